This design comes from an exercise in tuning for small area, a short achievable clock period and few clock cycles on the open sky130 flow, not from production work. RTL that was checked went through simulation tests only; none was proved equivalent to the original. Order is by start time. A run may have started before the one above it ended, and the first run may already hold edits. Not every run is shown, and edits may drop behaviour that the tests do not exercise. The RTL of runs 1 to 7, 9 to 11 and 27 was laid out without a check of its function.

## flow/config.mk

```make
export PLATFORM = sky130hd
export DESIGN_NAME = huffman
export DESIGN_NICKNAME = huffman
export VERILOG_FILES = /design/flow/design.v
export SDC_FILE = /design/flow/constraint.sdc
export NUM_CORES = 4
export LEC_CHECK = 0
export CAP_MARGIN = 20
export CORE_MARGIN = 2
export CORE_UTILIZATION = 40
export SLEW_MARGIN = 20
```

## flow/constraint.sdc

```tcl
create_clock -name core_clock -period 6.0 [get_ports {clk}]
set_input_delay 1.2000 -clock core_clock [delete_from_list [all_inputs] [get_ports {clk}]]
set_output_delay 1.2000 -clock core_clock [all_outputs]
set_load 0.01 [all_outputs]
```

## flow/design.v

```verilog
module freq_counter #(
	parameter int NUM_SYMBOLS = 6,
	parameter int CNT_W       = 8,
	parameter int SAMPLE_W    = 8
) (
	input  logic                               clk,
	input  logic                               reset,
	input  logic                               gray_valid,
	input  logic [SAMPLE_W-1:0]                gray_data,
	output logic [NUM_SYMBOLS-1:0][CNT_W-1:0]  cnt,
	output logic                               cnt_valid,
	output logic                               burst_end     
);
	localparam logic CNT_IDLE    = 1'b0;
	localparam logic CNT_RECEIVE = 1'b1;
	logic state;
	assign burst_end = (state == CNT_RECEIVE) && !gray_valid;
	always_ff @(posedge clk) begin
		if (reset) begin
			state     <= CNT_IDLE;
			cnt_valid <= 1'b0;
		end else begin
			cnt_valid <= burst_end;
			if (gray_valid)
				state <= CNT_RECEIVE;
			else
				state <= CNT_IDLE;
		end
	end
	always_ff @(posedge clk) begin
		for (int k = 0; k < NUM_SYMBOLS; k++) begin
			if (gray_valid) begin
				if (state == CNT_IDLE)
					cnt[k] <= (gray_data == SAMPLE_W'(k + 1)) ? CNT_W'(1) : '0;
				else if (gray_data == SAMPLE_W'(k + 1))
					cnt[k] <= cnt[k] + CNT_W'(1);
			end
		end
	end
endmodule
module count_sorter #(
	parameter int NUM_SYMBOLS = 6,
	parameter int CNT_W       = 8,
	parameter int IDX_W       = 3
) (
	input  logic [NUM_SYMBOLS-1:0][CNT_W-1:0]  cnt,
	output logic [NUM_SYMBOLS-1:0][CNT_W-1:0]  sorted_cnt,    
	output logic [NUM_SYMBOLS-1:0][IDX_W-1:0]  rank           
);
	logic [NUM_SYMBOLS-1:0][NUM_SYMBOLS-1:0] ahead;
	always_comb begin
		ahead = '0;
		for (int j = 0; j < NUM_SYMBOLS; j++) begin
			for (int k = j + 1; k < NUM_SYMBOLS; k++) begin
				ahead[j][k] = cnt[j] < cnt[k];
				ahead[k][j] = !ahead[j][k];
			end
		end
		for (int k = 0; k < NUM_SYMBOLS; k++) begin
			rank[k] = '0;
			for (int j = 0; j < NUM_SYMBOLS; j++) begin
				if (j != k)
					rank[k] = rank[k] + IDX_W'(ahead[j][k]);
			end
		end
		for (int p = 0; p < NUM_SYMBOLS; p++) begin
			sorted_cnt[p] = '0;
			for (int k = 0; k < NUM_SYMBOLS; k++) begin
				if (rank[k] == IDX_W'(p))
					sorted_cnt[p] = sorted_cnt[p] | cnt[k];
			end
		end
	end
endmodule
module tree_merger #(
	parameter int NUM_SYMBOLS = 6,
	parameter int CNT_W       = 8,
	parameter int IDX_W       = 3
) (
	input  logic                                    clk,
	input  logic                                    reset,
	input  logic                                    load,          
	input  logic [NUM_SYMBOLS-1:0][CNT_W-1:0]       sorted_cnt,
	input  logic [NUM_SYMBOLS-1:0][IDX_W-1:0]       rank,
	output logic                                    merge,         
	output logic                                    last,          
	output logic [NUM_SYMBOLS-1:0]                  sym_a,         
	output logic [NUM_SYMBOLS-1:0]                  sym_b,         
	output logic [NUM_SYMBOLS-1:0]                  sym_c,         
	output logic                                    c_first        
);
	logic [NUM_SYMBOLS-1:0][CNT_W-1:0] w;
	logic [NUM_SYMBOLS-1:0][IDX_W-1:0] pos;      
	logic [1:0]                        step;
	logic                              active;
	logic [CNT_W-1:0]                  sum;
	logic [NUM_SYMBOLS-1:0]            lt;       
	logic [IDX_W-1:0]                  slot;
	assign sum = w[0] + w[1];
	always_comb begin
		lt = '0;
		for (int p = 2; p < NUM_SYMBOLS; p++)
			lt[p] = w[p] < sum;
		slot = '0;
		for (int p = 2; p < NUM_SYMBOLS; p++)
			slot = slot + IDX_W'(lt[p]);
		for (int k = 0; k < NUM_SYMBOLS; k++) begin
			sym_a[k] = (pos[k] == IDX_W'(0));
			sym_b[k] = (pos[k] == IDX_W'(1));
			sym_c[k] = (pos[k] == IDX_W'(2));
		end
	end
	assign merge   = active;
	assign last    = active && (step == 2'd3);
	assign c_first = lt[2];
	always_ff @(posedge clk) begin
		if (reset) begin
			active <= 1'b0;
		end else if (load) begin
			active <= 1'b1;
		end else if (last) begin
			active <= 1'b0;
		end
	end
	always_ff @(posedge clk) begin
		if (load) begin
			w    <= sorted_cnt;
			pos  <= rank;
			step <= '0;
		end else if (active) begin
			step <= step + 2'd1;
			for (int q = 0; q < NUM_SYMBOLS - 1; q++) begin
				if (q + 2 < NUM_SYMBOLS && lt[q + 2])
					w[q] <= w[q + 2];
				else if (q == 0 || lt[q + 1])
					w[q] <= sum;
				else
					w[q] <= w[q + 1];
			end
			w[NUM_SYMBOLS - 1] <= '1;
			for (int k = 0; k < NUM_SYMBOLS; k++) begin
				if (pos[k] < IDX_W'(2))
					pos[k] <= slot;
				else if (lt[pos[k]])
					pos[k] <= pos[k] - IDX_W'(2);
				else
					pos[k] <= pos[k] - IDX_W'(1);
			end
		end
	end
endmodule
module code_builder #(
	parameter int NUM_SYMBOLS = 6,
	parameter int CODE_W      = 8
) (
	input  logic                                    clk,
	input  logic                                    reset,
	input  logic                                    start,         
	input  logic                                    merge,
	input  logic                                    last,
	input  logic [NUM_SYMBOLS-1:0]                  sym_a,
	input  logic [NUM_SYMBOLS-1:0]                  sym_b,
	input  logic [NUM_SYMBOLS-1:0]                  sym_c,
	input  logic                                    c_first,
	output logic [NUM_SYMBOLS-1:0][CODE_W-1:0]      hc,
	output logic [NUM_SYMBOLS-1:0][CODE_W-1:0]      m,
	output logic                                    code_valid
);
	localparam int LEN_W = NUM_SYMBOLS - 1;
	logic [NUM_SYMBOLS-1:0][LEN_W-1:0] hc_q;
	logic [NUM_SYMBOLS-1:0][LEN_W-1:0] m_q;
	always_comb begin
		for (int s = 0; s < NUM_SYMBOLS; s++) begin
			hc[s] = CODE_W'(hc_q[s]);
			m[s]  = CODE_W'(m_q[s]);
		end
	end
	always_ff @(posedge clk) begin
		if (reset)
			code_valid <= 1'b0;
		else
			code_valid <= last;
	end
	always_ff @(posedge clk) begin
		for (int s = 0; s < NUM_SYMBOLS; s++) begin
			if (start) begin
				hc_q[s] <= '0;
				m_q[s]  <= '0;
			end else if (merge) begin
				if (last) begin
					if (sym_a[s] || sym_b[s]) begin
						hc_q[s] <= hc_q[s] | ((LEN_W'(sym_a[s]) | (LEN_W'(!c_first) << 1)) << count1(m_q[s]));
						m_q[s]  <= {m_q[s][LEN_W-3:0], 2'b11};
					end else if (sym_c[s]) begin
						hc_q[s] <= hc_q[s] | (LEN_W'(c_first) << count1(m_q[s]));
						m_q[s]  <= {m_q[s][LEN_W-2:0], 1'b1};
					end
				end else if (sym_a[s] || sym_b[s]) begin
					hc_q[s] <= hc_q[s] | (LEN_W'(sym_a[s]) << count1(m_q[s]));
					m_q[s]  <= {m_q[s][LEN_W-2:0], 1'b1};
				end
			end
		end
	end
	function automatic logic [2:0] count1(logic [LEN_W-1:0] t);
		count1 = '0;
		for (int i = 0; i < LEN_W; i++)
			count1 = count1 + 3'(t[i]);
	endfunction
endmodule
module huffman (
	input  logic        clk,
	input  logic        reset,
	input  logic        gray_valid,
	input  logic [7:0]  gray_data,
	output logic        cnt_valid,
	output logic [47:0] cnt,           
	output logic        code_valid,
	output logic [47:0] hc,            
	output logic [47:0] m              
);
	localparam int NUM_SYMBOLS = 6;
	localparam int CNT_W       = 8;
	localparam int CODE_W      = 8;
	localparam int SAMPLE_W    = 8;
	localparam int IDX_W       = 3;
	logic                                    burst_end;
	logic [NUM_SYMBOLS-1:0][CNT_W-1:0]       sorted_cnt;
	logic [NUM_SYMBOLS-1:0][IDX_W-1:0]       rank;
	logic                                    merge;
	logic                                    last;
	logic [NUM_SYMBOLS-1:0]                  sym_a;
	logic [NUM_SYMBOLS-1:0]                  sym_b;
	logic [NUM_SYMBOLS-1:0]                  sym_c;
	logic                                    c_first;
	freq_counter #(
		.NUM_SYMBOLS (NUM_SYMBOLS),
		.CNT_W       (CNT_W),
		.SAMPLE_W    (SAMPLE_W)
	) freq_counter_i (
		.clk        (clk),
		.reset      (reset),
		.gray_valid (gray_valid),
		.gray_data  (gray_data),
		.cnt        (cnt),
		.cnt_valid  (cnt_valid),
		.burst_end  (burst_end)
	);
	count_sorter #(
		.NUM_SYMBOLS (NUM_SYMBOLS),
		.CNT_W       (CNT_W),
		.IDX_W       (IDX_W)
	) count_sorter_i (
		.cnt        (cnt),
		.sorted_cnt (sorted_cnt),
		.rank       (rank)
	);
	tree_merger #(
		.NUM_SYMBOLS (NUM_SYMBOLS),
		.CNT_W       (CNT_W),
		.IDX_W       (IDX_W)
	) tree_merger_i (
		.clk        (clk),
		.reset      (reset),
		.load       (burst_end),
		.sorted_cnt (sorted_cnt),
		.rank       (rank),
		.merge      (merge),
		.last       (last),
		.sym_a      (sym_a),
		.sym_b      (sym_b),
		.sym_c      (sym_c),
		.c_first    (c_first)
	);
	code_builder #(
		.NUM_SYMBOLS (NUM_SYMBOLS),
		.CODE_W      (CODE_W)
	) code_builder_i (
		.clk        (clk),
		.reset      (reset),
		.start      (burst_end),
		.merge      (merge),
		.last       (last),
		.sym_a      (sym_a),
		.sym_b      (sym_b),
		.sym_c      (sym_c),
		.c_first    (c_first),
		.hc         (hc),
		.m          (m),
		.code_valid (code_valid)
	);
endmodule
```

## flow/run.sh

```bash
#!/bin/bash
# synth_recipe.tcl (not shown) runs the flow's synth.tcl, then flattens the netlist and writes it again
# the make line also repeats each setting of config.mk as NAME=value (left out here)
make -C /OpenROAD-flow-scripts/flow DESIGN_CONFIG=/design/flow/config.mk WORK_HOME=/design/flow/orfs CLKGATE_MAP_FILE= SYNTH_SCRIPT=/design/flow/synth_recipe.tcl finish
```

==> results of run 1 <==
-- sequential cells by signal, indices dropped and copies added (netlist names), 2 cells and up --
| signal | flops |
|---|---|
| tree_merger_i.w | 48 |
| freq_counter_i.cnt | 48 |
| code_builder_i.m_q | 30 |
| code_builder_i.hc_q | 30 |
| tree_merger_i.step | 2 |
| tree_merger_i.pos | 18 |
-- cell families (layout without fill, tap and decap cells) --
logic type / after synthesis / in the layout / synth area share
AO/OA/AOI/OAI: 594 / 594 / 0.251
XOR/XNOR: 49 / 49 / 0.0259
adder cells (fa/ha/maj): 229 / 229 / 0.185
buffers and inverters: 305 / 382 / 0.0787
flip-flops: 180 / 180 / 0.286
multiplexers: 21 / 21 / 0.0128
other: 1 / 36 / 0.000226
AND/OR/NAND/NOR: 533 / 533 / 0.160
-- final timing paths --
check / cells after the start / end / slack (ps)
worst min-delay path: 2 / code_builder_i.hc_q[19] / 460
worst max-delay path: 16 / tree_merger_i.w[9] / 600
worst max register to register: 16 / tree_merger_i.w[9] / 600
worst min register to register: 2 / code_builder_i.hc_q[19] / 460
-- cells in the mapped netlist, types with 7 or more instances --
library cell	instances
sky130_fd_sc_hd__a211o_1	17
sky130_fd_sc_hd__a211oi_1	32
sky130_fd_sc_hd__a21boi_0	8
sky130_fd_sc_hd__a21o_1	44
sky130_fd_sc_hd__a21oi_1	97
sky130_fd_sc_hd__a221oi_1	15
sky130_fd_sc_hd__a222oi_1	8
sky130_fd_sc_hd__a22o_1	11
sky130_fd_sc_hd__a22oi_1	94
sky130_fd_sc_hd__a31oi_1	36
sky130_fd_sc_hd__a41oi_1	11
sky130_fd_sc_hd__and2_1	44
sky130_fd_sc_hd__and3_1	27
sky130_fd_sc_hd__and3b_1	8
sky130_fd_sc_hd__buf_1	7
sky130_fd_sc_hd__buf_4	37
sky130_fd_sc_hd__clkbuf_1	117
sky130_fd_sc_hd__dfxtp_1	66
sky130_fd_sc_hd__edfxtp_1	114
sky130_fd_sc_hd__fa_1	26
sky130_fd_sc_hd__ha_1	203
sky130_fd_sc_hd__inv_1	136
sky130_fd_sc_hd__mux2i_1	20
sky130_fd_sc_hd__nand2_1	140
sky130_fd_sc_hd__nand2b_1	33
sky130_fd_sc_hd__nand3_1	63
sky130_fd_sc_hd__nor2_1	117
sky130_fd_sc_hd__nor2b_1	11
sky130_fd_sc_hd__nor3_1	36
sky130_fd_sc_hd__nor3b_1	23
sky130_fd_sc_hd__o211a_1	7
sky130_fd_sc_hd__o211ai_1	11
sky130_fd_sc_hd__o21a_1	35
sky130_fd_sc_hd__o21ai_0	68
sky130_fd_sc_hd__o21bai_1	7
sky130_fd_sc_hd__o22ai_1	21
sky130_fd_sc_hd__o31a_1	7
sky130_fd_sc_hd__o31ai_1	27
sky130_fd_sc_hd__xnor2_1	35
sky130_fd_sc_hd__xor2_1	14
-- routing by layer --
metal,vias up,routed length (um),global-route usage
li1,7179,-,-
met1,7559,27400,0.397
met2,730,25800,0.408
met3,102,4880,0.0419
met4,2,1400,0.0884
met5,-,12,0
-- metrics by stage --
stage / instance area, um2 / hold slack [ps]
final: 19100 / 456
after CTS: 19100 / 466
after floorplan: 16700 / 465
after global placement: 18500 / 438
after global routing: 19100 / 477
after detailed placement: 18500 / 453
-- cell type report --
class                      count  area (um2)  share of cell area
multi-input combinational   1462       10700               0.558
sequential                   180        4740               0.248
timing repair buffer         212        1900              0.0996
tap                          532         666              0.0348
inverter                     138         518              0.0271
clock buffer                  19         454              0.0238
clock inverter                13         161             0.00844
-- worst max-delay path, stage by stage (launching register included) --
cell and delay (ps):
sky130_fd_sc_hd__edfxtp_1 730, sky130_fd_sc_hd__ha_1 340, sky130_fd_sc_hd__a21o_1 160, sky130_fd_sc_hd__a21o_1 160
sky130_fd_sc_hd__a211oi_1 280, sky130_fd_sc_hd__o21bai_1 170, sky130_fd_sc_hd__a31oi_1 360, sky130_fd_sc_hd__ha_1 320
sky130_fd_sc_hd__fa_1 480, sky130_fd_sc_hd__ha_1 220, sky130_fd_sc_hd__fa_1 610, sky130_fd_sc_hd__nor3b_1 710
sky130_fd_sc_hd__buf_4 270, sky130_fd_sc_hd__a22oi_1 70, sky130_fd_sc_hd__nand2_1 110, sky130_fd_sc_hd__a221oi_1 80
sky130_fd_sc_hd__o22ai_1 180
==> flow_summary.toml, run 1 <==
[status]
status = "complete, no violations"

[clocking]
htreeDepth = 4
cts_hold_buffers = 0
post-cts-setup-buffer-count = 0
path_clk_slew_ps = 80
cts.sinks = 180
postCtsResizedCells = 0
cts_tree = "done"
clkLatencyLatePin_ps = 480
clockBufferDepth = 2
clock_tree.root_cell = "sky130_fd_sc_hd__clkbuf_16"
cts_buffers = 17

[cells_and_area]
finish.net_count = 2251
share_of_layout_cells_above_drive_strength_1 = 0.0667
filler_cell_count = 3908
area_delta_synth_final_pct = 15.4
instances_no_fill = 2556
fin_util = 0.468
layout.cells.most_common = "sky130_fd_sc_hd__ha_1"
top_library_cells_by_usage_in_the_layout_fill_and_taps_aside = "203 x sky130_fd_sc_hd__ha_1, 140 x sky130_fd_sc_hd__nand2_1, 135 x sky130_fd_sc_hd__inv_1"
num_antenna_cells = 0

[route]
routed_via_density = 6.09
route.detailed.wl_per_inst_um = 23.3
drc_errors = 0
first_iter_violations = 1698
drt-pass1-iter-count = 7
detail-route-antenna-nets = 0
finalWirelength_mm = 59.5
vias = 15572

[floorplan]
floorplan.die.height_um = 208
fp-row-count = 74
design.core.area_um2 = 40800
chipWidth_um = 208
i_o_pins = 157
floorplan.initialDensity = 0.406
dieArea_um2 = 43100

[sta]
timing.setup.tns_ps = 0
timing.fmax_mhz = 185
final_critical_path_setup_slack_ps = 598
max_slew.worst_pin.slew_ps = 1050
grt_setup_unrepaired = "no"
final_max_slew_viol_count = 0
final_setup_fails = 0
fin_crit_ps = 5400
tcrit_tclk_final = 0.900
fin_skew_ps = 13.5
timing.max_slew.rel_slack = 0.302
final-hold-violation-count = 0

[worst_setup_path]
crit_path_start = "freq_counter_i.cnt[9]"
cp_data_required_time_ps = 6330
critPathLaunchType = "flip-flop"
crit-reg2reg-launch = "freq_counter_i.cnt[9]"
type_of_the_worst_setup_path = "reg2reg"
critical_path_peak_fanout = 14
critPathArrivalTime_ps = 5730
timing.critical_path.to_type = "flip-flop"

[grt]
first_global_vias = 15021
grt.overflow.total = 0
antenna_violations_before_repair = 1
grt_start_max_net_pins = 69
grt_util_all_layers = 0.272
grt_pass1_wl_mm = 91.4

[logic_synthesis]
share_of_flip_flops_with_an_asynchronous_set_or_reset_after_synthesis = 0
post_syn_area_um2 = 16600
ys_ff_latch = 180
synth_cell_types = 75
synth_cells = 1912
synth_top_flop_cell = "sky130_fd_sc_hd__edfxtp_1"
synthesis.yosys.warnings = 6
number_of_synthesized_flops_with_an_enable_pin = 114
synth.top_cell.area_share = 0.207
syn-mean-instance-area_um2 = 8.67
yosys-top-cells-area = "sky130_fd_sc_hd__edfxtp_1 21%, sky130_fd_sc_hd__ha_1 15%, sky130_fd_sc_hd__dfxtp_1 8.0%"
netlist.top_cell.by_area = "sky130_fd_sc_hd__edfxtp_1"
synth-seq-area-share = 0.286

[place]
placement.setup.worst_slack_ps = 739
place_congestion = 0.951
dp_hpwl_mm = 44.1
dp_cells = 2524
io_buffers = 120

[min_path]
min_delay_worst_type = "reg2reg"
hold_path.startpoint = "code_builder_i.hc_q[19]"

[flow_run]
max-cap-violations = 0
Power of run 1 is not shown: the default activity estimate is doubtful for this run.
==> run 2: changes to the inputs <==
--- a/flow/design.v
+++ b/flow/design.v
@@ -44,31 +44,15 @@
 	parameter int IDX_W       = 3
 ) (
 	input  logic [NUM_SYMBOLS-1:0][CNT_W-1:0]  cnt,
-	output logic [NUM_SYMBOLS-1:0][CNT_W-1:0]  sorted_cnt,    
-	output logic [NUM_SYMBOLS-1:0][IDX_W-1:0]  rank           
-);
-	logic [NUM_SYMBOLS-1:0][NUM_SYMBOLS-1:0] ahead;
+	output logic [NUM_SYMBOLS-1:0][CNT_W-1:0]  init_cnt,    
+	output logic [NUM_SYMBOLS-1:0][IDX_W-1:0]  init_pos     
+);
 	always_comb begin
-		ahead = '0;
-		for (int j = 0; j < NUM_SYMBOLS; j++) begin
-			for (int k = j + 1; k < NUM_SYMBOLS; k++) begin
-				ahead[j][k] = cnt[j] < cnt[k];
-				ahead[k][j] = !ahead[j][k];
-			end
-		end
-		for (int k = 0; k < NUM_SYMBOLS; k++) begin
-			rank[k] = '0;
-			for (int j = 0; j < NUM_SYMBOLS; j++) begin
-				if (j != k)
-					rank[k] = rank[k] + IDX_W'(ahead[j][k]);
-			end
-		end
-		for (int p = 0; p < NUM_SYMBOLS; p++) begin
-			sorted_cnt[p] = '0;
-			for (int k = 0; k < NUM_SYMBOLS; k++) begin
-				if (rank[k] == IDX_W'(p))
-					sorted_cnt[p] = sorted_cnt[p] | cnt[k];
-			end
+		init_cnt[NUM_SYMBOLS-1] = cnt[0];
+		init_pos[0]             = IDX_W'(NUM_SYMBOLS - 1);
+		for (int k = 1; k < NUM_SYMBOLS; k++) begin
+			init_cnt[k - 1] = cnt[k];
+			init_pos[k]     = IDX_W'(k - 1);
 		end
 	end
 endmodule
@@ -80,8 +64,8 @@
 	input  logic                                    clk,
 	input  logic                                    reset,
 	input  logic                                    load,          
-	input  logic [NUM_SYMBOLS-1:0][CNT_W-1:0]       sorted_cnt,
-	input  logic [NUM_SYMBOLS-1:0][IDX_W-1:0]       rank,
+	input  logic [NUM_SYMBOLS-1:0][CNT_W-1:0]       init_cnt,
+	input  logic [NUM_SYMBOLS-1:0][IDX_W-1:0]       init_pos,
 	output logic                                    merge,         
 	output logic                                    last,          
 	output logic [NUM_SYMBOLS-1:0]                  sym_a,         
@@ -89,29 +73,42 @@
 	output logic [NUM_SYMBOLS-1:0]                  sym_c,         
 	output logic                                    c_first        
 );
-	logic [NUM_SYMBOLS-1:0][CNT_W-1:0] w;
-	logic [NUM_SYMBOLS-1:0][IDX_W-1:0] pos;      
-	logic [1:0]                        step;
-	logic                              active;
-	logic [CNT_W-1:0]                  sum;
-	logic [NUM_SYMBOLS-1:0]            lt;       
-	logic [IDX_W-1:0]                  slot;
-	assign sum = w[0] + w[1];
+	localparam int N         = NUM_SYMBOLS;
+	localparam int SORT_STEPS = NUM_SYMBOLS - 1;
+	logic [N-1:0][CNT_W-1:0]  e;
+	logic [N-1:0][IDX_W-1:0]  pos;      
+	logic [3:0]               step;     
+	logic                     active;
+	logic                     sorting;
+	logic [CNT_W-1:0]         x;        
+	logic [N+1:0]             lt;       
+	logic [N+1:0][CNT_W-1:0]  ex;       
+	logic [IDX_W-1:0]         slot;
+	assign sorting = (step < 4'(SORT_STEPS));
+	assign x       = e[0] + (sorting ? CNT_W'(0) : e[1]);
 	always_comb begin
+		for (int p = 0; p < N + 2; p++)
+			ex[p] = (p < N) ? e[p] : '1;
 		lt = '0;
-		for (int p = 2; p < NUM_SYMBOLS; p++)
-			lt[p] = w[p] < sum;
+		for (int p = 1; p < N; p++)
+			lt[p] = (e[p] < x)
+				|| (sorting && (p + int'(step) <= SORT_STEPS - 1));    
+		lt[0] = 1'b1;
+		if (!sorting)
+			lt[1] = 1'b1;
 		slot = '0;
-		for (int p = 2; p < NUM_SYMBOLS; p++)
+		for (int p = 2; p < N; p++)
 			slot = slot + IDX_W'(lt[p]);
-		for (int k = 0; k < NUM_SYMBOLS; k++) begin
+		if (sorting)
+			slot = slot + IDX_W'(lt[1]);
+		for (int k = 0; k < N; k++) begin
 			sym_a[k] = (pos[k] == IDX_W'(0));
 			sym_b[k] = (pos[k] == IDX_W'(1));
 			sym_c[k] = (pos[k] == IDX_W'(2));
 		end
 	end
-	assign merge   = active;
-	assign last    = active && (step == 2'd3);
+	assign merge   = active && !sorting;
+	assign last    = active && (step == 4'(SORT_STEPS + NUM_SYMBOLS - 3));
 	assign c_first = lt[2];
 	always_ff @(posedge clk) begin
 		if (reset) begin
@@ -124,27 +121,33 @@
 	end
 	always_ff @(posedge clk) begin
 		if (load) begin
-			w    <= sorted_cnt;
-			pos  <= rank;
+			e    <= init_cnt;
+			pos  <= init_pos;
 			step <= '0;
-		end else if (active) begin
-			step <= step + 2'd1;
-			for (int q = 0; q < NUM_SYMBOLS - 1; q++) begin
-				if (q + 2 < NUM_SYMBOLS && lt[q + 2])
-					w[q] <= w[q + 2];
-				else if (q == 0 || lt[q + 1])
-					w[q] <= sum;
+		end else begin
+			step <= step + 4'd1;
+			for (int q = 0; q < N; q++) begin
+				if (sorting) begin
+					if (lt[q + 1])
+						e[q] <= ex[q + 1];
+					else if (lt[q])
+						e[q] <= x;
+					else
+						e[q] <= ex[q];
+				end else begin
+					if (lt[q + 2])
+						e[q] <= ex[q + 2];
+					else if (lt[q + 1])
+						e[q] <= x;
+					else
+						e[q] <= ex[q + 1];
+				end
+			end
+			for (int k = 0; k < N; k++) begin
+				if (pos[k] == IDX_W'(0) || (!sorting && pos[k] == IDX_W'(1)))
+					pos[k] <= slot;
 				else
-					w[q] <= w[q + 1];
-			end
-			w[NUM_SYMBOLS - 1] <= '1;
-			for (int k = 0; k < NUM_SYMBOLS; k++) begin
-				if (pos[k] < IDX_W'(2))
-					pos[k] <= slot;
-				else if (lt[pos[k]])
-					pos[k] <= pos[k] - IDX_W'(2);
-				else
-					pos[k] <= pos[k] - IDX_W'(1);
+					pos[k] <= pos[k] - (sorting ? IDX_W'(1) : IDX_W'(2)) + IDX_W'(!lt[pos[k]]);
 			end
 		end
 	end
@@ -169,10 +172,12 @@
 	localparam int LEN_W = NUM_SYMBOLS - 1;
 	logic [NUM_SYMBOLS-1:0][LEN_W-1:0] hc_q;
 	logic [NUM_SYMBOLS-1:0][LEN_W-1:0] m_q;
+	logic [NUM_SYMBOLS-1:0][LEN_W-1:0] nxt;     
 	always_comb begin
 		for (int s = 0; s < NUM_SYMBOLS; s++) begin
-			hc[s] = CODE_W'(hc_q[s]);
-			m[s]  = CODE_W'(m_q[s]);
+			hc[s]  = CODE_W'(hc_q[s]);
+			m[s]   = CODE_W'(m_q[s]);
+			nxt[s] = ~m_q[s] & {m_q[s][LEN_W-2:0], 1'b1};
 		end
 	end
 	always_ff @(posedge clk) begin
@@ -187,26 +192,20 @@
 				hc_q[s] <= '0;
 				m_q[s]  <= '0;
 			end else if (merge) begin
-				if (last) begin
-					if (sym_a[s] || sym_b[s]) begin
-						hc_q[s] <= hc_q[s] | ((LEN_W'(sym_a[s]) | (LEN_W'(!c_first) << 1)) << count1(m_q[s]));
-						m_q[s]  <= {m_q[s][LEN_W-3:0], 2'b11};
-					end else if (sym_c[s]) begin
-						hc_q[s] <= hc_q[s] | (LEN_W'(c_first) << count1(m_q[s]));
-						m_q[s]  <= {m_q[s][LEN_W-2:0], 1'b1};
-					end
-				end else if (sym_a[s] || sym_b[s]) begin
-					hc_q[s] <= hc_q[s] | (LEN_W'(sym_a[s]) << count1(m_q[s]));
+				if (last && (sym_a[s] || sym_b[s])) begin
+					hc_q[s] <= hc_q[s] | (sym_a[s] ? nxt[s] : '0)
+					                   | (c_first ? '0 : {nxt[s][LEN_W-2:0], 1'b0});
+					m_q[s]  <= {m_q[s][LEN_W-3:0], 2'b11};
+				end else if (last && sym_c[s]) begin
+					hc_q[s] <= hc_q[s] | (c_first ? nxt[s] : '0);
+					m_q[s]  <= {m_q[s][LEN_W-2:0], 1'b1};
+				end else if (!last && (sym_a[s] || sym_b[s])) begin
+					hc_q[s] <= hc_q[s] | (sym_a[s] ? nxt[s] : '0);
 					m_q[s]  <= {m_q[s][LEN_W-2:0], 1'b1};
 				end
 			end
 		end
 	end
-	function automatic logic [2:0] count1(logic [LEN_W-1:0] t);
-		count1 = '0;
-		for (int i = 0; i < LEN_W; i++)
-			count1 = count1 + 3'(t[i]);
-	endfunction
 endmodule
 module huffman (
 	input  logic        clk,
@@ -225,8 +224,8 @@
 	localparam int SAMPLE_W    = 8;
 	localparam int IDX_W       = 3;
 	logic                                    burst_end;
-	logic [NUM_SYMBOLS-1:0][CNT_W-1:0]       sorted_cnt;
-	logic [NUM_SYMBOLS-1:0][IDX_W-1:0]       rank;
+	logic [NUM_SYMBOLS-1:0][CNT_W-1:0]       init_cnt;
+	logic [NUM_SYMBOLS-1:0][IDX_W-1:0]       init_pos;
 	logic                                    merge;
 	logic                                    last;
 	logic [NUM_SYMBOLS-1:0]                  sym_a;
@@ -252,8 +251,8 @@
 		.IDX_W       (IDX_W)
 	) count_sorter_i (
 		.cnt        (cnt),
-		.sorted_cnt (sorted_cnt),
-		.rank       (rank)
+		.init_cnt (init_cnt),
+		.init_pos   (init_pos)
 	);
 	tree_merger #(
 		.NUM_SYMBOLS (NUM_SYMBOLS),
@@ -263,8 +262,8 @@
 		.clk        (clk),
 		.reset      (reset),
 		.load       (burst_end),
-		.sorted_cnt (sorted_cnt),
-		.rank       (rank),
+		.init_cnt (init_cnt),
+		.init_pos   (init_pos),
 		.merge      (merge),
 		.last       (last),
 		.sym_a      (sym_a),
--- a/flow/config.mk
+++ b/flow/config.mk
@@ -5,7 +5,9 @@
 export SDC_FILE = /design/flow/constraint.sdc
 export NUM_CORES = 4
 export LEC_CHECK = 0
+export ABC_CLOCK_PERIOD_IN_PS = 3000
 export CAP_MARGIN = 20
 export CORE_MARGIN = 2
 export CORE_UTILIZATION = 40
+export SETUP_SLACK_MARGIN = 3.0
 export SLEW_MARGIN = 20
==> run 2 against run 1 <==
  * Non-clock buffer count rose by 29
  * Core utilization increased by 9.1 points
  * Critical path type unchanged
  * Still clean
  * Design area is 16% lower
  * Fmax hardly changed
  * Critical path depth grew 11
  * Hold slack worse by 8.4 ps
  * Critical endpoint is now tree_merger_i.pos[1]
  * First-iteration DRC count down 54%
  * Largest cell class unchanged
==> flow_summary.toml, run 2 <==
[status]
status = "complete, no violations"

[floorplan]
fp-row-count = 62
chipWidth_um = 175
design.core.area_um2 = 28700
floorplan.initialDensity = 0.407
i_o_pins = 157
floorplan.die.height_um = 175
dieArea_um2 = 30600

[route]
drt-pass1-iter-count = 5
finalWirelength_mm = 35.3
drc_errors = 0
routed_via_density = 5.62
detail-route-antenna-nets = 0
first_iter_violations = 782
vias = 10666
route.detailed.wl_per_inst_um = 18.6

[sta]
timing.fmax_mhz = 185
timing.setup.tns_ps = 0
final-hold-violation-count = 0
final_setup_fails = 0
fin_skew_ps = 17.6
max_slew.worst_pin.slew_ps = 1120
grt_setup_unrepaired = "yes"
fin_crit_ps = 5400
timing.max_slew.rel_slack = 0.235
tcrit_tclk_final = 0.900
final_max_slew_viol_count = 0

[cells_and_area]
filler_cell_count = 2486
share_of_layout_cells_above_drive_strength_1 = 0.235
layout.cells.most_common = "sky130_fd_sc_hd__dfxtp_1"
area_delta_synth_final_pct = 37.5
postLayoutCellArea_um2 = 16100
top_library_cells_by_usage_in_the_layout_fill_and_taps_aside = "132 x sky130_fd_sc_hd__dfxtp_1, 121 x sky130_fd_sc_hd__nor2_1, 120 x sky130_fd_sc_hd__clkdlybuf4s50_1"
biggestRegsByFlops = "freq_counter_i.cnt x48, tree_merger_i.e x48"
multi_input_comb_area_um2 = 8050
fin_util = 0.560
num_antenna_cells = 0
sequential_cell_area_um2 = 4130
finish.net_count = 1587

[flow_run]
max-cap-violations = 0

[place]
place_congestion = 0.884
dp_hpwl_mm = 22.3
io_buffers = 120
placed_area_um2 = 13200

[clocking]
clockBufferDepth = 2
cts.sinks = 182
cts_hold_buffers = 0
cts_buffers = 17
htreeDepth = 4
path_clk_slew_ps = 80
clock_tree.root_cell = "sky130_fd_sc_hd__clkbuf_16"
clkLatencyLatePin_ps = 450
cts_tree = "done"

[grt]
grt_util_all_layers = 0.220
grt_start_max_net_pins = 52
grt_pass1_wl_mm = 54.4
first_global_vias = 10294
gr-usage-met3 = 0.0305
antenna_violations_before_repair = 0
busiest_layer = "met2"
grt_util_met1 = 0.287
met2_usage = 0.371
grt.overflow.total = 0

[logic_synthesis]
synth_commonest_cells = "134 x sky130_fd_sc_hd__dfxtp_1, 133 x sky130_fd_sc_hd__nor2_1, 90 x sky130_fd_sc_hd__a21oi_1"
synthesis.yosys.warnings = 4
ys_ff_latch = 182
share_of_flip_flops_with_an_asynchronous_set_or_reset_after_synthesis = 0
synth_cells = 1318
yosys-top-cells-area = "sky130_fd_sc_hd__dfxtp_1 23%, sky130_fd_sc_hd__edfxtp_1 12%, sky130_fd_sc_hd__ha_1 7.2%"
synth_cell_types = 83
synth_top_flop_cell = "sky130_fd_sc_hd__dfxtp_1"
syn-mean-instance-area_um2 = 8.86
post_syn_area_um2 = 11700
yosys.cell_count.top_type = "sky130_fd_sc_hd__dfxtp_1"
synth-seq-area-share = 0.353
synth.top_cell.area_share = 0.230
number_of_synthesized_flops_with_an_enable_pin = 48
netlist.top_cell.by_area = "sky130_fd_sc_hd__dfxtp_1"

[worst_setup_path]
timing.critical_path.to_type = "flip-flop"
critPathArrivalTime_ps = 5770
critPathLaunchType = "flip-flop"
cp_data_required_time_ps = 6370
type_of_the_worst_setup_path = "reg2reg"
critical_path_peak_fanout = 6

[min_path]
min_delay_worst_type = "reg2reg"
[run 2: cell count changes in the layout (fill, tap and decap cells not counted), moves of 36 or more]
cell | previous run | this run
sky130_fd_sc_hd__a21o_1 | 44 | 8
sky130_fd_sc_hd__dfxtp_1 | 66 | 132
sky130_fd_sc_hd__a22oi_1 | 94 | 1
sky130_fd_sc_hd__ha_1 | 203 | 52
sky130_fd_sc_hd__nand2_1 | 140 | 80
sky130_fd_sc_hd__inv_1 | 135 | 27
sky130_fd_sc_hd__edfxtp_1 | 114 | 48
[run 2: critical path, cell delays in order, from the launching register on]
cell and delay, ps:
sky130_fd_sc_hd__dfxtp_4 360, sky130_fd_sc_hd__inv_4 60, sky130_fd_sc_hd__ha_4 140, sky130_fd_sc_hd__inv_2 30
sky130_fd_sc_hd__a21o_4 230, sky130_fd_sc_hd__and2_4 170, sky130_fd_sc_hd__ha_4 160, sky130_fd_sc_hd__fa_2 340
sky130_fd_sc_hd__a21o_1 180, sky130_fd_sc_hd__a21oi_2 190, sky130_fd_sc_hd__xnor2_2 150, sky130_fd_sc_hd__inv_2 110
sky130_fd_sc_hd__buf_4 150, sky130_fd_sc_hd__buf_6 110, sky130_fd_sc_hd__ha_4 210, sky130_fd_sc_hd__a21oi_2 150
sky130_fd_sc_hd__o21ai_2 80, sky130_fd_sc_hd__maj3_2 350, sky130_fd_sc_hd__o2111ai_4 100, sky130_fd_sc_hd__and2_4 220
sky130_fd_sc_hd__inv_4 50, sky130_fd_sc_hd__fa_1 570, sky130_fd_sc_hd__inv_2 50, sky130_fd_sc_hd__ha_4 150
sky130_fd_sc_hd__fa_2 540, sky130_fd_sc_hd__mux2i_4 100, sky130_fd_sc_hd__buf_4 160, sky130_fd_sc_hd__a211oi_1 200
[run 2: worst paths after layout]
kind / from / to / slack [ps] / cells after the start
max: tree_merger_i.step[0] / tree_merger_i.pos[1] / 600 / 27
min: code_builder_i.hc_q[20] / code_builder_i.hc_q[20] / 450 / 2
max reg2reg: tree_merger_i.step[0] / tree_merger_i.pos[1] / 600 / 27
min reg2reg: code_builder_i.hc_q[20] / code_builder_i.hc_q[20] / 450 / 2
[run 2: per-layer routing]
| metal | wire (um) | part of all wire | vias up |
|---|---|---|---|
| met5 | 0 | 0 | - |
| met4 | 769 | 0.022 | 0 |
| met3 | 1630 | 0.046 | 56 |
| met2 | 17100 | 0.48 | 335 |
| met1 | 15800 | 0.45 | 5184 |
| li1 | - | - | 5091 |
[run 2: metrics by stage]
step | std cells | setup WS, ps | hold WS, ps
after floorplan | 1353 | 129 | 461
final | 1897 | 603 | 448
after CTS | 1862 | 685 | 450
after detailed placement | 1770 | 251 | 444
after global routing | 1897 | 393 | 486
after global placement | 1769 | 378 | 441
[run 2: layout make-up]
cell class,count,share of cell area
Multi-Input combinational cell,1018,0.501
Sequential cell,182,0.257
Tap cell,384,0.0299
Timing Repair Buffer,241,0.162
Clock inverter,15,0.0133
Clock buffer,17,0.0265
Inverter,40,0.00997
[run 2: cell families (layout without fill, tap and decap cells)]
family | Yosys count | count (layout) | share of synthesized area
fa+ha+maj | 79 | 79 | 0.0900
buf+inv | 154 | 313 | 0.0677
compound gates | 350 | 350 | 0.207
simple gates | 427 | 428 | 0.179
flops | 182 | 182 | 0.353
other cells | 1 | 36 | 0.000321
mux | 67 | 67 | 0.0583
xor+xnor | 58 | 58 | 0.0441
[run 2: what timing repair did]
item,4_1_cts,5_1_grt
cloned,5,2
resized for setup,174,105
pin swaps,62,48
setup endpoints to repair,146,150
setup buffers,55,33
Power of run 2 is left out: the tool's default activity adds up to more than one toggle a clock period on the data nets, which glitch-free logic cannot reach.
==> run 3: changes to the inputs <==
==> flow/config.mk (replaced) <==
export PLATFORM = sky130hd
export DESIGN_NAME = huffman
export DESIGN_NICKNAME = huffman
export VERILOG_FILES = /design/flow/design.v
export SDC_FILE = /design/flow/constraint.sdc
export NUM_CORES = 4
export LEC_CHECK = 0
export ABC_CLOCK_PERIOD_IN_PS = 2500
export CAP_MARGIN = 20
export CORE_MARGIN = 2
export CORE_UTILIZATION = 40
export SETUP_SLACK_MARGIN = 3.5
export SLEW_MARGIN = 20
==> run 3 against run 2 <==
  * Still clean on timing, DRC and antenna
  * First-iteration DRC count down 4.3%
  * Critical path depth unchanged
  * Count of clock-buffer cells in the layout unchanged
  * Register-to-register slack worse by 30 ps
  * Core utilization up 2.5 points
  * Fmax down 0.57%
  * Worst setup slack worse by 31 ps
  * Critical path type unchanged
  * Highest routed layer unchanged
==> flow_summary.toml, run 3 <==
[status]
status = "complete, no violations"

[sta]
timing.fmax_mhz = 184
tcrit_tclk_final = 0.905
fin_crit_ps = 5430
final_max_slew_viol_count = 0
timing.max_slew.rel_slack = 0.401
final_setup_fails = 0
timing.setup.tns_ps = 0
fin_skew_ps = 13.2
grt_setup_unrepaired = "yes"
final-hold-violation-count = 0
max_slew.worst_pin.slew_ps = 876

[clocking]
clkLatencyLatePin_ps = 450
path_clk_slew_ps = 80
cts.sinks = 182
htreeDepth = 4
clock_tree.root_cell = "sky130_fd_sc_hd__clkbuf_16"
cts_tree = "done"
cts_buffers = 17
clockBufferDepth = 2

[logic_synthesis]
yosys-top-cells-area = "sky130_fd_sc_hd__dfxtp_1 23%, sky130_fd_sc_hd__edfxtp_1 12%, sky130_fd_sc_hd__ha_1 7.2%"
yosys.cell_count.top_type = "sky130_fd_sc_hd__dfxtp_1"
netlist.top_cell.by_area = "sky130_fd_sc_hd__dfxtp_1"
synth-seq-area-share = 0.353
number_of_synthesized_flops_with_an_enable_pin = 48
synth.top_cell.area_share = 0.230
synth_cells = 1318
synthesis.yosys.warnings = 4
synth_cell_types = 83
ys_ff_latch = 182
synth_top_flop_cell = "sky130_fd_sc_hd__dfxtp_1"
synth_commonest_cells = "134 x sky130_fd_sc_hd__dfxtp_1, 133 x sky130_fd_sc_hd__nor2_1, 90 x sky130_fd_sc_hd__a21oi_1"
post_syn_area_um2 = 11700
syn-mean-instance-area_um2 = 8.86
share_of_flip_flops_with_an_asynchronous_set_or_reset_after_synthesis = 0

[cells_and_area]
biggestRegsByFlops = "freq_counter_i.cnt x48, tree_merger_i.e x48"
sequential_cell_area_um2 = 4160
finish.net_count = 1669
top_library_cells_by_usage_in_the_layout_fill_and_taps_aside = "136 x sky130_fd_sc_hd__buf_4, 129 x sky130_fd_sc_hd__nor2_1, 110 x sky130_fd_sc_hd__dfxtp_1"
layout.cells.most_common = "sky130_fd_sc_hd__buf_4"
multi_input_comb_area_um2 = 8200
area_delta_synth_final_pct = 43.7
share_of_layout_cells_above_drive_strength_1 = 0.305
filler_cell_count = 2461

[worst_setup_path]
slowest_stage = "sky130_fd_sc_hd__fa_2"
critPathLaunchType = "flip-flop"
reg2reg_slack_ps = 570
critPathMostFrequentCell = "sky130_fd_sc_hd__ha_4"
timing.critical_path.to_type = "flip-flop"
critical_path.top_delay_family = "adder cells"
critical-path-max-stage-delay_ps = 540
critPathArrivalTime_ps = 5800
cp_data_required_time_ps = 6370
type_of_the_worst_setup_path = "reg2reg"
combined_buffer_and_inverter_count_along_the_critical_path = 7
critical_path_peak_fanout = 6

[grt]
grt_pass1_wl_mm = 56.0
antenna_violations_before_repair = 0
grt_start_max_net_pins = 79
grt.overflow.total = 0
first_global_vias = 10391
grt_util_all_layers = 0.229

[floorplan]
chipWidth_um = 175
fp-row-count = 62
floorplan.die.height_um = 175
dieArea_um2 = 30600
floorplan.initialDensity = 0.407
i_o_pins = 157
design.core.area_um2 = 28700

[place]
place_congestion = 0.870
io_buffers = 120
dp_hpwl_mm = 22.0

[route]
route.detailed.wl_per_inst_um = 18.8
first_iter_violations = 748
drc_errors = 0
drt-pass1-iter-count = 5
vias = 11108
detail-route-antenna-nets = 0
routed_via_density = 5.61
finalWirelength_mm = 37.2

[min_path]
min_delay_worst_type = "reg2reg"

[flow_run]
max-cap-violations = 0
run 3: cell counts after synthesis:
No cell type changed its count.
run 3: path summary, 6_finish.rpt:
check	startpoint	endpoint	cells past startpoint
hold reg to reg	code_builder_i.hc_q[23]	code_builder_i.hc_q[23]	2
setup reg to reg	tree_merger_i.step[0]	tree_merger_i.pos[7]	27
setup / recovery	tree_merger_i.step[0]	tree_merger_i.pos[7]	27
hold / removal	code_builder_i.hc_q[23]	code_builder_i.hc_q[23]	2
run 3: what timing repair did:
| item | 4_1_cts | 5_1_grt |
|---|---|---|
| setup endpoints to repair | 285 | 159 |
| pin swaps | 51 | 96 |
| cloned | 6 | 3 |
| hold buffers | 0 | 0 |
| setup buffers | 118 | 50 |
| gates resized for setup | 297 | 164 |
run 3: routing by layer:
metal	track usage	vias to the layer above	part of all wire
met3	0.0326	66	0.055
met4	0.0684	0	0.022
met1	0.303	5368	0.44
met5	0	-	0
met2	0.387	401	0.48
li1	-	5273	-
run 3: cell families after synthesis:
kind of cell             count (synthesis)  synth area share
AND/OR/NAND/NOR                        427             0.179
AO/OA/AOI/OAI                          350             0.207
flip-flops                             182             0.353
buffers and inverters                  154            0.0677
adder cells (fa/ha/maj)                 79            0.0900
multiplexers                            67            0.0583
XOR/XNOR                                58            0.0441
other                                    1          0.000321
run 3: cell type report:
type | count | share of cell area
timing repair buffer | 323 | 0.188
clock inverter | 15 | 0.0113
clock buffer | 17 | 0.0253
tap | 384 | 0.0286
inverter | 40 | 0.00999
multi-input combinational | 1018 | 0.489
antenna | 1 | 0.000149
sequential | 182 | 0.248
run 3: stage by stage:
step	util	hold WS [ps]	cells	setup WS [ps]	cell area (um2)
6_report	0.585	451	1980	571	16800
4_1_cts	0.544	450	1926	689	15600
2_1_floorplan	-	461	1353	129	12100
3_3_place_gp	0.464	441	1770	421	13300
3_5_place_dp	0.464	442	1770	341	13300
5_1_grt	0.585	475	1979	412	16800
run 3: worst min-delay path, stage by stage, from the launching register on:
cell                      delay [ps]
sky130_fd_sc_hd__dfxtp_1         320
sky130_fd_sc_hd__nand2_1          50
sky130_fd_sc_hd__o21ai_1          50
Power of run 3 is left out for the same reason.
==> run 4: changes to the inputs <==
--- a/flow/design.v
+++ b/flow/design.v
@@ -73,59 +73,58 @@
 	output logic [NUM_SYMBOLS-1:0]                  sym_c,         
 	output logic                                    c_first        
 );
-	localparam int N         = NUM_SYMBOLS;
-	localparam int SORT_STEPS = NUM_SYMBOLS - 1;
+	localparam int N          = NUM_SYMBOLS;
+	localparam int SORT_STEPS = N - 1;
+	localparam int STEPS      = SORT_STEPS + N - 2;    
 	logic [N-1:0][CNT_W-1:0]  e;
-	logic [N-1:0][IDX_W-1:0]  pos;      
-	logic [3:0]               step;     
-	logic                     active;
+	logic [N-1:0][N-1:0]      at;       
+	logic [STEPS-1:0]         run;      
 	logic                     sorting;
+	logic [CNT_W-1:0]         addend;
 	logic [CNT_W-1:0]         x;        
 	logic [N+1:0]             lt;       
 	logic [N+1:0][CNT_W-1:0]  ex;       
-	logic [IDX_W-1:0]         slot;
-	assign sorting = (step < 4'(SORT_STEPS));
-	assign x       = e[0] + (sorting ? CNT_W'(0) : e[1]);
+	logic [N-1:0]             ins;      
+	logic [N-1:0]             head;     
+	assign sorting = run[STEPS - SORT_STEPS];
+	assign addend  = sorting ? CNT_W'(0) : e[1];
+	assign x       = e[0] + addend;
 	always_comb begin
 		for (int p = 0; p < N + 2; p++)
 			ex[p] = (p < N) ? e[p] : '1;
 		lt = '0;
 		for (int p = 1; p < N; p++)
-			lt[p] = (e[p] < x)
-				|| (sorting && (p + int'(step) <= SORT_STEPS - 1));    
+			lt[p] = less_than_sum(e[p], e[0], addend)
+				|| (p <= SORT_STEPS - 1 && run[STEPS - SORT_STEPS + p]);    
 		lt[0] = 1'b1;
 		if (!sorting)
 			lt[1] = 1'b1;
-		slot = '0;
-		for (int p = 2; p < N; p++)
-			slot = slot + IDX_W'(lt[p]);
-		if (sorting)
-			slot = slot + IDX_W'(lt[1]);
+		for (int q = 0; q < N; q++)
+			ins[q] = sorting ? (lt[q] && !lt[q + 1]) : (lt[q + 1] && !lt[q + 2]);
 		for (int k = 0; k < N; k++) begin
-			sym_a[k] = (pos[k] == IDX_W'(0));
-			sym_b[k] = (pos[k] == IDX_W'(1));
-			sym_c[k] = (pos[k] == IDX_W'(2));
-		end
-	end
-	assign merge   = active && !sorting;
-	assign last    = active && (step == 4'(SORT_STEPS + NUM_SYMBOLS - 3));
+			sym_a[k] = at[k][0];
+			sym_b[k] = at[k][1];
+			sym_c[k] = at[k][2];
+			head[k]  = at[k][0] || (!sorting && at[k][1]);
+		end
+	end
+	assign merge   = run[0] && !sorting;
+	assign last    = run[0] && !run[1];
 	assign c_first = lt[2];
 	always_ff @(posedge clk) begin
-		if (reset) begin
-			active <= 1'b0;
-		end else if (load) begin
-			active <= 1'b1;
-		end else if (last) begin
-			active <= 1'b0;
-		end
+		if (reset)
+			run <= '0;
+		else if (load)
+			run <= '1;
+		else
+			run <= run >> 1;
 	end
 	always_ff @(posedge clk) begin
 		if (load) begin
-			e    <= init_cnt;
-			pos  <= init_pos;
-			step <= '0;
+			e <= init_cnt;
+			for (int k = 0; k < N; k++)
+				at[k] <= N'(1) << init_pos[k];
 		end else begin
-			step <= step + 4'd1;
 			for (int q = 0; q < N; q++) begin
 				if (sorting) begin
 					if (lt[q + 1])
@@ -144,13 +143,31 @@
 				end
 			end
 			for (int k = 0; k < N; k++) begin
-				if (pos[k] == IDX_W'(0) || (!sorting && pos[k] == IDX_W'(1)))
-					pos[k] <= slot;
-				else
-					pos[k] <= pos[k] - (sorting ? IDX_W'(1) : IDX_W'(2)) + IDX_W'(!lt[pos[k]]);
+				for (int q = 0; q < N; q++) begin
+					if (sorting)
+						at[k][q] <= (q + 1 < N && at[k][q + 1] && lt[q + 1])
+						         || (q >= 1 && at[k][q] && !lt[q])
+						         || (head[k] && ins[q]);
+					else
+						at[k][q] <= (q + 2 < N && at[k][q + 2] && lt[q + 2])
+						         || (q >= 1 && q + 1 < N && at[k][q + 1] && !lt[q + 1])
+						         || (head[k] && ins[q]);
+				end
 			end
 		end
 	end
+	function automatic logic less_than_sum(logic [CNT_W-1:0] w, logic [CNT_W-1:0] a,
+	                                       logic [CNT_W-1:0] b);
+		logic [CNT_W:0] s;
+		logic [CNT_W:0] c;
+		logic [CNT_W:0] wn;
+		logic [CNT_W+1:0] t;
+		wn = {1'b1, ~w};
+		s  = {1'b0, a} ^ {1'b0, b} ^ wn;
+		c  = ({1'b0, a} & {1'b0, b}) | ({1'b0, a} & wn) | ({1'b0, b} & wn);
+		t  = {1'b0, s} + {c, 1'b0};
+		less_than_sum = t[CNT_W + 1];
+	endfunction
 endmodule
 module code_builder #(
 	parameter int NUM_SYMBOLS = 6,
==> run 4 against run 3 <==
  * Synthesized area increased by 5.4%
  * Core utilization increased by 1.3 points
  * Design area increased by 8.3%
  * Fmax increased by 62%
  * Die area increased by 5.2%
  * Critical endpoint is now tree_merger_i.e[19]
  * Largest cell class unchanged
==> flow_summary.toml, run 4 <==
[floorplan]
design.core.area_um2 = 30400
fp-row-count = 64
floorplan.die.height_um = 179
chipWidth_um = 179
dieArea_um2 = 32200
floorplan.initialDensity = 0.405
i_o_pins = 157

[logic_synthesis]
netlist.top_cell.by_area = "sky130_fd_sc_hd__dfxtp_1"
synth.top_cell.area_share = 0.252
synth-compound-area-share = 0.222
combinational_family_with_the_most_area_after_synthesis = "compound AO/OA/AOI/OAI gates"
synth-seq-area-share = 0.369
yosys-top-cells-area = "sky130_fd_sc_hd__dfxtp_1 25%, sky130_fd_sc_hd__edfxtp_1 12%, sky130_fd_sc_hd__fa_1 5.9%"
syn-mean-instance-area_um2 = 8.61
synthesis.yosys.warnings = 9
number_of_synthesized_flops_with_an_enable_pin = 48
post_syn_area_um2 = 12300
synth_cell_types = 73
post_synth_xor_area_fraction = 0.0285
share_of_flip_flops_with_an_asynchronous_set_or_reset_after_synthesis = 0
synth_commonest_cells = "155 x sky130_fd_sc_hd__dfxtp_1, 147 x sky130_fd_sc_hd__nand2_1, 135 x sky130_fd_sc_hd__nor2_1"
yosys.cell_count.top_type = "sky130_fd_sc_hd__dfxtp_1"
ys_ff_latch = 203
synth_top_flop_cell = "sky130_fd_sc_hd__dfxtp_1"
simple_gate_share_of_the_synthesized_area = 0.177
post_synth_fa_ha_maj_area_fraction = 0.103
synthMuxAreaShare = 0.0279
synth_cells = 1429

[route]
highest_layer = "met4"
drt-pass1-iter-count = 5
route.detailed.wl_per_inst_um = 21.7
finalWirelength_mm = 45.9
detail-route-antenna-nets = 0
routed_via_density = 5.91
drc_errors = 0
met1Wirelength_mm = 19.2
met2_length_mm = 20.4
first_iter_violations = 1291
vias = 12502
wl_met3_mm = 4.07

[sta]
fin_crit_ps = 3360
timing.max_slew.rel_slack = 0.329
final_max_slew_viol_count = 0
fin_skew_ps = 28.3
timing.fmax_mhz = 298
tcrit_tclk_final = 0.560
timing.setup.tns_ps = 0
final_setup_fails = 0
grt_setup_unrepaired = "yes"
final_critical_path_setup_slack_ps = 2640
max_slew.worst_pin.slew_ps = 1000
final-hold-violation-count = 0

[worst_setup_path]
slowest_stage = "sky130_fd_sc_hd__fa_1"
crit-reg2reg-launch = "tree_merger_i.run[4]"
reg2regPathDepth = 14
timing.critical_path.to_type = "flip-flop"
worst_r2r_endpoint = "tree_merger_i.e[19]"
critPathArrivalTime_ps = 3760
type_of_the_worst_setup_path = "reg2reg"
critical-path-max-stage-delay_ps = 490
cp_data_required_time_ps = 6400
combined_buffer_and_inverter_count_along_the_critical_path = 4
cell_chain_critical_path = "buf_8, nor2b_4, inv_4, fa_1, inv_2, ha_4, nand4b_1, a21oi_2, nor4_4, o21ai_4, buf_6, mux2i_2, a21oi_1, a221o_1"
critical_path.top_delay_family = "compound AO/OA/AOI/OAI gates"
critPathLaunchType = "flip-flop"
critical_path_peak_fanout = 6
reg2reg_slack_ps = 2640

[clocking]
cts_hold_buffers = 0
clockBufferDepth = 3
clock_tree.root_cell = "sky130_fd_sc_hd__clkbuf_16"
clkLatencyLatePin_ps = 540
cts_tree = "done"
htreeDepth = 1
path_clk_slew_ps = 60
cts.sinks = 203
cts_buffers = 24

[grt]
grt_start_max_net_pins = 77
grt_pass1_wl_mm = 66.5
antenna_violations_before_repair = 0
grt_util_all_layers = 0.255
first_global_vias = 11884
grt.overflow.total = 0

[cells_and_area]
num_antenna_cells = 0
layout.cells.most_common = "sky130_fd_sc_hd__dfxtp_1"
top_library_cells_by_usage_in_the_layout_fill_and_taps_aside = "132 x sky130_fd_sc_hd__dfxtp_1, 128 x sky130_fd_sc_hd__nor2_1, 121 x sky130_fd_sc_hd__nand2_1"
finish.net_count = 1793
area_delta_synth_final_pct = 47.8
biggestRegsByFlops = "freq_counter_i.cnt x48, tree_merger_i.e x48, tree_merger_i.at x36"
share_of_layout_cells_above_drive_strength_1 = 0.299
postLayoutCellArea_um2 = 18200

[status]
status = "complete, no violations"

[place]
place_congestion = 0.902
placement.setup.worst_slack_ps = 1760
placed_area_um2 = 13900
dp_hpwl_mm = 25.9
io_buffers = 120

[min_path]
hold-path-endpoint = "tree_merger_i.run[1]"
hold_path.startpoint = "tree_merger_i.run[2]"
min_delay_worst_type = "reg2reg"
timing.hold.worst_path_depth = 2

[flow_run]
max-cap-violations = 0
==> run 4: layout make-up <==
class	count	area, um2
Multi-Input combinational cell	1073	8790
Clock inverter	14	133
Tap cell	396	495
Timing Repair Buffer	324	3270
Inverter	76	288
Clock buffer	28	636
Sequential cell	203	4580
Fill cell	2466	12200
==> run 4: per-layer routing <==
metal | vias up | global-route usage
met4 | 0 | 0.0972
li1 | 5630 | -
met3 | 168 | 0.0407
met2 | 697 | 0.399
met1 | 6007 | 0.353
met5 | - | 0
==> run 4: metrics by stage <==
| step | util | instances | hold slack (ps) |
|---|---|---|---|
| 6_report | 0.598 | 2114 | 438 |
| 5_1_grt | 0.598 | 2114 | 490 |
| 4_1_cts | 0.555 | 2071 | 444 |
| 3_5_place_dp | 0.458 | 1880 | 441 |
| 3_3_place_gp | 0.458 | 1880 | 428 |
| 2_1_floorplan | - | 1464 | 416 |
==> run 4: how the worst max path moves through the flow <==
| stage | startpoint | endpoint | slack [ps] | cells past startpoint |
|---|---|---|---|---|
| global placement | tree_merger_i.run[4] | code_builder_i.hc_q[17] | 1870 | 13 |
| global route | tree_merger_i.run[4] | tree_merger_i.e[20] | 2580 | 14 |
| floorplan | tree_merger_i.run[4] | tree_merger_i.e[3] | 2340 | 14 |
| finish | tree_merger_i.run[4] | tree_merger_i.e[19] | 2640 | 14 |
| CTS | tree_merger_i.run[4] | tree_merger_i.e[16] | 2830 | 13 |
| detailed placement | tree_merger_i.run[4] | code_builder_i.hc_q[17] | 1760 | 13 |
==> run 4: kinds of logic after synthesis <==
| group | after synthesis |
|---|---|
| fa+ha+maj | 80 |
| xor+xnor | 40 |
| mux | 34 |
| buf+inv | 195 |
| compound gates | 409 |
| other cells | 1 |
| simple gates | 467 |
| flops | 203 |
==> run 4: worst reg2reg max path, cell delays in order, from the launching register on <==
cell,delay [ps]
sky130_fd_sc_hd__dfxtp_4,400
sky130_fd_sc_hd__buf_8,160
sky130_fd_sc_hd__nor2b_4,140
sky130_fd_sc_hd__inv_4,70
sky130_fd_sc_hd__fa_1,490
sky130_fd_sc_hd__inv_2,50
sky130_fd_sc_hd__ha_4,260
sky130_fd_sc_hd__nand4b_1,160
sky130_fd_sc_hd__a21oi_2,230
sky130_fd_sc_hd__nor4_4,80
sky130_fd_sc_hd__o21ai_4,340
sky130_fd_sc_hd__buf_6,210
sky130_fd_sc_hd__mux2i_2,250
sky130_fd_sc_hd__a21oi_1,90
sky130_fd_sc_hd__a221o_1,270
==> run 4: repair_timing <==
action / in CTS / in global routing
endpoints found under the setup margin: 311 / 190
pin swaps: 129 / 116
gates resized for setup: 370 / 180
setup buffers: 138 / 38
cloned: 11 / 5
Power of run 4 is left out for the same reason.
==> run 5: changes to the inputs <==
==> flow/config.mk (replaced) <==
export PLATFORM = sky130hd
export DESIGN_NAME = huffman
export DESIGN_NICKNAME = huffman
export VERILOG_FILES = /design/flow/design.v
export SDC_FILE = /design/flow/constraint.sdc
export NUM_CORES = 4
export LEC_CHECK = 0
export CAP_MARGIN = 20
export CORE_MARGIN = 2
export CORE_UTILIZATION = 40
export SETUP_SLACK_MARGIN = 2.3
export SLEW_MARGIN = 20
==> run 5 against run 4 <==
  * Count of clock-buffer cells in the layout up 5
  * Critical path type unchanged
  * Non-clock buffer count fell by 163
  * Global-route usage fell by 3.1 points
  * Highest routed layer unchanged
  * First-iteration DRC count shrank 17%
  * Clock skew decreased by 14 ps
  * Worst setup slack got worse by 230 ps
  * Critical path depth decreased by 1
==> flow_summary.toml, run 5 <==
[floorplan]
fp-row-count = 64
floorplan.die.height_um = 179
dieArea_um2 = 32200
chipWidth_um = 179
floorplan.initialDensity = 0.405
i_o_pins = 157
design.core.area_um2 = 30400

[worst_setup_path]
reg2reg_slack_ps = 2410
critPathLaunchType = "flip-flop"
type_of_the_worst_setup_path = "reg2reg"
reg2regPathDepth = 13
critPathArrivalTime_ps = 4000
critical_path_peak_fanout = 20
cp_data_required_time_ps = 6410
timing.critical_path.to_type = "flip-flop"

[sta]
timing.max_slew.rel_slack = 0.302
final_max_slew_viol_count = 0
grt_setup_unrepaired = "no"
fin_skew_ps = 14.4
max_slew.worst_pin.slew_ps = 1050
final_setup_fails = 0
tcrit_tclk_final = 0.599
timing.setup.tns_ps = 0
fin_crit_ps = 3590
final-hold-violation-count = 0
timing.fmax_mhz = 278

[cells_and_area]
num_antenna_cells = 0
layout.cells.most_common = "sky130_fd_sc_hd__dfxtp_1"
filler_cell_count = 2873
top_library_cells_by_usage_in_the_layout_fill_and_taps_aside = "153 x sky130_fd_sc_hd__dfxtp_1, 145 x sky130_fd_sc_hd__nand2_1, 131 x sky130_fd_sc_hd__nor2_1"
biggestRegsByFlops = "freq_counter_i.cnt x48, tree_merger_i.e x48, tree_merger_i.at x36"
area_delta_synth_final_pct = 21.2
share_of_layout_cells_above_drive_strength_1 = 0.0779
finish.net_count = 1627
instances_no_fill = 1949

[logic_synthesis]
synth_cells = 1429
yosys-top-cells-area = "sky130_fd_sc_hd__dfxtp_1 25%, sky130_fd_sc_hd__edfxtp_1 12%, sky130_fd_sc_hd__fa_1 5.9%"
netlist.top_cell.by_area = "sky130_fd_sc_hd__dfxtp_1"
synthesis.yosys.warnings = 9
post_syn_area_um2 = 12300
synth.top_cell.area_share = 0.252
share_of_flip_flops_with_an_asynchronous_set_or_reset_after_synthesis = 0
synth_cell_types = 73
synth_top_flop_cell = "sky130_fd_sc_hd__dfxtp_1"
synth_commonest_cells = "155 x sky130_fd_sc_hd__dfxtp_1, 147 x sky130_fd_sc_hd__nand2_1, 135 x sky130_fd_sc_hd__nor2_1"
synth-seq-area-share = 0.369
yosys.cell_count.top_type = "sky130_fd_sc_hd__dfxtp_1"
ys_ff_latch = 203
number_of_synthesized_flops_with_an_enable_pin = 48
syn-mean-instance-area_um2 = 8.61

[route]
route.detailed.wl_per_inst_um = 18.9
vias = 10996
first_iter_violations = 1067
routed_via_density = 5.64
drc_errors = 0
finalWirelength_mm = 36.8
detail-route-antenna-nets = 0
drt-pass1-iter-count = 5

[clocking]
htreeDepth = 1
cts_hold_buffers = 0
cts.sinks = 203
cts_buffers = 24
clkLatencyLatePin_ps = 530
cts_tree = "done"
path_clk_slew_ps = 60
clock_tree.root_cell = "sky130_fd_sc_hd__clkbuf_16"
clockBufferDepth = 3

[place]
dp_cells = 1879
io_buffers = 120
place_congestion = 0.863
dp_hpwl_mm = 25.2

[min_path]
timing.hold.worst_path_depth = 2
min_delay_worst_type = "reg2reg"

[grt]
grt_util_all_layers = 0.224
first_global_vias = 10403
grt_pass1_wl_mm = 59.0
grt_start_max_net_pins = 79
grt.overflow.total = 0
antenna_violations_before_repair = 0

[status]
status = "complete, no violations"

[flow_run]
max-cap-violations = 0
## run 5: critical path, cell delays in order, from the launching register on
cell and delay [ps]:
sky130_fd_sc_hd__dfxtp_4 440, sky130_fd_sc_hd__nor2b_2 200, sky130_fd_sc_hd__inv_2 120, sky130_fd_sc_hd__fa_1 550, sky130_fd_sc_hd__inv_1 40, sky130_fd_sc_hd__ha_1 310, sky130_fd_sc_hd__nand4_1 90, sky130_fd_sc_hd__nand2_1 90
sky130_fd_sc_hd__nor4_4 570, sky130_fd_sc_hd__o21ai_4 190, sky130_fd_sc_hd__buf_4 210, sky130_fd_sc_hd__a41o_1 280, sky130_fd_sc_hd__a311oi_2 300, sky130_fd_sc_hd__nor2_1 70
## run 5: area by class of cell
class | instances | area [um2] | area share
multi-input cells | 1070 | 7280 | 0.488
flip-flops and latches | 203 | 4550 | 0.305
repair buffers | 161 | 1510 | 0.101
clock buffers | 33 | 664 | 0.0445
well taps | 396 | 495 | 0.0332
inverters | 76 | 285 | 0.0191
clock inverters | 10 | 131 | 0.00881
## run 5: cell families after synthesis
| logic type | synth area share |
|---|---|
| AOI/OAI and AO/OA | 0.222 |
| DFF | 0.369 |
| adders and majority gates | 0.103 |
| other | 0.000305 |
| and+or+nand+nor | 0.177 |
| muxes | 0.0279 |
| buffers and inverters | 0.0725 |
| xor gates and xnor gates | 0.0285 |
## run 5: worst paths after layout
path                             start                 endpoint
setup / recovery  tree_merger_i.run[4]  code_builder_i.hc_q[29]
hold / removal    tree_merger_i.run[3]     tree_merger_i.run[2]
setup reg to reg  tree_merger_i.run[4]  code_builder_i.hc_q[29]
hold reg to reg   tree_merger_i.run[3]     tree_merger_i.run[2]
## run 5: metrics by stage
| stage | area, um2 | util | setup WS (ps) | hold WS, ps |
|---|---|---|---|---|
| after detailed placement | 13700 | 0.451 | 1900 | 431 |
| after floorplan | 12500 | - | 2300 | 416 |
| after CTS | 14700 | 0.484 | 2280 | 442 |
| after global routing | 14900 | 0.490 | 2280 | 478 |
| after global placement | 13700 | 0.451 | 2000 | 422 |
| final | 14900 | 0.490 | 2410 | 442 |
## run 5: repair_timing
item                       4_1_cts  5_1_grt
setup buffers                   12       11
resized for setup               17       21
setup endpoints to repair       96       94
gates cloned                     3        1
pin swaps                        5        5
## run 5: routing by layer
| metal | track usage | wire (um) | vias to the layer above |
|---|---|---|---|
| met2 | 0.334 | 15800 | 373 |
| met4 | 0.0621 | 997 | 0 |
| li1 | - | - | 5269 |
| met3 | 0.0340 | 2610 | 66 |
| met1 | 0.335 | 17400 | 5288 |
| met5 | 0 | 0 | - |
Power of run 5 is not shown: the default activity estimate is doubtful for this run.
==> run 6: changes to the inputs <==
--- a/flow/config.mk
+++ b/flow/config.mk
@@ -8,5 +8,5 @@
 export CAP_MARGIN = 20
 export CORE_MARGIN = 2
 export CORE_UTILIZATION = 40
-export SETUP_SLACK_MARGIN = 2.3
+export SETUP_SLACK_MARGIN = 2.8
 export SLEW_MARGIN = 20
==> run 6 against run 5 <==
  * Largest cell class unchanged
  * Non-clock buffer count increased by 74
  * Core utilization rose by 5.6 points
  * Clock skew increased by 16 ps
==> flow_summary.toml, run 6 <==
[grt]
first_global_vias = 10874
gr-usage-met3 = 0.0515
grt_util_all_layers = 0.234
met2_usage = 0.357
grt_pass1_wl_mm = 61.1
grt_start_max_net_pins = 60
grt_util_met1 = 0.331
busiest_layer = "met2"
antenna_violations_before_repair = 0
grt.overflow.total = 0

[sta]
grt_setup_unrepaired = "yes"
fin_crit_ps = 3370
timing.fmax_mhz = 297
tcrit_tclk_final = 0.562
timing.max_slew.rel_slack = 0.309
fin_skew_ps = 30.5
final_setup_fails = 0
final-hold-violation-count = 0
whs_ps = 446
final_max_slew_viol_count = 0
max_slew.worst_pin.slew_ps = 1030
timing.setup.tns_ps = 0

[clocking]
htreeDepth = 1
clkLatencyLatePin_ps = 530
cts_hold_buffers = 0
path_clk_slew_ps = 60
clock_tree.root_cell = "sky130_fd_sc_hd__clkbuf_16"
cts_buffers = 23
cts_tree = "done"
cts.sinks = 203
clockBufferDepth = 3

[place]
dp_cells = 1884
io_buffers = 120
place_congestion = 0.886
dp_hpwl_mm = 25.7

[route]
first_iter_violations = 1317
finalWirelength_mm = 40.3
drt-pass1-iter-count = 6
vias = 11638
detail-route-antenna-nets = 0
drc_errors = 0
routed_via_density = 5.76
route.detailed.wl_per_inst_um = 19.9

[logic_synthesis]
post_synth_fa_ha_maj_area_fraction = 0.103
synth_commonest_cells = "155 x sky130_fd_sc_hd__dfxtp_1, 147 x sky130_fd_sc_hd__nand2_1, 135 x sky130_fd_sc_hd__nor2_1"
yosys-top-cells-area = "sky130_fd_sc_hd__dfxtp_1 25%, sky130_fd_sc_hd__edfxtp_1 12%, sky130_fd_sc_hd__fa_1 5.9%"
combinational_family_with_the_most_area_after_synthesis = "compound AO/OA/AOI/OAI gates"
synth-seq-area-share = 0.369
synthesis.yosys.warnings = 9
synth_cell_types = 73
yosys.cell_count.top_type = "sky130_fd_sc_hd__dfxtp_1"
synth_cells = 1429
post_syn_area_um2 = 12300
netlist.top_cell.by_area = "sky130_fd_sc_hd__dfxtp_1"
simple_gate_share_of_the_synthesized_area = 0.177
synthMuxAreaShare = 0.0279
share_of_flip_flops_with_an_asynchronous_set_or_reset_after_synthesis = 0
synth-compound-area-share = 0.222
synth.top_cell.area_share = 0.252
number_of_synthesized_flops_with_an_enable_pin = 48
synth_top_flop_cell = "sky130_fd_sc_hd__dfxtp_1"
ys_ff_latch = 203
syn-mean-instance-area_um2 = 8.61
post_synth_xor_area_fraction = 0.0285

[cells_and_area]
instances_no_fill = 2021
fin_util = 0.546
num_antenna_cells = 0
finish.net_count = 1700
top_library_cells_by_usage_in_the_layout_fill_and_taps_aside = "151 x sky130_fd_sc_hd__dfxtp_1, 136 x sky130_fd_sc_hd__nand2_1, 126 x sky130_fd_sc_hd__nor2_1"
biggestRegsByFlops = "freq_counter_i.cnt x48, tree_merger_i.e x48, tree_merger_i.at x36"
layout.cells.most_common = "sky130_fd_sc_hd__dfxtp_1"
area_delta_synth_final_pct = 35.1
share_of_layout_cells_above_drive_strength_1 = 0.193

[floorplan]
i_o_pins = 157
chipWidth_um = 179
design.core.area_um2 = 30400
floorplan.die.height_um = 179
floorplan.initialDensity = 0.405
fp-row-count = 64
dieArea_um2 = 32200

[worst_setup_path]
critical_path_peak_fanout = 7
critPathArrivalTime_ps = 3750
timing.critical_path.to_type = "flip-flop"
critPathLaunchType = "flip-flop"
type_of_the_worst_setup_path = "reg2reg"
cp_data_required_time_ps = 6380

[min_path]
min_delay_worst_type = "reg2reg"

[flow_run]
max-cap-violations = 0

[status]
status = "complete, no violations"
[run 6: cell counts after synthesis]
Identical to the previous run, type by type.
[run 6: what timing repair did]
action | in CTS | in global routing
setup buffers | 58 | 31
endpoints found under the setup margin | 137 | 118
pin swaps | 37 | 95
gates resized for setup | 97 | 151
gates cloned | 7 | 0
[run 6: kinds of logic after synthesis]
group                    Yosys count
AND/OR/NAND/NOR                  467
adder cells (fa/ha/maj)           80
multiplexers                      34
other                              1
AO/OA/AOI/OAI                    409
flip-flops                       203
XOR/XNOR                          40
buffers and inverters            195
[run 6: layer usage]
layer  part of all wire  routed length (um)
met5                  0                   0
met4              0.028                1140
met3              0.088                3540
met2               0.44               17800
met1               0.44               17800
[run 6: final cells by class]
| type | instances | area, um2 |
|---|---|---|
| Fill cell | 2694 | 13800 |
| Multi-Input combinational cell | 1070 | 8120 |
| Sequential cell | 203 | 4550 |
| Timing Repair Buffer | 235 | 2370 |
| Clock buffer | 33 | 653 |
| Tap cell | 396 | 495 |
| Inverter | 76 | 293 |
| Clock inverter | 8 | 144 |
[run 6: worst max-delay path, cell delays in order (launching register included)]
cell                       delay (ps)
sky130_fd_sc_hd__dfxtp_4          380
sky130_fd_sc_hd__buf_6            150
sky130_fd_sc_hd__nor2_4           120
sky130_fd_sc_hd__fa_1             420
sky130_fd_sc_hd__ha_2             180
sky130_fd_sc_hd__or4b_4           490
sky130_fd_sc_hd__or3_4            350
sky130_fd_sc_hd__a211oi_4         240
sky130_fd_sc_hd__or2_4            220
sky130_fd_sc_hd__buf_6            120
sky130_fd_sc_hd__mux2_4           290
sky130_fd_sc_hd__a22oi_1          140
sky130_fd_sc_hd__o21ai_1          110
[run 6: per-stage QoR]
step                      area (um2)  setup WS, ps
final                          16600          2630
after global placement         13900          1970
after CTS                      15700          2680
after floorplan                12700          2340
after detailed placement       13900          1900
after global routing           16600          2510
[run 6: path summary, 6_finish.rpt]
kind	start	end	slack [ps]	cells past startpoint
max	tree_merger_i.run[4]	tree_merger_i.e[3]	2630	12
min	tree_merger_i.run[2]	tree_merger_i.run[1]	450	2
max reg2reg	tree_merger_i.run[4]	tree_merger_i.e[3]	2630	12
min reg2reg	tree_merger_i.run[2]	tree_merger_i.run[1]	450	2
Power of run 6 is left out: the tool's default activity adds up to more than one toggle a clock period on the data nets, which glitch-free logic cannot reach.
==> run 7: changes to the inputs <==
--- a/flow/design.v
+++ b/flow/design.v
@@ -80,21 +80,30 @@
 	logic [N-1:0][N-1:0]      at;       
 	logic [STEPS-1:0]         run;      
 	logic                     sorting;
-	logic [CNT_W-1:0]         addend;
-	logic [CNT_W-1:0]         x;        
-	logic [N+1:0]             lt;       
-	logic [N+1:0][CNT_W-1:0]  ex;       
-	logic [N-1:0]             ins;      
-	logic [N-1:0]             head;     
-	assign sorting = run[STEPS - SORT_STEPS];
-	assign addend  = sorting ? CNT_W'(0) : e[1];
-	assign x       = e[0] + addend;
+	logic                     sort_next;    
+	logic [CNT_W-1:0]         x;            
+	logic [N+1:0]             lt;           
+	logic [N+1:0][CNT_W-1:0]  ex;           
+	logic [N-1:0]             ins;          
+	logic [N-1:0]             head;         
+	logic [CNT_W-1:0]         u;
+	logic [CNT_W-1:0]         v;
+	logic [CNT_W-1:0]         sum_uv;
+	logic [CNT_W-1:0]         sum_ux;
+	logic                     take_uv;
+	assign sorting   = run[STEPS - SORT_STEPS];
+	assign sort_next = run[STEPS - SORT_STEPS + 1];
+	assign u      = sorting ? e[1] : e[2];
+	assign v      = sorting ? e[2] : e[3];
+	assign sum_uv = u + v;
+	assign sum_ux = u + x;
+	assign take_uv = sorting ? lt[2] : lt[3];
 	always_comb begin
 		for (int p = 0; p < N + 2; p++)
 			ex[p] = (p < N) ? e[p] : '1;
 		lt = '0;
 		for (int p = 1; p < N; p++)
-			lt[p] = less_than_sum(e[p], e[0], addend)
+			lt[p] = (e[p] < x)
 				|| (p <= SORT_STEPS - 1 && run[STEPS - SORT_STEPS + p]);    
 		lt[0] = 1'b1;
 		if (!sorting)
@@ -120,6 +129,14 @@
 			run <= run >> 1;
 	end
 	always_ff @(posedge clk) begin
+		if (load)
+			x <= init_cnt[0];
+		else if (sort_next)
+			x <= lt[1] ? e[1] : x;
+		else
+			x <= ({CNT_W{take_uv}} & sum_uv) | ({CNT_W{!take_uv}} & sum_ux);
+	end
+	always_ff @(posedge clk) begin
 		if (load) begin
 			e <= init_cnt;
 			for (int k = 0; k < N; k++)
@@ -156,18 +173,6 @@
 			end
 		end
 	end
-	function automatic logic less_than_sum(logic [CNT_W-1:0] w, logic [CNT_W-1:0] a,
-	                                       logic [CNT_W-1:0] b);
-		logic [CNT_W:0] s;
-		logic [CNT_W:0] c;
-		logic [CNT_W:0] wn;
-		logic [CNT_W+1:0] t;
-		wn = {1'b1, ~w};
-		s  = {1'b0, a} ^ {1'b0, b} ^ wn;
-		c  = ({1'b0, a} & {1'b0, b}) | ({1'b0, a} & wn) | ({1'b0, b} & wn);
-		t  = {1'b0, s} + {c, 1'b0};
-		less_than_sum = t[CNT_W + 1];
-	endfunction
 endmodule
 module code_builder #(
 	parameter int NUM_SYMBOLS = 6,
--- a/flow/config.mk
+++ b/flow/config.mk
@@ -8,5 +8,5 @@
 export CAP_MARGIN = 20
 export CORE_MARGIN = 2
 export CORE_UTILIZATION = 40
-export SETUP_SLACK_MARGIN = 2.8
+export SETUP_SLACK_MARGIN = 3.3
 export SLEW_MARGIN = 20
==> run 7 against run 6 <==
  * Hold slack worse by 5.1 ps
  * Critical path depth decreased by 3
  * Fmax is 19% higher
  * Wire length rose by 1.0%
  * Via count grew 2.8%
  * Count of clock-buffer cells in the layout is 5 higher
  * Worst setup slack improved by 540 ps
  * Critical path type unchanged
==> flow_summary.toml, run 7 <==
[logic_synthesis]
synthesis.yosys.warnings = 9
synth.top_cell.area_share = 0.221
synth-seq-area-share = 0.373
synth_cells = 1444
ys_ff_latch = 203
synth_cell_types = 89
yosys-top-cells-area = "sky130_fd_sc_hd__dfxtp_1 22%, sky130_fd_sc_hd__edfxtp_1 15%, sky130_fd_sc_hd__ha_1 5.5%"
post_syn_area_um2 = 12600
syn-mean-instance-area_um2 = 8.73
share_of_flip_flops_with_an_asynchronous_set_or_reset_after_synthesis = 0
netlist.top_cell.by_area = "sky130_fd_sc_hd__dfxtp_1"
number_of_synthesized_flops_with_an_enable_pin = 64
synth_commonest_cells = "148 x sky130_fd_sc_hd__nand2_1, 148 x sky130_fd_sc_hd__nor2_1, 139 x sky130_fd_sc_hd__dfxtp_1"
synth_top_flop_cell = "sky130_fd_sc_hd__dfxtp_1"

[route]
finalWirelength_mm = 40.7
routed_via_density = 5.82
drc_errors = 0
detail-route-antenna-nets = 0
first_iter_violations = 837
route.detailed.wl_per_inst_um = 19.8
drt-pass1-iter-count = 5
vias = 11966

[grt]
busiest_layer = "met2"
grt_util_all_layers = 0.237
first_global_vias = 11267
antenna_violations_before_repair = 0
grt_pass1_wl_mm = 62.8
gr-usage-met3 = 0.0267
grt_util_met1 = 0.310
met2_usage = 0.392
grt_start_max_net_pins = 59
grt.overflow.total = 0

[floorplan]
i_o_pins = 157
floorplan.initialDensity = 0.403
floorplan.die.height_um = 182
fp-row-count = 65
chipWidth_um = 182
design.core.area_um2 = 31300
dieArea_um2 = 33000

[cells_and_area]
largest_reg_flops = 48
num_antenna_cells = 0
biggestRegsByFlops = "freq_counter_i.cnt x48, tree_merger_i.at x36, tree_merger_i.e x32"
share_of_layout_cells_above_drive_strength_1 = 0.208
finish.net_count = 1706
layout.cells.most_common = "sky130_fd_sc_hd__nand2_1"
postLayoutCellArea_um2 = 16700
regMostFlops = "freq_counter_i.cnt"
top_library_cells_by_usage_in_the_layout_fill_and_taps_aside = "145 x sky130_fd_sc_hd__nand2_1, 144 x sky130_fd_sc_hd__nor2_1, 120 x sky130_fd_sc_hd__dfxtp_1"
multi_input_comb_area_um2 = 8110
filler_cell_count = 2844
sequential_cell_area_um2 = 4740
area_delta_synth_final_pct = 32.4

[clocking]
clockBufferDepth = 3
clkLatencyLatePin_ps = 530
cts_tree = "done"
cts_hold_buffers = 0
clock_tree.root_cell = "sky130_fd_sc_hd__clkbuf_16"
cts.sinks = 203
htreeDepth = 1
path_clk_slew_ps = 60
cts_buffers = 24

[sta]
final_max_slew_viol_count = 0
timing.fmax_mhz = 353
max_slew.worst_pin.slew_ps = 867
fin_crit_ps = 2830
final-hold-violation-count = 0
timing.setup.tns_ps = 0
timing.max_slew.rel_slack = 0.421
fin_skew_ps = 16.7
tcrit_tclk_final = 0.472
grt_setup_unrepaired = "yes"
final_setup_fails = 0

[worst_setup_path]
combined_buffer_and_inverter_count_along_the_critical_path = 3
critPathArrivalTime_ps = 3080
slowest_stage = "sky130_fd_sc_hd__edfxtp_1"
type_of_the_worst_setup_path = "reg2reg"
critical_path.top_delay_family = "compound AO/OA/AOI/OAI gates"
critPathLaunchType = "flip-flop"
critical-path-max-stage-delay_ps = 510
cell_chain_critical_path = "clkinvlp_4, ha_4, a2111oi_4, o32ai_4, buf_6, mux2i_4, buf_12, mux2i_2, a21oi_1"
timing.critical_path.to_type = "flip-flop"
cp_data_required_time_ps = 6250
critical_path_peak_fanout = 6

[place]
io_buffers = 120
placed_area_um2 = 14100
place_congestion = 0.858
dp_hpwl_mm = 25.3

[status]
status = "complete, no violations"

[min_path]
min_delay_worst_type = "reg2reg"

[flow_run]
max-cap-violations = 0
-- run 7: changes by cell type after synthesis, moves of 16 or more --
cell / change
sky130_fd_sc_hd__a22o_1: -18
sky130_fd_sc_hd__fa_1: -34
sky130_fd_sc_hd__inv_1: -44
sky130_fd_sc_hd__dfxtp_1: -16
sky130_fd_sc_hd__edfxtp_1: +16
sky130_fd_sc_hd__mux2_2: +16
-- run 7: tightest hold or removal path: stages (launching register included) --
cell	delay, ps
sky130_fd_sc_hd__dfxtp_1	310
sky130_fd_sc_hd__nor2_1	40
sky130_fd_sc_hd__nor2_1	70
-- run 7: kinds of logic after synthesis --
kind of cell    share of synthesized area
flops                               0.373
xor+xnor                           0.0326
simple gates                        0.194
other cells                      0.000595
buf+inv                            0.0624
mux                                0.0377
compound gates                      0.242
fa+ha+maj                          0.0577
-- run 7: path summary, 6_finish.rpt --
check	startpoint	end	slack, ps	cells after the start
setup / recovery	flip-flop	flip-flop	3170	9
setup reg to reg	flip-flop	flip-flop	3170	9
hold / removal	tree_merger_i.run[2]	tree_merger_i.run[1]	440	2
hold reg to reg	tree_merger_i.run[2]	tree_merger_i.run[1]	440	2
-- run 7: layout make-up --
type,count,area share
clock buffer,38,0.0458
multi-input combinational,1131,0.486
sequential,203,0.284
timing repair buffer,245,0.145
tap,402,0.0301
inverter,33,0.00779
clock inverter,5,0.00157
-- run 7: metrics by stage --
step                instances  setup slack (ps)  utilization  hold slack, ps
floorplan                1486              3250            -             416
global placement         1895              2410        0.448             418
detailed placement       1896              2350        0.449             429
CTS                      2029              3170        0.511             440
global route             2057              3110        0.533             482
finish                   2057              3170        0.533             441
-- run 7: timing repair --
action | CTS | global route
pin swaps | 22 | 35
hold endpoints to repair | 0 | 0
cloned | 7 | 2
setup endpoints to repair | 262 | 185
gates resized for setup | 104 | 98
setup buffers | 83 | 26
-- run 7: metal layers --
metal	routed length, um	up-vias
met2	19000	439
met4	1730	0
li1	-	5673
met3	2340	91
met5	0	-
met1	17600	5763
Power of run 7 is not shown: the default activity estimate is doubtful for this run.
==> run 8: changes to the inputs <==
--- a/flow/design.v
+++ b/flow/design.v
@@ -66,6 +66,7 @@
 	input  logic                                    load,          
 	input  logic [NUM_SYMBOLS-1:0][CNT_W-1:0]       init_cnt,
 	input  logic [NUM_SYMBOLS-1:0][IDX_W-1:0]       init_pos,
+	output logic                                    first,         
 	output logic                                    merge,         
 	output logic                                    last,          
 	output logic [NUM_SYMBOLS-1:0]                  sym_a,         
@@ -117,6 +118,7 @@
 			head[k]  = at[k][0] || (!sorting && at[k][1]);
 		end
 	end
+	assign first   = run[STEPS - 1];
 	assign merge   = run[0] && !sorting;
 	assign last    = run[0] && !run[1];
 	assign c_first = lt[2];
@@ -129,7 +131,7 @@
 			run <= run >> 1;
 	end
 	always_ff @(posedge clk) begin
-		if (load)
+		if (!run[0])
 			x <= init_cnt[0];
 		else if (sort_next)
 			x <= lt[1] ? e[1] : x;
@@ -137,7 +139,7 @@
 			x <= ({CNT_W{take_uv}} & sum_uv) | ({CNT_W{!take_uv}} & sum_ux);
 	end
 	always_ff @(posedge clk) begin
-		if (load) begin
+		if (!run[0]) begin
 			e <= init_cnt;
 			for (int k = 0; k < N; k++)
 				at[k] <= N'(1) << init_pos[k];
@@ -248,6 +250,7 @@
 	logic                                    burst_end;
 	logic [NUM_SYMBOLS-1:0][CNT_W-1:0]       init_cnt;
 	logic [NUM_SYMBOLS-1:0][IDX_W-1:0]       init_pos;
+	logic                                    first;
 	logic                                    merge;
 	logic                                    last;
 	logic [NUM_SYMBOLS-1:0]                  sym_a;
@@ -286,6 +289,7 @@
 		.load       (burst_end),
 		.init_cnt (init_cnt),
 		.init_pos   (init_pos),
+		.first      (first),
 		.merge      (merge),
 		.last       (last),
 		.sym_a      (sym_a),
@@ -299,7 +303,7 @@
 	) code_builder_i (
 		.clk        (clk),
 		.reset      (reset),
-		.start      (burst_end),
+		.start      (first),
 		.merge      (merge),
 		.last       (last),
 		.sym_a      (sym_a),
--- a/flow/config.mk
+++ b/flow/config.mk
@@ -8,5 +8,5 @@
 export CAP_MARGIN = 20
 export CORE_MARGIN = 2
 export CORE_UTILIZATION = 40
-export SETUP_SLACK_MARGIN = 3.3
+export SETUP_SLACK_MARGIN = 3.5
 export SLEW_MARGIN = 20
==> run 8 against run 7 <==
  * Design area grew 0.23%
  * Critical path depth grew 1
  * Global-route usage grew 0.70 points
  * First-iteration DRC count grew 24%
  * Synthesized cell count shrank 5.3%
  * Largest cell class unchanged
  * Still clean on timing, DRC and antenna
  * Core utilization grew 2.7 points
  * Die area shrank 3.1%
  * Hold slack gained 7.8 ps
==> flow_summary.toml, run 8 <==
[sta]
final-hold-violation-count = 0
timing.fmax_mhz = 375
final_max_slew_viol_count = 0
max_slew.worst_pin.slew_ps = 975
timing.max_slew.rel_slack = 0.350
tcrit_tclk_final = 0.444
fin_crit_ps = 2670
whs_ps = 448
timing.setup.tns_ps = 0
fin_skew_ps = 19.3
final_setup_fails = 0
grt_setup_unrepaired = "yes"

[min_path]
hold_path.startpoint = "tree_merger_i.run[3]"
hold-path-endpoint = "tree_merger_i.run[2]"
timing.hold.worst_path_depth = 2
min_delay_worst_type = "reg2reg"

[logic_synthesis]
share_of_flip_flops_with_an_asynchronous_set_or_reset_after_synthesis = 0
synth_commonest_cells = "147 x sky130_fd_sc_hd__nor2_1, 139 x sky130_fd_sc_hd__dfxtp_1, 93 x sky130_fd_sc_hd__a21oi_1"
synth_cell_types = 74
yosys-top-cells-area = "sky130_fd_sc_hd__dfxtp_1 23%, sky130_fd_sc_hd__edfxtp_1 16%, sky130_fd_sc_hd__ha_1 5.6%"
yosys.cell_count.top_type = "sky130_fd_sc_hd__nor2_1"
post_syn_area_um2 = 12200
synth.top_cell.area_share = 0.228
netlist.top_cell.by_area = "sky130_fd_sc_hd__dfxtp_1"
synthesis.yosys.warnings = 9
number_of_synthesized_flops_with_an_enable_pin = 64
synth-seq-area-share = 0.385
ys_ff_latch = 203
synth_top_flop_cell = "sky130_fd_sc_hd__dfxtp_1"
synth_cells = 1368
syn-mean-instance-area_um2 = 8.92

[clocking]
htreeDepth = 1
cts_hold_buffers = 0
path_clk_slew_ps = 60
clock_tree.root_cell = "sky130_fd_sc_hd__clkbuf_16"
cts_buffers = 24
cts_tree = "done"
cts.sinks = 203
clockBufferDepth = 3
clkLatencyLatePin_ps = 540

[floorplan]
design.core.area_um2 = 29900
floorplan.initialDensity = 0.409
fp-row-count = 63
floorplan.die.height_um = 179
dieArea_um2 = 31900
chipWidth_um = 179
i_o_pins = 157

[route]
routed_via_density = 5.88
route.detailed.wl_per_inst_um = 20.6
drc_errors = 0
finalWirelength_mm = 41.3
drt-pass1-iter-count = 5
first_iter_violations = 1040
vias = 11802
detail-route-antenna-nets = 0

[place]
dp_hpwl_mm = 24.1
io_buffers = 120
dp_cells = 1816
place_congestion = 0.866

[worst_setup_path]
critical_path_peak_fanout = 8
reg2reg_slack_ps = 3330
reg2regPathDepth = 10
critical-path-max-stage-delay_ps = 470
slowest_stage = "sky130_fd_sc_hd__edfxtp_1"
type_of_the_worst_setup_path = "reg2reg"
cp_data_required_time_ps = 6270
critPathArrivalTime_ps = 2940
critical_path.top_delay_family = "compound AO/OA/AOI/OAI gates"
combined_buffer_and_inverter_count_along_the_critical_path = 3
timing.critical_path.to_type = "flip-flop"
critPathLaunchType = "flip-flop"
critPathMostFrequentCell = "sky130_fd_sc_hd__o32ai_4"
cell_chain_critical_path = "inv_2, ha_4, a211o_1, a21oi_4, o32ai_4, clkbuf_16, buf_12, nand2_8, o32ai_4, a221o_1"

[grt]
grt.overflow.total = 0
grt_start_max_net_pins = 56
first_global_vias = 10983
grt_pass1_wl_mm = 61.7
antenna_violations_before_repair = 0
grt_util_all_layers = 0.244

[cells_and_area]
largest_reg_flops = 48
share_of_layout_cells_above_drive_strength_1 = 0.241
layout.cells.most_common = "sky130_fd_sc_hd__nor2_1"
sequential_cell_area_um2 = 4740
regMostFlops = "freq_counter_i.cnt"
area_delta_synth_final_pct = 37.1
finish.net_count = 1667
biggestRegsByFlops = "freq_counter_i.cnt x48, tree_merger_i.at x36, tree_merger_i.e x32"
instances_no_fill = 2006
multi_input_comb_area_um2 = 7850
num_antenna_cells = 0
top_library_cells_by_usage_in_the_layout_fill_and_taps_aside = "136 x sky130_fd_sc_hd__nor2_1, 121 x sky130_fd_sc_hd__buf_4, 116 x sky130_fd_sc_hd__dfxtp_1"
filler_cell_count = 2633

[status]
status = "complete, no violations"

[flow_run]
max-cap-violations = 0
-- run 8: worst reg2reg max path, stage by stage (launching register included) --
cell and delay (ps):
sky130_fd_sc_hd__edfxtp_1 470, sky130_fd_sc_hd__inv_2 160, sky130_fd_sc_hd__ha_4 220, sky130_fd_sc_hd__a211o_1 290, sky130_fd_sc_hd__a21oi_4 190, sky130_fd_sc_hd__o32ai_4 160, sky130_fd_sc_hd__clkbuf_16 210, sky130_fd_sc_hd__buf_12 130
sky130_fd_sc_hd__nand2_8 90, sky130_fd_sc_hd__o32ai_4 140, sky130_fd_sc_hd__a221o_1 350
-- run 8: final cells by class --
class                   count  share of cell area
clock inverters             6             0.00411
repair buffers            281               0.162
multi-input cells        1047               0.469
well taps                 390              0.0292
flip-flops and latches    203               0.283
clock buffers              37              0.0424
inverters                  42              0.0100
-- run 8: per-stage QoR --
step | util | cell area [um2] | worst slack (ps)
3_3_place_gp | 0.463 | 13800 | 2320
3_5_place_dp | 0.463 | 13800 | 2220
6_report | 0.560 | 16700 | 3330
5_1_grt | 0.560 | 16700 | 3300
2_1_floorplan | - | 12600 | 3370
4_1_cts | 0.533 | 15900 | 3310
-- run 8: worst max path at each step --
stage	end	slack (ps)	cells after the start
finish	flip-flop	3330	10
global route	flip-flop	3300	9
CTS	flip-flop	3310	9
detailed placement	flip-flop	2220	8
global placement	flip-flop	2320	8
floorplan	freq_counter_i.cnt[24]	3370	4
-- run 8: timing repair --
item	4_1_cts	5_1_grt
setup buffers	101	32
gates cloned	8	5
pin swaps	32	48
resized for setup	229	99
endpoints found under the setup margin	280	149
-- run 8: cells by family after synthesis --
family	after synthesis	synth area share
fa+ha+maj	57	0.0597
simple gates	440	0.174
flops	203	0.385
mux	68	0.0574
xor+xnor	47	0.0337
compound gates	387	0.225
buf+inv	164	0.0641
other cells	2	0.000615
-- run 8: metal layers --
metal | share of wire | track usage | vias up | routed length, um
met5 | 0 | 0 | - | 0
met4 | 0.034 | 0.0918 | 0 | 1420
met3 | 0.080 | 0.0386 | 104 | 3300
met2 | 0.45 | 0.374 | 544 | 18400
met1 | 0.44 | 0.344 | 5692 | 18100
li1 | - | - | 5462 | -
Testbench counts for the RTL of run 8, summed over its fixed seeds: cycles 19,476.
Power of run 8 is not shown: the default activity estimate is doubtful for this run.
==> run 9: changes to the inputs <==
--- a/flow/design.v
+++ b/flow/design.v
@@ -104,7 +104,7 @@
 			ex[p] = (p < N) ? e[p] : '1;
 		lt = '0;
 		for (int p = 1; p < N; p++)
-			lt[p] = (e[p] < x)
+			lt[p] = lighter(e[p], x)
 				|| (p <= SORT_STEPS - 1 && run[STEPS - SORT_STEPS + p]);    
 		lt[0] = 1'b1;
 		if (!sorting)
@@ -175,6 +175,11 @@
 			end
 		end
 	end
+	function automatic logic lighter(logic [CNT_W-1:0] a, logic [CNT_W-1:0] b);
+		lighter = 1'b0;
+		for (int i = 0; i < CNT_W; i++)
+			lighter = (!a[i] && b[i]) || ((!a[i] || b[i]) && lighter);
+	endfunction
 endmodule
 module code_builder #(
 	parameter int NUM_SYMBOLS = 6,
--- a/flow/config.mk
+++ b/flow/config.mk
@@ -8,5 +8,5 @@
 export CAP_MARGIN = 20
 export CORE_MARGIN = 2
 export CORE_UTILIZATION = 40
-export SETUP_SLACK_MARGIN = 3.5
+export SETUP_SLACK_MARGIN = 3.0
 export SLEW_MARGIN = 20
==> run 9 against run 8 <==
  * Still clean
  * Via count shrank 7.0%
  * Fmax shrank 11%
  * Global-route usage down 2.1 points
  * Final cell count down 4.8%
  * Die area down 2.9%
  * Register-to-register slack worse by 340 ps
  * Synthesized cell count decreased by 0.95%
  * Critical path type unchanged
  * Largest cell class unchanged
==> flow_summary.toml, run 9 <==
[status]
status = "complete, no violations"

[route]
first_iter_violations = 911
detail-route-antenna-nets = 0
routed_via_density = 5.75
drc_errors = 0
drt-pass1-iter-count = 5
vias = 10975
finalWirelength_mm = 35.9
route.detailed.wl_per_inst_um = 18.8

[clocking]
cts_tree = "done"
cts_buffers = 24
cts.sinks = 203
clock_tree.root_cell = "sky130_fd_sc_hd__clkbuf_16"
htreeDepth = 1
clockBufferDepth = 3
path_clk_slew_ps = 60
clkLatencyLatePin_ps = 530

[logic_synthesis]
synth_cells = 1355
post_syn_area_um2 = 11800
synth-compound-area-share = 0.237
simple_gate_share_of_the_synthesized_area = 0.170
syn-mean-instance-area_um2 = 8.74
synth.top_cell.area_share = 0.235
ys_ff_latch = 203
synth-seq-area-share = 0.397
synth_commonest_cells = "139 x sky130_fd_sc_hd__dfxtp_1, 125 x sky130_fd_sc_hd__nor2_1, 109 x sky130_fd_sc_hd__a21oi_1"
synth_cell_types = 81
netlist.top_cell.by_area = "sky130_fd_sc_hd__dfxtp_1"
yosys-top-cells-area = "sky130_fd_sc_hd__dfxtp_1 23%, sky130_fd_sc_hd__edfxtp_1 16%, sky130_fd_sc_hd__a21oi_1 4.6%"
share_of_flip_flops_with_an_asynchronous_set_or_reset_after_synthesis = 0
number_of_synthesized_flops_with_an_enable_pin = 64
combinational_family_with_the_most_area_after_synthesis = "compound AO/OA/AOI/OAI gates"
yosys.cell_count.top_type = "sky130_fd_sc_hd__dfxtp_1"
post_synth_fa_ha_maj_area_fraction = 0.0351
synthMuxAreaShare = 0.0539
synthesis.yosys.warnings = 9
synth_top_flop_cell = "sky130_fd_sc_hd__dfxtp_1"
post_synth_xor_area_fraction = 0.0370

[grt]
grt_pass1_wl_mm = 55.7
grt_start_max_net_pins = 56
grt_util_all_layers = 0.223
antenna_violations_before_repair = 0
first_global_vias = 10005
grt.overflow.total = 0

[floorplan]
i_o_pins = 157
fp-row-count = 62
floorplan.die.height_um = 176
chipWidth_um = 176
floorplan.initialDensity = 0.409
dieArea_um2 = 31000
design.core.area_um2 = 28900

[cells_and_area]
share_of_layout_cells_above_drive_strength_1 = 0.168
sequential_cell_area_um2 = 4710
largest_reg_flops = 48
regMostFlops = "freq_counter_i.cnt"
num_antenna_cells = 0
biggestRegsByFlops = "freq_counter_i.cnt x48, tree_merger_i.at x36, tree_merger_i.e x32"
top_library_cells_by_usage_in_the_layout_fill_and_taps_aside = "136 x sky130_fd_sc_hd__dfxtp_1, 120 x sky130_fd_sc_hd__clkdlybuf4s50_1, 119 x sky130_fd_sc_hd__nor2_1"
multi_input_comb_area_um2 = 7290
area_delta_synth_final_pct = 30.2
filler_cell_count = 2611
layout.cells.most_common = "sky130_fd_sc_hd__dfxtp_1"
finish.net_count = 1541

[sta]
grt_setup_unrepaired = "yes"
final_setup_fails = 0
timing.max_slew.rel_slack = 0.254
max_slew.worst_pin.slew_ps = 1120
fin_skew_ps = 24.8
tcrit_tclk_final = 0.502
timing.fmax_mhz = 332
timing.setup.tns_ps = 0
fin_crit_ps = 3010
final_max_slew_viol_count = 0
final-hold-violation-count = 0

[place]
io_buffers = 120
place_congestion = 0.848
dp_hpwl_mm = 22.7

[min_path]
min_delay_worst_type = "reg2reg"

[worst_setup_path]
type_of_the_worst_setup_path = "reg2reg"
cp_data_required_time_ps = 6260
critical_path_peak_fanout = 6
critPathLaunchType = "flip-flop"
timing.critical_path.to_type = "flip-flop"
critPathArrivalTime_ps = 3270
reg2reg_slack_ps = 2990

[flow_run]
max-cap-violations = 0
run 9: cells by family (layout without fill, tap and decap cells):
logic type,count (synthesis),count (layout)
AOI/OAI and AO/OA,419,419
xor gates and xnor gates,50,50
adders and majority gates,34,34
buffers and inverters,168,288
DFF,203,203
muxes,62,62
other,2,44
and+or+nand+nor,417,426
run 9: area by class of cell:
| type | instances | share of cell area |
|---|---|---|
| multi-input combinational | 1035 | 0.473 |
| sequential | 203 | 0.305 |
| timing repair buffer | 198 | 0.128 |
| clock buffer | 36 | 0.0458 |
| tap | 384 | 0.0312 |
| inverter | 46 | 0.0118 |
| clock inverter | 8 | 0.00495 |
run 9: per-stage QoR:
step | hold WS [ps] | worst slack, ps | instances | instance area [um2] | util
3_5_place_dp | 431 | 2070 | 1794 | 13200 | 0.455
4_1_cts | 445 | 2980 | 1883 | 14700 | 0.509
2_1_floorplan | 416 | 2920 | 1397 | 12000 | -
6_report | 444 | 2990 | 1910 | 15400 | 0.533
5_1_grt | 492 | 2910 | 1910 | 15400 | 0.533
3_3_place_gp | 423 | 2300 | 1794 | 13200 | 0.455
run 9: worst paths after layout:
path                              from              endpoint  cells past startpoint
hold / removal    tree_merger_i.run[3]  tree_merger_i.run[2]                      2
setup / recovery             flip-flop             flip-flop                     10
hold reg to reg   tree_merger_i.run[3]  tree_merger_i.run[2]                      2
setup reg to reg             flip-flop             flip-flop                     10
run 9: routing by layer:
metal  share of wire  up-vias  global-route usage
met2            0.45      445               0.343
met4           0.029        0              0.0699
li1                -     5217                   -
met5               0        -                   0
met3           0.074       79              0.0381
met1            0.45     5234               0.318
run 9: critical path, stage by stage (launching register included):
cell and delay (ps):
sky130_fd_sc_hd__edfxtp_1 540, sky130_fd_sc_hd__maj3_2 350, sky130_fd_sc_hd__maj3_2 380, sky130_fd_sc_hd__a2111oi_4 320, sky130_fd_sc_hd__o211ai_1 130, sky130_fd_sc_hd__buf_4 180
sky130_fd_sc_hd__and2_4 190, sky130_fd_sc_hd__o21ai_4 190, sky130_fd_sc_hd__buf_12 150, sky130_fd_sc_hd__mux2i_1 200, sky130_fd_sc_hd__o21ai_0 120
run 9: what timing repair did:
action	4_1_cts	5_1_grt
setup buffers	36	25
hold buffers	0	0
resized for setup	76	93
pin swaps	25	40
cloned	9	2
endpoints found under the setup margin	155	157
Power of run 9 is not shown: the default activity estimate is doubtful for this run.
==> run 10: changes to the inputs <==
--- a/flow/config.mk
+++ b/flow/config.mk
@@ -8,5 +8,5 @@
 export CAP_MARGIN = 20
 export CORE_MARGIN = 2
 export CORE_UTILIZATION = 40
-export SETUP_SLACK_MARGIN = 3.0
+export SETUP_SLACK_MARGIN = 3.3
 export SLEW_MARGIN = 20
==> run 10 against run 9 <==
  * Via count up 4.1%
  * Die area is the same
  * Wire length is 9.1% higher
  * Count of clock-buffer cells in the layout shrank 2
==> flow_summary.toml, run 10 <==
[route]
routed_via_density = 5.80
drc_errors = 0
route.detailed.wl_per_inst_um = 19.9
finalWirelength_mm = 39.1
detail-route-antenna-nets = 0
drt-pass1-iter-count = 6
vias = 11429
first_iter_violations = 870

[floorplan]
fp-row-count = 62
floorplan.initialDensity = 0.409
dieArea_um2 = 31000
i_o_pins = 157
floorplan.die.height_um = 176
design.core.area_um2 = 28900
chipWidth_um = 176

[logic_synthesis]
synth_cell_types = 81
yosys.cell_count.top_type = "sky130_fd_sc_hd__dfxtp_1"
ys_ff_latch = 203
synthesis.yosys.warnings = 9
synth_top_flop_cell = "sky130_fd_sc_hd__dfxtp_1"
post_syn_area_um2 = 11800
netlist.top_cell.by_area = "sky130_fd_sc_hd__dfxtp_1"
number_of_synthesized_flops_with_an_enable_pin = 64
yosys-top-cells-area = "sky130_fd_sc_hd__dfxtp_1 23%, sky130_fd_sc_hd__edfxtp_1 16%, sky130_fd_sc_hd__a21oi_1 4.6%"
synth.top_cell.area_share = 0.235
synth_commonest_cells = "139 x sky130_fd_sc_hd__dfxtp_1, 125 x sky130_fd_sc_hd__nor2_1, 109 x sky130_fd_sc_hd__a21oi_1"
share_of_flip_flops_with_an_asynchronous_set_or_reset_after_synthesis = 0
synth_cells = 1355
syn-mean-instance-area_um2 = 8.74
synth-seq-area-share = 0.397

[grt]
grt_start_max_net_pins = 56
antenna_violations_before_repair = 0
grt_pass1_wl_mm = 59.7
grt_util_all_layers = 0.240
grt.overflow.total = 0
first_global_vias = 10723

[clocking]
cts_tree = "done"
htreeDepth = 1
clock_tree.root_cell = "sky130_fd_sc_hd__clkbuf_16"
clockBufferDepth = 3
clkLatencyLatePin_ps = 530
path_clk_slew_ps = 70
cts.sinks = 203
cts_buffers = 24

[status]
status = "complete, no violations"

[worst_setup_path]
cp_data_required_time_ps = 6390
critPathLaunchType = "flip-flop"
slowest_stage = "sky130_fd_sc_hd__edfxtp_1"
critical_path_peak_fanout = 8
reg2regPathDepth = 12
reg2reg_slack_ps = 2900
critical-path-max-stage-delay_ps = 410
type_of_the_worst_setup_path = "reg2reg"
critPathArrivalTime_ps = 3490
cell_chain_critical_path = "buf_6, nor2b_4, maj3_2, maj3_2, a2111oi_4, o211ai_1, buf_4, and2_4, o21ai_4, buf_12, mux2_4, o21ai_1"
critPathMostFrequentCell = "sky130_fd_sc_hd__maj3_2"
timing.critical_path.to_type = "flip-flop"

[sta]
final_max_slew_viol_count = 0
fin_crit_ps = 3100
grt_setup_unrepaired = "yes"
timing.fmax_mhz = 322
final-hold-violation-count = 0
tcrit_tclk_final = 0.517
timing.setup.tns_ps = 0
timing.max_slew.rel_slack = 0.225
final_critical_path_setup_slack_ps = 2900
fin_skew_ps = 13.6
final_setup_fails = 0
max_slew.worst_pin.slew_ps = 1160

[place]
dp_hpwl_mm = 23.0
dp_cells = 1795
io_buffers = 120
place_congestion = 0.855
placement.setup.worst_slack_ps = 2380

[cells_and_area]
share_of_layout_cells_above_drive_strength_1 = 0.237
finish.net_count = 1604
num_antenna_cells = 0
top_library_cells_by_usage_in_the_layout_fill_and_taps_aside = "122 x sky130_fd_sc_hd__dfxtp_1, 118 x sky130_fd_sc_hd__nor2_1, 94 x sky130_fd_sc_hd__buf_4"
largest_reg_flops = 48
regMostFlops = "freq_counter_i.cnt"
biggestRegsByFlops = "freq_counter_i.cnt x48, tree_merger_i.at x36, tree_merger_i.e x32"
instances_no_fill = 1971
layout.cells.most_common = "sky130_fd_sc_hd__dfxtp_1"
area_delta_synth_final_pct = 38.4

[flow_run]
max-cap-violations = 0

[min_path]
min_delay_worst_type = "reg2reg"
[run 10: cell counts after synthesis]
Identical to the previous run, type by type.
[run 10: cell type report]
| class | count | area (um2) |
|---|---|---|
| Timing Repair Buffer | 261 | 2650 |
| Multi-Input combinational cell | 1035 | 7620 |
| Tap cell | 384 | 480 |
| Clock buffer | 34 | 658 |
| Sequential cell | 203 | 4730 |
| Clock inverter | 8 | 58.8 |
| Inverter | 46 | 185 |
| Fill cell | 2572 | 12500 |
[run 10: worst max-delay path, delay by kind of cell, from the launching register on]
family	cells	cell delay [ps]
and+or+nand+nor	2	310
adders and majority gates	2	690
AOI/OAI and AO/OA	4	760
DFF	1	410
buffers and inverters	3	470
muxes	1	290
[run 10: worst min-delay path by stage]
stage	startpoint	end	slack (ps)	depth (start not counted)
floorplan	tree_merger_i.run[2]	tree_merger_i.run[1]	420	2
CTS	tree_merger_i.run[2]	tree_merger_i.run[1]	450	2
finish	code_builder_i.hc_q[25]	code_builder_i.hc_q[25]	450	2
global route	code_builder_i.hc_q[25]	code_builder_i.hc_q[25]	490	2
detailed placement	tree_merger_i.run[2]	tree_merger_i.run[1]	440	2
global placement	tree_merger_i.run[2]	tree_merger_i.run[1]	420	2
[run 10: cell families after synthesis]
logic type / after synthesis / share of synthesized area
AO/OA/AOI/OAI: 419 / 0.237
AND/OR/NAND/NOR: 417 / 0.170
flip-flops: 203 / 0.397
buffers and inverters: 168 / 0.0685
multiplexers: 62 / 0.0539
XOR/XNOR: 50 / 0.0370
adder cells (fa/ha/maj): 34 / 0.0351
other: 2 / 0.000634
[run 10: timing repair]
item | CTS | global route
gates cloned | 12 | 4
setup endpoints to repair | 234 | 157
resized for setup | 150 | 140
hold buffers | 0 | 0
pin swaps | 57 | 68
setup buffers | 101 | 17
[run 10: metal layers]
metal,vias up,global-route usage,share of wire
met2,469,0.380,0.46
met4,0,0.0768,0.025
met3,78,0.0280,0.071
li1,5351,-,-
met5,-,0,0
met1,5531,0.341,0.44
[run 10: metrics by stage]
stage | instance area, um2 | hold WS, ps | util
global placement | 13300 | 422 | 0.460
detailed placement | 13300 | 436 | 0.460
global route | 16400 | 491 | 0.566
CTS | 15600 | 451 | 0.539
floorplan | 12200 | 416 | -
finish | 16400 | 451 | 0.566
Power of run 10 is not shown: the default activity estimate is doubtful for this run.
==> run 11: changes to the inputs <==
==> flow/flow/run.sh (new file) <==
#!/bin/bash
# The standard layout, with plain buffers on the ports and the resizer free to
# change a cell's footprint (the platform holds it to the same footprint).
set -euo pipefail
bash standard.sh MATCH_CELL_FOOTPRINT=0 \
	"BUFFER_PORTS_ARGS=-buffer_cell sky130_fd_sc_hd__buf_2" \
	finish > standard_flow.log 2>&1
==> flow/standard.sh (new file) <==
#!/bin/bash
# synth_recipe.tcl (not shown) runs the flow's synth.tcl, then flattens the netlist and writes it again
# the make line also repeats each setting of config.mk as NAME=value (left out here)
make -C /OpenROAD-flow-scripts/flow DESIGN_CONFIG=/design/flow/config.mk WORK_HOME=/design/flow/orfs CLKGATE_MAP_FILE= SYNTH_SCRIPT=/design/flow/synth_recipe.tcl "${@:-finish}"
removed: flow/run.sh
==> run 11 against run 10 <==
  * Sequential cell count unchanged
  * Critical path depth down 1
  * Register-to-register slack about the same
  * Non-clock buffer count down 54
  * Sequential share of layout area up 2.3 points
  * Via count down 2.5%
  * Hold slack worse by 8.0 ps
==> flow_summary.toml, run 11 <==
[floorplan]
i_o_pins = 157
floorplan.die.height_um = 176
fp-row-count = 62
chipWidth_um = 176
dieArea_um2 = 31000
floorplan.initialDensity = 0.409
design.core.area_um2 = 28900

[logic_synthesis]
synth_commonest_cells = "139 x sky130_fd_sc_hd__dfxtp_1, 125 x sky130_fd_sc_hd__nor2_1, 109 x sky130_fd_sc_hd__a21oi_1"
yosys-top-cells-area = "sky130_fd_sc_hd__dfxtp_1 23%, sky130_fd_sc_hd__edfxtp_1 16%, sky130_fd_sc_hd__a21oi_1 4.6%"
synth_cell_types = 81
yosys.cell_count.top_type = "sky130_fd_sc_hd__dfxtp_1"
ys_ff_latch = 203
post_syn_area_um2 = 11800
synth_top_flop_cell = "sky130_fd_sc_hd__dfxtp_1"
synth_cells = 1355
synthesis.yosys.warnings = 9
syn-mean-instance-area_um2 = 8.74
netlist.top_cell.by_area = "sky130_fd_sc_hd__dfxtp_1"
number_of_synthesized_flops_with_an_enable_pin = 64
synth-seq-area-share = 0.397
synth.top_cell.area_share = 0.235
share_of_flip_flops_with_an_asynchronous_set_or_reset_after_synthesis = 0

[cells_and_area]
layout.cells.most_common = "sky130_fd_sc_hd__dfxtp_1"
area_delta_synth_final_pct = 27.5
num_antenna_cells = 0
multi_input_comb_area_um2 = 7520
top_library_cells_by_usage_in_the_layout_fill_and_taps_aside = "135 x sky130_fd_sc_hd__dfxtp_1, 120 x sky130_fd_sc_hd__buf_2, 118 x sky130_fd_sc_hd__nor2_1"
instances_no_fill = 1918
filler_cell_count = 2646
share_of_layout_cells_above_drive_strength_1 = 0.271
finish.net_count = 1550
biggestRegsByFlops = "freq_counter_i.cnt x48, tree_merger_i.at x36, tree_merger_i.e x32"
largest_reg_flops = 48
regMostFlops = "freq_counter_i.cnt"
fin_util = 0.522
sequential_cell_area_um2 = 4710

[route]
detail-route-antenna-nets = 0
drt-pass1-iter-count = 5
first_iter_violations = 1020
route.detailed.wl_per_inst_um = 19.2
routed_via_density = 5.81
finalWirelength_mm = 36.8
vias = 11138
drc_errors = 0

[worst_setup_path]
critPathLaunchType = "flip-flop"
critical_path.top_delay_family = "compound AO/OA/AOI/OAI gates"
type_of_the_worst_setup_path = "reg2reg"
timing.critical_path.to_type = "flip-flop"
critical-path-max-stage-delay_ps = 500
critical_path_peak_fanout = 9
cell_chain_critical_path = "clkinvlp_4, a22o_4, a211oi_4, a2111oi_4, o211ai_1, buf_4, buf_6, nand2_8, nand2_1, a31oi_4, a221o_1"
reg2reg_slack_ps = 2910
slowest_stage = "sky130_fd_sc_hd__edfxtp_1"
combined_buffer_and_inverter_count_along_the_critical_path = 3
critPathArrivalTime_ps = 3360
cp_data_required_time_ps = 6270

[place]
dp_hpwl_mm = 22.9
dp_cells = 1794
placement.setup.worst_slack_ps = 2190
io_buffers = 120
place_congestion = 0.866

[grt]
antenna_violations_before_repair = 1
first_global_vias = 10124
grt_start_max_net_pins = 56
grt_util_all_layers = 0.223
grt.overflow.total = 0
grt_pass1_wl_mm = 56.1

[sta]
tcrit_tclk_final = 0.515
final_critical_path_setup_slack_ps = 2910
timing.setup.tns_ps = 0
max_slew.worst_pin.slew_ps = 1140
grt_setup_unrepaired = "yes"
final_setup_fails = 0
final_max_slew_viol_count = 0
timing.fmax_mhz = 324
timing.max_slew.rel_slack = 0.236
final-hold-violation-count = 0
fin_crit_ps = 3090
fin_skew_ps = 28.6

[clocking]
clockBufferDepth = 3
cts_buffers = 24
htreeDepth = 1
cts_tree = "done"
cts.sinks = 203
clkLatencyLatePin_ps = 540
clock_tree.root_cell = "sky130_fd_sc_hd__clkbuf_16"
path_clk_slew_ps = 60

[flow_run]
max-cap-violations = 0

[min_path]
min_delay_worst_type = "reg2reg"

[status]
status = "complete, no violations"
[run 11: cell counts after synthesis]
Identical to the previous run, type by type.
[run 11: layout make-up]
class | instances | share of cell area
Clock inverter | 6 | 0.00315
Inverter | 46 | 0.0126
Timing Repair Buffer | 207 | 0.0946
Clock buffer | 37 | 0.0477
Multi-Input combinational cell | 1035 | 0.498
Sequential cell | 203 | 0.312
Tap cell | 384 | 0.0318
[run 11: cell families (layout without fill, tap and decap cells)]
group / after synthesis / after routing / synth area share
DFF: 203 / 203 / 0.397
xor gates and xnor gates: 50 / 50 / 0.0370
other: 2 / 44 / 0.000634
muxes: 62 / 62 / 0.0539
AOI/OAI and AO/OA: 419 / 420 / 0.237
buffers and inverters: 168 / 296 / 0.0685
adders and majority gates: 34 / 34 / 0.0351
and+or+nand+nor: 417 / 425 / 0.170
[run 11: what timing repair did]
| action | CTS | global route |
|---|---|---|
| gates resized for setup | 107 | 77 |
| gates cloned | 9 | 1 |
| setup buffers | 51 | 20 |
| hold buffers | 0 | 0 |
| setup endpoints to repair | 127 | 128 |
| pin swaps | 42 | 29 |
[run 11: through the flow]
step / hold slack [ps] / instance area, um2
finish: 443 / 15100
global route: 463 / 15100
floorplan: 416 / 12200
detailed placement: 438 / 12700
global placement: 422 / 12700
CTS: 446 / 14500
[run 11: worst register-to-register path, cell delays in order (launching register included)]
cell	delay (ps)
sky130_fd_sc_hd__edfxtp_1	500
sky130_fd_sc_hd__clkinvlp_4	200
sky130_fd_sc_hd__a22o_4	310
sky130_fd_sc_hd__a211oi_4	360
sky130_fd_sc_hd__a2111oi_4	110
sky130_fd_sc_hd__o211ai_1	250
sky130_fd_sc_hd__buf_4	210
sky130_fd_sc_hd__buf_6	140
sky130_fd_sc_hd__nand2_8	110
sky130_fd_sc_hd__nand2_1	180
sky130_fd_sc_hd__a31oi_4	110
sky130_fd_sc_hd__a221o_1	340
[run 11: routing by layer]
metal  GRT usage  routed length, um
met1       0.322              16500
met2       0.339              16300
met3      0.0349               2830
met4      0.0778               1110
met5           0                  0
[run 11: final timing paths]
kind	cells after the start	to	startpoint
setup / recovery	11	flip-flop	flip-flop
setup reg to reg	11	flip-flop	flip-flop
hold / removal	2	code_builder_i.hc_q[25]	code_builder_i.hc_q[25]
hold reg to reg	2	code_builder_i.hc_q[25]	code_builder_i.hc_q[25]
Power of run 11 is not shown: the default activity estimate is doubtful for this run.
==> run 12: changes to the inputs <==
--- a/flow/design.v
+++ b/flow/design.v
@@ -104,7 +104,7 @@
 			ex[p] = (p < N) ? e[p] : '1;
 		lt = '0;
 		for (int p = 1; p < N; p++)
-			lt[p] = lighter(e[p], x)
+			lt[p] = (e[p] < x)
 				|| (p <= SORT_STEPS - 1 && run[STEPS - SORT_STEPS + p]);    
 		lt[0] = 1'b1;
 		if (!sorting)
@@ -175,11 +175,6 @@
 			end
 		end
 	end
-	function automatic logic lighter(logic [CNT_W-1:0] a, logic [CNT_W-1:0] b);
-		lighter = 1'b0;
-		for (int i = 0; i < CNT_W; i++)
-			lighter = (!a[i] && b[i]) || ((!a[i] || b[i]) && lighter);
-	endfunction
 endmodule
 module code_builder #(
 	parameter int NUM_SYMBOLS = 6,
==> flow/flow/run.sh (replaced) <==
#!/bin/bash
# The standard layout, with the smallest plain buffer on the ports and the
# resizer free to change a cell's footprint (the platform holds it to the same
# footprint, which keeps the port buffers in the slow delay-buffer family).
set -euo pipefail
bash standard.sh MATCH_CELL_FOOTPRINT=0 \
	"BUFFER_PORTS_ARGS=-buffer_cell sky130_fd_sc_hd__buf_1" \
	finish > standard_flow.log 2>&1
--- a/flow/config.mk
+++ b/flow/config.mk
@@ -8,5 +8,5 @@
 export CAP_MARGIN = 20
 export CORE_MARGIN = 2
 export CORE_UTILIZATION = 40
-export SETUP_SLACK_MARGIN = 3.3
+export SETUP_SLACK_MARGIN = 3.6
 export SLEW_MARGIN = 20
==> run 12 against run 11 <==
  * Still clean on timing, DRC and antenna
  * Count of clock-buffer cells in the layout up 1
  * Final cell count up 4.6%
  * Wire length up 14%
  * Core utilization up 3.1 points
  * First-iteration DRC count up 14%
  * Via count up 8.0%
  * Non-clock buffer count up 72
  * Design area up 9.3%
  * Worst setup slack better by 240 ps
  * Fmax up 8.6%
  * Die area up 3.0%
  * Global-route usage up 1.4 points
  * Critical path type unchanged
==> flow_summary.toml, run 12 <==
[status]
status = "complete, no violations"

[floorplan]
design.core.area_um2 = 29900
floorplan.die.height_um = 179
fp-row-count = 63
chipWidth_um = 179
floorplan.initialDensity = 0.409
dieArea_um2 = 31900
i_o_pins = 157

[worst_setup_path]
critPathArrivalTime_ps = 3110
reg2regPathDepth = 8
timing.critical_path.to_type = "flip-flop"
type_of_the_worst_setup_path = "reg2reg"
critical_path_peak_fanout = 8
cp_data_required_time_ps = 6270
reg2reg_slack_ps = 3150
critPathLaunchType = "flip-flop"

[sta]
fin_crit_ps = 2850
final_setup_fails = 0
final_max_slew_viol_count = 0
tcrit_tclk_final = 0.474
fin_skew_ps = 12.3
final-hold-violation-count = 0
grt_setup_unrepaired = "yes"
timing.setup.tns_ps = 0
timing.max_slew.rel_slack = 0.338
timing.fmax_mhz = 351
max_slew.worst_pin.slew_ps = 993

[logic_synthesis]
synth_cells = 1368
synth_commonest_cells = "147 x sky130_fd_sc_hd__nor2_1, 139 x sky130_fd_sc_hd__dfxtp_1, 93 x sky130_fd_sc_hd__a21oi_1"
synth-seq-area-share = 0.385
synth_cell_types = 74
share_of_flip_flops_with_an_asynchronous_set_or_reset_after_synthesis = 0
post_synth_fa_ha_maj_area_fraction = 0.0597
synth.top_cell.area_share = 0.228
yosys.cell_count.top_type = "sky130_fd_sc_hd__nor2_1"
simple_gate_share_of_the_synthesized_area = 0.174
post_syn_area_um2 = 12200
synthMuxAreaShare = 0.0574
netlist.top_cell.by_area = "sky130_fd_sc_hd__dfxtp_1"
synthesis.yosys.warnings = 9
synth-compound-area-share = 0.225
ys_ff_latch = 203
syn-mean-instance-area_um2 = 8.92
combinational_family_with_the_most_area_after_synthesis = "compound AO/OA/AOI/OAI gates"
synth_top_flop_cell = "sky130_fd_sc_hd__dfxtp_1"
yosys-top-cells-area = "sky130_fd_sc_hd__dfxtp_1 23%, sky130_fd_sc_hd__edfxtp_1 16%, sky130_fd_sc_hd__ha_1 5.6%"
number_of_synthesized_flops_with_an_enable_pin = 64
post_synth_xor_area_fraction = 0.0337

[route]
detail-route-antenna-nets = 0
vias = 12033
route.detailed.wl_per_inst_um = 21.0
drc_errors = 0
routed_via_density = 6.00
drt-pass1-iter-count = 5
first_iter_violations = 1160
finalWirelength_mm = 42.1

[cells_and_area]
regMostFlops = "freq_counter_i.cnt"
area_delta_synth_final_pct = 35.2
top_library_cells_by_usage_in_the_layout_fill_and_taps_aside = "135 x sky130_fd_sc_hd__nor2_1, 127 x sky130_fd_sc_hd__dfxtp_1, 117 x sky130_fd_sc_hd__buf_1"
num_antenna_cells = 0
share_of_layout_cells_above_drive_strength_1 = 0.262
layout.cells.most_common = "sky130_fd_sc_hd__nor2_1"
largest_reg_flops = 48
finish.net_count = 1668
biggestRegsByFlops = "freq_counter_i.cnt x48, tree_merger_i.at x36, tree_merger_i.e x32"

[place]
dp_hpwl_mm = 23.9
io_buffers = 120
place_congestion = 0.843

[grt]
grt_start_max_net_pins = 56
first_global_vias = 10790
antenna_violations_before_repair = 0
grt_pass1_wl_mm = 60.3
grt_util_all_layers = 0.238
grt.overflow.total = 0

[flow_run]
max-cap-violations = 0

[clocking]
clockBufferDepth = 3
cts.sinks = 203
path_clk_slew_ps = 60
clkLatencyLatePin_ps = 520
cts_hold_buffers = 0
cts_buffers = 24
clock_tree.root_cell = "sky130_fd_sc_hd__clkbuf_16"
htreeDepth = 1
cts_tree = "done"

[min_path]
min_delay_worst_type = "reg2reg"
[run 12: changes by cell type in the layout (fill, tap and decap cells not counted), sizes merged, moves of 9 or more]
| cell | previous run | this run |
|---|---|---|
| clkbuf | 39 | 50 |
| a211oi | 12 | 24 |
| a221oi | 14 | 5 |
| nor2 | 126 | 147 |
| buf | 205 | 267 |
| and2 | 54 | 44 |
| a21oi | 109 | 95 |
| nand2 | 101 | 85 |
| ha | 20 | 55 |
| o21ai | 87 | 46 |
| maj3 | 12 | 0 |
[run 12: area by class of cell]
cell class	count	area, um2
Fill cell	2627	13400
Multi-Input combinational cell	1050	8270
Sequential cell	203	4720
Timing Repair Buffer	279	2040
Clock buffer	38	747
Tap cell	390	488
Inverter	42	171
Clock inverter	5	76.3
[run 12: worst min path at each step]
| stage | startpoint | end | slack (ps) | cells after the start |
|---|---|---|---|---|
| 6_report | tree_merger_i.run[3] | tree_merger_i.run[2] | 440 | 2 |
| 5_1_grt | tree_merger_i.run[2] | tree_merger_i.run[1] | 460 | 2 |
| 4_1_cts | tree_merger_i.run[3] | tree_merger_i.run[2] | 450 | 2 |
| 3_5_place_dp | tree_merger_i.run[2] | tree_merger_i.run[1] | 440 | 2 |
| 3_3_place_gp | tree_merger_i.run[2] | tree_merger_i.run[1] | 430 | 2 |
| 2_1_floorplan | tree_merger_i.run[2] | tree_merger_i.run[1] | 420 | 2 |
[run 12: metrics by stage]
| step | worst slack (ps) | hold WS, ps | instances | area [um2] | utilization |
|---|---|---|---|---|---|
| 2_1_floorplan | 3370 | 416 | 1410 | 12600 | - |
| 3_3_place_gp | 2690 | 426 | 1813 | 13000 | 0.436 |
| 4_1_cts | 3390 | 449 | 1943 | 15100 | 0.506 |
| 6_report | 3150 | 441 | 2007 | 16500 | 0.553 |
| 5_1_grt | 3160 | 461 | 2007 | 16500 | 0.553 |
| 3_5_place_dp | 2610 | 436 | 1813 | 13000 | 0.436 |
[run 12: critical path: stages (launching register included)]
cell	delay, ps
sky130_fd_sc_hd__edfxtp_1	500
sky130_fd_sc_hd__clkinv_4	160
sky130_fd_sc_hd__ha_4	310
sky130_fd_sc_hd__nor2_2	60
sky130_fd_sc_hd__or4_4	500
sky130_fd_sc_hd__or4_4	470
sky130_fd_sc_hd__nand3_4	100
sky130_fd_sc_hd__o32ai_4	130
sky130_fd_sc_hd__a221o_1	360
[run 12: timing repair]
action	in CTS	in global routing
resized for setup	119	156
pin swaps	29	60
setup buffers	77	51
setup endpoints to repair	181	193
cloned	10	13
[run 12: cell families after synthesis]
logic type / after synthesis
xor gates and xnor gates: 47
adders and majority gates: 57
DFF: 203
AOI/OAI and AO/OA: 387
muxes: 68
other: 2
buffers and inverters: 164
and+or+nand+nor: 440
[run 12: per-layer routing]
| metal | up-vias | GRT usage | wire length (um) |
|---|---|---|---|
| met5 | - | 0 | 0 |
| met3 | 133 | 0.0259 | 3280 |
| met4 | 0 | 0.0908 | 1890 |
| met1 | 5781 | 0.337 | 17900 |
| met2 | 626 | 0.372 | 19000 |
| li1 | 5493 | - | - |
Testbench counts for the RTL of run 12, summed over its fixed seeds: cycles 19,476.
Power of run 12 is not shown: the default activity estimate is doubtful for this run.
==> run 13: changes to the inputs <==
--- a/flow/config.mk
+++ b/flow/config.mk
@@ -8,5 +8,5 @@
 export CAP_MARGIN = 20
 export CORE_MARGIN = 2
 export CORE_UTILIZATION = 40
-export SETUP_SLACK_MARGIN = 3.6
+export SETUP_SLACK_MARGIN = 3.4
 export SLEW_MARGIN = 20
==> run 13 against run 12 <==
  * Still clean on timing, DRC and antenna
  * Final cell count decreased by 4.2%
  * Sequential share of layout area grew 2.9 points
  * Synthesized cell count unchanged
  * Die area is the same
  * Clock skew rose by 6.9 ps
  * Fmax up 7.1%
  * Worst setup slack improved by 190 ps
  * Sequential cell count stayed put
  * Register-to-register slack improved by 190 ps
  * Design area decreased by 9.3%
  * Core utilization down 5.2 points
  * Critical path type unchanged
  * Largest cell class unchanged
==> flow_summary.toml, run 13 <==
[route]
first_iter_violations = 1167
routed_via_density = 5.85
vias = 11252
finalWirelength_mm = 37.9
drc_errors = 0
detail-route-antenna-nets = 0
route.detailed.wl_per_inst_um = 19.7
drt-pass1-iter-count = 6

[cells_and_area]
filler_cell_count = 2744
area_delta_synth_final_pct = 22.6
top_library_cells_by_usage_in_the_layout_fill_and_taps_aside = "139 x sky130_fd_sc_hd__nor2_1, 134 x sky130_fd_sc_hd__dfxtp_1, 120 x sky130_fd_sc_hd__buf_1"
instances_no_fill = 1922
share_of_layout_cells_above_drive_strength_1 = 0.166
regMostFlops = "freq_counter_i.cnt"
finish.net_count = 1581
layout.cells.most_common = "sky130_fd_sc_hd__nor2_1"
num_antenna_cells = 0
largest_reg_flops = 48
biggestRegsByFlops = "freq_counter_i.cnt x48, tree_merger_i.at x36, tree_merger_i.e x32"
fin_util = 0.501

[place]
place_congestion = 0.884
dp_cells = 1812
dp_hpwl_mm = 23.7
io_buffers = 120
placement.setup.worst_slack_ps = 2130

[worst_setup_path]
critical_path_peak_fanout = 8
critPathArrivalTime_ps = 2940
cp_data_required_time_ps = 6280
timing.critical_path.to_type = "flip-flop"
critical_path.top_delay_family = "simple AND/OR/NAND/NOR gates"
cell_chain_critical_path = "inv_4, ha_4, nor2_1, or4_4, or4_4, nand3_4, o32ai_4, a221o_1"
critPathMostFrequentCell = "sky130_fd_sc_hd__or4_4"
critPathLaunchType = "flip-flop"
combined_buffer_and_inverter_count_along_the_critical_path = 1
critical-path-max-stage-delay_ps = 480
slowest_stage = "sky130_fd_sc_hd__or4_4"
type_of_the_worst_setup_path = "reg2reg"

[logic_synthesis]
yosys-top-cells-area = "sky130_fd_sc_hd__dfxtp_1 23%, sky130_fd_sc_hd__edfxtp_1 16%, sky130_fd_sc_hd__ha_1 5.6%"
netlist.top_cell.by_area = "sky130_fd_sc_hd__dfxtp_1"
yosys.cell_count.top_type = "sky130_fd_sc_hd__nor2_1"
share_of_flip_flops_with_an_asynchronous_set_or_reset_after_synthesis = 0
syn-mean-instance-area_um2 = 8.92
synthesis.yosys.warnings = 9
synth_commonest_cells = "147 x sky130_fd_sc_hd__nor2_1, 139 x sky130_fd_sc_hd__dfxtp_1, 93 x sky130_fd_sc_hd__a21oi_1"
number_of_synthesized_flops_with_an_enable_pin = 64
ys_ff_latch = 203
synth_cells = 1368
post_syn_area_um2 = 12200
synth.top_cell.area_share = 0.228
synth_top_flop_cell = "sky130_fd_sc_hd__dfxtp_1"
synth-seq-area-share = 0.385
synth_cell_types = 74

[sta]
fin_skew_ps = 19.2
timing.setup.tns_ps = 0
timing.max_slew.rel_slack = 0.421
final_setup_fails = 0
timing.fmax_mhz = 376
final_critical_path_setup_slack_ps = 3340
fin_crit_ps = 2660
final_max_slew_viol_count = 0
grt_setup_unrepaired = "yes"
tcrit_tclk_final = 0.443
final-hold-violation-count = 0
max_slew.worst_pin.slew_ps = 867

[status]
status = "complete, no violations"

[clocking]
clock_tree.root_cell = "sky130_fd_sc_hd__clkbuf_16"
cts_buffers = 25
clkLatencyLatePin_ps = 540
htreeDepth = 1
clockBufferDepth = 3
cts_hold_buffers = 0
path_clk_slew_ps = 60
cts_tree = "done"
cts.sinks = 203

[grt]
grt_util_all_layers = 0.229
antenna_violations_before_repair = 0
grt_pass1_wl_mm = 57.9
first_global_vias = 10167
grt.overflow.total = 0
grt_start_max_net_pins = 55

[floorplan]
floorplan.die.height_um = 179
design.core.area_um2 = 29900
dieArea_um2 = 31900
chipWidth_um = 179
i_o_pins = 157
fp-row-count = 63
floorplan.initialDensity = 0.409

[min_path]
min_delay_worst_type = "reg2reg"

[flow_run]
max-cap-violations = 0
-- run 13: path summary, 6_finish.rpt --
check,startpoint,endpoint,slack (ps),cells past startpoint
setup / recovery,flip-flop,flip-flop,3340,8
hold / removal,tree_merger_i.run[3],tree_merger_i.run[2],450,2
setup reg to reg,flip-flop,flip-flop,3340,8
hold reg to reg,tree_merger_i.run[3],tree_merger_i.run[2],450,2
-- run 13: timing repair --
action | in CTS | in global routing
setup endpoints to repair | 139 | 90
setup buffers | 32 | 21
resized for setup | 67 | 65
gates cloned | 8 | 3
pin swaps | 16 | 23
-- run 13: kinds of logic after synthesis --
| logic type | Yosys count | share of synthesized area |
|---|---|---|
| and+or+nand+nor | 440 | 0.174 |
| AOI/OAI and AO/OA | 387 | 0.225 |
| DFF | 203 | 0.385 |
| buffers and inverters | 164 | 0.0641 |
| muxes | 68 | 0.0574 |
| adders and majority gates | 57 | 0.0597 |
| xor gates and xnor gates | 47 | 0.0337 |
| other | 2 | 0.000615 |
-- run 13: worst register-to-register path, stage by stage (launching register included) --
cell and delay [ps]:
sky130_fd_sc_hd__edfxtp_1 450, sky130_fd_sc_hd__inv_4 90, sky130_fd_sc_hd__ha_4 270, sky130_fd_sc_hd__nor2_1 30
sky130_fd_sc_hd__or4_4 480, sky130_fd_sc_hd__or4_4 480, sky130_fd_sc_hd__nand3_4 120, sky130_fd_sc_hd__o32ai_4 120
sky130_fd_sc_hd__a221o_1 350
-- run 13: per-layer routing --
metal / track usage / share of wire / wire length [um]
met3: 0.0299 / 0.074 / 2790
met1: 0.341 / 0.46 / 17400
met5: 0 / 0 / 0
met4: 0.0742 / 0.027 / 1010
met2: 0.340 / 0.44 / 16600
-- run 13: per-stage QoR --
stage	hold WS, ps	area (um2)
after detailed placement	429	12900
after global placement	431	12900
final	450	15000
after global routing	478	15000
after CTS	456	14500
after floorplan	416	12500
-- run 13: area by class of cell --
class                      instances  area [um2]  area share
clock buffer                      31         698      0.0466
clock inverter                    15         123     0.00819
inverter                          42         165      0.0110
multi-input combinational       1048        7590       0.507
sequential                       203        4720       0.315
tap                              390         488      0.0326
timing repair buffer             193        1190      0.0795
Power of run 13 is not shown: the default activity estimate is doubtful for this run.
==> run 14: changes to the inputs <==
--- a/flow/config.mk
+++ b/flow/config.mk
@@ -8,5 +8,7 @@
 export CAP_MARGIN = 20
 export CORE_MARGIN = 2
 export CORE_UTILIZATION = 40
-export SETUP_SLACK_MARGIN = 3.4
+export CTS_CLUSTER_DIAMETER = 100
+export CTS_CLUSTER_SIZE = 30
+export SETUP_SLACK_MARGIN = 3.2
 export SLEW_MARGIN = 20
==> run 14 against run 13 <==
  * Global-route usage shrank 1.6 points
  * Worst setup slack lost 110 ps
  * Hold slack gained 8.7 ps
  * Non-clock buffer count shrank 30
  * Register-to-register slack lost 110 ps
  * Design area shrank 8.6%
  * Wire length shrank 7.9%
  * First-iteration DRC count shrank 28%
  * Highest routed layer unchanged
==> flow_summary.toml, run 14 <==
[place]
io_buffers = 120
place_congestion = 0.877
dp_hpwl_mm = 23.6

[sta]
grt_setup_unrepaired = "yes"
timing.fmax_mhz = 361
final_max_slew_viol_count = 0
final-hold-violation-count = 0
final_setup_fails = 0
fin_skew_ps = 19.1
fin_crit_ps = 2770
timing.max_slew.rel_slack = 0.308
max_slew.worst_pin.slew_ps = 1040
tcrit_tclk_final = 0.462
timing.setup.tns_ps = 0

[logic_synthesis]
yosys.cell_count.top_type = "sky130_fd_sc_hd__nor2_1"
ys_ff_latch = 203
post_syn_area_um2 = 12200
yosys-top-cells-area = "sky130_fd_sc_hd__dfxtp_1 23%, sky130_fd_sc_hd__edfxtp_1 16%, sky130_fd_sc_hd__ha_1 5.6%"
synth-seq-area-share = 0.385
netlist.top_cell.by_area = "sky130_fd_sc_hd__dfxtp_1"
synth_top_flop_cell = "sky130_fd_sc_hd__dfxtp_1"
syn-mean-instance-area_um2 = 8.92
synth_cell_types = 74
synth_cells = 1368
synth_commonest_cells = "147 x sky130_fd_sc_hd__nor2_1, 139 x sky130_fd_sc_hd__dfxtp_1, 93 x sky130_fd_sc_hd__a21oi_1"
synth.top_cell.area_share = 0.228
number_of_synthesized_flops_with_an_enable_pin = 64
synthesis.yosys.warnings = 9
share_of_flip_flops_with_an_asynchronous_set_or_reset_after_synthesis = 0

[grt]
grt_start_max_net_pins = 56
gr-usage-met3 = 0.0250
grt_util_met1 = 0.312
met2_usage = 0.326
grt.overflow.total = 0
antenna_violations_before_repair = 0
grt_util_all_layers = 0.213
busiest_layer = "met2"
grt_pass1_wl_mm = 54.3
first_global_vias = 9787

[worst_setup_path]
critical-path-max-stage-delay_ps = 460
critPathMostFrequentCell = "sky130_fd_sc_hd__or4_4"
reg2regPathDepth = 9
combined_buffer_and_inverter_count_along_the_critical_path = 2
critPathArrivalTime_ps = 3000
cell_chain_critical_path = "inv_2, buf_4, ha_1, nor3_1, or4_4, or4_4, nand3_4, o32ai_4, a221o_1"
type_of_the_worst_setup_path = "reg2reg"
critPathLaunchType = "flip-flop"
timing.critical_path.to_type = "flip-flop"
cp_data_required_time_ps = 6230
reg2reg_slack_ps = 3230
critical_path.top_delay_family = "simple AND/OR/NAND/NOR gates"
critical_path_peak_fanout = 8
slowest_stage = "sky130_fd_sc_hd__edfxtp_1"

[min_path]
hold-path-endpoint = "tree_merger_i.run[1]"
timing.hold.worst_path_depth = 2
hold_path.startpoint = "tree_merger_i.run[2]"
min_delay_worst_type = "reg2reg"

[floorplan]
floorplan.initialDensity = 0.409
dieArea_um2 = 31900
i_o_pins = 157
fp-row-count = 63
design.core.area_um2 = 29900
chipWidth_um = 179
floorplan.die.height_um = 179

[cells_and_area]
area_delta_synth_final_pct = 12.1
num_antenna_cells = 0
finish.net_count = 1532
top_library_cells_by_usage_in_the_layout_fill_and_taps_aside = "140 x sky130_fd_sc_hd__nor2_1, 135 x sky130_fd_sc_hd__dfxtp_1, 120 x sky130_fd_sc_hd__buf_1"
share_of_layout_cells_above_drive_strength_1 = 0.100
biggestRegsByFlops = "freq_counter_i.cnt x48, tree_merger_i.at x36, tree_merger_i.e x32"
layout.cells.most_common = "sky130_fd_sc_hd__nor2_1"
regMostFlops = "freq_counter_i.cnt"
largest_reg_flops = 48

[flow_run]
max-cap-violations = 0

[route]
finalWirelength_mm = 34.9
first_iter_violations = 835
detail-route-antenna-nets = 0
route.detailed.wl_per_inst_um = 18.8
vias = 10719
drt-pass1-iter-count = 5
routed_via_density = 5.77
drc_errors = 0

[clocking]
htreeDepth = 1
cts_hold_buffers = 0
clockBufferDepth = 3
path_clk_slew_ps = 120
cts.sinks = 203
clkLatencyLatePin_ps = 490
cts_tree = "done"
cts_buffers = 11
clock_tree.root_cell = "sky130_fd_sc_hd__clkbuf_16"

[status]
status = "complete, no violations"
run 14: cell count changes in the layout (fill, tap and decap cells not counted), sizes merged:
cell,before,now
o32a,8,5
a31o,9,8
inv,44,45
bufinv,1,0
clkbuf,37,13
clkinv,10,0
buf,187,163
clkinvlp,2,1
o31a,6,5
run 14: area by class of cell:
| type | count | area [um2] |
|---|---|---|
| clock buffers | 13 | 283 |
| clock inverters | 4 | 43.8 |
| fillers | 2897 | 16200 |
| inverters | 42 | 160 |
| multi-input cells | 1043 | 7160 |
| flip-flops and latches | 203 | 4710 |
| well taps | 390 | 488 |
| repair buffers | 163 | 827 |
run 14: cell families (layout without fill, tap and decap cells):
logic type / count (synthesis) / in the layout / synth area share
AO/OA/AOI/OAI: 387 / 387 / 0.225
XOR/XNOR: 47 / 47 / 0.0337
adder cells (fa/ha/maj): 57 / 57 / 0.0597
buffers and inverters: 164 / 222 / 0.0641
flip-flops: 203 / 203 / 0.385
multiplexers: 68 / 68 / 0.0574
other: 2 / 44 / 0.000615
AND/OR/NAND/NOR: 440 / 440 / 0.174
run 14: tightest hold or removal path, delay by kind of cell (launching register included):
kind | cells | cell delay, ps
DFF | 1 | 330
and+or+nand+nor | 2 | 100
run 14: worst max-delay path by stage:
stage | from | to | slack (ps) | depth (start not counted)
floorplan | tree_merger_i.run[4] | flip-flop | 3210 | 12
global placement | flip-flop | flip-flop | 2510 | 8
detailed placement | flip-flop | flip-flop | 2370 | 8
CTS | tree_merger_i.run[4] | code_builder_i.hc_q[4] | 3200 | 6
global route | flip-flop | tree_merger_i.at[3] | 3130 | 8
finish | flip-flop | flip-flop | 3230 | 9
run 14: timing repair:
action | 4_1_cts | 5_1_grt
endpoints found under the setup margin | 115 | 67
gates cloned | 1 | 0
pin swaps | 2 | 5
resized for setup | 33 | 21
setup buffers | 12 | 16
run 14: per-layer routing:
layer | routed length, um | vias to the layer above
li1 | - | 5160
met1 | 16700 | 5187
met2 | 15400 | 326
met3 | 1890 | 46
met4 | 928 | 0
met5 | 0 | -
run 14: per-stage QoR:
step / std cells / hold slack [ps] / setup slack (ps) / util / area [um2]
finish: 1858 / 459 / 3230 / 0.458 / 13700
global route: 1858 / 488 / 3130 / 0.458 / 13700
CTS: 1841 / 466 / 3200 / 0.449 / 13400
detailed placement: 1811 / 436 / 2370 / 0.430 / 12900
global placement: 1811 / 420 / 2510 / 0.430 / 12900
floorplan: 1410 / 416 / 3210 / - / 12400
Power of run 14 is not shown: the default activity estimate is doubtful for this run.
==> run 15: changes to the inputs <==
--- a/flow/config.mk
+++ b/flow/config.mk
@@ -10,5 +10,5 @@
 export CORE_UTILIZATION = 40
 export CTS_CLUSTER_DIAMETER = 100
 export CTS_CLUSTER_SIZE = 30
-export SETUP_SLACK_MARGIN = 3.2
+export SETUP_SLACK_MARGIN = 3.4
 export SLEW_MARGIN = 20
==> run 15 against run 14 <==
  * Sequential share of layout area is 2.4 points lower
  * Hold slack better by 2.3 ps
  * Still clean
  * Design area is 7.4% higher
  * Die area stayed put
  * Via count is 5.0% higher
==> flow_summary.toml, run 15 <==
[clocking]
clkLatencyLatePin_ps = 490
path_clk_slew_ps = 110
cts_buffers = 11
clock_tree.root_cell = "sky130_fd_sc_hd__clkbuf_16"
cts.sinks = 203
clockBufferDepth = 3
cts_tree = "done"
htreeDepth = 1

[logic_synthesis]
synthesis.yosys.warnings = 9
synth_cell_types = 74
syn-mean-instance-area_um2 = 8.92
yosys-top-cells-area = "sky130_fd_sc_hd__dfxtp_1 23%, sky130_fd_sc_hd__edfxtp_1 16%, sky130_fd_sc_hd__ha_1 5.6%"
netlist.top_cell.by_area = "sky130_fd_sc_hd__dfxtp_1"
share_of_flip_flops_with_an_asynchronous_set_or_reset_after_synthesis = 0
yosys.cell_count.top_type = "sky130_fd_sc_hd__nor2_1"
synth_cells = 1368
ys_ff_latch = 203
synth_top_flop_cell = "sky130_fd_sc_hd__dfxtp_1"
number_of_synthesized_flops_with_an_enable_pin = 64
synth_commonest_cells = "147 x sky130_fd_sc_hd__nor2_1, 139 x sky130_fd_sc_hd__dfxtp_1, 93 x sky130_fd_sc_hd__a21oi_1"
post_syn_area_um2 = 12200
synth.top_cell.area_share = 0.228
synth-seq-area-share = 0.385

[worst_setup_path]
critical_path_peak_fanout = 8
critPathArrivalTime_ps = 2910
cp_data_required_time_ps = 6230
timing.critical_path.to_type = "flip-flop"
critPathLaunchType = "flip-flop"
type_of_the_worst_setup_path = "reg2reg"

[sta]
fin_skew_ps = 24.5
grt_setup_unrepaired = "yes"
timing.setup.tns_ps = 0
max_slew.worst_pin.slew_ps = 864
timing.max_slew.rel_slack = 0.423
final_setup_fails = 0
timing.fmax_mhz = 374
whs_ps = 461
final_max_slew_viol_count = 0
final-hold-violation-count = 0
fin_crit_ps = 2680
tcrit_tclk_final = 0.446

[place]
placed_area_um2 = 12900
io_buffers = 120
dp_hpwl_mm = 23.7
place_congestion = 0.884
dp_cells = 1812

[route]
finalWirelength_mm = 37.8
routed_via_density = 5.93
drt-pass1-iter-count = 7
detail-route-antenna-nets = 0
drc_errors = 0
route.detailed.wl_per_inst_um = 19.9
first_iter_violations = 1030
vias = 11251

[grt]
grt_util_all_layers = 0.225
grt_start_max_net_pins = 55
first_global_vias = 9908
grt_pass1_wl_mm = 56.9
grt.overflow.total = 0
antenna_violations_before_repair = 0

[status]
status = "complete, no violations"

[cells_and_area]
layout.cells.most_common = "sky130_fd_sc_hd__nor2_1"
num_antenna_cells = 0
share_of_layout_cells_above_drive_strength_1 = 0.164
instances_no_fill = 1898
biggestRegsByFlops = "freq_counter_i.cnt x48, tree_merger_i.at x36, tree_merger_i.e x32"
postLayoutCellArea_um2 = 14700
filler_cell_count = 2765
finish.net_count = 1572
regMostFlops = "freq_counter_i.cnt"
area_delta_synth_final_pct = 20.4
largest_reg_flops = 48
top_library_cells_by_usage_in_the_layout_fill_and_taps_aside = "136 x sky130_fd_sc_hd__nor2_1, 135 x sky130_fd_sc_hd__dfxtp_1, 120 x sky130_fd_sc_hd__buf_1"

[floorplan]
floorplan.die.height_um = 179
design.core.area_um2 = 29900
dieArea_um2 = 31900
floorplan.initialDensity = 0.409
fp-row-count = 63
chipWidth_um = 179
i_o_pins = 157

[flow_run]
max-cap-violations = 0

[min_path]
min_delay_worst_type = "reg2reg"
## run 15: cell counts after synthesis
No cell type changed its count.
## run 15: cell families (layout without fill, tap and decap cells)
| group | Yosys count | after routing | share of synthesized area |
|---|---|---|---|
| fa+ha+maj | 57 | 57 | 0.0597 |
| other cells | 2 | 44 | 0.000615 |
| simple gates | 440 | 440 | 0.174 |
| compound gates | 387 | 391 | 0.225 |
| buf+inv | 164 | 258 | 0.0641 |
| mux | 68 | 68 | 0.0574 |
| flops | 203 | 203 | 0.385 |
| xor+xnor | 47 | 47 | 0.0337 |
## run 15: per-stage QoR
| stage | setup WS, ps | util |
|---|---|---|
| after floorplan | 3370 | - |
| after global placement | 2360 | 0.433 |
| after detailed placement | 2130 | 0.433 |
| after CTS | 3180 | 0.469 |
| after global routing | 3280 | 0.492 |
| final | 3320 | 0.492 |
## run 15: path summary, 6_finish.rpt
path	startpoint	depth (start not counted)	slack, ps	to
worst max-delay path	flip-flop	8	3320	flip-flop
worst min register to register	tree_merger_i.run[3]	2	460	tree_merger_i.run[2]
worst min-delay path	tree_merger_i.run[3]	2	460	tree_merger_i.run[2]
worst max register to register	flip-flop	8	3320	flip-flop
## run 15: layout make-up
type / count / area (um2) / share of cell area
multi-input cells: 1047 / 7750 / 0.528
flip-flops and latches: 203 / 4710 / 0.321
repair buffers: 199 / 1240 / 0.0845
well taps: 390 / 488 / 0.0332
clock buffers: 13 / 304 / 0.0207
inverters: 42 / 163 / 0.0111
clock inverters: 4 / 31.3 / 0.00213
## run 15: layer usage
layer / routed length (um) / part of all wire / track usage
met4: 1040 / 0.027 / 0.0654
met2: 16900 / 0.45 / 0.338
met1: 17100 / 0.45 / 0.341
met5: 0 / 0 / 0
met3: 2690 / 0.071 / 0.0216
## run 15: timing repair
action	CTS	global route
gates cloned	7	2
pin swaps	7	39
setup buffers	36	24
resized for setup	71	96
hold buffers	0	0
endpoints found under the setup margin	143	109
## run 15: worst max-delay path, stage by stage (launching register included)
cell and delay [ps]:
sky130_fd_sc_hd__edfxtp_1 450, sky130_fd_sc_hd__inv_2 90, sky130_fd_sc_hd__ha_4 270, sky130_fd_sc_hd__nor2_2 30
sky130_fd_sc_hd__or4_4 490, sky130_fd_sc_hd__or4_4 490, sky130_fd_sc_hd__nand3_4 130, sky130_fd_sc_hd__o32ai_4 120
sky130_fd_sc_hd__a221o_1 370
Power of run 15 is not shown: the default activity estimate is doubtful for this run.
==> run 16: changes to the inputs <==
--- a/flow/config.mk
+++ b/flow/config.mk
@@ -8,7 +8,7 @@
 export CAP_MARGIN = 20
 export CORE_MARGIN = 2
 export CORE_UTILIZATION = 40
-export CTS_CLUSTER_DIAMETER = 100
-export CTS_CLUSTER_SIZE = 30
-export SETUP_SLACK_MARGIN = 3.4
+export CTS_CLUSTER_DIAMETER = 90
+export CTS_CLUSTER_SIZE = 25
+export SETUP_SLACK_MARGIN = 3.2
 export SLEW_MARGIN = 20
==> run 16 against run 15 <==
  * Non-clock buffer count fell by 37
  * Highest routed layer unchanged
  * Largest cell class unchanged
  * Sequential share of layout area rose by 2.1 points
  * Die area did not move
  * Global-route usage fell by 1.4 points
  * Clock skew rose by 17 ps
  * Register-to-register slack got worse by 120 ps
  * Design area fell by 6.3%
  * Via count fell by 4.1%
  * Hold slack got worse by 21 ps
  * Final cell count fell by 1.9%
==> flow_summary.toml, run 16 <==
[status]
status = "complete, no violations"

[route]
routed_via_density = 5.79
route.detailed.wl_per_inst_um = 18.8
detail-route-antenna-nets = 0
drc_errors = 0
finalWirelength_mm = 35.1
first_iter_violations = 980
drt-pass1-iter-count = 6
vias = 10786

[logic_synthesis]
netlist.top_cell.by_area = "sky130_fd_sc_hd__dfxtp_1"
share_of_flip_flops_with_an_asynchronous_set_or_reset_after_synthesis = 0
synthesis.yosys.warnings = 9
synth.top_cell.area_share = 0.228
synth_cells = 1368
post_syn_area_um2 = 12200
yosys-top-cells-area = "sky130_fd_sc_hd__dfxtp_1 23%, sky130_fd_sc_hd__edfxtp_1 16%, sky130_fd_sc_hd__ha_1 5.6%"
synth_commonest_cells = "147 x sky130_fd_sc_hd__nor2_1, 139 x sky130_fd_sc_hd__dfxtp_1, 93 x sky130_fd_sc_hd__a21oi_1"
synth_top_flop_cell = "sky130_fd_sc_hd__dfxtp_1"
synth-seq-area-share = 0.385
number_of_synthesized_flops_with_an_enable_pin = 64
yosys.cell_count.top_type = "sky130_fd_sc_hd__nor2_1"
synth_cell_types = 74
ys_ff_latch = 203
syn-mean-instance-area_um2 = 8.92

[sta]
max_slew.worst_pin.slew_ps = 1040
final_max_slew_viol_count = 0
fin_skew_ps = 41.6
tcrit_tclk_final = 0.466
final-hold-violation-count = 0
fin_crit_ps = 2800
final_setup_fails = 0
timing.fmax_mhz = 357
grt_setup_unrepaired = "yes"
timing.max_slew.rel_slack = 0.306
timing.setup.tns_ps = 0

[cells_and_area]
filler_cell_count = 2882
multi_input_comb_area_um2 = 7160
num_antenna_cells = 0
top_library_cells_by_usage_in_the_layout_fill_and_taps_aside = "143 x sky130_fd_sc_hd__nor2_1, 135 x sky130_fd_sc_hd__dfxtp_1, 120 x sky130_fd_sc_hd__buf_1"
finish.net_count = 1534
layout.cells.most_common = "sky130_fd_sc_hd__nor2_1"
biggestRegsByFlops = "freq_counter_i.cnt x48, tree_merger_i.at x36, tree_merger_i.e x32"
largest_reg_flops = 48
area_delta_synth_final_pct = 12.8
share_of_layout_cells_above_drive_strength_1 = 0.101
regMostFlops = "freq_counter_i.cnt"
sequential_cell_area_um2 = 4710

[floorplan]
dieArea_um2 = 31900
i_o_pins = 157
design.core.area_um2 = 29900
fp-row-count = 63
floorplan.die.height_um = 179
floorplan.initialDensity = 0.409
chipWidth_um = 179

[place]
place_congestion = 0.877
dp_hpwl_mm = 23.6
io_buffers = 120

[flow_run]
max-cap-violations = 0

[grt]
grt_pass1_wl_mm = 54.2
grt.overflow.total = 0
grt_util_all_layers = 0.212
grt_start_max_net_pins = 56
first_global_vias = 9775
antenna_violations_before_repair = 0

[clocking]
clock_tree.root_cell = "sky130_fd_sc_hd__clkbuf_16"
path_clk_slew_ps = 110
cts.sinks = 203
clockBufferDepth = 3
clkLatencyLatePin_ps = 500
cts_buffers = 13
htreeDepth = 1
cts_tree = "done"

[worst_setup_path]
critPathLaunchType = "flip-flop"
timing.critical_path.to_type = "flip-flop"
type_of_the_worst_setup_path = "reg2reg"
critPathArrivalTime_ps = 3170
critical_path_peak_fanout = 54
cp_data_required_time_ps = 6380

[min_path]
min_delay_worst_type = "reg2reg"
[run 16: cell counts after synthesis]
No cell type changed its count.
[run 16: logic make-up (layout without fill, tap and decap cells)]
kind of cell             count (synthesis)  after routing  share of synthesized area
multiplexers                            68             68                     0.0574
AND/OR/NAND/NOR                        440            440                      0.174
other                                    2             44                   0.000615
AO/OA/AOI/OAI                          387            388                      0.225
XOR/XNOR                                47             47                     0.0337
flip-flops                             203            203                      0.385
adder cells (fa/ha/maj)                 57             57                     0.0597
buffers and inverters                  164            225                     0.0641
[run 16: worst max-delay path, cell delays in order, from the launching register on]
cell and delay [ps]:
sky130_fd_sc_hd__dfxtp_2 350, sky130_fd_sc_hd__buf_4 510, sky130_fd_sc_hd__nand2b_1 480, sky130_fd_sc_hd__nor2_1 780
sky130_fd_sc_hd__o311ai_0 290, sky130_fd_sc_hd__a31oi_1 220, sky130_fd_sc_hd__nor2_1 50
[run 16: area by class of cell]
type,count,share of cell area
Clock buffer,15,0.0249
Sequential cell,203,0.342
Timing Repair Buffer,162,0.0595
Inverter,42,0.0116
Clock inverter,6,0.00618
Multi-Input combinational cell,1044,0.520
Tap cell,390,0.0354
[run 16: worst paths after layout]
check / from / endpoint / slack, ps / depth (start not counted)
hold reg to reg: tree_merger_i.run[2] / tree_merger_i.run[1] / 440 / 2
setup / recovery: tree_merger_i.run[0] / code_builder_i.hc_q[7] / 3200 / 6
setup reg to reg: tree_merger_i.run[0] / code_builder_i.hc_q[7] / 3200 / 6
hold / removal: tree_merger_i.run[2] / tree_merger_i.run[1] / 440 / 2
[run 16: repair_timing]
action	in CTS	in global routing
resized for setup	29	24
pin swaps	1	4
endpoints found under the setup margin	113	78
gates cloned	0	2
setup buffers	12	15
hold buffers	0	0
[run 16: per-stage QoR]
| step | instance area, um2 | worst slack, ps | hold WS [ps] | utilization | cells |
|---|---|---|---|---|---|
| floorplan | 12400 | 3210 | 416 | - | 1410 |
| global placement | 12900 | 2510 | 420 | 0.430 | 1811 |
| detailed placement | 12900 | 2370 | 436 | 0.430 | 1811 |
| CTS | 13500 | 3200 | 454 | 0.452 | 1844 |
| global route | 13800 | 2960 | 481 | 0.461 | 1862 |
| finish | 13800 | 3200 | 441 | 0.461 | 1862 |
[run 16: metal layers]
layer | wire (um) | track usage | up-vias
met3 | 2250 | 0.0269 | 54
met1 | 16600 | 0.314 | 5202
met5 | 0 | 0 | -
li1 | - | - | 5161
met2 | 15400 | 0.322 | 369
met4 | 851 | 0.0600 | 0
Power of run 16 is not shown: the default activity estimate is doubtful for this run.
==> run 17: changes to the inputs <==
--- a/flow/config.mk
+++ b/flow/config.mk
@@ -8,7 +8,7 @@
 export CAP_MARGIN = 20
 export CORE_MARGIN = 2
 export CORE_UTILIZATION = 40
-export CTS_CLUSTER_DIAMETER = 90
-export CTS_CLUSTER_SIZE = 25
-export SETUP_SLACK_MARGIN = 3.2
+export CTS_CLUSTER_DIAMETER = 80
+export CTS_CLUSTER_SIZE = 20
+export SETUP_SLACK_MARGIN = 3.0
 export SLEW_MARGIN = 20
==> run 17 against run 16 <==
  * Count of clock-buffer cells in the layout rose by 4
  * Worst setup slack got worse by 110 ps
  * Largest cell class unchanged
  * Fmax fell by 3.6%
==> flow_summary.toml, run 17 <==
[clocking]
cts.sinks = 203
path_clk_slew_ps = 90
clock_tree.root_cell = "sky130_fd_sc_hd__clkbuf_16"
htreeDepth = 1
clockBufferDepth = 3
cts_buffers = 15
clkLatencyLatePin_ps = 500
cts_tree = "done"

[logic_synthesis]
synth_cell_types = 74
synth.top_cell.area_share = 0.228
synth-seq-area-share = 0.385
yosys-top-cells-area = "sky130_fd_sc_hd__dfxtp_1 23%, sky130_fd_sc_hd__edfxtp_1 16%, sky130_fd_sc_hd__ha_1 5.6%"
synthesis.yosys.warnings = 9
share_of_flip_flops_with_an_asynchronous_set_or_reset_after_synthesis = 0
synth_commonest_cells = "147 x sky130_fd_sc_hd__nor2_1, 139 x sky130_fd_sc_hd__dfxtp_1, 93 x sky130_fd_sc_hd__a21oi_1"
syn-mean-instance-area_um2 = 8.92
post_syn_area_um2 = 12200
number_of_synthesized_flops_with_an_enable_pin = 64
netlist.top_cell.by_area = "sky130_fd_sc_hd__dfxtp_1"
synth_top_flop_cell = "sky130_fd_sc_hd__dfxtp_1"
yosys.cell_count.top_type = "sky130_fd_sc_hd__nor2_1"
synth_cells = 1368
ys_ff_latch = 203

[worst_setup_path]
cell_chain_critical_path = "inv_1, ha_1, a211o_1, a21oi_1, o32ai_2, clkbuf_4, a22oi_1, nor2_1, or4_1"
critPathArrivalTime_ps = 3290
critPathLaunchType = "flip-flop"
critical_path_peak_fanout = 14
timing.critical_path.to_type = "flip-flop"
cp_data_required_time_ps = 6380
critical-path-max-stage-delay_ps = 570
slowest_stage = "sky130_fd_sc_hd__edfxtp_1"
type_of_the_worst_setup_path = "reg2reg"

[floorplan]
dieArea_um2 = 31900
i_o_pins = 157
design.core.area_um2 = 29900
chipWidth_um = 179
floorplan.initialDensity = 0.409
floorplan.die.height_um = 179
fp-row-count = 63

[route]
first_iter_violations = 960
routed_via_density = 5.82
finalWirelength_mm = 35.4
vias = 10773
route.detailed.wl_per_inst_um = 19.1
detail-route-antenna-nets = 0
drc_errors = 0
drt-pass1-iter-count = 7

[sta]
tcrit_tclk_final = 0.484
max_slew.worst_pin.slew_ps = 789
final_max_slew_viol_count = 0
grt_setup_unrepaired = "yes"
fin_crit_ps = 2900
timing.fmax_mhz = 344
timing.max_slew.rel_slack = 0.473
fin_skew_ps = 28.6
timing.setup.tns_ps = 0
final_setup_fails = 0
final-hold-violation-count = 0

[cells_and_area]
largest_reg_flops = 48
area_delta_synth_final_pct = 11.5
layout.cells.most_common = "sky130_fd_sc_hd__nor2_1"
finish.net_count = 1525
biggestRegsByFlops = "freq_counter_i.cnt x48, tree_merger_i.at x36, tree_merger_i.e x32"
regMostFlops = "freq_counter_i.cnt"
top_library_cells_by_usage_in_the_layout_fill_and_taps_aside = "144 x sky130_fd_sc_hd__nor2_1, 136 x sky130_fd_sc_hd__dfxtp_1, 120 x sky130_fd_sc_hd__buf_1"
share_of_layout_cells_above_drive_strength_1 = 0.0876
num_antenna_cells = 0

[grt]
grt_pass1_wl_mm = 54.8
grt_start_max_net_pins = 69
grt.overflow.total = 0
first_global_vias = 9738
grt_util_all_layers = 0.214
antenna_violations_before_repair = 0

[min_path]
min_delay_worst_type = "reg2reg"

[flow_run]
max-cap-violations = 0

[place]
dp_hpwl_mm = 24.2
place_congestion = 0.873
io_buffers = 120

[status]
status = "complete, no violations"
-- run 17: worst paths after layout --
path	from	endpoint	slack, ps	cells past startpoint
setup / recovery	flip-flop	tree_merger_i.at[20]	3100	9
hold / removal	tree_merger_i.run[2]	tree_merger_i.run[1]	460	2
setup reg to reg	flip-flop	tree_merger_i.at[20]	3100	9
hold reg to reg	tree_merger_i.run[2]	tree_merger_i.run[1]	460	2
-- run 17: layout make-up --
type                            count  area (um2)
Tap cell                          390         488
Multi-Input combinational cell   1044        7080
Timing Repair Buffer              151         712
Sequential cell                   203        4710
Fill cell                        2924       16300
Inverter                           42         160
Clock buffer                       19         422
Clock inverter                      3        33.8
-- run 17: logic make-up after synthesis --
kind of cell	count (synthesis)	synth area share
other cells	2	0.000615
mux	68	0.0574
xor+xnor	47	0.0337
simple gates	440	0.174
buf+inv	164	0.0641
compound gates	387	0.225
fa+ha+maj	57	0.0597
flops	203	0.385
-- run 17: metal layers --
layer | vias up | global-route usage | routed length [um]
met2 | 360 | 0.337 | 15700
li1 | 5153 | - | -
met4 | 0 | 0.0440 | 655
met5 | - | 0 | 0
met3 | 44 | 0.0223 | 2120
met1 | 5216 | 0.316 | 17000
-- run 17: metrics by stage --
stage          hold WS, ps  setup WS (ps)  instances  instance area, um2  utilization
3_3_place_gp           422           2600       1813               12800        0.429
2_1_floorplan          416           3020       1410               12400            -
6_report               460           3100       1852               13600        0.455
5_1_grt                486           2960       1852               13600        0.455
3_5_place_dp           436           2450       1813               12800        0.429
4_1_cts                460           3020       1839               13400        0.448
-- run 17: critical path: cells and delay by family, from the launching register on --
family,cells,cell delay (ps)
and+or+nand+nor,2,520
adders and majority gates,1,240
AOI/OAI and AO/OA,4,980
DFF,1,570
buffers and inverters,2,480
-- run 17: what timing repair did --
action / CTS / global route
gates cloned: 0 / 2
setup buffers: 4 / 10
pin swaps: 0 / 3
hold buffers: 0 / 0
setup endpoints to repair: 88 / 79
resized for setup: 19 / 25
hold endpoints to repair: 0 / 0
Power of run 17 is not shown: the default activity estimate is doubtful for this run.
==> run 18: changes to the inputs <==
--- a/flow/config.mk
+++ b/flow/config.mk
@@ -10,5 +10,5 @@
 export CORE_UTILIZATION = 40
 export CTS_CLUSTER_DIAMETER = 80
 export CTS_CLUSTER_SIZE = 20
-export SETUP_SLACK_MARGIN = 3.0
+export SETUP_SLACK_MARGIN = 3.2
 export SLEW_MARGIN = 20
==> run 18 against run 17 <==
  * Sequential cell count stayed put
  * Via count up 0.90%
  * Critical path depth shrank 1
  * Core utilization grew 0.88 points
  * Synthesized cell count unchanged
  * Final cell count is 0.70% higher
  * Register-to-register slack better by 150 ps
  * Synthesized area unchanged
  * Wire length is 0.34% higher
  * Non-clock buffer count increased by 12
  * Critical path type unchanged
==> flow_summary.toml, run 18 <==
[worst_setup_path]
critical_path_peak_fanout = 8
critPathArrivalTime_ps = 2990
reg2reg_slack_ps = 3250
reg2regPathDepth = 8
critPathLaunchType = "flip-flop"
timing.critical_path.to_type = "flip-flop"
type_of_the_worst_setup_path = "reg2reg"
cp_data_required_time_ps = 6240

[min_path]
min_delay_worst_type = "reg2reg"
hold_path.startpoint = "tree_merger_i.run[2]"
timing.hold.worst_path_depth = 2
hold-path-endpoint = "tree_merger_i.run[1]"

[floorplan]
dieArea_um2 = 31900
chipWidth_um = 179
floorplan.die.height_um = 179
floorplan.initialDensity = 0.409
fp-row-count = 63
design.core.area_um2 = 29900
i_o_pins = 157

[logic_synthesis]
synthesis.yosys.warnings = 9
synth_cell_types = 74
yosys.cell_count.top_type = "sky130_fd_sc_hd__nor2_1"
synth_top_flop_cell = "sky130_fd_sc_hd__dfxtp_1"
synth_cells = 1368
netlist.top_cell.by_area = "sky130_fd_sc_hd__dfxtp_1"
yosys-top-cells-area = "sky130_fd_sc_hd__dfxtp_1 23%, sky130_fd_sc_hd__edfxtp_1 16%, sky130_fd_sc_hd__ha_1 5.6%"
post_syn_area_um2 = 12200
synth-seq-area-share = 0.385
synth.top_cell.area_share = 0.228
syn-mean-instance-area_um2 = 8.92
synth_commonest_cells = "147 x sky130_fd_sc_hd__nor2_1, 139 x sky130_fd_sc_hd__dfxtp_1, 93 x sky130_fd_sc_hd__a21oi_1"
ys_ff_latch = 203
number_of_synthesized_flops_with_an_enable_pin = 64
share_of_flip_flops_with_an_asynchronous_set_or_reset_after_synthesis = 0

[route]
route.detailed.wl_per_inst_um = 19.1
highest_layer = "met4"
routed_via_density = 5.83
vias = 10870
met1Wirelength_mm = 16.8
met2_length_mm = 15.7
drc_errors = 0
detail-route-antenna-nets = 0
first_iter_violations = 1070
wl_met3_mm = 2.23
drt-pass1-iter-count = 7
finalWirelength_mm = 35.5

[cells_and_area]
instances_no_fill = 1865
finish.net_count = 1537
layout.cells.most_common = "sky130_fd_sc_hd__nor2_1"
fin_util = 0.464
num_antenna_cells = 0
largest_reg_flops = 48
biggestRegsByFlops = "freq_counter_i.cnt x48, tree_merger_i.at x36, tree_merger_i.e x32"
area_delta_synth_final_pct = 13.6
share_of_layout_cells_above_drive_strength_1 = 0.104
top_library_cells_by_usage_in_the_layout_fill_and_taps_aside = "140 x sky130_fd_sc_hd__nor2_1, 135 x sky130_fd_sc_hd__dfxtp_1, 120 x sky130_fd_sc_hd__buf_1"
regMostFlops = "freq_counter_i.cnt"

[place]
dp_hpwl_mm = 23.6
dp_cells = 1811
place_congestion = 0.877
io_buffers = 120

[clocking]
cts_hold_buffers = 0
cts_buffers = 15
cts_tree = "done"
cts.sinks = 203
clkLatencyLatePin_ps = 490
path_clk_slew_ps = 80
htreeDepth = 1
clock_tree.root_cell = "sky130_fd_sc_hd__clkbuf_16"
clockBufferDepth = 3

[sta]
fin_crit_ps = 2750
grt_setup_unrepaired = "yes"
final_max_slew_viol_count = 0
timing.max_slew.rel_slack = 0.295
timing.setup.tns_ps = 0
timing.fmax_mhz = 363
final-hold-violation-count = 0
max_slew.worst_pin.slew_ps = 1060
final_setup_fails = 0
tcrit_tclk_final = 0.459
fin_skew_ps = 19.8

[grt]
grt_start_max_net_pins = 56
grt.overflow.total = 0
antenna_violations_before_repair = 0
first_global_vias = 9790
grt_util_all_layers = 0.213
grt_pass1_wl_mm = 54.4

[flow_run]
max-cap-violations = 0

[status]
status = "complete, no violations"
## run 18: cell types whose count changed in the layout (fill, tap and decap cells not counted), moves of 2 or more
cell                       before  now
sky130_fd_sc_hd__buf_4         26   34
sky130_fd_sc_hd__a21boi_1       4    0
sky130_fd_sc_hd__nor2_1       144  140
sky130_fd_sc_hd__nor2_2         3    7
sky130_fd_sc_hd__a21boi_4       0    3
sky130_fd_sc_hd__buf_12         2    4
sky130_fd_sc_hd__inv_1         37   35
## run 18: layout make-up
class	count	area (um2)
Fill cell	2875	16000
Multi-Input combinational cell	1044	7180
Clock inverter	4	51.3
Clock buffer	19	412
Tap cell	390	488
Timing Repair Buffer	163	858
Inverter	42	163
Sequential cell	203	4710
## run 18: worst max-delay path by stage
| stage | to | slack [ps] | cells after the start |
|---|---|---|---|
| 2_1_floorplan | flip-flop | 3210 | 12 |
| 4_1_cts | flip-flop | 3190 | 9 |
| 3_5_place_dp | flip-flop | 2370 | 8 |
| 5_1_grt | flip-flop | 3160 | 9 |
| 3_3_place_gp | flip-flop | 2510 | 8 |
| 6_report | flip-flop | 3250 | 8 |
## run 18: stage by stage
stage	area, um2	worst slack [ps]	hold WS, ps
after floorplan	12400	3210	416
after global placement	12900	2510	420
after detailed placement	12900	2370	436
after CTS	13500	3190	457
after global routing	13900	3160	479
final	13900	3250	450
## run 18: kinds of logic after synthesis
group / Yosys count / synth area share
buf+inv: 164 / 0.0641
other cells: 2 / 0.000615
mux: 68 / 0.0574
flops: 203 / 0.385
compound gates: 387 / 0.225
fa+ha+maj: 57 / 0.0597
xor+xnor: 47 / 0.0337
simple gates: 440 / 0.174
## run 18: critical path, cell delays in order (launching register included)
cell and delay, ps:
sky130_fd_sc_hd__edfxtp_1 470, sky130_fd_sc_hd__inv_2 160, sky130_fd_sc_hd__ha_1 210, sky130_fd_sc_hd__nor2_1 50, sky130_fd_sc_hd__or4_4 480, sky130_fd_sc_hd__or4_4 530
sky130_fd_sc_hd__nand3_4 120, sky130_fd_sc_hd__o32ai_4 120, sky130_fd_sc_hd__a221o_1 350
## run 18: routing by layer
| layer | track usage | up-vias |
|---|---|---|
| met2 | 0.325 | 375 |
| met3 | 0.0288 | 50 |
| met1 | 0.312 | 5279 |
| met5 | 0 | - |
| li1 | - | 5166 |
| met4 | 0.0606 | 0 |
## run 18: timing repair
item	4_1_cts	5_1_grt
gates resized for setup	27	31
setup buffers	12	15
gates cloned	0	3
pin swaps	1	6
setup endpoints to repair	115	89
Power of run 18 is not shown: the default activity estimate is doubtful for this run.
==> run 19: changes to the inputs <==
--- a/flow/config.mk
+++ b/flow/config.mk
@@ -10,5 +10,5 @@
 export CORE_UTILIZATION = 40
 export CTS_CLUSTER_DIAMETER = 80
 export CTS_CLUSTER_SIZE = 20
-export SETUP_SLACK_MARGIN = 3.2
+export SETUP_SLACK_MARGIN = 3.4
 export SLEW_MARGIN = 20
==> run 19 against run 18 <==
  * Still clean
  * Count of clock-buffer cells in the layout is 1 lower
  * Fmax about the same
  * Non-clock buffer count up 39
  * Sequential cell count is the same
  * Synthesized cell count is the same
  * Worst setup slack worse by 1.0 ps
  * Critical path type unchanged
==> flow_summary.toml, run 19 <==
[worst_setup_path]
slowest_stage = "sky130_fd_sc_hd__or4_4"
timing.critical_path.to_type = "flip-flop"
critical_path_peak_fanout = 8
critPathLaunchType = "flip-flop"
critical_path.top_delay_family = "simple AND/OR/NAND/NOR gates"
critical-path-max-stage-delay_ps = 490
critPathMostFrequentCell = "sky130_fd_sc_hd__or4_4"
critPathArrivalTime_ps = 3020
type_of_the_worst_setup_path = "reg2reg"
combined_buffer_and_inverter_count_along_the_critical_path = 1
cell_chain_critical_path = "inv_2, ha_2, nor2_1, or4_4, or4_4, nand3_4, o32ai_4, a221o_1"
cp_data_required_time_ps = 6260

[cells_and_area]
postLayoutCellArea_um2 = 14700
area_delta_synth_final_pct = 20.7
regMostFlops = "freq_counter_i.cnt"
biggestRegsByFlops = "freq_counter_i.cnt x48, tree_merger_i.at x36, tree_merger_i.e x32"
finish.net_count = 1579
filler_cell_count = 2778
num_antenna_cells = 0
instances_no_fill = 1908
layout.cells.most_common = "sky130_fd_sc_hd__nor2_1"
share_of_layout_cells_above_drive_strength_1 = 0.161
largest_reg_flops = 48
top_library_cells_by_usage_in_the_layout_fill_and_taps_aside = "138 x sky130_fd_sc_hd__nor2_1, 134 x sky130_fd_sc_hd__dfxtp_1, 119 x sky130_fd_sc_hd__buf_1"

[place]
placed_area_um2 = 12900
dp_hpwl_mm = 23.7
dp_cells = 1812
place_congestion = 0.884
io_buffers = 120

[clocking]
clkLatencyLatePin_ps = 510
cts_hold_buffers = 0
clockBufferDepth = 3
htreeDepth = 1
clock_tree.root_cell = "sky130_fd_sc_hd__clkbuf_16"
path_clk_slew_ps = 90
cts.sinks = 203
cts_buffers = 16
cts_tree = "done"

[logic_synthesis]
ys_ff_latch = 203
synth_cells = 1368
synthesis.yosys.warnings = 9
synth-seq-area-share = 0.385
synth_cell_types = 74
synth.top_cell.area_share = 0.228
synth_top_flop_cell = "sky130_fd_sc_hd__dfxtp_1"
post_syn_area_um2 = 12200
netlist.top_cell.by_area = "sky130_fd_sc_hd__dfxtp_1"
yosys.cell_count.top_type = "sky130_fd_sc_hd__nor2_1"
synth_commonest_cells = "147 x sky130_fd_sc_hd__nor2_1, 139 x sky130_fd_sc_hd__dfxtp_1, 93 x sky130_fd_sc_hd__a21oi_1"
share_of_flip_flops_with_an_asynchronous_set_or_reset_after_synthesis = 0
number_of_synthesized_flops_with_an_enable_pin = 64
yosys-top-cells-area = "sky130_fd_sc_hd__dfxtp_1 23%, sky130_fd_sc_hd__edfxtp_1 16%, sky130_fd_sc_hd__ha_1 5.6%"
syn-mean-instance-area_um2 = 8.92

[grt]
grt_util_all_layers = 0.225
grt_start_max_net_pins = 55
grt_pass1_wl_mm = 56.8
antenna_violations_before_repair = 0
grt.overflow.total = 0
first_global_vias = 9848

[sta]
timing.max_slew.rel_slack = 0.411
grt_setup_unrepaired = "yes"
timing.setup.tns_ps = 0
final-hold-violation-count = 0
final_setup_fails = 0
tcrit_tclk_final = 0.459
timing.fmax_mhz = 363
max_slew.worst_pin.slew_ps = 882
fin_crit_ps = 2750
final_max_slew_viol_count = 0
fin_skew_ps = 28.7

[route]
highest_layer = "met4"
vias = 11209
finalWirelength_mm = 37.5
route.detailed.wl_per_inst_um = 19.7
routed_via_density = 5.87
met1Wirelength_mm = 17.0
drc_errors = 0
met2_length_mm = 16.7
detail-route-antenna-nets = 0
wl_met3_mm = 2.90
drt-pass1-iter-count = 6
first_iter_violations = 1286

[min_path]
hold_path.startpoint = "tree_merger_i.run[3]"
min_delay_worst_type = "reg2reg"

[floorplan]
floorplan.die.height_um = 179
fp-row-count = 63
chipWidth_um = 179
dieArea_um2 = 31900
floorplan.initialDensity = 0.409
design.core.area_um2 = 29900
i_o_pins = 157

[status]
status = "complete, no violations"

[flow_run]
max-cap-violations = 0
## run 19: cell counts after synthesis
No cell type changed its count.
## run 19: worst paths after layout
kind                          endpoint  slack [ps]  depth (start not counted)
setup / recovery             flip-flop        3250                          8
hold / removal    tree_merger_i.run[2]         450                          2
setup reg to reg             flip-flop        3250                          8
hold reg to reg   tree_merger_i.run[2]         450                          2
## run 19: cell type report
cell class / count / area, um2 / share of cell area
Clock buffer: 18 / 429 / 0.0291
Clock inverter: 7 / 93.8 / 0.00637
Inverter: 42 / 163 / 0.0110
Multi-Input combinational cell: 1046 / 7560 / 0.513
Sequential cell: 203 / 4720 / 0.320
Tap cell: 390 / 488 / 0.0331
Timing Repair Buffer: 202 / 1280 / 0.0869
## run 19: timing repair
item / in CTS / in global routing
resized for setup: 66 / 63
setup endpoints to repair: 146 / 94
cloned: 6 / 2
pin swaps: 8 / 35
setup buffers: 31 / 32
## run 19: per-stage QoR
stage	hold WS, ps	setup WS, ps	util
floorplan	416	3370	-
global placement	431	2360	0.433
detailed placement	429	2130	0.433
CTS	461	3290	0.473
global route	487	3200	0.493
finish	455	3250	0.493
## run 19: logic make-up after synthesis
| logic type | count (synthesis) | synth area share |
|---|---|---|
| DFF | 203 | 0.385 |
| AOI/OAI and AO/OA | 387 | 0.225 |
| buffers and inverters | 164 | 0.0641 |
| muxes | 68 | 0.0574 |
| and+or+nand+nor | 440 | 0.174 |
| xor gates and xnor gates | 47 | 0.0337 |
| other | 2 | 0.000615 |
| adders and majority gates | 57 | 0.0597 |
## run 19: metal layers
layer | vias to the layer above | GRT usage
met5 | - | 0
met4 | 0 | 0.0556
met3 | 56 | 0.0242
met2 | 455 | 0.342
met1 | 5411 | 0.340
li1 | 5287 | -
## run 19: worst register-to-register path, cell delays in order, from the launching register on
cell	delay [ps]
sky130_fd_sc_hd__edfxtp_1	450
sky130_fd_sc_hd__inv_2	100
sky130_fd_sc_hd__ha_2	330
sky130_fd_sc_hd__nor2_1	40
sky130_fd_sc_hd__or4_4	490
sky130_fd_sc_hd__or4_4	480
sky130_fd_sc_hd__nand3_4	130
sky130_fd_sc_hd__o32ai_4	120
sky130_fd_sc_hd__a221o_1	380
Power of run 19 is not shown: the default activity estimate is doubtful for this run.
==> run 20: changes to the inputs <==
--- a/flow/design.v
+++ b/flow/design.v
@@ -47,13 +47,18 @@
 	output logic [NUM_SYMBOLS-1:0][CNT_W-1:0]  init_cnt,    
 	output logic [NUM_SYMBOLS-1:0][IDX_W-1:0]  init_pos     
 );
+	localparam int N = NUM_SYMBOLS;
+	logic two_first;    
+	assign two_first = (cnt[1] <= cnt[0]);
 	always_comb begin
-		init_cnt[NUM_SYMBOLS-1] = cnt[0];
-		init_pos[0]             = IDX_W'(NUM_SYMBOLS - 1);
-		for (int k = 1; k < NUM_SYMBOLS; k++) begin
-			init_cnt[k - 1] = cnt[k];
-			init_pos[k]     = IDX_W'(k - 1);
+		for (int k = 2; k < N; k++) begin
+			init_cnt[k - 2] = cnt[k];
+			init_pos[k]     = IDX_W'(k - 2);
 		end
+		init_cnt[N - 2] = two_first ? cnt[1] : cnt[0];
+		init_cnt[N - 1] = two_first ? cnt[0] : cnt[1];
+		init_pos[0]     = two_first ? IDX_W'(N - 1) : IDX_W'(N - 2);
+		init_pos[1]     = two_first ? IDX_W'(N - 2) : IDX_W'(N - 1);
 	end
 endmodule
 module tree_merger #(
@@ -75,7 +80,7 @@
 	output logic                                    c_first        
 );
 	localparam int N          = NUM_SYMBOLS;
-	localparam int SORT_STEPS = N - 1;
+	localparam int SORT_STEPS = N - 2;
 	localparam int STEPS      = SORT_STEPS + N - 2;    
 	logic [N-1:0][CNT_W-1:0]  e;
 	logic [N-1:0][N-1:0]      at;       
@@ -119,16 +124,21 @@
 		end
 	end
 	assign first   = run[STEPS - 1];
-	assign merge   = run[0] && !sorting;
-	assign last    = run[0] && !run[1];
 	assign c_first = lt[2];
 	always_ff @(posedge clk) begin
-		if (reset)
-			run <= '0;
-		else if (load)
-			run <= '1;
-		else
-			run <= run >> 1;
+		if (reset) begin
+			run   <= '0;
+			merge <= 1'b0;
+			last  <= 1'b0;
+		end else if (load) begin
+			run   <= '1;
+			merge <= 1'b0;
+			last  <= 1'b0;
+		end else begin
+			run   <= run >> 1;
+			merge <= run[1] && !run[STEPS - SORT_STEPS + 1];
+			last  <= run[1] && !run[2];
+		end
 	end
 	always_ff @(posedge clk) begin
 		if (!run[0])
--- a/flow/config.mk
+++ b/flow/config.mk
@@ -10,5 +10,5 @@
 export CORE_UTILIZATION = 40
 export CTS_CLUSTER_DIAMETER = 80
 export CTS_CLUSTER_SIZE = 20
-export SETUP_SLACK_MARGIN = 3.4
+export SETUP_SLACK_MARGIN = 3.2
 export SLEW_MARGIN = 20
==> run 20 against run 19 <==
  * Register-to-register slack barely moved
  * Core utilization fell by 3.6 points
  * Die area rose by 2.6%
  * Critical path type unchanged
  * Worst setup slack got worse by 8.3 ps
  * Count of clock-buffer cells in the layout did not move
  * Final cell count rose by 2.7%
==> flow_summary.toml, run 20 <==
[cells_and_area]
largest_reg_flops = 48
layout.cells.most_common = "sky130_fd_sc_hd__nand2_1"
num_antenna_cells = 0
share_of_layout_cells_above_drive_strength_1 = 0.0774
biggestRegsByFlops = "freq_counter_i.cnt x48, tree_merger_i.e x40, tree_merger_i.at x36"
regMostFlops = "freq_counter_i.cnt"
top_library_cells_by_usage_in_the_layout_fill_and_taps_aside = "146 x sky130_fd_sc_hd__nand2_1, 140 x sky130_fd_sc_hd__nor2_1, 136 x sky130_fd_sc_hd__dfxtp_1"
finish.net_count = 1633
area_delta_synth_final_pct = 12.2

[floorplan]
floorplan.die.height_um = 181
fp-row-count = 64
dieArea_um2 = 32700
design.core.area_um2 = 30700
i_o_pins = 157
floorplan.initialDensity = 0.407
chipWidth_um = 181

[place]
placement.setup.worst_slack_ps = 2570
place_congestion = 0.952
io_buffers = 120
dp_hpwl_mm = 24.7

[min_path]
hold_path.startpoint = "tree_merger_i.run[2]"
min_delay_worst_type = "reg2reg"
hold-path-endpoint = "tree_merger_i.last"
timing.hold.worst_path_depth = 1

[sta]
max_slew.worst_pin.slew_ps = 919
fin_crit_ps = 2760
tcrit_tclk_final = 0.460
final_max_slew_viol_count = 0
final_setup_fails = 0
timing.max_slew.rel_slack = 0.385
timing.fmax_mhz = 362
final-hold-violation-count = 0
grt_setup_unrepaired = "yes"
fin_skew_ps = 17.6
final_critical_path_setup_slack_ps = 3240
timing.setup.tns_ps = 0

[route]
drc_errors = 0
routed_via_density = 5.67
route.detailed.wl_per_inst_um = 18.2
met2_length_mm = 16.1
highest_layer = "met4"
vias = 11104
detail-route-antenna-nets = 0
drt-pass1-iter-count = 6
finalWirelength_mm = 35.6
first_iter_violations = 729
met1Wirelength_mm = 16.3
wl_met3_mm = 2.06

[logic_synthesis]
ys_ff_latch = 204
synth-seq-area-share = 0.377
synthesis.yosys.warnings = 10
synth_cells = 1455
post_syn_area_um2 = 12500
yosys.cell_count.top_type = "sky130_fd_sc_hd__nand2_1"
synth_cell_types = 68
share_of_flip_flops_with_an_asynchronous_set_or_reset_after_synthesis = 0
synth_commonest_cells = "146 x sky130_fd_sc_hd__nand2_1, 142 x sky130_fd_sc_hd__nor2_1, 140 x sky130_fd_sc_hd__dfxtp_1"
syn-mean-instance-area_um2 = 8.61
yosys-top-cells-area = "sky130_fd_sc_hd__dfxtp_1 22%, sky130_fd_sc_hd__edfxtp_1 15%, sky130_fd_sc_hd__ha_1 6.3%"
netlist.top_cell.by_area = "sky130_fd_sc_hd__dfxtp_1"
synth_top_flop_cell = "sky130_fd_sc_hd__dfxtp_1"
number_of_synthesized_flops_with_an_enable_pin = 64
synth.top_cell.area_share = 0.224

[grt]
grt_pass1_wl_mm = 56.3
grt.overflow.total = 0
first_global_vias = 10302
antenna_violations_before_repair = 0
grt_util_all_layers = 0.209
grt_start_max_net_pins = 69

[flow_run]
max-cap-violations = 0

[status]
status = "complete, no violations"

[clocking]
clockBufferDepth = 3
clock_tree.root_cell = "sky130_fd_sc_hd__clkbuf_16"
cts_tree = "done"
clkLatencyLatePin_ps = 490
htreeDepth = 1
path_clk_slew_ps = 80
cts.sinks = 204
cts_buffers = 14

[worst_setup_path]
cp_data_required_time_ps = 6240
critical_path_peak_fanout = 41
critPathArrivalTime_ps = 3000
crit-reg2reg-launch = "tree_merger_i.x[1]"
timing.critical_path.to_type = "flip-flop"
worst_r2r_endpoint = "tree_merger_i.e[9]"
reg2regPathDepth = 8
type_of_the_worst_setup_path = "reg2reg"
reg2reg_slack_ps = 3240
critPathLaunchType = "flip-flop"
crit_path_start = "tree_merger_i.x[1]"
run 20: area by class of cell:
| cell class | count | area (um2) |
|---|---|---|
| Tap cell | 396 | 495 |
| Clock buffer | 18 | 408 |
| Fill cell | 3059 | 16700 |
| Multi-Input combinational cell | 1131 | 7350 |
| Clock inverter | 4 | 71.3 |
| Inverter | 38 | 143 |
| Timing Repair Buffer | 168 | 860 |
| Sequential cell | 204 | 4730 |
run 20: worst max path at each step:
stage | to | slack [ps] | cells past startpoint
global placement | tree_merger_i.x[1] | 2700 | 8
detailed placement | tree_merger_i.x[1] | 2570 | 8
CTS | tree_merger_i.e[9] | 3190 | 8
finish | tree_merger_i.e[9] | 3240 | 8
global route | code_builder_i.hc_q[3] | 3140 | 9
floorplan | tree_merger_i.x[7] | 3220 | 12
run 20: repair_timing:
| action | 4_1_cts | 5_1_grt |
|---|---|---|
| setup buffers | 11 | 11 |
| endpoints found under the setup margin | 104 | 61 |
| endpoints found under the hold margin | 0 | 0 |
| gates resized for setup | 28 | 7 |
| hold buffers | 0 | 0 |
| pin swaps | 1 | 2 |
run 20: metal layers:
| layer | vias to the layer above | track usage |
|---|---|---|
| met5 | - | 0 |
| met4 | 0 | 0.0680 |
| met3 | 63 | 0.0282 |
| met2 | 378 | 0.343 |
| met1 | 5262 | 0.286 |
| li1 | 5401 | - |
run 20: cells by family (layout without fill, tap and decap cells):
logic type,after synthesis,count (layout),share of synthesized area
xor+xnor,48,48,0.0336
other cells,2,44,0.000600
fa+ha+maj,65,65,0.0661
mux,76,76,0.0621
simple gates,496,496,0.186
compound gates,402,402,0.212
buf+inv,162,228,0.0631
flops,204,204,0.377
run 20: critical path: stages (launching register included):
cell and delay, ps:
sky130_fd_sc_hd__edfxtp_1 480, sky130_fd_sc_hd__inv_2 180, sky130_fd_sc_hd__ha_1 290, sky130_fd_sc_hd__a2111oi_4 410
sky130_fd_sc_hd__o21a_2 300, sky130_fd_sc_hd__buf_12 270, sky130_fd_sc_hd__nor3_4 120, sky130_fd_sc_hd__a222oi_1 340
sky130_fd_sc_hd__nand2_1 90
run 20: through the flow:
stage,instances,utilization,hold WS [ps],area (um2)
after global routing,1959,0.457,431,14100
after global placement,1915,0.431,418,13300
after floorplan,1497,-,402,12700
after detailed placement,1915,0.431,414,13300
after CTS,1948,0.454,415,13900
final,1959,0.457,417,14100
Testbench counts for the RTL of run 20, summed over its fixed seeds: cycles 19,092.
Power of run 20 is not shown: the default activity estimate is doubtful for this run.
==> run 21: changes to the inputs <==
--- a/flow/design.v
+++ b/flow/design.v
@@ -47,18 +47,13 @@
 	output logic [NUM_SYMBOLS-1:0][CNT_W-1:0]  init_cnt,    
 	output logic [NUM_SYMBOLS-1:0][IDX_W-1:0]  init_pos     
 );
-	localparam int N = NUM_SYMBOLS;
-	logic two_first;    
-	assign two_first = (cnt[1] <= cnt[0]);
 	always_comb begin
-		for (int k = 2; k < N; k++) begin
-			init_cnt[k - 2] = cnt[k];
-			init_pos[k]     = IDX_W'(k - 2);
+		init_cnt[NUM_SYMBOLS-1] = cnt[0];
+		init_pos[0]             = IDX_W'(NUM_SYMBOLS - 1);
+		for (int k = 1; k < NUM_SYMBOLS; k++) begin
+			init_cnt[k - 1] = cnt[k];
+			init_pos[k]     = IDX_W'(k - 1);
 		end
-		init_cnt[N - 2] = two_first ? cnt[1] : cnt[0];
-		init_cnt[N - 1] = two_first ? cnt[0] : cnt[1];
-		init_pos[0]     = two_first ? IDX_W'(N - 1) : IDX_W'(N - 2);
-		init_pos[1]     = two_first ? IDX_W'(N - 2) : IDX_W'(N - 1);
 	end
 endmodule
 module tree_merger #(
@@ -80,7 +75,7 @@
 	output logic                                    c_first        
 );
 	localparam int N          = NUM_SYMBOLS;
-	localparam int SORT_STEPS = N - 2;
+	localparam int SORT_STEPS = N - 1;
 	localparam int STEPS      = SORT_STEPS + N - 2;    
 	logic [N-1:0][CNT_W-1:0]  e;
 	logic [N-1:0][N-1:0]      at;       
@@ -124,21 +119,16 @@
 		end
 	end
 	assign first   = run[STEPS - 1];
+	assign merge   = run[0] && !sorting;
+	assign last    = run[0] && !run[1];
 	assign c_first = lt[2];
 	always_ff @(posedge clk) begin
-		if (reset) begin
-			run   <= '0;
-			merge <= 1'b0;
-			last  <= 1'b0;
-		end else if (load) begin
-			run   <= '1;
-			merge <= 1'b0;
-			last  <= 1'b0;
-		end else begin
-			run   <= run >> 1;
-			merge <= run[1] && !run[STEPS - SORT_STEPS + 1];
-			last  <= run[1] && !run[2];
-		end
+		if (reset)
+			run <= '0;
+		else if (load)
+			run <= '1;
+		else
+			run <= run >> 1;
 	end
 	always_ff @(posedge clk) begin
 		if (!run[0])
--- a/flow/config.mk
+++ b/flow/config.mk
@@ -7,7 +7,7 @@
 export LEC_CHECK = 0
 export CAP_MARGIN = 20
 export CORE_MARGIN = 2
-export CORE_UTILIZATION = 40
+export CORE_UTILIZATION = 60
 export CTS_CLUSTER_DIAMETER = 80
 export CTS_CLUSTER_SIZE = 20
 export SETUP_SLACK_MARGIN = 3.2
==> run 21 against run 20 <==
  * Core utilization rose by 22 points
  * Final cell count fell by 11%
  * Design area fell by 2.7%
  * Critical path type unchanged
  * Count of clock-buffer cells in the layout rose by 1
  * Die area fell by 34%
  * Synthesized cell count fell by 6.0%
==> flow_summary.toml, run 21 <==
[grt]
antenna_violations_before_repair = 0
grt.overflow.total = 0
first_global_vias = 9788
grt_util_all_layers = 0.303
grt_pass1_wl_mm = 53.0
grt_start_max_net_pins = 66

[sta]
final_setup_fails = 0
timing.setup.tns_ps = 0
timing.max_slew.rel_slack = 0.307
fin_crit_ps = 2770
final-hold-violation-count = 0
final_max_slew_viol_count = 0
fin_skew_ps = 19.5
whs_ps = 443
timing.fmax_mhz = 361
grt_setup_unrepaired = "yes"
tcrit_tclk_final = 0.462
max_slew.worst_pin.slew_ps = 1040

[logic_synthesis]
ys_ff_latch = 203
synth_top_flop_cell = "sky130_fd_sc_hd__dfxtp_1"
synth-seq-area-share = 0.385
yosys-top-cells-area = "sky130_fd_sc_hd__dfxtp_1 23%, sky130_fd_sc_hd__edfxtp_1 16%, sky130_fd_sc_hd__ha_1 5.6%"
synth_cell_types = 74
post_syn_area_um2 = 12200
syn-mean-instance-area_um2 = 8.92
number_of_synthesized_flops_with_an_enable_pin = 64
yosys.cell_count.top_type = "sky130_fd_sc_hd__nor2_1"
synthesis.yosys.warnings = 9
share_of_flip_flops_with_an_asynchronous_set_or_reset_after_synthesis = 0
netlist.top_cell.by_area = "sky130_fd_sc_hd__dfxtp_1"
synth_commonest_cells = "147 x sky130_fd_sc_hd__nor2_1, 139 x sky130_fd_sc_hd__dfxtp_1, 93 x sky130_fd_sc_hd__a21oi_1"
synth_cells = 1368
synth.top_cell.area_share = 0.228

[floorplan]
floorplan.die.height_um = 147
chipWidth_um = 147
dieArea_um2 = 21500
floorplan.initialDensity = 0.607
fp-row-count = 52
i_o_pins = 157
design.core.area_um2 = 20100

[worst_setup_path]
critPathMostFrequentCell = "sky130_fd_sc_hd__or4_4"
critPathLaunchType = "flip-flop"
critical_path.top_delay_family = "simple AND/OR/NAND/NOR gates"
cp_data_required_time_ps = 6220
timing.critical_path.to_type = "flip-flop"
critical_path_peak_fanout = 8
cell_chain_critical_path = "inv_2, buf_4, ha_1, nor3_1, or4_4, or4_4, nand3_4, o32ai_4, a221o_1"
slowest_stage = "sky130_fd_sc_hd__or4_4"
combined_buffer_and_inverter_count_along_the_critical_path = 2
critical-path-max-stage-delay_ps = 530
type_of_the_worst_setup_path = "reg2reg"
critPathArrivalTime_ps = 3000

[cells_and_area]
finish.net_count = 1537
regMostFlops = "freq_counter_i.cnt"
share_of_layout_cells_above_drive_strength_1 = 0.100
layout.cells.most_common = "sky130_fd_sc_hd__nor2_1"
fin_util = 0.680
top_library_cells_by_usage_in_the_layout_fill_and_taps_aside = "144 x sky130_fd_sc_hd__nor2_1, 135 x sky130_fd_sc_hd__dfxtp_1, 120 x sky130_fd_sc_hd__buf_1"
area_delta_synth_final_pct = 12.0
biggestRegsByFlops = "freq_counter_i.cnt x48, tree_merger_i.at x36, tree_merger_i.e x32"
largest_reg_flops = 48
num_antenna_cells = 0

[route]
detail-route-antenna-nets = 0
route.detailed.wl_per_inst_um = 19.7
routed_via_density = 6.30
first_iter_violations = 1177
finalWirelength_mm = 34.3
drt-pass1-iter-count = 6
drc_errors = 0
vias = 10999

[place]
io_buffers = 120
dp_hpwl_mm = 22.6
place_congestion = 0.877

[clocking]
path_clk_slew_ps = 90
cts.sinks = 203
cts_hold_buffers = 0
cts_buffers = 14
clock_tree.root_cell = "sky130_fd_sc_hd__clkbuf_16"
htreeDepth = 1
clockBufferDepth = 3
clkLatencyLatePin_ps = 490
cts_tree = "done"

[min_path]
hold_path.startpoint = "tree_merger_i.run[3]"
min_delay_worst_type = "reg2reg"

[status]
status = "complete, no violations"

[flow_run]
max-cap-violations = 0
[run 21: cells by family (layout without fill, tap and decap cells)]
logic type               Yosys count  in the layout  synth area share
AND/OR/NAND/NOR                  440            440             0.174
AO/OA/AOI/OAI                    387            388             0.225
adder cells (fa/ha/maj)           57             57            0.0597
buffers and inverters            164            228            0.0641
XOR/XNOR                          47             47            0.0337
multiplexers                      68             68            0.0574
other                              2             44          0.000615
flip-flops                       203            203             0.385
[run 21: final timing paths]
kind / cells past startpoint / end / slack [ps]
worst max register to register: 9 / flip-flop / 3230
worst min register to register: 2 / tree_merger_i.run[2] / 440
worst max-delay path: 9 / flip-flop / 3230
worst min-delay path: 2 / tree_merger_i.run[2] / 440
[run 21: per-layer routing]
metal	track usage	wire length [um]	up-vias	share of wire
li1	-	-	5179	-
met1	0.450	15600	5308	0.45
met2	0.466	15200	459	0.44
met3	0.0403	2710	53	0.079
met4	0.0811	815	0	0.024
met5	0	0	-	0
[run 21: repair_timing]
action	CTS	global route
setup buffers	18	8
cloned	1	1
pin swaps	2	5
setup endpoints to repair	121	75
resized for setup	38	18
[run 21: worst min-delay path: cells and delay by family, from the launching register on]
family | cells | cell delay, ps
flops | 1 | 320
simple gates | 2 | 100
[run 21: area by class of cell]
| cell class | count | area, um2 |
|---|---|---|
| clock buffers | 19 | 390 |
| clock inverters | 3 | 26.3 |
| fillers | 1683 | 6430 |
| inverters | 42 | 160 |
| multi-input cells | 1044 | 7190 |
| flip-flops and latches | 203 | 4710 |
| well taps | 270 | 338 |
| repair buffers | 164 | 855 |
[run 21: stage by stage]
| step | instance area (um2) | cells | setup WS, ps |
|---|---|---|---|
| finish | 13700 | 1745 | 3230 |
| global route | 13700 | 1745 | 3160 |
| CTS | 13500 | 1736 | 3210 |
| detailed placement | 12700 | 1695 | 2330 |
| global placement | 12700 | 1695 | 2470 |
| floorplan | 12400 | 1410 | 3210 |
Testbench counts for the RTL of run 21, summed over its fixed seeds: cycles 19,476.
Power of run 21 is not shown: the default activity estimate is doubtful for this run.
==> run 22: changes to the inputs <==
--- a/flow/design.v
+++ b/flow/design.v
@@ -47,13 +47,18 @@
 	output logic [NUM_SYMBOLS-1:0][CNT_W-1:0]  init_cnt,    
 	output logic [NUM_SYMBOLS-1:0][IDX_W-1:0]  init_pos     
 );
+	localparam int N = NUM_SYMBOLS;
+	logic two_first;    
+	assign two_first = (cnt[1] <= cnt[0]);
 	always_comb begin
-		init_cnt[NUM_SYMBOLS-1] = cnt[0];
-		init_pos[0]             = IDX_W'(NUM_SYMBOLS - 1);
-		for (int k = 1; k < NUM_SYMBOLS; k++) begin
-			init_cnt[k - 1] = cnt[k];
-			init_pos[k]     = IDX_W'(k - 1);
+		for (int k = 2; k < N; k++) begin
+			init_cnt[k - 2] = cnt[k];
+			init_pos[k]     = IDX_W'(k - 2);
 		end
+		init_cnt[N - 2] = two_first ? cnt[1] : cnt[0];
+		init_cnt[N - 1] = two_first ? cnt[0] : cnt[1];
+		init_pos[0]     = two_first ? IDX_W'(N - 1) : IDX_W'(N - 2);
+		init_pos[1]     = two_first ? IDX_W'(N - 2) : IDX_W'(N - 1);
 	end
 endmodule
 module tree_merger #(
@@ -75,7 +80,7 @@
 	output logic                                    c_first        
 );
 	localparam int N          = NUM_SYMBOLS;
-	localparam int SORT_STEPS = N - 1;
+	localparam int SORT_STEPS = N - 2;
 	localparam int STEPS      = SORT_STEPS + N - 2;    
 	logic [N-1:0][CNT_W-1:0]  e;
 	logic [N-1:0][N-1:0]      at;       
@@ -119,16 +124,21 @@
 		end
 	end
 	assign first   = run[STEPS - 1];
-	assign merge   = run[0] && !sorting;
-	assign last    = run[0] && !run[1];
 	assign c_first = lt[2];
 	always_ff @(posedge clk) begin
-		if (reset)
-			run <= '0;
-		else if (load)
-			run <= '1;
-		else
-			run <= run >> 1;
+		if (reset) begin
+			run   <= '0;
+			merge <= 1'b0;
+			last  <= 1'b0;
+		end else if (load) begin
+			run   <= '1;
+			merge <= 1'b0;
+			last  <= 1'b0;
+		end else begin
+			run   <= run >> 1;
+			merge <= run[1] && !run[STEPS - SORT_STEPS + 1];
+			last  <= run[1] && !run[2];
+		end
 	end
 	always_ff @(posedge clk) begin
 		if (!run[0])
--- a/flow/config.mk
+++ b/flow/config.mk
@@ -7,8 +7,8 @@
 export LEC_CHECK = 0
 export CAP_MARGIN = 20
 export CORE_MARGIN = 2
-export CORE_UTILIZATION = 60
+export CORE_UTILIZATION = 40
 export CTS_CLUSTER_DIAMETER = 80
 export CTS_CLUSTER_SIZE = 20
-export SETUP_SLACK_MARGIN = 3.2
+export SETUP_SLACK_MARGIN = 3.0
 export SLEW_MARGIN = 20
==> run 22 against run 21 <==
  * Still clean
  * Fmax down 3.7%
  * Die area up 52%
  * Global-route usage is 10 points lower
  * Design area increased by 1.4%
  * Synthesized area increased by 2.6%
  * Non-clock buffer count decreased by 1
  * First-iteration DRC count decreased by 23%
  * Core utilization fell by 23 points
  * Sequential share of layout area shrank 0.33 points
  * Hold slack got worse by 18 ps
  * Synthesized cell count up 6.4%
  * Register-to-register slack lost 110 ps
  * Critical path type unchanged
==> flow_summary.toml, run 22 <==
[status]
status = "complete, no violations"

[floorplan]
floorplan.initialDensity = 0.407
dieArea_um2 = 32700
floorplan.die.height_um = 181
fp-row-count = 64
i_o_pins = 157
chipWidth_um = 181
design.core.area_um2 = 30700

[sta]
fin_crit_ps = 2880
timing.setup.tns_ps = 0
final-hold-violation-count = 0
max_slew.worst_pin.slew_ps = 1020
fin_skew_ps = 18.0
final_setup_fails = 0
final_max_slew_viol_count = 0
timing.max_slew.rel_slack = 0.321
tcrit_tclk_final = 0.480
timing.fmax_mhz = 347
grt_setup_unrepaired = "yes"

[cells_and_area]
area_delta_synth_final_pct = 10.6
num_antenna_cells = 0
finish.net_count = 1628
biggestRegsByFlops = "freq_counter_i.cnt x48, tree_merger_i.e x40, tree_merger_i.at x36"
layout.cells.most_common = "sky130_fd_sc_hd__nand2_1"
regMostFlops = "freq_counter_i.cnt"
share_of_layout_cells_above_drive_strength_1 = 0.0655
largest_reg_flops = 48
top_library_cells_by_usage_in_the_layout_fill_and_taps_aside = "146 x sky130_fd_sc_hd__nand2_1, 142 x sky130_fd_sc_hd__nor2_1, 137 x sky130_fd_sc_hd__dfxtp_1"

[clocking]
cts_buffers = 14
cts.sinks = 204
clkLatencyLatePin_ps = 490
path_clk_slew_ps = 90
clock_tree.root_cell = "sky130_fd_sc_hd__clkbuf_16"
clockBufferDepth = 3
cts_tree = "done"
htreeDepth = 1
cts_hold_buffers = 0

[grt]
antenna_violations_before_repair = 0
first_global_vias = 10136
grt.overflow.total = 0
grt_pass1_wl_mm = 55.1
grt_util_all_layers = 0.204
grt_start_max_net_pins = 57

[logic_synthesis]
share_of_flip_flops_with_an_asynchronous_set_or_reset_after_synthesis = 0
synth.top_cell.area_share = 0.224
post_syn_area_um2 = 12500
synth_cells = 1455
yosys.cell_count.top_type = "sky130_fd_sc_hd__nand2_1"
synth_commonest_cells = "146 x sky130_fd_sc_hd__nand2_1, 142 x sky130_fd_sc_hd__nor2_1, 140 x sky130_fd_sc_hd__dfxtp_1"
synthesis.yosys.warnings = 10
synth_cell_types = 68
syn-mean-instance-area_um2 = 8.61
synth_top_flop_cell = "sky130_fd_sc_hd__dfxtp_1"
yosys-top-cells-area = "sky130_fd_sc_hd__dfxtp_1 22%, sky130_fd_sc_hd__edfxtp_1 15%, sky130_fd_sc_hd__ha_1 6.3%"
netlist.top_cell.by_area = "sky130_fd_sc_hd__dfxtp_1"
number_of_synthesized_flops_with_an_enable_pin = 64
synth-seq-area-share = 0.377
ys_ff_latch = 204

[worst_setup_path]
critical_path_peak_fanout = 43
slowest_stage = "sky130_fd_sc_hd__edfxtp_1"
crit-reg2reg-launch = "tree_merger_i.x[1]"
cp_data_required_time_ps = 6340
reg2reg_slack_ps = 3120
critPathLaunchType = "flip-flop"
cell_chain_critical_path = "inv_2, ha_1, a2111oi_4, o21ai_4, buf_8, mux2i_4, clkbuf_4, mux2_2, o21ai_0"
worst_r2r_endpoint = "tree_merger_i.x[1]"
type_of_the_worst_setup_path = "reg2reg"
critPathArrivalTime_ps = 3220
reg2regPathDepth = 9
timing.critical_path.to_type = "flip-flop"
critical-path-max-stage-delay_ps = 490

[route]
vias = 11010
first_iter_violations = 905
detail-route-antenna-nets = 0
drt-pass1-iter-count = 7
finalWirelength_mm = 34.5
routed_via_density = 5.64
route.detailed.wl_per_inst_um = 17.7
drc_errors = 0

[place]
io_buffers = 120
dp_hpwl_mm = 24.1
place_congestion = 0.886

[min_path]
hold-path-endpoint = "tree_merger_i.last"
hold_path.startpoint = "tree_merger_i.run[2]"
min_delay_worst_type = "reg2reg"
timing.hold.worst_path_depth = 1

[flow_run]
max-cap-violations = 0
run 22: cell count changes after synthesis, moves of 9 or more:
cell                      previous run  this run
sky130_fd_sc_hd__a21oi_1            93       123
sky130_fd_sc_hd__a221o_1            15         4
sky130_fd_sc_hd__nand2_1            85       146
sky130_fd_sc_hd__nand3_1            53        39
sky130_fd_sc_hd__o21ai_0            46        65
sky130_fd_sc_hd__o21ai_1             0        11
sky130_fd_sc_hd__o221a_2             9         0
sky130_fd_sc_hd__o32ai_1             2        15
run 22: layout make-up:
cell class | count | area, um2
sequential | 204 | 4730
tap | 396 | 495
clock buffer | 19 | 392
fill | 3042 | 16900
timing repair buffer | 163 | 800
inverter | 38 | 143
clock inverter | 2 | 17.5
multi-input combinational | 1131 | 7280
run 22: how the worst max path moves through the flow:
stage | startpoint | to | slack (ps) | depth (start not counted)
after global placement | tree_merger_i.x[1] | tree_merger_i.e[10] | 2430 | 8
after CTS | tree_merger_i.x[2] | tree_merger_i.at[13] | 2990 | 10
after floorplan | gray_data[5] | freq_counter_i.cnt[24] | 3020 | 4
after global routing | tree_merger_i.x[4] | tree_merger_i.e[23] | 2970 | 10
after detailed placement | tree_merger_i.x[1] | tree_merger_i.e[10] | 2390 | 8
final | tree_merger_i.x[1] | tree_merger_i.x[1] | 3120 | 9
run 22: worst max-delay path: cells and delay by family (launching register included):
family | cells | cell delay [ps]
adders and majority gates | 1 | 350
muxes | 2 | 600
buffers and inverters | 3 | 590
AOI/OAI and AO/OA | 3 | 670
DFF | 1 | 490
run 22: timing repair:
item,4_1_cts,5_1_grt
resized for setup,15,14
endpoints found under the setup margin,62,67
setup buffers,1,17
pin swaps,1,1
run 22: cell families after synthesis:
family / after synthesis / share of synthesized area
multiplexers: 76 / 0.0621
adder cells (fa/ha/maj): 65 / 0.0661
flip-flops: 204 / 0.377
buffers and inverters: 162 / 0.0631
AND/OR/NAND/NOR: 496 / 0.186
AO/OA/AOI/OAI: 402 / 0.212
XOR/XNOR: 48 / 0.0336
other: 2 / 0.000600
run 22: per-layer routing:
layer  vias to the layer above  track usage  part of all wire
met1                      5229        0.283              0.47
met3                        52       0.0280             0.053
li1                       5385            -                 -
met4                         0       0.0449             0.019
met5                         -            0                 0
met2                       344        0.337              0.46
run 22: stage by stage:
stage	area (um2)	hold WS (ps)	setup slack [ps]	instances	util
2_1_floorplan	12700	402	3020	1497	-
3_3_place_gp	13200	414	2430	1913	0.429
3_5_place_dp	13200	411	2390	1914	0.429
4_1_cts	13700	425	2990	1936	0.445
5_1_grt	13900	448	2970	1953	0.451
6_report	13900	425	3120	1953	0.451
Testbench counts for the RTL of run 22, summed over its fixed seeds: cycles 19,092.
Power of run 22 is not shown: the default activity estimate is doubtful for this run.
==> run 23: changes to the inputs <==
--- a/flow/config.mk
+++ b/flow/config.mk
@@ -8,7 +8,7 @@
 export CAP_MARGIN = 20
 export CORE_MARGIN = 2
 export CORE_UTILIZATION = 40
-export CTS_CLUSTER_DIAMETER = 80
-export CTS_CLUSTER_SIZE = 20
-export SETUP_SLACK_MARGIN = 3.0
+export CTS_CLUSTER_DIAMETER = 90
+export CTS_CLUSTER_SIZE = 25
+export SETUP_SLACK_MARGIN = 3.2
 export SLEW_MARGIN = 20
==> run 23 against run 22 <==
  * Die area stayed put
  * First-iteration DRC count is 7.8% lower
  * Critical path depth is 1 higher
  * Worst setup slack better by 130 ps
  * Synthesized area stayed put
  * Non-clock buffer count is 9 higher
  * Sequential share of layout area is 0.46 points lower
  * Clock skew is 2.3 ps lower
  * Global-route usage is 0.45 points higher
  * Still clean on timing, DRC and antenna
  * Design area is 1.4% higher
  * Wire length is 4.3% higher
  * Count of clock-buffer cells in the layout is 4 lower
  * Critical endpoint is now tree_merger_i.x[7]
==> flow_summary.toml, run 23 <==
[clocking]
clock_tree.root_cell = "sky130_fd_sc_hd__clkbuf_16"
cts_tree = "done"
cts.sinks = 204
path_clk_slew_ps = 90
clockBufferDepth = 3
cts_buffers = 13
htreeDepth = 1
clkLatencyLatePin_ps = 480
cts_hold_buffers = 0

[logic_synthesis]
netlist.top_cell.by_area = "sky130_fd_sc_hd__dfxtp_1"
synthMuxAreaShare = 0.0621
synth_cell_types = 68
synth_commonest_cells = "146 x sky130_fd_sc_hd__nand2_1, 142 x sky130_fd_sc_hd__nor2_1, 140 x sky130_fd_sc_hd__dfxtp_1"
number_of_synthesized_flops_with_an_enable_pin = 64
syn-mean-instance-area_um2 = 8.61
share_of_flip_flops_with_an_asynchronous_set_or_reset_after_synthesis = 0
ys_ff_latch = 204
combinational_family_with_the_most_area_after_synthesis = "compound AO/OA/AOI/OAI gates"
post_synth_fa_ha_maj_area_fraction = 0.0661
simple_gate_share_of_the_synthesized_area = 0.186
yosys-top-cells-area = "sky130_fd_sc_hd__dfxtp_1 22%, sky130_fd_sc_hd__edfxtp_1 15%, sky130_fd_sc_hd__ha_1 6.3%"
synthesis.yosys.warnings = 10
synth.top_cell.area_share = 0.224
synth-compound-area-share = 0.212
yosys.cell_count.top_type = "sky130_fd_sc_hd__nand2_1"
post_synth_xor_area_fraction = 0.0336
post_syn_area_um2 = 12500
synth-seq-area-share = 0.377
synth_top_flop_cell = "sky130_fd_sc_hd__dfxtp_1"
synth_cells = 1455

[route]
drc_errors = 0
drt-pass1-iter-count = 8
route.detailed.wl_per_inst_um = 18.3
finalWirelength_mm = 36.0
detail-route-antenna-nets = 0
vias = 11073
first_iter_violations = 834
routed_via_density = 5.65

[place]
io_buffers = 120
dp_hpwl_mm = 24.7
place_congestion = 0.952

[grt]
first_global_vias = 10271
grt_util_all_layers = 0.208
antenna_violations_before_repair = 0
grt_start_max_net_pins = 69
grt_pass1_wl_mm = 56.2
grt.overflow.total = 0

[floorplan]
dieArea_um2 = 32700
floorplan.die.height_um = 181
chipWidth_um = 181
design.core.area_um2 = 30700
i_o_pins = 157
fp-row-count = 64
floorplan.initialDensity = 0.407

[sta]
max_slew.worst_pin.slew_ps = 883
timing.setup.tns_ps = 0
final_max_slew_viol_count = 0
fin_crit_ps = 2760
final-hold-violation-count = 0
final_setup_fails = 0
tcrit_tclk_final = 0.459
timing.max_slew.rel_slack = 0.409
fin_skew_ps = 15.7
grt_setup_unrepaired = "yes"
timing.fmax_mhz = 363

[status]
status = "complete, no violations"

[worst_setup_path]
type_of_the_worst_setup_path = "reg2reg"
cp_data_required_time_ps = 6230
critPathArrivalTime_ps = 2980
critical_path.top_delay_family = "flip-flops"
combined_buffer_and_inverter_count_along_the_critical_path = 1
slowest_stage = "sky130_fd_sc_hd__dfxtp_4"
critical_path_peak_fanout = 13
cell_chain_critical_path = "buf_4, mux2_2, ha_1, nand3_1, o211ai_1, nor4_1, nor3_1, xnor2_1, mux2i_1, a21oi_1"
timing.critical_path.to_type = "flip-flop"
critPathLaunchType = "flip-flop"
critical-path-max-stage-delay_ps = 510

[cells_and_area]
num_antenna_cells = 0
regMostFlops = "freq_counter_i.cnt"
filler_cell_count = 3059
top_library_cells_by_usage_in_the_layout_fill_and_taps_aside = "146 x sky130_fd_sc_hd__nand2_1, 140 x sky130_fd_sc_hd__nor2_1, 136 x sky130_fd_sc_hd__dfxtp_1"
share_of_layout_cells_above_drive_strength_1 = 0.0773
largest_reg_flops = 48
area_delta_synth_final_pct = 12.2
layout.cells.most_common = "sky130_fd_sc_hd__nand2_1"
biggestRegsByFlops = "freq_counter_i.cnt x48, tree_merger_i.e x40, tree_merger_i.at x36"
finish.net_count = 1636

[min_path]
min_delay_worst_type = "reg2reg"

[flow_run]
max-cap-violations = 0
[run 23: cell counts after synthesis]
No cell type changed its count.
[run 23: logic make-up after synthesis]
group / after synthesis
buffers and inverters: 162
xor gates and xnor gates: 48
DFF: 204
muxes: 76
adders and majority gates: 65
AOI/OAI and AO/OA: 402
other: 2
and+or+nand+nor: 496
[run 23: path summary, 6_finish.rpt]
kind,startpoint,end,slack (ps),cells past startpoint
hold / removal,tree_merger_i.run[2],tree_merger_i.last,430,1
setup reg to reg,tree_merger_i.run[4],tree_merger_i.x[7],3240,10
setup / recovery,tree_merger_i.run[4],tree_merger_i.x[7],3240,10
hold reg to reg,tree_merger_i.run[2],tree_merger_i.last,430,1
[run 23: timing repair]
item                       4_1_cts  5_1_grt
setup endpoints to repair      103       65
setup buffers                    8       16
pin swaps                        1        3
gates cloned                     0        2
resized for setup               25        9
[run 23: area by class of cell]
class                   count  area [um2]  share of cell area
clock inverters             5        53.8             0.00383
flip-flops and latches    204        4730               0.337
inverters                  38         143              0.0102
multi-input cells        1131        7340               0.523
repair buffers            172         925              0.0658
well taps                 396         495              0.0353
clock buffers              15         358              0.0255
[run 23: per-stage QoR]
stage               setup slack (ps)  area, um2  instances  hold WS [ps]   util
floorplan                       3220      12700       1497           402      -
global placement                2700      13300       1915           418  0.431
detailed placement              2570      13300       1915           414  0.431
CTS                             3210      13800       1943           430  0.450
global route                    3120      14100       1961           444  0.457
finish                          3240      14100       1961           433  0.457
[run 23: layer usage]
layer	share of wire	wire (um)	global-route usage	up-vias
li1	-	-	-	5399
met4	0.031	1130	0.0628	0
met2	0.45	16300	0.346	362
met3	0.059	2110	0.0238	63
met1	0.46	16500	0.286	5249
met5	0	0	0	-
[run 23: worst register-to-register path, cell delays in order, from the launching register on]
cell	delay [ps]
sky130_fd_sc_hd__dfxtp_4	510
sky130_fd_sc_hd__buf_4	170
sky130_fd_sc_hd__mux2_2	340
sky130_fd_sc_hd__ha_1	360
sky130_fd_sc_hd__nand3_1	90
sky130_fd_sc_hd__o211ai_1	290
sky130_fd_sc_hd__nor4_1	90
sky130_fd_sc_hd__nor3_1	270
sky130_fd_sc_hd__xnor2_1	140
sky130_fd_sc_hd__mux2i_1	150
sky130_fd_sc_hd__a21oi_1	90
Power of run 23 is not shown: the default activity estimate is doubtful for this run.
==> run 24: changes to the inputs <==
--- a/flow/config.mk
+++ b/flow/config.mk
@@ -8,7 +8,7 @@
 export CAP_MARGIN = 20
 export CORE_MARGIN = 2
 export CORE_UTILIZATION = 40
-export CTS_CLUSTER_DIAMETER = 90
-export CTS_CLUSTER_SIZE = 25
-export SETUP_SLACK_MARGIN = 3.2
+export CTS_CLUSTER_DIAMETER = 80
+export CTS_CLUSTER_SIZE = 20
+export SETUP_SLACK_MARGIN = 3.3
 export SLEW_MARGIN = 20
==> run 24 against run 23 <==
  * Still clean
  * Largest cell class unchanged
  * Via count up 1.6%
  * Wire length up 1.5%
  * Synthesized cell count unchanged
  * Die area stayed put
  * Global-route usage is 0.56 points higher
  * First-iteration DRC count down 10%
  * Sequential share of layout area shrank 0.70 points
==> flow_summary.toml, run 24 <==
[logic_synthesis]
netlist.top_cell.by_area = "sky130_fd_sc_hd__dfxtp_1"
synth_cells = 1455
syn-mean-instance-area_um2 = 8.61
synth.top_cell.area_share = 0.224
yosys.cell_count.top_type = "sky130_fd_sc_hd__nand2_1"
synth_top_flop_cell = "sky130_fd_sc_hd__dfxtp_1"
synthesis.yosys.warnings = 10
ys_ff_latch = 204
post_syn_area_um2 = 12500
synth_commonest_cells = "146 x sky130_fd_sc_hd__nand2_1, 142 x sky130_fd_sc_hd__nor2_1, 140 x sky130_fd_sc_hd__dfxtp_1"
synth_cell_types = 68
share_of_flip_flops_with_an_asynchronous_set_or_reset_after_synthesis = 0
yosys-top-cells-area = "sky130_fd_sc_hd__dfxtp_1 22%, sky130_fd_sc_hd__edfxtp_1 15%, sky130_fd_sc_hd__ha_1 6.3%"
number_of_synthesized_flops_with_an_enable_pin = 64
synth-seq-area-share = 0.377

[route]
routed_via_density = 5.70
first_iter_violations = 749
detail-route-antenna-nets = 0
drc_errors = 0
route.detailed.wl_per_inst_um = 18.5
drt-pass1-iter-count = 9
finalWirelength_mm = 36.5
vias = 11255

[clocking]
clkLatencyLatePin_ps = 520
cts_buffers = 15
htreeDepth = 1
clockBufferDepth = 3
cts_tree = "done"
cts.sinks = 204
clock_tree.root_cell = "sky130_fd_sc_hd__clkbuf_16"
path_clk_slew_ps = 90

[sta]
tcrit_tclk_final = 0.443
fin_skew_ps = 33.0
final_max_slew_viol_count = 0
grt_setup_unrepaired = "yes"
max_slew.worst_pin.slew_ps = 1020
fin_crit_ps = 2660
timing.setup.tns_ps = 0
final_setup_fails = 0
timing.fmax_mhz = 377
final-hold-violation-count = 0
timing.max_slew.rel_slack = 0.317

[worst_setup_path]
critPathLaunchType = "flip-flop"
cp_data_required_time_ps = 6250
critPathArrivalTime_ps = 2910
reg2regPathDepth = 10
crit-reg2reg-launch = "tree_merger_i.run[4]"
worst_r2r_endpoint = "tree_merger_i.x[7]"
type_of_the_worst_setup_path = "reg2reg"
critical_path_peak_fanout = 8
reg2reg_slack_ps = 3340
timing.critical_path.to_type = "flip-flop"

[cells_and_area]
postLayoutCellArea_um2 = 14300
largest_reg_flops = 48
num_antenna_cells = 0
share_of_layout_cells_above_drive_strength_1 = 0.0945
layout.cells.most_common = "sky130_fd_sc_hd__nand2_1"
biggestRegsByFlops = "freq_counter_i.cnt x48, tree_merger_i.e x40, tree_merger_i.at x36"
top_library_cells_by_usage_in_the_layout_fill_and_taps_aside = "145 x sky130_fd_sc_hd__nand2_1, 139 x sky130_fd_sc_hd__nor2_1, 136 x sky130_fd_sc_hd__dfxtp_1"
area_delta_synth_final_pct = 14.5
regMostFlops = "freq_counter_i.cnt"
finish.net_count = 1647

[grt]
first_global_vias = 10314
grt.overflow.total = 0
grt_start_max_net_pins = 71
grt_pass1_wl_mm = 57.3
grt_util_all_layers = 0.214
antenna_violations_before_repair = 0

[floorplan]
i_o_pins = 157
floorplan.die.height_um = 181
chipWidth_um = 181
fp-row-count = 64
floorplan.initialDensity = 0.407
dieArea_um2 = 32700
design.core.area_um2 = 30700

[place]
io_buffers = 120
place_congestion = 0.918
dp_hpwl_mm = 24.3
placed_area_um2 = 13300

[min_path]
hold_path.startpoint = "tree_merger_i.run[2]"
hold-path-endpoint = "tree_merger_i.last"
timing.hold.worst_path_depth = 1
min_delay_worst_type = "reg2reg"

[status]
status = "complete, no violations"

[flow_run]
max-cap-violations = 0
run 24: layer usage:
layer	vias up	track usage	share of wire
li1	5437	-	-
met1	5356	0.299	0.46
met2	399	0.348	0.46
met3	63	0.0272	0.060
met4	0	0.0576	0.024
met5	-	0	0
run 24: cell families (layout without fill, tap and decap cells):
logic type | after synthesis | after routing | synth area share
AOI/OAI and AO/OA | 402 | 405 | 0.212
xor gates and xnor gates | 48 | 48 | 0.0336
adders and majority gates | 65 | 65 | 0.0661
buffers and inverters | 162 | 239 | 0.0631
DFF | 204 | 204 | 0.377
muxes | 76 | 76 | 0.0621
other | 2 | 44 | 0.000600
and+or+nand+nor | 496 | 496 | 0.186
run 24: layout make-up:
type | instances | area [um2]
fillers | 3003 | 16400
multi-input cells | 1134 | 7510
flip-flops and latches | 204 | 4730
repair buffers | 178 | 1030
well taps | 396 | 495
clock buffers | 16 | 379
inverters | 38 | 145
clock inverters | 7 | 56.3
run 24: timing repair:
item                       in CTS  in global routing
hold buffers                    0                  0
cloned                          4                  2
pin swaps                       3                 10
resized for setup              27                 35
setup endpoints to repair     102                 92
hold endpoints to repair        0                  0
setup buffers                  17                 14
run 24: worst max-delay path by stage:
stage,startpoint,end,slack [ps],cells after the start
floorplan,gray_data[5],freq_counter_i.cnt[24],3280,4
finish,tree_merger_i.run[4],tree_merger_i.x[7],3340,10
CTS,tree_merger_i.x[2],tree_merger_i.e[12],3310,9
detailed placement,tree_merger_i.x[1],tree_merger_i.e[9],2490,7
global placement,tree_merger_i.x[1],tree_merger_i.e[10],2480,7
global route,tree_merger_i.run[4],tree_merger_i.x[7],3220,10
run 24: critical path: stages, from the launching register on:
cell	delay, ps
sky130_fd_sc_hd__dfxtp_4	460
sky130_fd_sc_hd__buf_4	170
sky130_fd_sc_hd__mux2_2	380
sky130_fd_sc_hd__ha_1	350
sky130_fd_sc_hd__nand3_1	80
sky130_fd_sc_hd__o211ai_1	300
sky130_fd_sc_hd__nor4_1	80
sky130_fd_sc_hd__nor3_1	230
sky130_fd_sc_hd__xnor2_1	100
sky130_fd_sc_hd__mux2i_1	150
sky130_fd_sc_hd__a21oi_1	80
run 24: through the flow:
| stage | hold WS (ps) | util | worst slack [ps] | instances |
|---|---|---|---|---|
| 3_3_place_gp | 424 | 0.431 | 2480 | 1913 |
| 2_1_floorplan | 402 | - | 3280 | 1497 |
| 6_report | 432 | 0.467 | 3340 | 1973 |
| 4_1_cts | 429 | 0.456 | 3310 | 1957 |
| 5_1_grt | 451 | 0.467 | 3220 | 1973 |
| 3_5_place_dp | 424 | 0.431 | 2490 | 1913 |
Power of run 24 is not shown: the default activity estimate is doubtful for this run.
==> run 25: changes to the inputs <==
--- a/flow/config.mk
+++ b/flow/config.mk
@@ -10,5 +10,5 @@
 export CORE_UTILIZATION = 40
 export CTS_CLUSTER_DIAMETER = 80
 export CTS_CLUSTER_SIZE = 20
-export SETUP_SLACK_MARGIN = 3.3
+export SETUP_SLACK_MARGIN = 3.4
 export SLEW_MARGIN = 20
==> run 25 against run 24 <==
  * Count of clock-buffer cells in the layout up 2
  * Hold slack worse by 1.4 ps
  * Clock skew about the same
  * Worst setup slack better by 14 ps
  * Non-clock buffer count up 35
  * Final cell count up 1.8%
  * Via count up 2.7%
  * Highest routed layer unchanged
  * Design area up 6.1%
==> flow_summary.toml, run 25 <==
[status]
status = "complete, no violations"

[floorplan]
fp-row-count = 64
chipWidth_um = 181
design.core.area_um2 = 30700
floorplan.die.height_um = 181
i_o_pins = 157
floorplan.initialDensity = 0.407
dieArea_um2 = 32700

[logic_synthesis]
post_syn_area_um2 = 12500
synth.top_cell.area_share = 0.224
synthesis.yosys.warnings = 10
synth_cells = 1455
synth-seq-area-share = 0.377
netlist.top_cell.by_area = "sky130_fd_sc_hd__dfxtp_1"
yosys.cell_count.top_type = "sky130_fd_sc_hd__nand2_1"
share_of_flip_flops_with_an_asynchronous_set_or_reset_after_synthesis = 0
synth_cell_types = 68
synth_top_flop_cell = "sky130_fd_sc_hd__dfxtp_1"
synth_commonest_cells = "146 x sky130_fd_sc_hd__nand2_1, 142 x sky130_fd_sc_hd__nor2_1, 140 x sky130_fd_sc_hd__dfxtp_1"
number_of_synthesized_flops_with_an_enable_pin = 64
yosys-top-cells-area = "sky130_fd_sc_hd__dfxtp_1 22%, sky130_fd_sc_hd__edfxtp_1 15%, sky130_fd_sc_hd__ha_1 6.3%"
ys_ff_latch = 204
syn-mean-instance-area_um2 = 8.61

[clocking]
clock_tree.root_cell = "sky130_fd_sc_hd__clkbuf_16"
cts_tree = "done"
path_clk_slew_ps = 80
cts_buffers = 15
clkLatencyLatePin_ps = 510
cts_hold_buffers = 0
clockBufferDepth = 3
cts.sinks = 204
htreeDepth = 1

[grt]
first_global_vias = 10441
grt_util_met1 = 0.302
grt.overflow.total = 0
antenna_violations_before_repair = 0
grt_start_max_net_pins = 70
busiest_layer = "met2"
gr-usage-met3 = 0.0339
grt_util_all_layers = 0.215
grt_pass1_wl_mm = 58.0
met2_usage = 0.347

[worst_setup_path]
combined_buffer_and_inverter_count_along_the_critical_path = 2
timing.critical_path.to_type = "flip-flop"
slowest_stage = "sky130_fd_sc_hd__o32ai_4"
type_of_the_worst_setup_path = "reg2reg"
critPathArrivalTime_ps = 3020
critical-path-max-stage-delay_ps = 490
cp_data_required_time_ps = 6380
cell_chain_critical_path = "inv_4, ha_4, and4_1, nand2_2, o32ai_4, clkbuf_16, mux2i_4, a211oi_2, a221o_1"
critical_path.top_delay_family = "compound AO/OA/AOI/OAI gates"
critical_path_peak_fanout = 7
critPathLaunchType = "flip-flop"

[cells_and_area]
area_delta_synth_final_pct = 21.6
finish.net_count = 1680
regMostFlops = "freq_counter_i.cnt"
biggestRegsByFlops = "freq_counter_i.cnt x48, tree_merger_i.e x40, tree_merger_i.at x36"
share_of_layout_cells_above_drive_strength_1 = 0.151
top_library_cells_by_usage_in_the_layout_fill_and_taps_aside = "144 x sky130_fd_sc_hd__nand2_1, 135 x sky130_fd_sc_hd__nor2_1, 135 x sky130_fd_sc_hd__dfxtp_1"
num_antenna_cells = 0
largest_reg_flops = 48
layout.cells.most_common = "sky130_fd_sc_hd__nand2_1"
filler_cell_count = 2940

[place]
io_buffers = 120
dp_hpwl_mm = 24.6
place_congestion = 0.888
placement.setup.worst_slack_ps = 2690

[sta]
whs_ps = 430
fin_skew_ps = 32.7
timing.max_slew.rel_slack = 0.411
final_max_slew_viol_count = 0
final_critical_path_setup_slack_ps = 3360
tcrit_tclk_final = 0.440
final_setup_fails = 0
timing.setup.tns_ps = 0
fin_crit_ps = 2640
timing.fmax_mhz = 378
max_slew.worst_pin.slew_ps = 883
grt_setup_unrepaired = "yes"
final-hold-violation-count = 0

[route]
routed_via_density = 5.76
finalWirelength_mm = 38.4
drt-pass1-iter-count = 5
route.detailed.wl_per_inst_um = 19.1
drc_errors = 0
first_iter_violations = 971
vias = 11563
detail-route-antenna-nets = 0

[min_path]
min_delay_worst_type = "reg2reg"

[flow_run]
max-cap-violations = 0
[run 25: cell counts after synthesis]
No cell type changed its count.
[run 25: cell type report]
class / instances / area, um2 / share of cell area
multi-input combinational: 1132 / 7960 / 0.523
sequential: 204 / 4740 / 0.311
timing repair buffer: 213 / 1400 / 0.0919
tap: 396 / 495 / 0.0325
clock buffer: 18 / 407 / 0.0267
inverter: 38 / 151 / 0.00994
clock inverter: 7 / 75.1 / 0.00493
[run 25: routing by layer]
metal  vias to the layer above  wire, um
met5                         -         0
met4                         0      1180
met3                        85      2530
met2                       434     17300
met1                      5543     17400
li1                       5501         -
[run 25: logic make-up (layout without fill, tap and decap cells)]
kind of cell	after synthesis	count (layout)	share of synthesized area
AND/OR/NAND/NOR	496	496	0.186
AO/OA/AOI/OAI	402	403	0.212
flip-flops	204	204	0.377
buffers and inverters	162	276	0.0631
multiplexers	76	76	0.0621
adder cells (fa/ha/maj)	65	65	0.0661
XOR/XNOR	48	48	0.0336
other	2	44	0.000600
[run 25: worst reg2reg max path: stages (launching register included)]
cell                        delay, ps
sky130_fd_sc_hd__edfxtp_1         470
sky130_fd_sc_hd__inv_4             90
sky130_fd_sc_hd__ha_4             270
sky130_fd_sc_hd__and4_1           200
sky130_fd_sc_hd__nand2_2           80
sky130_fd_sc_hd__o32ai_4          490
sky130_fd_sc_hd__clkbuf_16        270
sky130_fd_sc_hd__mux2i_4          250
sky130_fd_sc_hd__a211oi_2         110
sky130_fd_sc_hd__a221o_1          290
[run 25: timing repair]
item,in CTS,in global routing
cloned,2,7
setup buffers,26,35
pin swaps,5,35
setup endpoints to repair,111,81
resized for setup,42,115
[run 25: through the flow]
stage / std cells / instance area [um2] / utilization
3_5_place_dp: 1913 / 13300 / 0.432
6_report: 2008 / 15200 / 0.495
3_3_place_gp: 1913 / 13300 / 0.432
2_1_floorplan: 1497 / 12800 / -
4_1_cts: 1966 / 14200 / 0.462
5_1_grt: 2008 / 15200 / 0.495
[run 25: final timing paths]
kind                        start                  end  slack [ps]  cells past startpoint
max            tree_merger_i.x[5]  tree_merger_i.e[16]        3360                      9
min          tree_merger_i.run[2]   tree_merger_i.last         430                      1
max reg2reg    tree_merger_i.x[5]  tree_merger_i.e[16]        3360                      9
min reg2reg  tree_merger_i.run[2]   tree_merger_i.last         430                      1
Power of run 25 is not shown: the default activity estimate is doubtful for this run.
==> run 26: changes to the inputs <==
--- a/flow/config.mk
+++ b/flow/config.mk
@@ -8,7 +8,7 @@
 export CAP_MARGIN = 20
 export CORE_MARGIN = 2
 export CORE_UTILIZATION = 40
-export CTS_CLUSTER_DIAMETER = 80
-export CTS_CLUSTER_SIZE = 20
-export SETUP_SLACK_MARGIN = 3.4
+export CTS_CLUSTER_DIAMETER = 90
+export CTS_CLUSTER_SIZE = 25
+export SETUP_SLACK_MARGIN = 3.3
 export SLEW_MARGIN = 20
==> run 26 against run 25 <==
  * Still clean on timing, DRC and antenna
  * Hold slack improved by 17 ps
  * Sequential cell count unchanged
  * Count of clock-buffer cells in the layout shrank 3
  * Final cell count is 1.8% lower
  * Via count down 2.6%
  * First-iteration DRC count fell by 17%
  * Worst setup slack worse by 78 ps
  * Design area is 5.7% lower
  * Synthesized area stayed put
==> flow_summary.toml, run 26 <==
[route]
routed_via_density = 5.71
route.detailed.wl_per_inst_um = 18.5
met2_length_mm = 16.7
highest_layer = "met4"
drc_errors = 0
detail-route-antenna-nets = 0
vias = 11258
wl_met3_mm = 2.25
met1Wirelength_mm = 16.7
first_iter_violations = 810
drt-pass1-iter-count = 9
finalWirelength_mm = 36.5

[logic_synthesis]
syn-mean-instance-area_um2 = 8.61
netlist.top_cell.by_area = "sky130_fd_sc_hd__dfxtp_1"
synthesis.yosys.warnings = 10
post_syn_area_um2 = 12500
synth_top_flop_cell = "sky130_fd_sc_hd__dfxtp_1"
synth_commonest_cells = "146 x sky130_fd_sc_hd__nand2_1, 142 x sky130_fd_sc_hd__nor2_1, 140 x sky130_fd_sc_hd__dfxtp_1"
synth.top_cell.area_share = 0.224
ys_ff_latch = 204
yosys.cell_count.top_type = "sky130_fd_sc_hd__nand2_1"
synth_cell_types = 68
synth-seq-area-share = 0.377
synth_cells = 1455
share_of_flip_flops_with_an_asynchronous_set_or_reset_after_synthesis = 0
yosys-top-cells-area = "sky130_fd_sc_hd__dfxtp_1 22%, sky130_fd_sc_hd__edfxtp_1 15%, sky130_fd_sc_hd__ha_1 6.3%"
number_of_synthesized_flops_with_an_enable_pin = 64

[worst_setup_path]
slowest_stage = "sky130_fd_sc_hd__edfxtp_1"
cp_data_required_time_ps = 6230
critical-path-max-stage-delay_ps = 440
combined_buffer_and_inverter_count_along_the_critical_path = 3
critPathMostFrequentCell = "sky130_fd_sc_hd__inv_1"
crit-reg2reg-launch = "tree_merger_i.x[3]"
worst_r2r_endpoint = "tree_merger_i.e[11]"
reg2regPathDepth = 9
critPathArrivalTime_ps = 2950
type_of_the_worst_setup_path = "reg2reg"
critPathLaunchType = "flip-flop"
reg2reg_slack_ps = 3280
critical_path.top_delay_family = "compound AO/OA/AOI/OAI gates"
cell_chain_critical_path = "inv_1, ha_1, inv_1, a211o_4, o21ai_4, buf_12, nor2_2, a222oi_1, nand2_1"
timing.critical_path.to_type = "flip-flop"
critical_path_peak_fanout = 8

[floorplan]
chipWidth_um = 181
design.core.area_um2 = 30700
i_o_pins = 157
floorplan.die.height_um = 181
dieArea_um2 = 32700
fp-row-count = 64
floorplan.initialDensity = 0.407

[cells_and_area]
largest_reg_flops = 48
num_antenna_cells = 0
share_of_layout_cells_above_drive_strength_1 = 0.0978
postLayoutCellArea_um2 = 14400
biggestRegsByFlops = "freq_counter_i.cnt x48, tree_merger_i.e x40, tree_merger_i.at x36"
sequential_cell_area_um2 = 4730
top_library_cells_by_usage_in_the_layout_fill_and_taps_aside = "146 x sky130_fd_sc_hd__nand2_1, 140 x sky130_fd_sc_hd__nor2_1, 136 x sky130_fd_sc_hd__dfxtp_1"
multi_input_comb_area_um2 = 7520
finish.net_count = 1647
layout.cells.most_common = "sky130_fd_sc_hd__nand2_1"
filler_cell_count = 3020
area_delta_synth_final_pct = 14.6
regMostFlops = "freq_counter_i.cnt"

[clocking]
cts.sinks = 204
path_clk_slew_ps = 100
cts_tree = "done"
clock_tree.root_cell = "sky130_fd_sc_hd__clkbuf_16"
cts_buffers = 12
clockBufferDepth = 3
cts_hold_buffers = 0
htreeDepth = 1
clkLatencyLatePin_ps = 490

[sta]
fin_skew_ps = 19.3
fin_crit_ps = 2720
timing.fmax_mhz = 368
max_slew.worst_pin.slew_ps = 1000
final-hold-violation-count = 0
final_setup_fails = 0
tcrit_tclk_final = 0.453
grt_setup_unrepaired = "yes"
timing.setup.tns_ps = 0
timing.max_slew.rel_slack = 0.330
final_max_slew_viol_count = 0
whs_ps = 448

[grt]
grt_pass1_wl_mm = 56.9
grt_start_max_net_pins = 71
grt_util_all_layers = 0.211
grt.overflow.total = 0
antenna_violations_before_repair = 0
first_global_vias = 10286

[place]
place_congestion = 0.918
placed_area_um2 = 13300
dp_hpwl_mm = 24.3
io_buffers = 120

[flow_run]
max-cap-violations = 0

[min_path]
hold-path-endpoint = "tree_merger_i.last"
min_delay_worst_type = "reg2reg"
timing.hold.worst_path_depth = 1
hold_path.startpoint = "tree_merger_i.run[2]"

[status]
status = "complete, no violations"
## run 26: cell types whose count changed in the layout (fill, tap and decap cells not counted), sizes merged
cell and change:
o21a +1, clkinvlp -1, buf -29, clkbuf -5, inv -2, bufinv -1
## run 26: worst reg2reg max path, stage by stage (launching register included)
cell and delay (ps):
sky130_fd_sc_hd__edfxtp_1 440, sky130_fd_sc_hd__inv_1 200, sky130_fd_sc_hd__ha_1 250, sky130_fd_sc_hd__inv_1 80, sky130_fd_sc_hd__a211o_4 360, sky130_fd_sc_hd__o21ai_4 370, sky130_fd_sc_hd__buf_12 190, sky130_fd_sc_hd__nor2_2 90
sky130_fd_sc_hd__a222oi_1 390, sky130_fd_sc_hd__nand2_1 90
## run 26: layer usage
metal	vias up	track usage
li1	5427	-
met1	5364	0.296
met2	418	0.347
met3	49	0.0266
met4	0	0.0507
met5	-	0
## run 26: kinds of logic (layout without fill, tap and decap cells)
logic type,Yosys count,after routing,share of synthesized area
AO/OA/AOI/OAI,402,404,0.212
flip-flops,204,204,0.377
buffers and inverters,162,238,0.0631
adder cells (fa/ha/maj),65,65,0.0661
other,2,44,0.000600
multiplexers,76,76,0.0621
AND/OR/NAND/NOR,496,496,0.186
XOR/XNOR,48,48,0.0336
## run 26: final cells by class
type,count,share of cell area
multi-input cells,1133,0.524
inverters,38,0.00993
well taps,396,0.0345
clock inverters,3,0.00174
clock buffers,15,0.0239
repair buffers,182,0.0766
flip-flops and latches,204,0.330
## run 26: worst max-delay path by stage
stage | start | endpoint | slack, ps | depth (start not counted)
floorplan | gray_data[5] | freq_counter_i.cnt[24] | 3280 | 4
global placement | tree_merger_i.x[1] | tree_merger_i.e[10] | 2480 | 7
detailed placement | tree_merger_i.x[1] | tree_merger_i.e[9] | 2490 | 7
CTS | tree_merger_i.x[2] | tree_merger_i.e[12] | 3290 | 9
global route | tree_merger_i.run[4] | tree_merger_i.x[7] | 3120 | 10
finish | tree_merger_i.x[3] | tree_merger_i.e[11] | 3280 | 9
## run 26: per-stage QoR
stage                     utilization  cells  setup slack, ps
final                           0.467   1971             3280
after global routing            0.467   1971             3120
after CTS                       0.453   1946             3290
after detailed placement        0.431   1913             2490
after global placement          0.431   1913             2480
after floorplan                     -   1497             3280
## run 26: what timing repair did
action	in CTS	in global routing
setup buffers	13	21
gates resized for setup	33	39
cloned	2	4
endpoints found under the setup margin	102	91
pin swaps	4	13
Power of run 26 is not shown: the default activity estimate is doubtful for this run.
==> run 27: changes to the inputs <==
--- a/flow/design.v
+++ b/flow/design.v
@@ -220,23 +220,27 @@
 		else
 			code_valid <= last;
 	end
+	logic [NUM_SYMBOLS-1:0] take;      
+	logic [NUM_SYMBOLS-1:0] two;       
+	logic [NUM_SYMBOLS-1:0] low_one;   
+	logic                   high_one;  
+	always_comb begin
+		high_one = !c_first;
+		for (int s = 0; s < NUM_SYMBOLS; s++) begin
+			two[s]     = last && (sym_a[s] || sym_b[s]);
+			take[s]    = merge && (sym_a[s] || sym_b[s] || (last && sym_c[s]));
+			low_one[s] = sym_a[s] || (last && sym_c[s] && c_first);
+		end
+	end
 	always_ff @(posedge clk) begin
 		for (int s = 0; s < NUM_SYMBOLS; s++) begin
 			if (start) begin
 				hc_q[s] <= '0;
 				m_q[s]  <= '0;
-			end else if (merge) begin
-				if (last && (sym_a[s] || sym_b[s])) begin
-					hc_q[s] <= hc_q[s] | (sym_a[s] ? nxt[s] : '0)
-					                   | (c_first ? '0 : {nxt[s][LEN_W-2:0], 1'b0});
-					m_q[s]  <= {m_q[s][LEN_W-3:0], 2'b11};
-				end else if (last && sym_c[s]) begin
-					hc_q[s] <= hc_q[s] | (c_first ? nxt[s] : '0);
-					m_q[s]  <= {m_q[s][LEN_W-2:0], 1'b1};
-				end else if (!last && (sym_a[s] || sym_b[s])) begin
-					hc_q[s] <= hc_q[s] | (sym_a[s] ? nxt[s] : '0);
-					m_q[s]  <= {m_q[s][LEN_W-2:0], 1'b1};
-				end
+			end else if (take[s]) begin
+				hc_q[s] <= hc_q[s] | (low_one[s] ? nxt[s] : '0)
+				                   | ((two[s] && high_one) ? {nxt[s][LEN_W-2:0], 1'b0} : '0);
+				m_q[s]  <= two[s] ? {m_q[s][LEN_W-3:0], 2'b11} : {m_q[s][LEN_W-2:0], 1'b1};
 			end
 		end
 	end
--- a/flow/config.mk
+++ b/flow/config.mk
@@ -8,7 +8,7 @@
 export CAP_MARGIN = 20
 export CORE_MARGIN = 2
 export CORE_UTILIZATION = 40
-export CTS_CLUSTER_DIAMETER = 90
-export CTS_CLUSTER_SIZE = 25
+export CTS_CLUSTER_DIAMETER = 80
+export CTS_CLUSTER_SIZE = 20
 export SETUP_SLACK_MARGIN = 3.3
 export SLEW_MARGIN = 20
==> run 27 against run 26 <==
  * Design area increased by 2.9%
  * Worst setup slack got worse by 14 ps
  * Critical endpoint is now tree_merger_i.at[19]
  * Die area decreased by 1.9%
  * Global-route usage increased by 0.39 points
  * Highest routed layer unchanged
  * Still clean on timing, DRC and antenna
  * Synthesized cell count decreased by 5.7%
  * Sequential share of layout area decreased by 0.93 points
  * Via count decreased by 1.1%
  * Hold slack got worse by 13 ps
  * Final cell count decreased by 2.3%
==> flow_summary.toml, run 27 <==
[route]
finalWirelength_mm = 36.7
routed_via_density = 5.78
vias = 11135
drt-pass1-iter-count = 8
met1Wirelength_mm = 17.0
detail-route-antenna-nets = 0
drc_errors = 0
first_iter_violations = 1120
met2_length_mm = 16.4
route.detailed.wl_per_inst_um = 19.1
wl_met3_mm = 2.46
highest_layer = "met4"

[cells_and_area]
top_library_cells_by_usage_in_the_layout_fill_and_taps_aside = "136 x sky130_fd_sc_hd__dfxtp_1, 120 x sky130_fd_sc_hd__buf_1, 116 x sky130_fd_sc_hd__nor2_1"
fin_util = 0.486
finish.net_count = 1597
area_delta_synth_final_pct = 20.3
layout.cells.most_common = "sky130_fd_sc_hd__dfxtp_1"
share_of_layout_cells_above_drive_strength_1 = 0.165
filler_cell_count = 2868
num_antenna_cells = 0
regMostFlops = "freq_counter_i.cnt"
multi_input_comb_area_um2 = 7660
biggestRegsByFlops = "freq_counter_i.cnt x48, tree_merger_i.e x40, tree_merger_i.at x36"
sequential_cell_area_um2 = 4730
largest_reg_flops = 48

[worst_setup_path]
slowest_stage = "sky130_fd_sc_hd__o21ai_2"
crit-reg2reg-launch = "tree_merger_i.x[1]"
reg2regPathDepth = 8
critPathLaunchType = "flip-flop"
reg2reg_slack_ps = 3270
worst-path-stages = 8
critical_path_peak_fanout = 24
type_of_the_worst_setup_path = "reg2reg"
cell_chain_critical_path = "clkinvlp_4, ha_4, a2111oi_4, o21ai_2, nand3_4, a221oi_1, a21oi_1, o21bai_1"
worst_r2r_endpoint = "tree_merger_i.at[19]"
critical-path-max-stage-delay_ps = 510
cp_data_required_time_ps = 6390
critPathArrivalTime_ps = 3120
combined_buffer_and_inverter_count_along_the_critical_path = 1
crit_path_start = "tree_merger_i.x[1]"
critPathCapture = "tree_merger_i.at[19]"
critical_path.top_delay_family = "compound AO/OA/AOI/OAI gates"
timing.critical_path.to_type = "flip-flop"

[logic_synthesis]
synth.top_cell.area_share = 0.228
yosys.cell_count.top_type = "sky130_fd_sc_hd__dfxtp_1"
yosys-top-cells-area = "sky130_fd_sc_hd__dfxtp_1 23%, sky130_fd_sc_hd__edfxtp_1 16%, sky130_fd_sc_hd__ha_1 6.4%"
netlist.top_cell.by_area = "sky130_fd_sc_hd__dfxtp_1"
synth_commonest_cells = "140 x sky130_fd_sc_hd__dfxtp_1, 121 x sky130_fd_sc_hd__nor2_1, 103 x sky130_fd_sc_hd__a21oi_1"
synth-seq-area-share = 0.385
syn-mean-instance-area_um2 = 8.96
post_syn_area_um2 = 12300
synth_top_flop_cell = "sky130_fd_sc_hd__dfxtp_1"
synth_cell_types = 66
synthesis.yosys.warnings = 10
number_of_synthesized_flops_with_an_enable_pin = 64
ys_ff_latch = 204
share_of_flip_flops_with_an_asynchronous_set_or_reset_after_synthesis = 0
synth_cells = 1372

[clocking]
cts.sinks = 204
cts_buffers = 16
cts_tree = "done"
clkLatencyLatePin_ps = 500
cts_hold_buffers = 0
clockBufferDepth = 3
htreeDepth = 1
path_clk_slew_ps = 90
clock_tree.root_cell = "sky130_fd_sc_hd__clkbuf_16"

[sta]
final_max_slew_viol_count = 0
max_slew.worst_pin.slew_ps = 951
timing.max_slew.rel_slack = 0.365
timing.fmax_mhz = 366
grt_setup_unrepaired = "yes"
final_setup_fails = 0
final-hold-violation-count = 0
timing.setup.tns_ps = 0
fin_skew_ps = 20.0
fin_crit_ps = 2730
tcrit_tclk_final = 0.456

[floorplan]
floorplan.initialDensity = 0.404
chipWidth_um = 179
design.core.area_um2 = 30400
fp-row-count = 64
floorplan.die.height_um = 179
i_o_pins = 157
dieArea_um2 = 32100

[flow_run]
max-cap-violations = 0

[grt]
grt_util_all_layers = 0.215
grt_start_max_net_pins = 63
grt_pass1_wl_mm = 55.1
antenna_violations_before_repair = 0
first_global_vias = 9917
grt.overflow.total = 0

[place]
dp_hpwl_mm = 23.7
place_congestion = 0.851
io_buffers = 120

[status]
status = "complete, no violations"

[min_path]
min_delay_worst_type = "reg2reg"
[run 27: worst min-delay path by stage]
| stage | startpoint | to | slack (ps) | cells past startpoint |
|---|---|---|---|---|
| 6_report | tree_merger_i.run[2] | tree_merger_i.last | 430 | 1 |
| 5_1_grt | tree_merger_i.run[2] | tree_merger_i.last | 450 | 1 |
| 4_1_cts | tree_merger_i.run[2] | tree_merger_i.last | 430 | 1 |
| 3_5_place_dp | tree_merger_i.run[2] | tree_merger_i.last | 420 | 1 |
| 3_3_place_gp | tree_merger_i.run[2] | tree_merger_i.last | 420 | 1 |
| 2_1_floorplan | tree_merger_i.run[2] | tree_merger_i.last | 400 | 1 |
[run 27: what timing repair did]
item | 4_1_cts | 5_1_grt
setup buffers | 36 | 32
setup endpoints to repair | 116 | 104
resized for setup | 48 | 79
gates cloned | 3 | 4
pin swaps | 13 | 32
[run 27: cell families (layout without fill, tap and decap cells)]
kind of cell,after synthesis,after routing,synth area share
XOR/XNOR,48,48,0.0342
multiplexers,61,61,0.0521
buffers and inverters,167,276,0.0652
AND/OR/NAND/NOR,403,406,0.161
flip-flops,204,204,0.385
adder cells (fa/ha/maj),65,65,0.0674
other,2,44,0.000611
AO/OA/AOI/OAI,422,426,0.235
[run 27: metrics by stage]
step | setup slack [ps] | area, um2 | instances | hold slack [ps]
global route | 3150 | 14800 | 1926 | 452
detailed placement | 2200 | 13000 | 1824 | 417
CTS | 3290 | 14000 | 1890 | 432
global placement | 2370 | 13000 | 1824 | 418
floorplan | 3250 | 12500 | 1414 | 402
finish | 3270 | 14800 | 1926 | 434
[run 27: layer usage]
metal	vias up	track usage
li1	5339	-
met1	5330	0.313
met2	404	0.332
met3	62	0.0305
met4	0	0.0581
met5	-	0
[run 27: final cells by class]
| class | instances | area share |
|---|---|---|
| Inverter | 42 | 0.0118 |
| Tap cell | 396 | 0.0335 |
| Clock inverter | 6 | 0.00440 |
| Clock buffer | 21 | 0.0306 |
| Sequential cell | 204 | 0.320 |
| Timing Repair Buffer | 207 | 0.0812 |
| Multi-Input combinational cell | 1050 | 0.518 |
Power of run 27 is not shown: the default activity estimate is doubtful for this run.
==> run 28: changes to the inputs <==
--- a/flow/design.v
+++ b/flow/design.v
@@ -220,27 +220,23 @@
 		else
 			code_valid <= last;
 	end
-	logic [NUM_SYMBOLS-1:0] take;      
-	logic [NUM_SYMBOLS-1:0] two;       
-	logic [NUM_SYMBOLS-1:0] low_one;   
-	logic                   high_one;  
-	always_comb begin
-		high_one = !c_first;
-		for (int s = 0; s < NUM_SYMBOLS; s++) begin
-			two[s]     = last && (sym_a[s] || sym_b[s]);
-			take[s]    = merge && (sym_a[s] || sym_b[s] || (last && sym_c[s]));
-			low_one[s] = sym_a[s] || (last && sym_c[s] && c_first);
-		end
-	end
 	always_ff @(posedge clk) begin
 		for (int s = 0; s < NUM_SYMBOLS; s++) begin
 			if (start) begin
 				hc_q[s] <= '0;
 				m_q[s]  <= '0;
-			end else if (take[s]) begin
-				hc_q[s] <= hc_q[s] | (low_one[s] ? nxt[s] : '0)
-				                   | ((two[s] && high_one) ? {nxt[s][LEN_W-2:0], 1'b0} : '0);
-				m_q[s]  <= two[s] ? {m_q[s][LEN_W-3:0], 2'b11} : {m_q[s][LEN_W-2:0], 1'b1};
+			end else if (merge) begin
+				if (last && (sym_a[s] || sym_b[s])) begin
+					hc_q[s] <= hc_q[s] | (sym_a[s] ? nxt[s] : '0)
+					                   | (c_first ? '0 : {nxt[s][LEN_W-2:0], 1'b0});
+					m_q[s]  <= {m_q[s][LEN_W-3:0], 2'b11};
+				end else if (last && sym_c[s]) begin
+					hc_q[s] <= hc_q[s] | (c_first ? nxt[s] : '0);
+					m_q[s]  <= {m_q[s][LEN_W-2:0], 1'b1};
+				end else if (!last && (sym_a[s] || sym_b[s])) begin
+					hc_q[s] <= hc_q[s] | (sym_a[s] ? nxt[s] : '0);
+					m_q[s]  <= {m_q[s][LEN_W-2:0], 1'b1};
+				end
 			end
 		end
 	end
--- a/flow/config.mk
+++ b/flow/config.mk
@@ -7,7 +7,7 @@
 export LEC_CHECK = 0
 export CAP_MARGIN = 20
 export CORE_MARGIN = 2
-export CORE_UTILIZATION = 40
+export CORE_UTILIZATION = 55
 export CTS_CLUSTER_DIAMETER = 80
 export CTS_CLUSTER_SIZE = 20
 export SETUP_SLACK_MARGIN = 3.3
==> run 28 against run 27 <==
  * Still clean
  * Sequential cell count unchanged
  * Final cell count decreased by 3.6%
  * Global-route usage increased by 6.4 points
  * Sequential share of layout area increased by 1.5 points
  * Design area decreased by 4.6%
  * Synthesized area increased by 1.9%
  * Count of clock-buffer cells in the layout decreased by 1
  * Core utilization increased by 14 points
  * Hold slack improved by 5.3 ps
==> flow_summary.toml, run 28 <==
[clocking]
cts_buffers = 14
cts_tree = "done"
cts.sinks = 204
clockBufferDepth = 3
clock_tree.root_cell = "sky130_fd_sc_hd__clkbuf_16"
htreeDepth = 1
clkLatencyLatePin_ps = 490
path_clk_slew_ps = 80
cts_hold_buffers = 0

[logic_synthesis]
ys_ff_latch = 204
synthesis.yosys.warnings = 10
synth_commonest_cells = "146 x sky130_fd_sc_hd__nand2_1, 142 x sky130_fd_sc_hd__nor2_1, 140 x sky130_fd_sc_hd__dfxtp_1"
syn-mean-instance-area_um2 = 8.61
number_of_synthesized_flops_with_an_enable_pin = 64
share_of_flip_flops_with_an_asynchronous_set_or_reset_after_synthesis = 0
synth_top_flop_cell = "sky130_fd_sc_hd__dfxtp_1"
synth_cell_types = 68
synth_cells = 1455
synth-seq-area-share = 0.377
post_syn_area_um2 = 12500
yosys.cell_count.top_type = "sky130_fd_sc_hd__nand2_1"
synth.top_cell.area_share = 0.224
yosys-top-cells-area = "sky130_fd_sc_hd__dfxtp_1 22%, sky130_fd_sc_hd__edfxtp_1 15%, sky130_fd_sc_hd__ha_1 6.3%"
netlist.top_cell.by_area = "sky130_fd_sc_hd__dfxtp_1"

[sta]
timing.max_slew.rel_slack = 0.371
fin_crit_ps = 2740
grt_setup_unrepaired = "yes"
timing.setup.tns_ps = 0
tcrit_tclk_final = 0.457
timing.fmax_mhz = 365
max_slew.worst_pin.slew_ps = 937
final-hold-violation-count = 0
final_setup_fails = 0
fin_skew_ps = 19.3
whs_ps = 440
final_max_slew_viol_count = 0

[floorplan]
design.core.area_um2 = 22500
dieArea_um2 = 24000
chipWidth_um = 155
floorplan.die.height_um = 155
i_o_pins = 157
fp-row-count = 55
floorplan.initialDensity = 0.557

[worst_setup_path]
critical_path_peak_fanout = 6
timing.critical_path.to_type = "flip-flop"
type_of_the_worst_setup_path = "reg2reg"
critPathLaunchType = "flip-flop"
critPathArrivalTime_ps = 3090
cp_data_required_time_ps = 6350

[route]
first_iter_violations = 1040
detail-route-antenna-nets = 0
vias = 11216
drt-pass1-iter-count = 7
route.detailed.wl_per_inst_um = 18.6
routed_via_density = 6.04
drc_errors = 0
finalWirelength_mm = 34.5

[flow_run]
max-cap-violations = 0

[cells_and_area]
area_delta_synth_final_pct = 12.6
regMostFlops = "freq_counter_i.cnt"
filler_cell_count = 2033
fin_util = 0.627
top_library_cells_by_usage_in_the_layout_fill_and_taps_aside = "146 x sky130_fd_sc_hd__nand2_1, 141 x sky130_fd_sc_hd__nor2_1, 136 x sky130_fd_sc_hd__dfxtp_1"
layout.cells.most_common = "sky130_fd_sc_hd__nand2_1"
largest_reg_flops = 48
biggestRegsByFlops = "freq_counter_i.cnt x48, tree_merger_i.e x40, tree_merger_i.at x36"
share_of_layout_cells_above_drive_strength_1 = 0.0878
finish.net_count = 1641
num_antenna_cells = 0

[place]
place_congestion = 0.932
dp_hpwl_mm = 23.0
io_buffers = 120

[grt]
grt_start_max_net_pins = 70
antenna_violations_before_repair = 0
grt.overflow.total = 0
grt_pass1_wl_mm = 54.8
first_global_vias = 10295
grt_util_all_layers = 0.280

[min_path]
min_delay_worst_type = "reg2reg"

[status]
status = "complete, no violations"
[run 28: cell count changes after synthesis, moves of 7 or more]
cell and delta:
sky130_fd_sc_hd__o32ai_1 -13, sky130_fd_sc_hd__nor2b_1 +7, sky130_fd_sc_hd__nand2_1 +65, sky130_fd_sc_hd__nand2b_1 -11
sky130_fd_sc_hd__a221oi_1 -10, sky130_fd_sc_hd__a211oi_1 -10, sky130_fd_sc_hd__mux2i_1 +16, sky130_fd_sc_hd__o22ai_1 -7
sky130_fd_sc_hd__o21ai_0 +19, sky130_fd_sc_hd__a21oi_1 +20, sky130_fd_sc_hd__a31o_2 -13, sky130_fd_sc_hd__nor2_1 +21
[run 28: layout make-up]
cell class              instances  area [um2]  share of cell area
flip-flops and latches        204        4730               0.336
well taps                     285         357              0.0253
repair buffers                174         993              0.0705
multi-input cells            1133        7450               0.528
clock buffers                  20         404              0.0287
clock inverters                 2        17.5             0.00124
inverters                      38         146              0.0104
[run 28: worst max-delay path: stages, from the launching register on]
cell and delay [ps]:
sky130_fd_sc_hd__edfxtp_1 440, sky130_fd_sc_hd__inv_2 100, sky130_fd_sc_hd__ha_1 300, sky130_fd_sc_hd__and4_1 170, sky130_fd_sc_hd__nand2_1 100, sky130_fd_sc_hd__o32ai_4 560
sky130_fd_sc_hd__buf_12 210, sky130_fd_sc_hd__mux2i_1 170, sky130_fd_sc_hd__a21oi_1 130, sky130_fd_sc_hd__mux2i_2 300, sky130_fd_sc_hd__a21oi_1 110
[run 28: worst paths after layout]
path                              from  slack (ps)  cells past startpoint             endpoint
setup / recovery    tree_merger_i.x[5]        3260                     10  tree_merger_i.e[23]
hold / removal    tree_merger_i.run[2]         440                      1   tree_merger_i.last
setup reg to reg    tree_merger_i.x[5]        3260                     10  tree_merger_i.e[23]
hold reg to reg   tree_merger_i.run[2]         440                      1   tree_merger_i.last
[run 28: repair_timing]
item,4_1_cts,5_1_grt
endpoints found under the hold margin,0,0
endpoints found under the setup margin,106,66
setup buffers,12,15
cloned,2,4
pin swaps,3,9
resized for setup,29,26
[run 28: logic make-up after synthesis]
kind of cell             count (synthesis)  share of synthesized area
buffers and inverters                  162                     0.0631
AO/OA/AOI/OAI                          402                      0.212
multiplexers                            76                     0.0621
flip-flops                             204                      0.377
XOR/XNOR                                48                     0.0336
other                                    2                   0.000600
adder cells (fa/ha/maj)                 65                     0.0661
AND/OR/NAND/NOR                        496                      0.186
[run 28: stage by stage]
stage,setup slack [ps],cell area (um2),std cells
detailed placement,2310,13100,1801
global route,3230,14100,1856
global placement,2390,13100,1801
floorplan,3280,12800,1497
CTS,3310,13800,1837
finish,3260,14100,1856
[run 28: per-layer routing]
metal,vias to the layer above,GRT usage,share of wire
li1,5432,-,-
met1,5324,0.376,0.44
met2,387,0.466,0.47
met3,73,0.0379,0.054
met4,0,0.0939,0.033
met5,-,0,0
Testbench counts for the RTL of run 28, summed over its fixed seeds: cycles 19,092.
Power of run 28 is not shown: the default activity estimate is doubtful for this run.
==> run 29: changes to the inputs <==
--- a/flow/config.mk
+++ b/flow/config.mk
@@ -7,8 +7,9 @@
 export LEC_CHECK = 0
 export CAP_MARGIN = 20
 export CORE_MARGIN = 2
-export CORE_UTILIZATION = 55
+export CORE_UTILIZATION = 40
 export CTS_CLUSTER_DIAMETER = 80
 export CTS_CLUSTER_SIZE = 20
+export PLACE_DENSITY = 0.7
 export SETUP_SLACK_MARGIN = 3.3
 export SLEW_MARGIN = 20
==> run 29 against run 28 <==
  * Fmax grew 2.2%
  * Synthesized area is the same
  * Still clean
  * Via count grew 1.9%
  * Non-clock buffer count increased by 12
  * Largest cell class unchanged
  * Design area grew 1.8%
  * Highest routed layer unchanged
==> flow_summary.toml, run 29 <==
[status]
status = "complete, no violations"

[grt]
antenna_violations_before_repair = 0
grt_pass1_wl_mm = 54.6
grt_util_all_layers = 0.202
first_global_vias = 10155
grt_start_max_net_pins = 71
grt.overflow.total = 0

[logic_synthesis]
syn-mean-instance-area_um2 = 8.61
synthesis.yosys.warnings = 10
netlist.top_cell.by_area = "sky130_fd_sc_hd__dfxtp_1"
synth_top_flop_cell = "sky130_fd_sc_hd__dfxtp_1"
ys_ff_latch = 204
post_syn_area_um2 = 12500
synth_cells = 1455
share_of_flip_flops_with_an_asynchronous_set_or_reset_after_synthesis = 0
synth_commonest_cells = "146 x sky130_fd_sc_hd__nand2_1, 142 x sky130_fd_sc_hd__nor2_1, 140 x sky130_fd_sc_hd__dfxtp_1"
yosys.cell_count.top_type = "sky130_fd_sc_hd__nand2_1"
synth.top_cell.area_share = 0.224
yosys-top-cells-area = "sky130_fd_sc_hd__dfxtp_1 22%, sky130_fd_sc_hd__edfxtp_1 15%, sky130_fd_sc_hd__ha_1 6.3%"
synth-seq-area-share = 0.377
synth_cell_types = 68
number_of_synthesized_flops_with_an_enable_pin = 64

[route]
finalWirelength_mm = 35.8
detail-route-antenna-nets = 0
vias = 11434
route.detailed.wl_per_inst_um = 18.1
drc_errors = 0
routed_via_density = 5.78
first_iter_violations = 923
drt-pass1-iter-count = 6

[floorplan]
chipWidth_um = 181
design.core.area_um2 = 30700
dieArea_um2 = 32700
floorplan.die.height_um = 181
fp-row-count = 64
floorplan.initialDensity = 0.407
i_o_pins = 157

[sta]
fin_skew_ps = 29.4
max_slew.worst_pin.slew_ps = 1010
grt_setup_unrepaired = "yes"
fin_crit_ps = 2680
final_max_slew_viol_count = 0
timing.setup.tns_ps = 0
final-hold-violation-count = 0
final_setup_fails = 0
timing.fmax_mhz = 373
timing.max_slew.rel_slack = 0.329
tcrit_tclk_final = 0.447

[cells_and_area]
multi_input_comb_area_um2 = 7460
layout.cells.most_common = "sky130_fd_sc_hd__nand2_1"
biggestRegsByFlops = "freq_counter_i.cnt x48, tree_merger_i.e x40, tree_merger_i.at x36"
filler_cell_count = 2941
finish.net_count = 1652
top_library_cells_by_usage_in_the_layout_fill_and_taps_aside = "146 x sky130_fd_sc_hd__nand2_1, 138 x sky130_fd_sc_hd__nor2_1, 136 x sky130_fd_sc_hd__dfxtp_1"
area_delta_synth_final_pct = 14.6
num_antenna_cells = 0
share_of_layout_cells_above_drive_strength_1 = 0.0930
sequential_cell_area_um2 = 4730
regMostFlops = "freq_counter_i.cnt"
largest_reg_flops = 48

[worst_setup_path]
timing.critical_path.to_type = "flip-flop"
slowest_stage = "sky130_fd_sc_hd__edfxtp_1"
worst-path-stages = 11
type_of_the_worst_setup_path = "reg2reg"
critical_path_peak_fanout = 4
cell_chain_critical_path = "inv_2, ha_4, a211o_1, a21oi_2, o32ai_4, buf_12, buf_8, mux2i_4, buf_6, mux2i_1, a21oi_1"
reg2regPathDepth = 11
critPathArrivalTime_ps = 2940
cp_data_required_time_ps = 6250
combined_buffer_and_inverter_count_along_the_critical_path = 4
critical-path-max-stage-delay_ps = 480
critical_path.top_delay_family = "compound AO/OA/AOI/OAI gates"
critPathLaunchType = "flip-flop"

[place]
io_buffers = 120
dp_hpwl_mm = 23.6
place_congestion = 0.921

[clocking]
cts.sinks = 204
clock_tree.root_cell = "sky130_fd_sc_hd__clkbuf_16"
clkLatencyLatePin_ps = 490
htreeDepth = 1
clockBufferDepth = 3
cts_tree = "done"
cts_buffers = 14
path_clk_slew_ps = 90

[flow_run]
max-cap-violations = 0

[min_path]
min_delay_worst_type = "reg2reg"
timing.hold.worst_path_depth = 1
-- run 29: cell counts after synthesis --
Identical to the previous run, type by type.
-- run 29: layout make-up --
| class | instances | share of cell area |
|---|---|---|
| multi-input combinational | 1132 | 0.520 |
| timing repair buffer | 186 | 0.0761 |
| inverter | 38 | 0.0102 |
| sequential | 204 | 0.330 |
| clock inverter | 2 | 0.00113 |
| tap | 396 | 0.0345 |
| clock buffer | 19 | 0.0287 |
-- run 29: path summary, 6_finish.rpt --
check                  startpoint                  to  slack, ps
max            tree_merger_i.x[5]  tree_merger_i.x[7]       3320
min reg2reg  tree_merger_i.run[2]  tree_merger_i.last        430
min          tree_merger_i.run[2]  tree_merger_i.last        430
max reg2reg    tree_merger_i.x[5]  tree_merger_i.x[7]       3320
-- run 29: routing by layer --
metal,vias to the layer above,track usage,part of all wire
li1,5435,-,-
met2,481,0.327,0.45
met1,5439,0.277,0.45
met3,79,0.0302,0.067
met5,-,0,0
met4,0,0.0657,0.033
-- run 29: cells by family after synthesis --
logic type / Yosys count / share of synthesized area
xor+xnor: 48 / 0.0336
compound gates: 402 / 0.212
mux: 76 / 0.0621
fa+ha+maj: 65 / 0.0661
other cells: 2 / 0.000600
simple gates: 496 / 0.186
buf+inv: 162 / 0.0631
flops: 204 / 0.377
-- run 29: metrics by stage --
stage | std cells | instance area, um2 | hold WS [ps] | util | setup WS (ps)
finish | 1977 | 14400 | 430 | 0.467 | 3320
global route | 1977 | 14400 | 473 | 0.467 | 3250
CTS | 1950 | 14000 | 435 | 0.454 | 3290
detailed placement | 1911 | 13200 | 419 | 0.431 | 2540
global placement | 1911 | 13200 | 410 | 0.431 | 2610
floorplan | 1497 | 12800 | 402 | - | 3280
-- run 29: what timing repair did --
| action | CTS | global route |
|---|---|---|
| hold buffers | 0 | 0 |
| setup endpoints to repair | 103 | 81 |
| gates resized for setup | 29 | 29 |
| pin swaps | 2 | 11 |
| cloned | 1 | 4 |
| setup buffers | 17 | 23 |
Power of run 29 is not shown: the default activity estimate is doubtful for this run.
==> run 30: changes to the inputs <==
--- a/flow/config.mk
+++ b/flow/config.mk
@@ -8,8 +8,8 @@
 export CAP_MARGIN = 20
 export CORE_MARGIN = 2
 export CORE_UTILIZATION = 40
-export CTS_CLUSTER_DIAMETER = 80
-export CTS_CLUSTER_SIZE = 20
-export PLACE_DENSITY = 0.7
+export CTS_BUF_LIST = sky130_fd_sc_hd__clkbuf_8
+export CTS_CLUSTER_DIAMETER = 50
+export CTS_CLUSTER_SIZE = 10
 export SETUP_SLACK_MARGIN = 3.3
 export SLEW_MARGIN = 20
==> run 30 against run 29 <==
  * Still clean on timing, DRC and antenna
  * Final cell count grew 1.4%
  * Critical path depth is the same
  * Synthesized cell count unchanged
  * Clock skew fell by 3.2 ps
  * Synthesized area did not move
  * Sequential cell count unchanged
  * Global-route usage rose by 1.3 points
  * Worst setup slack better by 16 ps
  * Design area rose by 1.7%
  * Via count down 0.57%
  * Core utilization up 0.81 points
  * Die area did not move
  * Largest cell class unchanged
==> flow_summary.toml, run 30 <==
[clocking]
clkLatencyLatePin_ps = 600
cts_tree = "done"
cts.sinks = 204
cts_buffers = 29
clockBufferDepth = 3
path_clk_slew_ps = 80
clock_tree.root_cell = "sky130_fd_sc_hd__clkbuf_8"
htreeDepth = 1
cts_hold_buffers = 0

[sta]
timing.setup.tns_ps = 0
final-hold-violation-count = 0
timing.fmax_mhz = 375
fin_skew_ps = 26.2
fin_crit_ps = 2670
tcrit_tclk_final = 0.445
max_slew.worst_pin.slew_ps = 994
grt_setup_unrepaired = "yes"
timing.max_slew.rel_slack = 0.337
final_setup_fails = 0
final_max_slew_viol_count = 0

[flow_run]
max-cap-violations = 0

[worst_setup_path]
critical-path-max-stage-delay_ps = 480
worst-path-stages = 11
critPathArrivalTime_ps = 3000
combined_buffer_and_inverter_count_along_the_critical_path = 4
crit-reg2reg-launch = "tree_merger_i.x[1]"
reg2regPathDepth = 11
critical_path_peak_fanout = 6
cp_data_required_time_ps = 6330
reg2reg_slack_ps = 3330
type_of_the_worst_setup_path = "reg2reg"
cell_chain_critical_path = "inv_2, ha_1, a2111oi_4, buf_4, o21ai_4, buf_12, buf_2, nand2_1, a31oi_2, a22oi_1, nand2_1"
slowest_stage = "sky130_fd_sc_hd__edfxtp_1"
critical_path.top_delay_family = "compound AO/OA/AOI/OAI gates"
timing.critical_path.to_type = "flip-flop"
critPathMostFrequentCell = "sky130_fd_sc_hd__nand2_1"
critPathLaunchType = "flip-flop"
worst_r2r_endpoint = "tree_merger_i.e[14]"

[logic_synthesis]
share_of_flip_flops_with_an_asynchronous_set_or_reset_after_synthesis = 0
netlist.top_cell.by_area = "sky130_fd_sc_hd__dfxtp_1"
synth_commonest_cells = "146 x sky130_fd_sc_hd__nand2_1, 142 x sky130_fd_sc_hd__nor2_1, 140 x sky130_fd_sc_hd__dfxtp_1"
synth-seq-area-share = 0.377
synth_cells = 1455
synth.top_cell.area_share = 0.224
post_syn_area_um2 = 12500
synth_cell_types = 68
synth_top_flop_cell = "sky130_fd_sc_hd__dfxtp_1"
synthesis.yosys.warnings = 10
yosys.cell_count.top_type = "sky130_fd_sc_hd__nand2_1"
syn-mean-instance-area_um2 = 8.61
ys_ff_latch = 204
number_of_synthesized_flops_with_an_enable_pin = 64
yosys-top-cells-area = "sky130_fd_sc_hd__dfxtp_1 22%, sky130_fd_sc_hd__edfxtp_1 15%, sky130_fd_sc_hd__ha_1 6.3%"

[route]
drc_errors = 0
detail-route-antenna-nets = 0
vias = 11369
first_iter_violations = 834
drt-pass1-iter-count = 8
finalWirelength_mm = 37.0
routed_via_density = 5.67
route.detailed.wl_per_inst_um = 18.5

[place]
placed_area_um2 = 13300
dp_cells = 1913
dp_hpwl_mm = 24.3
io_buffers = 120
place_congestion = 0.918

[cells_and_area]
finish.net_count = 1667
num_antenna_cells = 0
area_delta_synth_final_pct = 16.6
instances_no_fill = 2005
share_of_layout_cells_above_drive_strength_1 = 0.116
regMostFlops = "freq_counter_i.cnt"
largest_reg_flops = 48
layout.cells.most_common = "sky130_fd_sc_hd__nand2_1"
postLayoutCellArea_um2 = 14600
biggestRegsByFlops = "freq_counter_i.cnt x48, tree_merger_i.e x40, tree_merger_i.at x36"
top_library_cells_by_usage_in_the_layout_fill_and_taps_aside = "145 x sky130_fd_sc_hd__nand2_1, 139 x sky130_fd_sc_hd__nor2_1, 135 x sky130_fd_sc_hd__dfxtp_1"
fin_util = 0.475

[min_path]
min_delay_worst_type = "reg2reg"
hold_path.startpoint = "tree_merger_i.run[2]"
timing.hold.worst_path_depth = 1
hold-path-endpoint = "tree_merger_i.last"

[floorplan]
design.core.area_um2 = 30700
i_o_pins = 157
fp-row-count = 64
chipWidth_um = 181
floorplan.die.height_um = 181
floorplan.initialDensity = 0.407
dieArea_um2 = 32700

[grt]
antenna_violations_before_repair = 0
grt_pass1_wl_mm = 57.5
grt_util_all_layers = 0.214
grt.overflow.total = 0
first_global_vias = 10420
grt_start_max_net_pins = 71

[status]
status = "complete, no violations"
## run 30: repair_timing
| item | in CTS | in global routing |
|---|---|---|
| resized for setup | 35 | 35 |
| pin swaps | 4 | 7 |
| setup buffers | 15 | 22 |
| endpoints found under the hold margin | 0 | 0 |
| cloned | 3 | 3 |
| setup endpoints to repair | 102 | 81 |
## run 30: layout make-up
type,instances,area [um2]
Inverter,38,143
Tap cell,396,495
Multi-Input combinational cell,1133,7530
Sequential cell,204,4730
Clock inverter,16,139
Fill cell,2985,16100
Timing Repair Buffer,185,1120
Clock buffer,33,454
## run 30: logic make-up (layout without fill, tap and decap cells)
group | after synthesis | count (layout) | share of synthesized area
flip-flops | 204 | 204 | 0.377
AO/OA/AOI/OAI | 402 | 404 | 0.212
adder cells (fa/ha/maj) | 65 | 65 | 0.0661
AND/OR/NAND/NOR | 496 | 496 | 0.186
multiplexers | 76 | 76 | 0.0621
buffers and inverters | 162 | 272 | 0.0631
XOR/XNOR | 48 | 48 | 0.0336
other | 2 | 44 | 0.000600
## run 30: how the worst max path moves through the flow
stage | from | endpoint | slack (ps)
after floorplan | gray_data[5] | freq_counter_i.cnt[24] | 3280
after global placement | tree_merger_i.x[1] | tree_merger_i.e[10] | 2480
after detailed placement | tree_merger_i.x[1] | tree_merger_i.e[9] | 2490
after CTS | tree_merger_i.x[1] | tree_merger_i.e[19] | 3310
after global routing | tree_merger_i.x[7] | tree_merger_i.e[17] | 3240
final | tree_merger_i.x[1] | tree_merger_i.e[14] | 3330
## run 30: through the flow
stage,setup WS [ps],hold slack [ps]
finish,3330,446
global route,3240,460
CTS,3310,437
detailed placement,2490,424
global placement,2480,424
floorplan,3280,402
## run 30: layer usage
| layer | global-route usage | up-vias | wire [um] |
|---|---|---|---|
| li1 | - | 5482 | - |
| met1 | 0.299 | 5371 | 16700 |
| met2 | 0.346 | 427 | 16800 |
| met3 | 0.0341 | 89 | 2580 |
| met4 | 0.0566 | 0 | 1020 |
| met5 | 0 | - | 0 |
Power of run 30 is not shown: the default activity estimate is doubtful for this run.
==> run 31: changes to the inputs <==
--- a/flow/config.mk
+++ b/flow/config.mk
@@ -9,7 +9,7 @@
 export CORE_MARGIN = 2
 export CORE_UTILIZATION = 40
 export CTS_BUF_LIST = sky130_fd_sc_hd__clkbuf_8
-export CTS_CLUSTER_DIAMETER = 50
-export CTS_CLUSTER_SIZE = 10
+export CTS_CLUSTER_DIAMETER = 60
+export CTS_CLUSTER_SIZE = 14
 export SETUP_SLACK_MARGIN = 3.3
 export SLEW_MARGIN = 20
==> run 31 against run 30 <==
  * Non-clock buffer count fell by 10
  * Register-to-register slack improved by 50 ps
  * Die area did not move
  * Design area fell by 2.1%
  * Clock skew rose by 5.1 ps
  * Core utilization fell by 1.0 points
  * Via count fell by 0.47%
  * Global-route usage fell by 0.18 points
==> flow_summary.toml, run 31 <==
[status]
status = "complete, no violations"

[sta]
fin_crit_ps = 2620
final_critical_path_setup_slack_ps = 3380
timing.fmax_mhz = 381
timing.setup.tns_ps = 0
final_max_slew_viol_count = 0
whs_ps = 446
final_setup_fails = 0
tcrit_tclk_final = 0.437
final-hold-violation-count = 0
grt_setup_unrepaired = "yes"
max_slew.worst_pin.slew_ps = 998
timing.max_slew.rel_slack = 0.335
fin_skew_ps = 31.3

[clocking]
clkLatencyLatePin_ps = 570
clockBufferDepth = 3
cts.sinks = 204
htreeDepth = 1
cts_hold_buffers = 0
cts_buffers = 22
clock_tree.root_cell = "sky130_fd_sc_hd__clkbuf_8"
path_clk_slew_ps = 90
cts_tree = "done"

[min_path]
hold_path.startpoint = "tree_merger_i.run[2]"
min_delay_worst_type = "reg2reg"
timing.hold.worst_path_depth = 1

[worst_setup_path]
crit_path_start = "tree_merger_i.x[2]"
critical-path-max-stage-delay_ps = 460
cell_chain_critical_path = "inv_2, ha_1, o21ai_0, a211o_4, o21ai_4, buf_12, nor2_2, a222oi_1, nand2_1"
combined_buffer_and_inverter_count_along_the_critical_path = 2
worst-path-stages = 9
critical_path.top_delay_family = "compound AO/OA/AOI/OAI gates"
critPathLaunchType = "flip-flop"
worst_r2r_endpoint = "tree_merger_i.e[11]"
critPathArrivalTime_ps = 2930
timing.critical_path.to_type = "flip-flop"
critical_path_peak_fanout = 11
reg2regPathDepth = 9
type_of_the_worst_setup_path = "reg2reg"
critPathCapture = "tree_merger_i.e[11]"
slowest_stage = "sky130_fd_sc_hd__edfxtp_1"
crit-reg2reg-launch = "tree_merger_i.x[2]"
reg2reg_slack_ps = 3380
cp_data_required_time_ps = 6300

[logic_synthesis]
synth_top_flop_cell = "sky130_fd_sc_hd__dfxtp_1"
yosys-top-cells-area = "sky130_fd_sc_hd__dfxtp_1 22%, sky130_fd_sc_hd__edfxtp_1 15%, sky130_fd_sc_hd__ha_1 6.3%"
synth_cells = 1455
number_of_synthesized_flops_with_an_enable_pin = 64
share_of_flip_flops_with_an_asynchronous_set_or_reset_after_synthesis = 0
synthesis.yosys.warnings = 10
ys_ff_latch = 204
synth_commonest_cells = "146 x sky130_fd_sc_hd__nand2_1, 142 x sky130_fd_sc_hd__nor2_1, 140 x sky130_fd_sc_hd__dfxtp_1"
netlist.top_cell.by_area = "sky130_fd_sc_hd__dfxtp_1"
post_syn_area_um2 = 12500
synth-seq-area-share = 0.377
synth.top_cell.area_share = 0.224
syn-mean-instance-area_um2 = 8.61
synth_cell_types = 68
yosys.cell_count.top_type = "sky130_fd_sc_hd__nand2_1"

[floorplan]
i_o_pins = 157
design.core.area_um2 = 30700
floorplan.die.height_um = 181
fp-row-count = 64
dieArea_um2 = 32700
floorplan.initialDensity = 0.407
chipWidth_um = 181

[cells_and_area]
instances_no_fill = 1984
largest_reg_flops = 48
filler_cell_count = 3035
finish.net_count = 1650
share_of_layout_cells_above_drive_strength_1 = 0.0982
top_library_cells_by_usage_in_the_layout_fill_and_taps_aside = "145 x sky130_fd_sc_hd__nand2_1, 140 x sky130_fd_sc_hd__nor2_1, 135 x sky130_fd_sc_hd__dfxtp_1"
num_antenna_cells = 0
layout.cells.most_common = "sky130_fd_sc_hd__nand2_1"
regMostFlops = "freq_counter_i.cnt"
area_delta_synth_final_pct = 14.1
biggestRegsByFlops = "freq_counter_i.cnt x48, tree_merger_i.e x40, tree_merger_i.at x36"

[route]
detail-route-antenna-nets = 0
vias = 11315
route.detailed.wl_per_inst_um = 18.5
drc_errors = 0
first_iter_violations = 757
finalWirelength_mm = 36.8
routed_via_density = 5.70
drt-pass1-iter-count = 8

[grt]
grt_util_all_layers = 0.213
grt_pass1_wl_mm = 57.1
grt.overflow.total = 0
first_global_vias = 10335
antenna_violations_before_repair = 0
grt_start_max_net_pins = 71

[place]
placement.setup.worst_slack_ps = 2490
dp_hpwl_mm = 24.3
place_congestion = 0.918
io_buffers = 120
dp_cells = 1913

[flow_run]
max-cap-violations = 0
[run 31: cell counts after synthesis]
Identical to the previous run, type by type.
[run 31: through the flow]
step / area [um2] / util
global placement: 13300 / 0.431
CTS: 14000 / 0.456
finish: 14300 / 0.465
detailed placement: 13300 / 0.431
floorplan: 12800 / -
global route: 14300 / 0.465
[run 31: timing repair]
item | CTS | global route
pin swaps | 3 | 7
gates cloned | 3 | 3
setup buffers | 15 | 12
setup endpoints to repair | 102 | 87
resized for setup | 33 | 26
[run 31: how the worst min path moves through the flow]
stage,endpoint,slack [ps]
finish,tree_merger_i.last,450
global route,tree_merger_i.last,460
global placement,tree_merger_i.last,420
CTS,tree_merger_i.run[2],440
floorplan,tree_merger_i.last,400
detailed placement,tree_merger_i.last,420
[run 31: worst reg2reg max path, stage by stage, from the launching register on]
cell	delay, ps
sky130_fd_sc_hd__edfxtp_1	460
sky130_fd_sc_hd__inv_2	150
sky130_fd_sc_hd__ha_1	220
sky130_fd_sc_hd__o21ai_0	120
sky130_fd_sc_hd__a211o_4	370
sky130_fd_sc_hd__o21ai_4	330
sky130_fd_sc_hd__buf_12	200
sky130_fd_sc_hd__nor2_2	100
sky130_fd_sc_hd__a222oi_1	320
sky130_fd_sc_hd__nand2_1	90
[run 31: cell families after synthesis]
kind of cell | Yosys count | synth area share
flops | 204 | 0.377
fa+ha+maj | 65 | 0.0661
buf+inv | 162 | 0.0631
other cells | 2 | 0.000600
xor+xnor | 48 | 0.0336
simple gates | 496 | 0.186
mux | 76 | 0.0621
compound gates | 402 | 0.212
[run 31: layer usage]
metal / track usage / part of all wire / vias up
met4: 0.0511 / 0.024 / 0
li1: - / - / 5447
met5: 0 / 0 / -
met2: 0.347 / 0.46 / 420
met1: 0.294 / 0.45 / 5379
met3: 0.0353 / 0.069 / 69
[run 31: area by class of cell]
type / count / area (um2) / area share
multi-input combinational: 1133 / 7470 / 0.522
sequential: 204 / 4730 / 0.331
tap: 396 / 495 / 0.0347
clock inverter: 15 / 125 / 0.00875
clock buffer: 23 / 317 / 0.0221
inverter: 38 / 143 / 0.00998
timing repair buffer: 175 / 1010 / 0.0710
Power of run 31 is not shown: the default activity estimate is doubtful for this run.

-- static timing again, ports no longer ideal --
The flow's constraints put no driver on any port. The routed layouts listed below were extracted and timed again, unchanged, in two steps.
Step 1, drivers: a clkbuf_16 drives clk and a buf_2 each remaining input, both assumed.
Step 2 adds t to the input delays and takes it off the output delays; t is the mean of the earliest and latest rising clock arrival at the registers after step 1. Input paths then give back, and output paths get back, about the clock's delay inside the block.
Slacks: ideal ports / drivers / drivers and shift; pairs: ideal ports / drivers.
| run | shift t [ns] | setup WS [ns] | latest minus earliest clock arrival (ns) | worst slew at a driven data input, ns | pins driven straight from the clock port |
|---|---|---|---|---|---|
| run 1 | 0.532 | 0.598 / 0.598 / 0.598 | 0.014 / 0.013 | 0.04 | 1 |
| run 2 | 0.496 | 0.603 / 0.603 / 0.603 | 0.018 / 0.018 | 0.03 | 1 |
| run 3 | 0.493 | 0.571 / 0.571 / 0.571 | 0.014 / 0.014 | 0.04 | 1 |
| run 4 | 0.579 | 2.641 / 2.641 / 2.477 | 0.028 / 0.029 | 0.04 | 1 |
| run 5 | 0.568 | 2.409 / 2.409 / 2.010 | 0.015 / 0.015 | 0.03 | 1 |
| run 6 | 0.562 | 2.629 / 2.629 / 2.420 | 0.030 / 0.030 | 0.04 | 1 |
| run 7 | 0.573 | 3.167 / 3.167 / 2.725 | 0.017 / 0.017 | 0.03 | 1 |
| run 8 | 0.579 | 3.335 / 3.335 / 3.014 | 0.020 / 0.020 | 0.04 | 1 |
| run 9 | 0.570 | 2.990 / 2.990 / 2.557 | 0.025 / 0.025 | 0.04 | 1 |
| run 10 | 0.577 | 2.897 / 2.897 / 2.820 | 0.014 / 0.013 | 0.03 | 1 |
| run 11 | 0.582 | 2.909 / 2.909 / 2.868 | 0.029 / 0.030 | 0.03 | 1 |
| run 12 | 0.568 | 3.154 / 3.154 / 3.101 | 0.012 / 0.012 | 0.06 | 1 |
| run 13 | 0.583 | 3.342 / 3.342 / 3.081 | 0.019 / 0.020 | 0.03 | 1 |
| run 14 | 0.528 | 3.230 / 3.230 / 2.873 | 0.020 / 0.019 | 0.03 | 1 |
| run 15 | 0.530 | 3.324 / 3.324 / 3.085 | 0.025 / 0.025 | 0.03 | 1 |
| run 16 | 0.527 | 3.201 / 3.201 / 2.849 | 0.049 / 0.050 | 0.03 | 1 |
| run 17 | 0.534 | 3.096 / 3.089 / 2.676 | 0.028 / 0.029 | 0.03 | 1 |
| run 18 | 0.529 | 3.249 / 3.249 / 2.858 | 0.020 / 0.020 | 0.03 | 1 |
| run 19 | 0.551 | 3.248 / 3.248 / 3.071 | 0.029 / 0.029 | 0.03 | 1 |
| run 20 | 0.527 | 3.240 / 3.240 / 2.908 | 0.018 / 0.018 | 0.03 | 1 |
| run 21 | 0.528 | 3.226 / 3.202 / 2.942 | 0.019 / 0.020 | 0.03 | 1 |
| run 22 | 0.532 | 3.118 / 3.118 / 2.698 | 0.021 / 0.021 | 0.04 | 1 |
| run 23 | 0.521 | 3.243 / 3.243 / 2.913 | 0.016 / 0.016 | 0.03 | 1 |
| run 24 | 0.551 | 3.344 / 3.344 / 3.017 | 0.033 / 0.032 | 0.03 | 1 |
| run 25 | 0.536 | 3.358 / 3.358 / 3.064 | 0.033 / 0.033 | 0.03 | 1 |
| run 26 | 0.524 | 3.280 / 3.280 / 3.020 | 0.020 / 0.019 | 0.03 | 1 |
| run 27 | 0.541 | 3.266 / 3.266 / 2.960 | 0.020 / 0.020 | 0.03 | 1 |
| run 28 | 0.528 | 3.257 / 3.257 / 3.015 | 0.020 / 0.020 | 0.03 | 1 |
| run 29 | 0.530 | 3.316 / 3.316 / 3.040 | 0.031 / 0.032 | 0.03 | 1 |
| run 30 | 0.629 | 3.332 / 3.332 / 3.005 | 0.027 / 0.026 | 0.03 | 1 |
| run 31 | 0.597 | 3.378 / 3.378 / 2.998 | 0.031 / 0.031 | 0.03 | 1 |
After both steps setup and hold are still met in every run listed. For run 7, which loses most, drivers alone change the setup slack by 0.000 ns; drivers and shift together by -0.442 ns.
